From an optimization exercise on the open Yosys and OpenROAD flow, aimed at a short achievable clock period and few clock cycles; shortcuts taken in it are not production practice. At most, simulation tests tie the RTL to the original design; equivalence was not proved. Order is by start time. A run may have started before the one above it ended, and the first run may already hold edits. Some runs may be left out. An edit can pass the tests and still lose a function that they never use. Function not checked in run 1: the RTL went through the layout flow alone. The flow treats the clock pin as an ideal source, which a real chip does not have. Power figures rest on the tool's default switching activity, not on a simulated workload.

--- flow/run.sh ---
#!/bin/bash
# synth_recipe.tcl (not shown) runs the flow's synth.tcl, then flattens the netlist and writes it again
# the make line also repeats each setting of config.mk as NAME=value (left out here)
make -C /OpenROAD-flow-scripts/flow DESIGN_CONFIG=/design/flow/config.mk WORK_HOME=/design/flow/orfs CLKGATE_MAP_FILE= SYNTH_SCRIPT=/design/flow/synth_recipe.tcl finish
--- flow/config.mk ---
export PLATFORM = sky130hd
export DESIGN_NAME = lc3b_cache
export DESIGN_NICKNAME = lc3b_cache
export VERILOG_FILES = /design/flow/design.v
export SDC_FILE = /design/flow/constraint.sdc
export NUM_CORES = 4
export LEC_CHECK = 0
export CAP_MARGIN = 20
export CORE_MARGIN = 2
export CORE_UTILIZATION = 40
export SLEW_MARGIN = 20
--- flow/constraint.sdc ---
create_clock -name core_clock -period 7.0 [get_ports {clk}]
set_input_delay 1.4000 -clock core_clock [delete_from_list [all_inputs] [get_ports {clk}]]
set_output_delay 1.4000 -clock core_clock [all_outputs]
set_load 0.01 [all_outputs]
--- flow/design.v ---
`default_nettype none
`default_nettype wire
`timescale 1ns/1ps
`default_nettype none
module byte_insert (
	input logic [4-1:0] sel_index,
	input logic [16-1:0] write_data,
	input logic [128-1:0] input_data,
	input logic [1:0] mem_byte_enable,
	output logic [128-1:0] output_data
	);
logic [6:0] lo_pos;
logic [6:0] hi_pos;
assign lo_pos = {sel_index[3:1], 4'h0};
assign hi_pos = {sel_index[3:1], 4'h8};
always_comb begin
	output_data = input_data;
	if (mem_byte_enable[0]) begin
		output_data[lo_pos +: 8] = write_data[7:0];
	end
	if (mem_byte_enable[1]) begin
		output_data[hi_pos +: 8] = write_data[16-1:8];
	end
end
endmodule
`default_nettype wire
`timescale 1ns/1ps
`default_nettype none
module set_sweep_counter (
	input wire logic clk,
	input wire logic rst_n,
	input wire logic sweep_start,
	output logic [3-1:0] sweep_index,
	output logic sweep_last
	);
logic [3-1:0] count;
always_ff @(posedge clk) begin
	if (!rst_n) begin
		count <= '0;
	end else if (sweep_start) begin
		count <= count + 1'b1;
	end
end
assign sweep_index = count;
assign sweep_last = (count == {3{1'b1}});  
endmodule
`default_nettype wire
`timescale 1ns/1ps
`default_nettype none
module cache_control (
	input wire logic clk,
	input wire logic rst_n,
	output logic ctrl_load_data,
	output logic ctrl_load_tag,
	output logic ctrl_set_dirty,
	output logic ctrl_clear_dirty,
	output logic ctrl_fill_select,
	output logic ctrl_wb_select,
	output logic ctrl_sweep_en,
	input wire logic ctrl_hit,
	input wire logic ctrl_dirty,
	input wire logic mem_read,
	input wire logic mem_write,
	input wire logic pmem_resp,
	input wire logic sweep_last,
	output logic sweep_start,
	output logic mem_resp,
	output logic pmem_read,
	output logic pmem_write
	);
typedef enum logic [2:0] {
	INIT,
	IDLE,
	WRITEBACK,
	FILL,
	RESPOND
} cache_state_t;
cache_state_t state;
cache_state_t next_state;
always_ff @(posedge clk) begin
	if (!rst_n) begin
		state <= INIT;
	end else begin
		state <= next_state;
	end
end
always_comb begin
	next_state = state;
	ctrl_load_data = 1'b0;
	ctrl_load_tag = 1'b0;
	ctrl_set_dirty = 1'b0;
	ctrl_clear_dirty = 1'b0;
	ctrl_fill_select = 1'b0;
	ctrl_wb_select = 1'b0;
	ctrl_sweep_en = 1'b0;
	sweep_start = 1'b0;
	mem_resp = 1'b0;
	pmem_read = 1'b0;
	pmem_write = 1'b0;
	case (state)
		INIT: begin
			sweep_start = 1'b1;
			ctrl_sweep_en = 1'b1;
			if (sweep_last) begin
				next_state = IDLE;
			end
		end
		IDLE: begin
			if (mem_read || mem_write) begin
				if (ctrl_hit) begin
					next_state = RESPOND;
					if (mem_write) begin
						ctrl_load_data = 1'b1;  
						ctrl_set_dirty = 1'b1;
					end
				end else if (ctrl_dirty) begin
					next_state = WRITEBACK;
				end else begin
					next_state = FILL;
				end
			end
		end
		WRITEBACK: begin
			pmem_write = 1'b1;
			ctrl_wb_select = 1'b1;  
			if (pmem_resp) begin
				next_state = FILL;
			end
		end
		FILL: begin
			pmem_read = 1'b1;
			ctrl_fill_select = 1'b1;
			if (pmem_resp) begin
				ctrl_load_data = 1'b1;
				ctrl_load_tag = 1'b1;
				ctrl_clear_dirty = 1'b1;
				next_state = IDLE;  
			end
		end
		RESPOND: begin
			mem_resp = 1'b1;
			next_state = IDLE;
		end
		default: begin
			next_state = INIT;
		end
	endcase
end
endmodule
`default_nettype wire
`timescale 1ns/1ps
`default_nettype none
module cache_datapath (
	input wire logic clk,
	input wire logic ctrl_load_data,
	input wire logic ctrl_load_tag,
	input wire logic ctrl_set_dirty,
	input wire logic ctrl_clear_dirty,
	input wire logic ctrl_fill_select,
	input wire logic ctrl_wb_select,
	input wire logic ctrl_sweep_en,
	input logic [3-1:0] ctrl_sweep_index,
	output logic ctrl_hit,
	output logic ctrl_dirty,
	input logic [16-1:0] mem_address,
	input logic [16-1:0] mem_wdata,
	input logic [1:0] mem_byte_enable,
	input logic [128-1:0] pmem_rdata,
	output logic [16-1:0] mem_rdata,
	output logic [9+3-1:0] pmem_address,
	output logic [128-1:0] pmem_wdata
	);
logic [128-1:0] data_array [8];
logic [9-1:0] tag_array [8];
logic valid_array [8];
logic dirty_array [8];
logic [9-1:0] req_tag;
logic [3-1:0] index;
logic [4-1:0] offset;
logic [128-1:0] line_out;
logic [128-1:0] merged_line;
logic [128-1:0] line_in;
logic [9-1:0] stored_tag;
assign offset = mem_address[4-1:0];
assign index = mem_address[4 +: 3];
assign req_tag = mem_address[16-1 -: 9];
assign line_out = data_array[index];
assign stored_tag = tag_array[index];
byte_insert merge (
	.sel_index(offset),
	.write_data(mem_wdata),
	.input_data(line_out),
	.mem_byte_enable(mem_byte_enable),
	.output_data(merged_line)
);
assign line_in = ctrl_fill_select ? pmem_rdata : merged_line;
always_ff @(posedge clk) begin
	if (ctrl_sweep_en) begin
		valid_array[ctrl_sweep_index] <= 1'b0;
		dirty_array[ctrl_sweep_index] <= 1'b0;
	end else begin
		if (ctrl_load_data) begin
			data_array[index] <= line_in;
		end
		if (ctrl_load_tag) begin
			tag_array[index] <= req_tag;
			valid_array[index] <= 1'b1;
		end
		if (ctrl_set_dirty) begin
			dirty_array[index] <= 1'b1;
		end else if (ctrl_clear_dirty) begin
			dirty_array[index] <= 1'b0;
		end
	end
end
assign ctrl_hit = valid_array[index] && (stored_tag == req_tag);
assign ctrl_dirty = valid_array[index] && dirty_array[index];  
assign mem_rdata = line_out[{offset[3:1], 4'h0} +: 16];
assign pmem_address = ctrl_wb_select ? {stored_tag, index} : {req_tag, index};
assign pmem_wdata = line_out;
endmodule
`default_nettype wire
`timescale 1ns/1ps
`default_nettype none
module lc3b_cache (
	input wire logic clk,
	input wire logic rst_n,
	input wire logic mem_read,
	input wire logic mem_write,
	input logic [16-1:0] mem_address,
	input logic [16-1:0] mem_wdata,
	input logic [1:0] mem_byte_enable,
	output logic [16-1:0] mem_rdata,
	output logic mem_resp,
	output logic pmem_read,
	output logic pmem_write,
	output logic [9+3-1:0] pmem_address,
	output logic [128-1:0] pmem_wdata,
	input logic [128-1:0] pmem_rdata,
	input wire logic pmem_resp
	);
logic sweep_start;
logic sweep_last;
logic ctrl_load_data;
logic ctrl_load_tag;
logic ctrl_set_dirty;
logic ctrl_clear_dirty;
logic ctrl_fill_select;
logic ctrl_wb_select;
logic ctrl_sweep_en;
logic ctrl_hit;
logic ctrl_dirty;
logic [3-1:0] ctrl_sweep_index;
cache_control control (
	.clk(clk),
	.rst_n(rst_n),
	.ctrl_load_data(ctrl_load_data),
	.ctrl_load_tag(ctrl_load_tag),
	.ctrl_set_dirty(ctrl_set_dirty),
	.ctrl_clear_dirty(ctrl_clear_dirty),
	.ctrl_fill_select(ctrl_fill_select),
	.ctrl_wb_select(ctrl_wb_select),
	.ctrl_sweep_en(ctrl_sweep_en),
	.ctrl_hit(ctrl_hit),
	.ctrl_dirty(ctrl_dirty),
	.mem_read(mem_read),
	.mem_write(mem_write),
	.pmem_resp(pmem_resp),
	.sweep_last(sweep_last),
	.sweep_start(sweep_start),
	.mem_resp(mem_resp),
	.pmem_read(pmem_read),
	.pmem_write(pmem_write)
);
set_sweep_counter sweep_counter (
	.clk(clk),
	.rst_n(rst_n),
	.sweep_start(sweep_start),
	.sweep_index(ctrl_sweep_index),
	.sweep_last(sweep_last)
);
cache_datapath datapath (
	.clk(clk),
	.ctrl_load_data(ctrl_load_data),
	.ctrl_load_tag(ctrl_load_tag),
	.ctrl_set_dirty(ctrl_set_dirty),
	.ctrl_clear_dirty(ctrl_clear_dirty),
	.ctrl_fill_select(ctrl_fill_select),
	.ctrl_wb_select(ctrl_wb_select),
	.ctrl_sweep_en(ctrl_sweep_en),
	.ctrl_sweep_index(ctrl_sweep_index),
	.ctrl_hit(ctrl_hit),
	.ctrl_dirty(ctrl_dirty),
	.mem_address(mem_address),
	.mem_wdata(mem_wdata),
	.mem_byte_enable(mem_byte_enable),
	.pmem_rdata(pmem_rdata),
	.mem_rdata(mem_rdata),
	.pmem_address(pmem_address),
	.pmem_wdata(pmem_wdata)
);
endmodule
`default_nettype wire
==> qor_table.md, run 1 <==
| Stage | Item | This run |
|:---|:---|:---|
| outcome | Status | complete, no violations |
| logic synthesis | Async S/R FF share, synth | 0 |
| logic synthesis | Sequential cell area fraction in the yosys report | 0.7193 |
| clock network | Clock buffers created by TritonCTS | 112 |
| timing | Setup ws final | 0.4958 ns |
| clock network | Clock tree sinks | 1118 |
| global routing | Number of global-route vias before repair | 28397 |
| worst hold path | Number of cells on the worst hold path | 2 |
| timing | Slew at the pin closest to its max-slew limit | 1.262 ns |
| clock network | Number of H-tree levels | 3 |
| pwr | Pwr per Cell Area | 266.6 nW/um2 |
| timing | RSZ-0062 raised after global routing | false |
| critical path | Crit path launch type | primary input |
| detailed routing | Drt first-iter violations | 3891 |
| floorplanning | Die X | 345.3 um |
| critical path | End of the worst register-to-register path | datapath.data_array[2][83]$_DFFE_PP_ |
| critical path | Reg2Reg Depth | 11 |
| finish | Area delta synth->final | 20.52% |
| global routing | Number of antenna violations at the first check in global routing | 13 |
| critical path | Launch point of the critical path | mem_address[4] |
| logic synthesis | Post-Synthesis Cells | 2844 |
| critical path | FF-to-FF Start | control.state[0]$_SDFFE_PN0P_ |
| global routing | GRT overflow | 0 |
| detailed routing | Vias after detailed routing | 30056 |
| clock network | Gates resized, CTS repair | 0 |
| timing | Worst setup skew after layout | 0.03957 ns |
| clock network | Worst-Skew Late Latency | 0.72 ns |
| timing | Number of setup violations in the final report | 0 |
| logic synthesis | Most used flip-flop cell after synthesis | sky130_fd_sc_hd__edfxtp_1 |
| finish | Leading cell types in the layout, fill and taps excluded | sky130_fd_sc_hd__edfxtp_1 (1112), sky130_fd_sc_hd__clkdlybuf4s50_1 (317), sky130_fd_sc_hd__nor2_1 (285) |
| detailed routing | Total Wirelength | 158200 um |
| critical path | Data required time of the worst path | 5.60 ns |
| clock network | Post-CTS Setup Repair Bufs | 0 |
| timing | Sum Neg Setup Slack | 0 ns |
| logic synthesis | Count of yosys warnings during synthesis | 4 |
| floorplanning | Core Region | 115900 um2 |
| floorplanning | Area of the die | 119200 um2 |
| critical path | Termination of the worst setup path | mem_rdata[3] |
| critical path | CP Capture Type | output pin |
| placed design | Final weighted congestion in routability-driven placement | 0.9256 |
| detailed routing | Final routed DRC violation total | 0 |
| logic synthesis | Number of nets in the synthesized netlist | 3021 |
| critical path | Most repeated library cell on the critical path | sky130_fd_sc_hd__buf_4 |
| placed design | Half-perimeter wire length after detailed placement | 103100 um |
| run | Number of max-capacitance violations reported | 0 |
| clock network | Root Buffer | sky130_fd_sc_hd__clkbuf_16 |
| timing | Final Cycle Share | 0.9292 |
| clock network | Worst-case clock buffer depth | 3 |
| finish | Fraction of layout cells with a size suffix above 1 | 0.1668 |
| finish | Nets | 3435 |
| logic synthesis | Synthesized area divided by synthesized cell count | 16.38 um2 |
| logic synthesis | Distinct cells, synth | 63 |
| finish | Most common cell after layout, fill and taps aside | sky130_fd_sc_hd__edfxtp_1 |
| worst hold path | Hold/Removal Path Class | flip-flop to flip-flop |
| critical path | CP arrival | 5.10 ns |
| detailed routing | DR vias/cell | 6.160 |
| detailed routing | Drt wl/cell | 32.42 um |
| floorplanning | Initial standard-cell utilization of the core | 0.4020 |
| pwr | Power consumption | 14.97 mW |
| critical path | Worst-path cell chain | buf_8 > buf_4 > nand2b_1 > buf_4 > o221ai_1 > mux4_2 > mux2_2 > clkdlybuf4s50_1 |
| detailed routing | Count of antenna-violating nets left after detailed routing | 0 |
| global routing | Global-route wire length before repair | 220300 um |
| placed design | Total of buffers placed on input and output ports | 324 |
| detailed routing | Detailed Routing Iterations Pass 1 | 6 |
| critical path | Reg-to-reg slack, setup | 2.11 ns |
| critical path | Maximum single-stage delay on the critical path | 0.95 ns |
| timing | Relative slew slack | 0.1555 |
| pwr | Static leakage power | 18.69 nW |
| global routing | Pin count of the biggest net entering global routing | 90 |
| pwr | Worst-case vdd ir drop | 0.0001875 V |
| timing | Final Critical Period | 6.504 ns |
| timing | Final number of hold-violating endpoints | 0 |
| timing | Max Freq | 153.7 MHz |
| clock network | Post-cts hold buffer count | 0 |
| global routing | Tot GR Track Use | 0.2593 |
| logic synthesis | Number of synthesized flops with an enable pin | 1112 |
| critical path | Slowest stage cell on the critical path | sky130_fd_sc_hd__o221ai_1 |
| critical path | Biggest fanout along the worst timing path | 42 |
| logic synthesis | Seq cells post-synth | 1118 |
| critical path | Start-to-end type of the worst setup path | primary input to output pin |
| clock network | TritonCTS clock tree | built |
| logic synthesis | Summed instance area of the synthesized netlist | 46590 um2 |
| floorplanning | I/O Pins | 326 |
| floorplanning | Rows | 125 |
| timing | Final-report max-slew violation count | 0 |
| clock network | Clk slew on worst S/H paths | 0.06 ns |
| floorplanning | Vert. Die Dim | 345.3 um |
| placed design | Post-place setup slack | 0.6221 ns |
cells by family after synthesis:
group | count (synthesis) | share of synthesized area
adder cells (fa/ha/maj) | 10 | 0.002686
AND/OR/NAND/NOR | 553 | 0.04888
multiplexers | 339 | 0.1074
buffers and inverters | 240 | 0.02602
AO/OA/AOI/OAI | 579 | 0.09472
flip-flops | 1118 | 0.7193
XOR/XNOR | 5 | 0.0009399
synthesized netlist by cell type, drive strengths merged, types with 2 or more instances:
cell / count / area, um2
dfxtp: 6 / 120.1
nand3: 19 / 95.09
nand3b: 2 / 15.01
a31oi: 5 / 31.28
nor3b: 2 / 15.01
and2: 5 / 31.28
xnor2: 4 / 35.03
a21oi: 72 / 360.4
a21o: 5 / 37.54
o22ai: 53 / 331.6
or2: 2 / 12.52
mux2i: 148 / 1481
nand2b: 4 / 25.02
nand2: 183 / 686.9
nor4: 4 / 46.29
mux2: 69 / 777.0
o21a: 24 / 180.2
clkbuf: 78 / 292.8
and3: 4 / 25.02
o221ai: 46 / 402.9
nor3: 10 / 60.06
a31o: 2 / 17.52
ha: 10 / 125.1
a2bb2oi: 3 / 26.28
edfxtp: 1112 / 33390
nor2: 295 / 1112
a32oi: 6 / 52.55
a211oi: 4 / 35.03
a22oi: 55 / 412.9
o21ai: 49 / 245.2
nor2b: 16 / 100.1
or3: 3 / 18.77
inv: 46 / 172.7
o22a: 15 / 131.4
a221oi: 204 / 1824
mux4: 122 / 2748
buf: 115 / 743.2
a221o: 5 / 50.05
a22o: 28 / 245.2
worst max-delay path: cells and delay by family:
kind,cells,cell delay (ns)
muxes,2,0.67
and+or+nand+nor,1,0.33
AOI/OAI and AO/OA,1,0.95
buffers and inverters,4,1.63
per-layer routing:
| metal | global-route usage | vias up | wire, um |
|---|---|---|---|
| met5 | 0 | - | 48 |
| met2 | 0.3809 | 1915 | 69570 |
| met1 | 0.3784 | 15495 | 64710 |
| met3 | 0.06159 | 272 | 18480 |
| li1 | - | 12366 | - |
| met4 | 0.08888 | 8 | 5387 |
sequential cells by signal, summed over array words and instances, names as in the netlist:
register / flops
datapath.valid_array: 8
sweep_counter.count: 3
control.state: 3
datapath.data_array: 1024
datapath.dirty_array: 8
datapath.tag_array: 72
power breakdown:
| part | internal, mW | switching (mW) | leakage (nW) |
|---|---|---|---|
| Combinational | 0.584 | 0.960 | 6.88 |
| Clock | 3.38 | 2.56 | 1.75 |
| Sequential | 7.48 | 0.00700 | 10.1 |
| Total | 11.4 | 3.53 | 18.7 |
final cells by class:
| class | count | area [um2] |
|---|---|---|
| inverter | 47 | 181.4 |
| multi-input combinational | 1486 | 12010 |
| tap | 1524 | 1907 |
| antenna | 4 | 10.01 |
| clock inverter | 70 | 701.9 |
| fill | 9801 | 59740 |
| timing repair buffer | 493 | 4936 |
| sequential | 1118 | 33510 |
| clock buffer | 137 | 2897 |
through the flow:
step / area (um2) / hold WS (ns) / util / instances
2_1_floorplan: 46610 / 0.5674 / - / 2844
3_3_place_gp: 52530 / 0.5882 / 0.4532 / 4666
3_5_place_dp: 52530 / 0.6015 / 0.4532 / 4666
4_1_cts: 56130 / 0.6156 / 0.4843 / 4873
5_1_grt: 56140 / 0.6497 / 0.4844 / 4876
6_report: 56150 / 0.6133 / 0.4845 / 4879
worst min-delay path by stage:
stage	from	slack, ns	end
2_1_floorplan	sweep_counter.count[1]$_SDFFE_PN0P_	0.57	sweep_counter.count[1]$_SDFFE_PN0P_
3_3_place_gp	control.state[0]$_SDFFE_PN0P_	0.59	control.state[0]$_SDFFE_PN0P_
3_5_place_dp	control.state[0]$_SDFFE_PN0P_	0.60	control.state[0]$_SDFFE_PN0P_
4_1_cts	control.state[0]$_SDFFE_PN0P_	0.62	control.state[0]$_SDFFE_PN0P_
5_1_grt	control.state[0]$_SDFFE_PN0P_	0.65	control.state[0]$_SDFFE_PN0P_
6_report	control.state[0]$_SDFFE_PN0P_	0.61	control.state[0]$_SDFFE_PN0P_
==> inputs of run 2 (changes only) <==
==> flow/design.v (replaced) <==
`default_nettype none
`default_nettype wire
`timescale 1ns/1ps
`default_nettype none
module byte_insert (
	input logic [4-1:0] sel_index,
	input logic [16-1:0] write_data,
	input logic [128-1:0] input_data,
	input logic [1:0] mem_byte_enable,
	output logic [128-1:0] output_data
	);
logic [6:0] lo_pos;
logic [6:0] hi_pos;
assign lo_pos = {sel_index[3:1], 4'h0};
assign hi_pos = {sel_index[3:1], 4'h8};
always_comb begin
	output_data = input_data;
	if (mem_byte_enable[0]) begin
		output_data[lo_pos +: 8] = write_data[7:0];
	end
	if (mem_byte_enable[1]) begin
		output_data[hi_pos +: 8] = write_data[16-1:8];
	end
end
endmodule
`default_nettype wire
`timescale 1ns/1ps
`default_nettype none
module set_sweep_counter (
	input wire logic clk,
	input wire logic rst_n,
	input wire logic sweep_start,
	output logic [3-1:0] sweep_index,
	output logic sweep_last
	);
logic [3-1:0] count;
always_ff @(posedge clk) begin
	if (!rst_n) begin
		count <= '0;
	end else if (sweep_start) begin
		count <= count + 1'b1;
	end
end
assign sweep_index = count;
assign sweep_last = (count == {3{1'b1}});  
endmodule
`default_nettype wire
`timescale 1ns/1ps
`default_nettype none
module cache_control (
	input wire logic clk,
	input wire logic rst_n,
	output logic ctrl_load_data,
	output logic ctrl_load_tag,
	output logic ctrl_set_dirty,
	output logic ctrl_clear_dirty,
	output logic ctrl_fill_select,
	output logic ctrl_wb_select,
	output logic ctrl_sweep_en,
	input wire logic ctrl_hit,
	input wire logic ctrl_dirty,
	input wire logic mem_read,
	input wire logic mem_write,
	input wire logic pmem_resp,
	input wire logic sweep_last,
	output logic sweep_start,
	output logic mem_resp,
	output logic pmem_read,
	output logic pmem_write
	);
typedef enum logic [2:0] {
	INIT,
	IDLE,
	WRITEBACK,
	FILL,
	RESPOND
} cache_state_t;
cache_state_t state;
cache_state_t next_state;
always_ff @(posedge clk) begin
	if (!rst_n) begin
		state <= INIT;
	end else begin
		state <= next_state;
	end
end
always_comb begin
	next_state = state;
	ctrl_load_data = 1'b0;
	ctrl_load_tag = 1'b0;
	ctrl_set_dirty = 1'b0;
	ctrl_clear_dirty = 1'b0;
	ctrl_fill_select = 1'b0;
	ctrl_wb_select = 1'b0;
	ctrl_sweep_en = 1'b0;
	sweep_start = 1'b0;
	mem_resp = 1'b0;
	pmem_read = 1'b0;
	pmem_write = 1'b0;
	case (state)
		INIT: begin
			sweep_start = 1'b1;
			ctrl_sweep_en = 1'b1;
			if (sweep_last) begin
				next_state = IDLE;
			end
		end
		IDLE: begin
			if (mem_read || mem_write) begin
				if (ctrl_hit) begin
					next_state = RESPOND;
					if (mem_write) begin
						ctrl_load_data = 1'b1;  
						ctrl_set_dirty = 1'b1;
					end
				end else if (ctrl_dirty) begin
					next_state = WRITEBACK;
				end else begin
					next_state = FILL;
				end
			end
		end
		WRITEBACK: begin
			pmem_write = 1'b1;
			ctrl_wb_select = 1'b1;  
			if (pmem_resp) begin
				next_state = FILL;
			end
		end
		FILL: begin
			pmem_read = 1'b1;
			ctrl_fill_select = 1'b1;
			if (pmem_resp) begin
				ctrl_load_data = 1'b1;
				ctrl_load_tag = 1'b1;
				ctrl_clear_dirty = 1'b1;
				next_state = IDLE;  
			end
		end
		RESPOND: begin
			mem_resp = 1'b1;
			next_state = IDLE;
		end
		default: begin
			next_state = INIT;
		end
	endcase
end
endmodule
`default_nettype wire
`timescale 1ns/1ps
`default_nettype none
module dec3_oh (
	input logic [2:0] a,
	output logic [7:0] oh
	);
always_comb begin
	for (int i = 0; i < 8; i++) begin
		oh[i] = (a == i[2:0]);
	end
end
endmodule
module sel8_oh #(
	parameter int W = 1
	) (
	input logic [7:0] oh,
	input logic [8*W-1:0] d,
	output logic [W-1:0] y
	);
always_comb begin
	y = '0;
	for (int k = 0; k < 8; k++) begin
		y = y | ({W{oh[k]}} & d[W*k +: W]);
	end
end
endmodule
module tag_eq #(
	parameter int W = 9
	) (
	input logic v,
	input logic [W-1:0] a,
	input logic [W-1:0] b,
	output logic m
	);
assign m = v && (a == b);
endmodule
`default_nettype wire
`timescale 1ns/1ps
`default_nettype none
module lc3b_cache (
	input wire logic clk,
	input wire logic rst_n,
	input wire logic mem_read,
	input wire logic mem_write,
	input logic [16-1:0] mem_address,
	input logic [16-1:0] mem_wdata,
	input logic [1:0] mem_byte_enable,
	output logic [16-1:0] mem_rdata,
	output logic mem_resp,
	output logic pmem_read,
	output logic pmem_write,
	output logic [9+3-1:0] pmem_address,
	output logic [128-1:0] pmem_wdata,
	input logic [128-1:0] pmem_rdata,
	input wire logic pmem_resp
	);
localparam int SETS = 8;
localparam int TB = 9;
localparam int IB = 3;
localparam int LB = 128;
localparam int WB = 16;
logic [LB-1:0] data_array [SETS];
logic [TB-1:0] tag_array [SETS];
logic [SETS-1:0] valid;
logic [SETS-1:0] dirty;
logic resp_q;
logic [WB-1:0] rdata_q;
logic pread_q;
logic pwrite_q;
logic [TB+IB-1:0] paddr_q;
logic [LB-1:0] pwdata_q;
assign mem_resp = resp_q;
assign mem_rdata = rdata_q;
assign pmem_read = pread_q;
assign pmem_write = pwrite_q;
assign pmem_address = paddr_q;
assign pmem_wdata = pwdata_q;
logic e_wb;
logic e_fill;
logic [IB-1:0] f_idx;
logic [TB-1:0] f_tag;
logic [15:0] mask;
logic st_q;
logic st_wr;
logic wc_q;
logic wc_pend_q;
logic [IB-1:0] wc_idx;
logic [2:0] wc_word;
logic [WB-1:0] wc_data;
logic [1:0] wc_be;
logic [TB-1:0] req_tag;
logic [IB-1:0] index;
logic [2:0] word;
logic req;
assign req_tag = mem_address[15:7];
assign index = mem_address[6:4];
assign word = mem_address[3:1];
assign req = mem_read | mem_write;
logic [SETS-1:0] idx_oh;
logic [7:0] word_oh;
dec3_oh u_idx_dec (.a(index), .oh(idx_oh));
dec3_oh u_word_dec (.a(word), .oh(word_oh));
logic [SETS-1:0] match;
for (genvar i = 0; i < SETS; i++) begin : g_match
	tag_eq #(.W(TB)) u_eq (.v(valid[i]), .a(tag_array[i]), .b(req_tag), .m(match[i]));
end
logic e_busy;
assign e_busy = e_wb | e_fill;
logic fill_now;
assign fill_now = e_fill & pmem_resp;
logic hit;
logic pend;
logic covered;
logic victim_dirty;
sel8_oh #(.W(1)) u_hit (.oh(idx_oh), .d(match), .y(hit));
assign pend = e_busy && (index == f_idx);
assign covered = |(word_oh & {mask[15] & mask[14], mask[13] & mask[12], mask[11] & mask[10],
	mask[9] & mask[8], mask[7] & mask[6], mask[5] & mask[4], mask[3] & mask[2], mask[1] & mask[0]});
sel8_oh #(.W(1)) u_vd (.oh(idx_oh), .d(valid & dirty), .y(victim_dirty));
logic [LB-1:0] line_out;
logic [WB-1:0] word_out;
logic [TB-1:0] victim_tag;
logic [WB-1:0] line_word [SETS];
logic [TB*SETS-1:0] tags_flat;
logic [WB*SETS-1:0] words_flat;
logic [LB*SETS-1:0] all_lines;
for (genvar i = 0; i < SETS; i++) begin : g_sel
	sel8_oh #(.W(WB)) u_word (.oh(word_oh), .d(data_array[i]), .y(line_word[i]));
	assign words_flat[WB*i +: WB] = line_word[i];
	assign tags_flat[TB*i +: TB] = tag_array[i];
	assign all_lines[LB*i +: LB] = data_array[i];
end
sel8_oh #(.W(WB)) u_rword (.oh(idx_oh), .d(words_flat), .y(word_out));
sel8_oh #(.W(LB)) u_line (.oh(idx_oh), .d(all_lines), .y(line_out));
sel8_oh #(.W(TB)) u_vtag (.oh(idx_oh), .d(tags_flat), .y(victim_tag));
logic lookup;
assign lookup = req && !resp_q;
logic e_free;
assign e_free = !e_busy || (fill_now && !pend);
logic start_miss;
assign start_miss = lookup && !hit && e_free;
logic answer_now;
assign answer_now = lookup && ((hit && (!pend || mem_write || covered || fill_now)) ||
	(!hit && e_free && mem_write));
logic [LB-1:0] pend_line;
logic [LB-1:0] fill_line;
logic [WB-1:0] fill_word;
always_comb begin
	pend_line = data_array[f_idx];
	for (int k = 0; k < 16; k++) begin
		fill_line[8*k +: 8] = mask[k] ? pend_line[8*k +: 8] : pmem_rdata[8*k +: 8];
	end
	fill_word = '0;
	for (int w = 0; w < 8; w++) begin
		fill_word = fill_word | ({WB{word_oh[w]}} & fill_line[16*w +: 16]);
	end
end
always_ff @(posedge clk) begin
	if (!rst_n) begin
		resp_q <= 1'b0;
		wc_q <= 1'b0;
		st_q <= 1'b0;
		e_wb <= 1'b0;
		e_fill <= 1'b0;
		pread_q <= 1'b0;
		pwrite_q <= 1'b0;
	end else begin
		resp_q <= answer_now;
		wc_q <= answer_now && mem_write;
		st_q <= start_miss;
		if (start_miss) begin
			e_wb <= victim_dirty;
			pwrite_q <= victim_dirty;
			e_fill <= !victim_dirty;
			pread_q <= !victim_dirty;
		end else if (e_wb && pmem_resp) begin
			e_wb <= 1'b0;
			pwrite_q <= 1'b0;
			e_fill <= 1'b1;
			pread_q <= 1'b1;
		end else if (fill_now) begin
			e_fill <= 1'b0;
			pread_q <= 1'b0;
		end
	end
end
always_ff @(posedge clk) begin
	if (!e_wb) begin
		pwdata_q <= line_out;
	end
	if (!e_busy || fill_now) begin
		paddr_q <= {victim_dirty ? victim_tag : req_tag, index};
		f_idx <= index;
		f_tag <= req_tag;
		st_wr <= mem_write;
	end else if (e_wb && pmem_resp) begin
		paddr_q <= {f_tag, f_idx};
	end
	wc_pend_q <= start_miss || (pend && !fill_now);
	wc_idx <= index;
	wc_word <= word;
	wc_data <= mem_wdata;
	wc_be <= mem_byte_enable;
	rdata_q <= (fill_now && pend) ? fill_word : word_out;
	if (st_q) begin
		mask <= '0;
	end
	if (wc_q && wc_pend_q) begin
		if (wc_be[0]) mask[{wc_word, 1'b0}] <= 1'b1;
		if (wc_be[1]) mask[{wc_word, 1'b1}] <= 1'b1;
	end
end
always_ff @(posedge clk) begin
	for (int i = 0; i < SETS; i++) begin
		for (int k = 0; k < 16; k++) begin
			if (wc_q && wc_idx == i[IB-1:0] && wc_word == k[3:1] && wc_be[k % 2]) begin
				data_array[i][8*k +: 8] <= wc_data[8*(k % 2) +: 8];
			end else if (fill_now && f_idx == i[IB-1:0]) begin
				data_array[i][8*k +: 8] <= fill_line[8*k +: 8];
			end
		end
		if (st_q && f_idx == i[IB-1:0]) begin
			tag_array[i] <= f_tag;
			dirty[i] <= st_wr;
		end else if (wc_q && wc_idx == i[IB-1:0]) begin
			dirty[i] <= 1'b1;
		end
	end
end
always_ff @(posedge clk) begin
	if (!rst_n) begin
		valid <= '0;
	end else if (st_q) begin
		valid[f_idx] <= 1'b1;
	end
end
endmodule
`default_nettype wire
--- a/flow/config.mk
+++ b/flow/config.mk
@@ -9,3 +9,5 @@
 export CORE_MARGIN = 2
 export CORE_UTILIZATION = 40
+export SETUP_SLACK_MARGIN = 4.5
 export SLEW_MARGIN = 20
+export SYNTH_HIERARCHICAL = 1
==> run 2 against run 1 <==
  * Still clean
  * Sequential share of layout area decreased by 23 points
  * Power increased by 62%
  * Worst setup slack improved by 3.2 ns
  * First-iteration DRC count increased to 4.5 times the previous value
  * Synthesized area increased by 64%
  * Critical path depth increased by 2
  * Sequential power increased by 23%
  * Clock power increased by 47%
  * Final area increased by 88%
  * Non-clock buffer count increased by 584
  * Critical path type is now primary input to flip-flop
  * Critical endpoint is now rdata_q[14]$_DFF_P_
  * Largest cell class is now multi-input gates
  * Largest power group unchanged
  * Highest routed layer unchanged
==> qor_table.md, run 2 <==
| Stage | Item | This run | Change |
|:---|:---|:---|:---|
| clock network | Clk slew on worst S/H paths | 0.06 ns | about the same |
| floorplanning | Area of the die | 194600 um2 | +63% |
| pwr | Cell internal power dissipation | 16.51 mW | +44% |
| detailed routing | Count of antenna-violating nets left after detailed routing | 0 | unchanged |
| finish | Biggest registers after layout | data_array: 1024 flops, pwdata_q: 128 flops, tag_array: 72 flops |  |
| finish | Max FFs per register | 1024 | unchanged |
| detailed routing | Detailed Routing Iterations Pass 1 | 14 | +8 |
| worst hold path | Worst Min Path Start | valid[5]$_SDFFE_PN0P_ |  |
| timing | Worst setup skew after layout | 0.03847 ns | -0.001104 ns |
| floorplanning | Initial standard-cell utilization of the core | 0.4024 | about the same |
| pwr | Sequential share of power | 0.378 | -0.122 |
| logic synthesis | Synthesized area divided by synthesized cell count | 10.38 um2 | -37% |
| finish | Nets | 8044 | +130% |
| logic synthesis | Count of yosys warnings during synthesis | 17 | +13 |
| timing | Max Freq | 299.4 MHz | +95% |
| clock network | Number of H-tree levels | 4 | +1 |
| critical path | CP Capture Type | flip-flop |  |
| pwr | Part of the power in the clock network | 0.361 | -0.036 |
| critical path | End of the worst register-to-register path | rdata_q[0]$_DFF_P_ |  |
| critical path | CP arrival | 4.09 ns | -1.01 ns |
| logic synthesis | Post-synth top cells | sky130_fd_sc_hd__edfxtp_1 (1257), sky130_fd_sc_hd__a22oi_1 (1235), sky130_fd_sc_hd__nor2_1 (1125) |  |
| global routing | Global-route wire length before repair | 634200 um | +190% |
| finish | Fraction of layout cells with a size suffix above 1 | 0.4073 | +0.2405 |
| critical path | FF-to-FF Start | f_idx[1]$_DFFE_PN_ |  |
| worst hold path | Terminating pin of the worst hold path | valid[5]$_SDFFE_PN0P_ |  |
| floorplanning | Rows | 160 | +28% |
| pwr | Static leakage power | 36.87 nW | +97% |
| pwr | Worst-case vdd ir drop | 0.0002244 V | +20% |
| clock network | Clock buffers created by TritonCTS | 156 | +39% |
| timing | Final number of hold-violating endpoints | 0 | unchanged |
| finish | Most common cell after layout, fill and taps aside | sky130_fd_sc_hd__edfxtp_1 |  |
| logic synthesis | Number of synthesized flops with an enable pin | 1257 | +13% |
| global routing | Number of antenna violations at the first check in global routing | 62 | +49 |
| clock network | Worst-case clock buffer depth | 3 | unchanged |
| floorplanning | Die X | 441.2 um | +28% |
| run | Number of max-capacitance violations reported | 0 | unchanged |
| timing | Final-report max-slew violation count | 0 | unchanged |
| worst hold path | Number of cells on the worst hold path | 2 | unchanged |
| timing | Number of setup violations in the final report | 0 | unchanged |
| logic synthesis | Sequential cell area fraction in the yosys report | 0.5121 | -0.2072 |
| placed design | Half-perimeter wire length after detailed placement | 305000 um | +200% |
| placed design | Final weighted congestion in routability-driven placement | 1.112 | +20% |
| critical path | Reg2Reg Depth | 12 | +1 |
| global routing | Pin count of the biggest net entering global routing | 79 | -12% |
| clock network | Root Buffer | sky130_fd_sc_hd__clkbuf_16 |  |
| detailed routing | Drt wl/cell | 47.30 um | +46% |
| timing | Final Cycle Share | 0.4771 | -0.4521 |
| global routing | Tot GR Track Use | 0.4819 | +0.2226 |
| finish | Area delta synth->final | 38.01% |  |
| logic synthesis | Async S/R FF share, synth | 0 | unchanged |
| logic synthesis | Summed instance area of the synthesized netlist | 76440 um2 | +64% |
| pwr | Combinational group share of total power | 0.261 | +0.158 |
| logic synthesis | Fraction of post-synthesis cell area in the top cell type by area | 0.4938 | -0.2229 |
| timing | RSZ-0062 raised after global routing | true |  |
| timing | Relative slew slack | 0.1523 | -0.003239 |
| detailed routing | Total Wirelength | 499100 um | +220% |
| global routing | GRT overflow | 0 | unchanged |
| finish | Number of fillers in the final layout | 15793 | +61% |
| global routing | Number of global-route vias before repair | 69965 | +150% |
| logic synthesis | Cell types with the largest area share after synthesis | sky130_fd_sc_hd__edfxtp_1 (49%), sky130_fd_sc_hd__a22oi_1 (12%), sky130_fd_sc_hd__a21oi_1 (7.1%) |  |
| outcome | Status | complete, no violations |  |
| detailed routing | DR vias/cell | 7.653 | +24% |
| critical path | Crit path launch type | primary input |  |
| pwr | Switch share | 0.3208 | +0.08500 |
| logic synthesis | Top cell type by total area after synthesis | sky130_fd_sc_hd__edfxtp_1 |  |
| timing | Final Critical Period | 3.340 ns | -3.164 ns |
| detailed routing | Drt first-iter violations | 17452 | +350% |
| logic synthesis | Most used flip-flop cell after synthesis | sky130_fd_sc_hd__edfxtp_1 |  |
| finish | Final standard cell area without fillers | 105500 um2 | +88% |
| finish | Biggest register | data_array |  |
| critical path | Biggest fanout along the worst timing path | 18 | -57% |
| detailed routing | Final routed DRC violation total | 0 | unchanged |
| floorplanning | Vert. Die Dim | 441.2 um | +28% |
| clock network | Worst-Skew Late Latency | 0.90 ns | +0.18 ns |
| clock network | TritonCTS clock tree | built |  |
| clock network | Post-cts hold buffer count | 0 | unchanged |
| logic synthesis | Most used standard cell by instance count after synthesis | sky130_fd_sc_hd__edfxtp_1 |  |
| critical path | Start-to-end type of the worst setup path | primary input to flip-flop |  |
| placed design | Total of buffers placed on input and output ports | 324 | unchanged |
| floorplanning | Core Region | 190000 um2 | +64% |
| pwr | Power consumption | 24.31 mW | +62% |
| logic synthesis | Distinct cells, synth | 79 | +25% |
| critical path | Reg-to-reg slack, setup | 3.77 ns | +1.66 ns |
| logic synthesis | Seq cells post-synth | 1327 | +19% |
| clock network | Clock tree sinks | 1327 | +19% |
| placed design | Standard cell area after detailed placement | 80940 um2 | +54% |
| logic synthesis | Number of nets in the synthesized netlist | 7542 | +150% |
| timing | Sum Neg Setup Slack | 0 ns | unchanged |
| pwr | Pwr per Cell Area | 230.4 nW/um2 | -14% |
| pwr | Switching power of the nets | 7.800 mW | +120% |
| critical path | Data required time of the worst path | 7.75 ns | +2.15 ns |
| detailed routing | Vias after detailed routing | 80750 | +170% |
| floorplanning | I/O Pins | 326 | unchanged |
| worst hold path | Hold/Removal Path Class | flip-flop to flip-flop |  |
| finish | Leading cell types in the layout, fill and taps excluded | sky130_fd_sc_hd__edfxtp_1 (1257), sky130_fd_sc_hd__a22oi_1 (1159), sky130_fd_sc_hd__nor2_1 (991) |  |
| timing | Slew at the pin closest to its max-slew limit | 1.272 ns | +0.009521 ns |
| finish | Post-Route Utilization | 0.5553 | +0.07082 |
| logic synthesis | Post-Synthesis Cells | 7362 | +160% |
[run 2: cell count changes after synthesis, sizes merged, moves of 68 or more]
cell / before / now
clkbuf: 78 / 360
mux2: 69 / 215
nand4: 1 / 314
mux2i: 148 / 80
edfxtp: 1112 / 1257
xnor2: 4 / 72
mux4: 122 / 0
a21oi: 72 / 1084
nor2: 295 / 1127
nand2: 183 / 347
a22oi: 55 / 1265
buf: 115 / 383
[run 2: cell families after synthesis]
family / after synthesis / synth area share
XOR/XNOR: 75 / 0.008593
multiplexers: 295 / 0.04239
buffers and inverters: 774 / 0.06467
adder cells (fa/ha/maj): 13 / 0.002128
AO/OA/AOI/OAI: 2858 / 0.2524
AND/OR/NAND/NOR: 2020 / 0.1177
flip-flops: 1327 / 0.5121
[run 2: per-layer routing]
layer,track usage,part of all wire,vias up,routed length (um)
li1,-,-,30029,-
met1,0.5886,0.34,39546,168600
met2,0.6385,0.38,8731,190300
met3,0.2947,0.19,2361,95790
met4,0.2782,0.084,83,41860
met5,0.03519,0.0052,-,2593
[run 2: worst max path at each step]
stage                            start                   to  slack [ns]
floorplan               mem_address[1]   rdata_q[0]$_DFF_P_        3.78
global placement        mem_address[1]  rdata_q[11]$_DFF_P_        1.81
detailed placement      mem_address[1]  rdata_q[11]$_DFF_P_        1.82
CTS                 f_idx[1]$_DFFE_PN_  rdata_q[14]$_DFF_P_        3.94
global route        f_idx[1]$_DFFE_PN_  rdata_q[14]$_DFF_P_        3.77
finish                  mem_address[1]  rdata_q[14]$_DFF_P_        3.66
[run 2: worst max-delay path, stage by stage]
cell	delay, ns
sky130_fd_sc_hd__buf_12	0.16
sky130_fd_sc_hd__and3b_4	0.31
sky130_fd_sc_hd__buf_4	0.18
sky130_fd_sc_hd__buf_4	0.21
sky130_fd_sc_hd__a22oi_1	0.95
sky130_fd_sc_hd__nand4_1	0.20
sky130_fd_sc_hd__a22oi_1	0.22
sky130_fd_sc_hd__nand4_1	0.17
sky130_fd_sc_hd__nor2_1	0.21
sky130_fd_sc_hd__a31oi_1	0.07
[run 2: repair_timing]
action                      CTS  global route
pin swaps                   225           258
setup endpoints to repair  2489          1946
gates cloned                 79            17
gates resized for setup    2389          1010
setup buffers               383           149
[run 2: final cells by class]
| class | instances | area (um2) | share of cell area |
|---|---|---|---|
| diodes | 45 | 112.6 | 0.001067 |
| flip-flops and latches | 1327 | 39210 | 0.3717 |
| inverters | 31 | 136.4 | 0.001293 |
| well taps | 2511 | 3142 | 0.02978 |
| clock inverters | 83 | 1047 | 0.009926 |
| clock buffers | 207 | 4230 | 0.04010 |
| multi-input cells | 5271 | 43510 | 0.4124 |
| repair buffers | 1077 | 14120 | 0.1338 |
[run 2: modules after synthesis (local to each module, per instance), excerpt]
module | flops+latches | cells inside
lc3b_cache | 1327 | 5563
dec3_oh | 0 | 8
[run 2: power groups by stage]
stage                     Combinational (mW)  Clock (mW)  Sequential (mW)
after detailed placement                3.52           0             9.35
after CTS                               5.26        8.69             9.18
after global placement                  3.51           0             9.34
after global routing                    6.23        8.98             9.21
final                                   6.34        8.77             9.20
after floorplan                         1.96           0             9.31
[run 2: metrics by stage]
stage | hold WS [ns] | instances | setup slack, ns
6_report | 0.5264 | 10552 | 3.660
5_1_grt | 0.5450 | 10521 | 3.765
4_1_cts | 0.5284 | 10341 | 3.939
3_5_place_dp | 0.5185 | 9589 | 1.825
3_3_place_gp | 0.5169 | 9589 | 1.810
2_1_floorplan | 0.4501 | 7362 | 3.776
Testbench counts for the RTL of run 2, summed over its fixed seeds: cycles 69,988.
==> inputs of run 3 (changes only) <==
--- a/flow/design.v
+++ b/flow/design.v
@@ -151,4 +151,58 @@
 `timescale 1ns/1ps
 `default_nettype none
+module g_aoi221 (
+	input logic a1, b1, a2, b2, c,
+	output logic y
+	);
+assign y = ~((a1 & b1) | (a2 & b2) | c);
+endmodule
+module g_and2 (
+	input logic a, b,
+	output logic y
+	);
+assign y = a & b;
+endmodule
+module g_aoi22 (
+	input logic a1, b1, a2, b2,
+	output logic y
+	);
+assign y = ~((a1 & b1) | (a2 & b2));
+endmodule
+module g_nand4 (
+	input logic a, b, c, d,
+	output logic y
+	);
+assign y = ~(a & b & c & d);
+endmodule
+module g_nand2 (
+	input logic a, b,
+	output logic y
+	);
+assign y = ~(a & b);
+endmodule
+module g_and4 (
+	input logic a, b, c, d,
+	output logic y
+	);
+assign y = a & b & c & d;
+endmodule
+module g_nor3 (
+	input logic a, b, c,
+	output logic y
+	);
+assign y = ~(a | b | c);
+endmodule
+module g_xor2 (
+	input logic a, b,
+	output logic y
+	);
+assign y = a ^ b;
+endmodule
+module g_mux2 (
+	input logic s, a, b,
+	output logic y
+	);
+assign y = s ? a : b;
+endmodule
 module dec3_oh (
 	input logic [2:0] a,
@@ -168,20 +222,68 @@
 	output logic [W-1:0] y
 	);
-always_comb begin
-	y = '0;
-	for (int k = 0; k < 8; k++) begin
-		y = y | ({W{oh[k]}} & d[W*k +: W]);
+for (genvar b = 0; b < W; b++) begin : g_bit
+	logic n0, n1, n2, n3;
+	g_aoi22 u0 (.a1(oh[0]), .b1(d[b]), .a2(oh[1]), .b2(d[W+b]), .y(n0));
+	g_aoi22 u1 (.a1(oh[2]), .b1(d[2*W+b]), .a2(oh[3]), .b2(d[3*W+b]), .y(n1));
+	g_aoi22 u2 (.a1(oh[4]), .b1(d[4*W+b]), .a2(oh[5]), .b2(d[5*W+b]), .y(n2));
+	g_aoi22 u3 (.a1(oh[6]), .b1(d[6*W+b]), .a2(oh[7]), .b2(d[7*W+b]), .y(n3));
+	g_nand4 u4 (.a(n0), .b(n1), .c(n2), .d(n3), .y(y[b]));
+end
+endmodule
+module sel9_oh #(
+	parameter int W = 1
+	) (
+	input logic [7:0] oh,
+	input logic [8*W-1:0] d,
+	input logic e,
+	input logic [W-1:0] x,
+	output logic [W-1:0] y
+	);
+for (genvar b = 0; b < W; b++) begin : g_bit
+	logic n0, n1, n2, n3, f;
+	g_and2 uf (.a(e), .b(x[b]), .y(f));
+	g_aoi22 u0 (.a1(oh[0]), .b1(d[b]), .a2(oh[1]), .b2(d[W+b]), .y(n0));
+	g_aoi22 u1 (.a1(oh[2]), .b1(d[2*W+b]), .a2(oh[3]), .b2(d[3*W+b]), .y(n1));
+	g_aoi22 u2 (.a1(oh[4]), .b1(d[4*W+b]), .a2(oh[5]), .b2(d[5*W+b]), .y(n2));
+	g_aoi221 u3 (.a1(oh[6]), .b1(d[6*W+b]), .a2(oh[7]), .b2(d[7*W+b]), .c(f), .y(n3));
+	g_nand4 u4 (.a(n0), .b(n1), .c(n2), .d(n3), .y(y[b]));
+end
+endmodule
+module hit8 #(
+	parameter int TB = 9
+	) (
+	input logic [7:0] sel,
+	input logic [8*TB-1:0] tags,
+	input logic [TB-1:0] req_tag,
+	output logic hit
+	);
+logic [7:0] miss_n;
+for (genvar i = 0; i < 8; i++) begin : g_set
+	logic [TB-1:0] x;
+	logic e0, e1, e2;
+	for (genvar j = 0; j < TB; j++) begin : g_x
+		g_xor2 u_x (.a(tags[TB*i+j]), .b(req_tag[j]), .y(x[j]));
 	end
+	g_nor3 u_e0 (.a(x[0]), .b(x[1]), .c(x[2]), .y(e0));
+	g_nor3 u_e1 (.a(x[3]), .b(x[4]), .c(x[5]), .y(e1));
+	g_nor3 u_e2 (.a(x[6]), .b(x[7]), .c(x[8]), .y(e2));
+	g_nand4 u_t (.a(sel[i]), .b(e0), .c(e1), .d(e2), .y(miss_n[i]));
 end
+logic a0, a1;
+g_and4 u_a0 (.a(miss_n[0]), .b(miss_n[1]), .c(miss_n[2]), .d(miss_n[3]), .y(a0));
+g_and4 u_a1 (.a(miss_n[4]), .b(miss_n[5]), .c(miss_n[6]), .d(miss_n[7]), .y(a1));
+g_nand2 u_h (.a(a0), .b(a1), .y(hit));
 endmodule
-module tag_eq #(
-	parameter int W = 9
+module mux2_w #(
+	parameter int W = 1
 	) (
-	input logic v,
+	input logic s,
 	input logic [W-1:0] a,
 	input logic [W-1:0] b,
-	output logic m
+	output logic [W-1:0] y
 	);
-assign m = v && (a == b);
+for (genvar k = 0; k < W; k++) begin : g_bit
+	g_mux2 u_m (.s(s), .a(a[k]), .b(b[k]), .y(y[k]));
+end
 endmodule
 `default_nettype wire
@@ -251,106 +353,107 @@
 dec3_oh u_idx_dec (.a(index), .oh(idx_oh));
 dec3_oh u_word_dec (.a(word), .oh(word_oh));
-logic [SETS-1:0] match;
-for (genvar i = 0; i < SETS; i++) begin : g_match
-	tag_eq #(.W(TB)) u_eq (.v(valid[i]), .a(tag_array[i]), .b(req_tag), .m(match[i]));
-end
 logic e_busy;
 assign e_busy = e_wb | e_fill;
 logic fill_now;
 assign fill_now = e_fill & pmem_resp;
-logic hit;
 logic pend;
+assign pend = e_busy && (index == f_idx);
+logic [TB*SETS-1:0] tags_flat;
+for (genvar i = 0; i < SETS; i++) begin : g_tags
+	assign tags_flat[TB*i +: TB] = tag_array[i];
+end
+logic hit;
+hit8 #(.TB(TB)) u_hit (.sel(idx_oh & valid), .tags(tags_flat), .req_tag(req_tag), .hit(hit));
 logic covered;
+logic [7:0] word_written;
+for (genvar w = 0; w < 8; w++) begin : g_cov
+	assign word_written[w] = mask[2*w] & mask[2*w+1];
+end
+sel8_oh #(.W(1)) u_cov (.oh(word_oh), .d(word_written), .y(covered));
 logic victim_dirty;
-sel8_oh #(.W(1)) u_hit (.oh(idx_oh), .d(match), .y(hit));
-assign pend = e_busy && (index == f_idx);
-assign covered = |(word_oh & {mask[15] & mask[14], mask[13] & mask[12], mask[11] & mask[10],
-	mask[9] & mask[8], mask[7] & mask[6], mask[5] & mask[4], mask[3] & mask[2], mask[1] & mask[0]});
 sel8_oh #(.W(1)) u_vd (.oh(idx_oh), .d(valid & dirty), .y(victim_dirty));
-logic [LB-1:0] line_out;
-logic [WB-1:0] word_out;
-logic [TB-1:0] victim_tag;
-logic [WB-1:0] line_word [SETS];
-logic [TB*SETS-1:0] tags_flat;
+logic [1:0] wmask_q;
+logic [WB-1:0] arrive_word;
+sel8_oh #(.W(WB)) u_arrive_word (.oh(word_oh), .d(pmem_rdata), .y(arrive_word));
+logic [WB-1:0] fill_word;
+assign fill_word = {wmask_q[1] ? rdata_q[15:8] : arrive_word[15:8],
+	wmask_q[0] ? rdata_q[7:0] : arrive_word[7:0]};
+logic rd_wait;
+logic fill_sel;
+assign fill_sel = fill_now && rd_wait;
 logic [WB*SETS-1:0] words_flat;
+for (genvar i = 0; i < SETS; i++) begin : g_word
+	logic [7:0] w_oh;
+	dec3_oh u_dec (.a(word), .oh(w_oh));
+	sel8_oh #(.W(WB)) u_word (.oh(w_oh), .d(data_array[i]), .y(words_flat[WB*i +: WB]));
+end
+logic [WB-1:0] word_out;
+sel9_oh #(.W(WB)) u_rword (.oh(idx_oh & {SETS{!fill_sel}}), .d(words_flat), .e(fill_sel), .x(fill_word), .y(word_out));
 logic [LB*SETS-1:0] all_lines;
-for (genvar i = 0; i < SETS; i++) begin : g_sel
-	sel8_oh #(.W(WB)) u_word (.oh(word_oh), .d(data_array[i]), .y(line_word[i]));
-	assign words_flat[WB*i +: WB] = line_word[i];
-	assign tags_flat[TB*i +: TB] = tag_array[i];
+for (genvar i = 0; i < SETS; i++) begin : g_lines
 	assign all_lines[LB*i +: LB] = data_array[i];
 end
-sel8_oh #(.W(WB)) u_rword (.oh(idx_oh), .d(words_flat), .y(word_out));
-sel8_oh #(.W(LB)) u_line (.oh(idx_oh), .d(all_lines), .y(line_out));
+logic [SETS-1:0] l_oh;
+dec3_oh u_l_dec (.a(index), .oh(l_oh));
+logic [LB-1:0] line_out;
+sel8_oh #(.W(LB)) u_line (.oh(l_oh), .d(all_lines), .y(line_out));
+logic [TB-1:0] victim_tag;
 sel8_oh #(.W(TB)) u_vtag (.oh(idx_oh), .d(tags_flat), .y(victim_tag));
+logic [LB-1:0] pwdata_d;
+mux2_w #(.W(LB)) u_pwdata (.s(e_wb), .a(pwdata_q), .b(line_out), .y(pwdata_d));
+logic [TB+IB-1:0] paddr_look, paddr_busy, paddr_d;
+assign paddr_look = {victim_dirty ? victim_tag : req_tag, index};
+mux2_w #(.W(TB+IB)) u_paddr_busy (.s(e_wb && pmem_resp), .a({f_tag, f_idx}), .b(paddr_q), .y(paddr_busy));
+mux2_w #(.W(TB+IB)) u_paddr (.s(!e_busy || fill_now), .a(paddr_look), .b(paddr_busy), .y(paddr_d));
 logic lookup;
 assign lookup = req && !resp_q;
 logic e_free;
 assign e_free = !e_busy || (fill_now && !pend);
-logic start_miss;
-assign start_miss = lookup && !hit && e_free;
-logic answer_now;
-assign answer_now = lookup && ((hit && (!pend || mem_write || covered || fill_now)) ||
-	(!hit && e_free && mem_write));
-logic [LB-1:0] pend_line;
-logic [LB-1:0] fill_line;
-logic [WB-1:0] fill_word;
-always_comb begin
-	pend_line = data_array[f_idx];
-	for (int k = 0; k < 16; k++) begin
-		fill_line[8*k +: 8] = mask[k] ? pend_line[8*k +: 8] : pmem_rdata[8*k +: 8];
-	end
-	fill_word = '0;
-	for (int w = 0; w < 8; w++) begin
-		fill_word = fill_word | ({WB{word_oh[w]}} & fill_line[16*w +: 16]);
-	end
-end
+logic go_m;
+assign go_m = lookup && e_free;
+logic e_wb_base, e_fill_base;
+assign e_wb_base = e_wb && !pmem_resp;
+assign e_fill_base = (e_wb && pmem_resp) || (e_fill && !pmem_resp);
+logic [6:0] ctl_h, ctl_m, ctl_d;
+assign ctl_h = {rst_n && lookup && !mem_write && pend && !covered && !fill_now,
+	rst_n && lookup && (!pend || mem_write || covered || fill_sel),
+	rst_n && lookup && mem_write,
+	1'b0,
+	rst_n && e_wb_base,
+	rst_n && e_fill_base,
+	pend && !fill_now};
+assign ctl_m = {rst_n && lookup && !mem_write && (go_m || (rd_wait && pend && !fill_now)),
+	rst_n && go_m && mem_write,
+	rst_n && go_m && mem_write,
+	rst_n && go_m,
+	rst_n && (go_m ? victim_dirty : e_wb_base),
+	rst_n && (go_m ? !victim_dirty : e_fill_base),
+	go_m || (pend && !fill_now)};
+mux2_w #(.W(7)) u_ctl (.s(hit), .a(ctl_h), .b(ctl_m), .y(ctl_d));
 always_ff @(posedge clk) begin
-	if (!rst_n) begin
-		resp_q <= 1'b0;
-		wc_q <= 1'b0;
-		st_q <= 1'b0;
-		e_wb <= 1'b0;
-		e_fill <= 1'b0;
-		pread_q <= 1'b0;
-		pwrite_q <= 1'b0;
-	end else begin
-		resp_q <= answer_now;
-		wc_q <= answer_now && mem_write;
-		st_q <= start_miss;
-		if (start_miss) begin
-			e_wb <= victim_dirty;
-			pwrite_q <= victim_dirty;
-			e_fill <= !victim_dirty;
-			pread_q <= !victim_dirty;
-		end else if (e_wb && pmem_resp) begin
-			e_wb <= 1'b0;
-			pwrite_q <= 1'b0;
-			e_fill <= 1'b1;
-			pread_q <= 1'b1;
-		end else if (fill_now) begin
-			e_fill <= 1'b0;
-			pread_q <= 1'b0;
-		end
-	end
+	rd_wait <= ctl_d[6];
+	resp_q <= ctl_d[5];
+	wc_q <= ctl_d[4];
+	st_q <= ctl_d[3];
+	e_wb <= ctl_d[2];
+	pwrite_q <= ctl_d[2];
+	e_fill <= ctl_d[1];
+	pread_q <= ctl_d[1];
+	wc_pend_q <= ctl_d[0];
 end
 always_ff @(posedge clk) begin
-	if (!e_wb) begin
-		pwdata_q <= line_out;
-	end
+	pwdata_q <= pwdata_d;
+	paddr_q <= paddr_d;
 	if (!e_busy || fill_now) begin
-		paddr_q <= {victim_dirty ? victim_tag : req_tag, index};
 		f_idx <= index;
 		f_tag <= req_tag;
 		st_wr <= mem_write;
-	end else if (e_wb && pmem_resp) begin
-		paddr_q <= {f_tag, f_idx};
 	end
-	wc_pend_q <= start_miss || (pend && !fill_now);
 	wc_idx <= index;
 	wc_word <= word;
 	wc_data <= mem_wdata;
 	wc_be <= mem_byte_enable;
-	rdata_q <= (fill_now && pend) ? fill_word : word_out;
+	rdata_q <= word_out;
+	wmask_q <= st_q ? 2'b00 : {mask[{word, 1'b1}], mask[{word, 1'b0}]};
 	if (st_q) begin
 		mask <= '0;
@@ -366,6 +469,6 @@
 			if (wc_q && wc_idx == i[IB-1:0] && wc_word == k[3:1] && wc_be[k % 2]) begin
 				data_array[i][8*k +: 8] <= wc_data[8*(k % 2) +: 8];
-			end else if (fill_now && f_idx == i[IB-1:0]) begin
-				data_array[i][8*k +: 8] <= fill_line[8*k +: 8];
+			end else if (fill_now && f_idx == i[IB-1:0] && !mask[k]) begin
+				data_array[i][8*k +: 8] <= pmem_rdata[8*k +: 8];
 			end
 		end
==> flow/flow/run.sh (new file) <==
#!/bin/bash
# Own layout flow: the standard ORFS flow (standard.sh, with its
# synthesis unchanged), with the port buffers made as buf_8 cells instead of
# the small delay buffers buffer_ports picks by default, and with the resizer
# free to change a cell's footprint. Each step's full log is kept by ORFS under
# orfs/logs/; make's own output goes to make_finish.log here.
set -euo pipefail
W=$(pwd)
bash "$W/standard.sh" \
	MATCH_CELL_FOOTPRINT=0 \
	"BUFFER_PORTS_ARGS=-buffer_cell sky130_fd_sc_hd__buf_8" \
	finish > "$W/make_finish.log" 2>&1
==> flow/standard.sh (new file) <==
#!/bin/bash
# synth_recipe.tcl (not shown) runs the flow's synth.tcl, then flattens the netlist and writes it again
# the make line also repeats each setting of config.mk as NAME=value (left out here)
make -C /OpenROAD-flow-scripts/flow DESIGN_CONFIG=/design/flow/config.mk WORK_HOME=/design/flow/orfs CLKGATE_MAP_FILE= SYNTH_SCRIPT=/design/flow/synth_recipe.tcl "${@:-finish}"
--- a/flow/config.mk
+++ b/flow/config.mk
@@ -8,6 +8,6 @@
 export CAP_MARGIN = 20
 export CORE_MARGIN = 2
-export CORE_UTILIZATION = 40
-export SETUP_SLACK_MARGIN = 4.5
-export SLEW_MARGIN = 20
+export CORE_UTILIZATION = 50
+export SETUP_SLACK_MARGIN = 4.35
+export SLEW_MARGIN = 80
 export SYNTH_HIERARCHICAL = 1
removed: flow/run.sh
==> run 3 against run 2 <==
  * Still clean
  * Utilization increased by 13 points
  * Synthesized area fell by 1.1%
  * Clock skew fell by 0.012 ns
  * First-iteration DRC count shrank 56%
  * Power down 15%
  * Count of clock-buffer cells in the layout is 2 higher
==> qor_table.md, run 3 <==
| Stage | Item | This run | Change |
|:---|:---|:---|:---|
| outcome | Status | complete, no violations |  |
| logic synthesis | Most used standard cell by instance count after synthesis | sky130_fd_sc_hd__a22oi_2 |  |
| finish | Post-Route Utilization | 0.6816 | +0.1262 |
| timing | Setup ws final | 4.027 ns | +0.3667 ns |
| detailed routing | Routed wl met2 | 145200 um | -24% |
| clock network | Clock buffers created by TritonCTS | 154 | -1.3% |
| timing | Sum Neg Setup Slack | 0 ns | unchanged |
| global routing | Pin count of the biggest net entering global routing | 36 | -54% |
| finish | Biggest registers after layout | data_array: 1024 flops, pwdata_q: 128 flops, tag_array: 72 flops |  |
| critical path | CP arrival | 3.62 ns | -0.47 ns |
| placed design | Post-place setup slack | 2.976 ns | +1.151 ns |
| pwr | Pwr per Cell Area | 202.9 nW/um2 | -12% |
| global routing | Tot GR Track Use | 0.4078 | -0.07409 |
| finish | Nets | 6613 | -18% |
| clock network | TritonCTS clock tree | built |  |
| global routing | Global-route wire length before repair | 440300 um | -31% |
| clock network | Number of H-tree levels | 4 | unchanged |
| finish | Max FFs per register | 1024 | unchanged |
| timing | Max Freq | 336.3 MHz | +12% |
| global routing | Number of global-route vias before repair | 56164 | -20% |
| placed design | Half-perimeter wire length after detailed placement | 250300 um | -18% |
| critical path | Data required time of the worst path | 7.65 ns | -0.10 ns |
| placed design | Total of buffers placed on input and output ports | 324 | unchanged |
| finish | Biggest register | data_array |  |
| global routing | Number of antenna violations at the first check in global routing | 5 | -92% |
| detailed routing | Count of antenna-violating nets left after detailed routing | 0 | unchanged |
| logic synthesis | Count of yosys warnings during synthesis | 12 | -5 |
| logic synthesis | Post-synth top cells | sky130_fd_sc_hd__a22oi_2 (1180), sky130_fd_sc_hd__edfxtp_1 (1117), sky130_fd_sc_hd__mux2_2 (878) |  |
| logic synthesis | Distinct cells, synth | 60 | -24% |
| timing | Number of setup violations in the final report | 0 | unchanged |
| timing | Final-layout worst hold slack | 0.4804 ns | -0.04605 ns |
| critical path | Crit path launch type | primary input |  |
| clock network | Root Buffer | sky130_fd_sc_hd__clkbuf_16 |  |
| logic synthesis | Cell types with the largest area share after synthesis | sky130_fd_sc_hd__edfxtp_1 (44%), sky130_fd_sc_hd__a22oi_2 (20%), sky130_fd_sc_hd__mux2_2 (13%) |  |
| timing | Final number of hold-violating endpoints | 0 | unchanged |
| floorplanning | Area of the die | 154300 um2 | -21% |
| logic synthesis | Most used flip-flop cell after synthesis | sky130_fd_sc_hd__edfxtp_1 |  |
| critical path | Worst-path cell chain | buf_16 > buf_16 > buf_16 > buf_4 > buf_12 > clkbuf_16 > and3_4 > buf_6 > a22oi_2 > clkbuf_2 > nand4_1 > a221oi_2 > nand4_1 |  |
| logic synthesis | Number of synthesized flops with an enable pin | 1117 | -11% |
| finish | Most common cell after layout, fill and taps aside | sky130_fd_sc_hd__a22oi_2 |  |
| placed design | Final weighted congestion in routability-driven placement | 1.005 | -9.6% |
| detailed routing | Detailed Routing Iterations Pass 1 | 6 | -8 |
| floorplanning | Core Region | 150000 um2 | -21% |
| finish | Number of fillers in the final layout | 10482 | -34% |
| worst hold path | Hold/Removal Path Class | flip-flop to flip-flop |  |
| critical path | Maximum single-stage delay on the critical path | 0.28 ns | -0.67 ns |
| floorplanning | Rows | 142 | -11% |
| critical path | Slowest stage cell on the critical path | sky130_fd_sc_hd__a221oi_2 |  |
| detailed routing | Met1 layer wirelength in the final routing | 126200 um | -25% |
| critical path | Biggest fanout along the worst timing path | 17 | -1 |
| detailed routing | DR vias/cell | 6.775 | -11% |
| run | Number of max-capacitance violations reported | 0 | unchanged |
| clock network | Worst-Skew Late Latency | 0.80 ns | -0.10 ns |
| detailed routing | Drt wl/cell | 37.52 um | -21% |
| logic synthesis | Synthesized area divided by synthesized cell count | 15.31 um2 | +47% |
| detailed routing | Total Wirelength | 321800 um | -36% |
| critical path | Cell family with most CP delay | buffers and inverters |  |
| worst hold path | Number of cells on the worst hold path | 0 | -2 |
| timing | Final-report max-slew violation count | 0 | unchanged |
| clock network | Clock tree sinks | 1330 | +0.23% |
| clock network | Post-cts hold buffer count | 0 | unchanged |
| clock network | Worst-case clock buffer depth | 3 | unchanged |
| timing | RSZ-0062 raised after global routing | true |  |
| finish | Antenna diode count | 0 | -100% |
| detailed routing | Max layer used | met5 |  |
| logic synthesis | Sequential cell area fraction in the yosys report | 0.5002 | -0.01195 |
| timing | Worst setup skew after layout | 0.02662 ns | -0.01185 ns |
| logic synthesis | Top cell type by total area after synthesis | sky130_fd_sc_hd__edfxtp_1 |  |
| critical path | Most repeated library cell on the critical path | sky130_fd_sc_hd__buf_16 |  |
| logic synthesis | Async S/R FF share, synth | 0 | unchanged |
| detailed routing | Vias after detailed routing | 58100 | -28% |
| floorplanning | Vert. Die Dim | 392.8 um | -11% |
| floorplanning | Initial standard-cell utilization of the core | 0.5041 | +0.1017 |
| timing | Final Cycle Share | 0.4247 | -0.05238 |
| floorplanning | Die X | 392.8 um | -11% |
| critical path | Number of stages on the worst setup path | 13 | +3 |
| finish | Area delta synth->final | 35.21% |  |
| logic synthesis | Post-Synthesis Cells | 4936 | -33% |
| timing | Final Critical Period | 2.973 ns | -0.3667 ns |
| critical path | Reg2Reg Depth | 9 | -3 |
| critical path | CP Buf/Inv Count | 8 | +5 |
| critical path | CP Capture Type | flip-flop |  |
| clock network | Clk slew on worst S/H paths | 0.06 ns | about the same |
| detailed routing | Drt first-iter violations | 7709 | -56% |
| detailed routing | Final routed DRC violation total | 0 | unchanged |
| global routing | GRT overflow | 0 | unchanged |
| logic synthesis | Seq cells post-synth | 1330 | +0.23% |
| pwr | Static leakage power | 34.68 nW | -5.9% |
| floorplanning | I/O Pins | 326 | unchanged |
| logic synthesis | Summed instance area of the synthesized netlist | 75590 um2 | -1.1% |
| finish | Fraction of layout cells with a size suffix above 1 | 0.7078 | +0.3004 |
| logic synthesis | Number of nets in the synthesized netlist | 5116 | -32% |
| detailed routing | Met3 wirelength from detailed routing | 41650 um | -57% |
| pwr | Worst-case vdd ir drop | 0.0002477 V | +10% |
| finish | Leading cell types in the layout, fill and taps excluded | sky130_fd_sc_hd__a22oi_2 (1180), sky130_fd_sc_hd__edfxtp_1 (1117), sky130_fd_sc_hd__mux2_2 (863) |  |
| critical path | Start-to-end type of the worst setup path | primary input to flip-flop |  |
| logic synthesis | Fraction of post-synthesis cell area in the top cell type by area | 0.4438 | -0.05003 |
==> run 3: cell count changes in the layout (fill, tap and decap cells not counted), moves of 134 or more <==
cell,change
sky130_fd_sc_hd__buf_8,+324
sky130_fd_sc_hd__clkbuf_2,+306
sky130_fd_sc_hd__clkdlybuf4s50_1,-149
sky130_fd_sc_hd__a21oi_1,-154
sky130_fd_sc_hd__a22oi_2,+1074
sky130_fd_sc_hd__buf_12,-134
sky130_fd_sc_hd__edfxtp_1,-140
sky130_fd_sc_hd__nor2_1,-975
sky130_fd_sc_hd__a21oi_2,-814
sky130_fd_sc_hd__nand2_4,-171
sky130_fd_sc_hd__a22oi_1,-1159
sky130_fd_sc_hd__mux2_1,+170
sky130_fd_sc_hd__mux2_2,+734
==> run 3: worst reg2reg max path: cells and delay by family (launching register included) <==
family	cells	cell delay (ns)
buffers and inverters	4	0.80
adder cells (fa/ha/maj)	2	0.61
flip-flops	1	0.37
multiplexers	1	0.36
AND/OR/NAND/NOR	2	0.25
==> run 3: final timing paths <==
kind                                         start                           to  slack, ns
worst max register to register  wc_word[0]$_DFF_P_  data_array[2][78]$_DFFE_PP_       4.36
worst min register to register  f_tag[2]$_DFFE_PP_    tag_array[5][2]$_DFFE_PP_       0.48
worst min-delay path            f_tag[2]$_DFFE_PP_    tag_array[5][2]$_DFFE_PP_       0.48
worst max-delay path                mem_address[3]           rdata_q[6]$_DFF_P_       4.03
==> run 3: layer usage <==
layer | GRT usage | up-vias
met2 | 0.6300 | 3714
met3 | 0.1474 | 563
met1 | 0.5494 | 29933
met5 | 0 | -
li1 | - | 23882
met4 | 0.08617 | 8
==> run 3: final cells by class <==
| type | instances | area [um2] | area share |
|---|---|---|---|
| multi-input cells | 3378 | 39790 | 0.3893 |
| flip-flops and latches | 1330 | 38180 | 0.3736 |
| repair buffers | 1535 | 16450 | 0.1610 |
| clock buffers | 209 | 4193 | 0.04102 |
| well taps | 2016 | 2522 | 0.02468 |
| clock inverters | 74 | 930.9 | 0.009108 |
| inverters | 34 | 133.9 | 0.001310 |
==> run 3: report_power, final <==
group	internal [mW]	leakage, nW	total (mW)	switching, mW
Combinational	1.58	20.3	3.27	1.69
Sequential	8.85	11.9	9.10	0.249
Clock	4.85	2.49	8.36	3.51
Total	15.3	34.7	20.7	5.45
==> run 3: logic make-up (layout without fill, tap and decap cells) <==
logic type | count (synthesis) | count (layout) | share of synthesized area
AO/OA/AOI/OAI | 1357 | 1357 | 0.2120
XOR/XNOR | 75 | 75 | 0.008690
adder cells (fa/ha/maj) | 13 | 13 | 0.002152
buffers and inverters | 228 | 1852 | 0.01371
flip-flops | 1330 | 1330 | 0.5002
multiplexers | 1214 | 1214 | 0.1893
other | 1 | 1 | 0.00004961
AND/OR/NAND/NOR | 718 | 718 | 0.07396
==> run 3: repair_timing <==
action | in CTS | in global routing
resized for setup | 313 | 74
gates cloned | 13 | 3
setup buffers | 104 | 56
endpoints found under the setup margin | 416 | 336
pin swaps | 57 | 53
==> run 3: Yosys stat by module (local to each module, per instance), a selection <==
module      cell area (um2)  flops+latches
g_mux2                15.01              0
g_nand2               3.754              0
g_and2                6.256              0
g_nand4               6.256              0
g_aoi221              15.01              0
g_aoi22               12.51              0
g_nor3                10.01              0
g_xor2                8.758              0
dec3_oh               65.06              0
lc3b_cache            54570           1330
g_and4                8.758              0
==> run 3: through the flow <==
step	instance area, um2	instances	total power [mW]
2_1_floorplan	76690	4936	10.50
3_3_place_gp	83950	7163	11.80
3_5_place_dp	93950	8056	12.21
4_1_cts	101000	8456	20.61
5_1_grt	102200	8576	21.18
6_report	102200	8576	20.74
Testbench counts for the RTL of run 3, summed over its fixed seeds: cycles 70,032.
==> inputs of run 4 (changes only) <==
--- a/flow/config.mk
+++ b/flow/config.mk
@@ -9,5 +9,7 @@
 export CORE_MARGIN = 2
 export CORE_UTILIZATION = 50
-export SETUP_SLACK_MARGIN = 4.35
+export CTS_CLUSTER_DIAMETER = 100
+export CTS_CLUSTER_SIZE = 20
+export SETUP_SLACK_MARGIN = 4.4
 export SLEW_MARGIN = 80
 export SYNTH_HIERARCHICAL = 1
==> run 4 against run 3 <==
  * Sequential share of layout area is 1.0 points higher
  * Sequential power hardly changed
  * Final area is 2.6% lower
  * Synthesized area stayed put
  * Clock power is 39% lower
  * Count of clock-buffer cells in the layout is 75 lower
==> qor_table.md, run 4 <==
| Stage | Item | This run | Change |
|:---|:---|:---|:---|
| critical path | CP arrival | 3.72 ns | +0.10 ns |
| logic synthesis | Count of yosys warnings during synthesis | 12 | unchanged |
| global routing | Tot GR Track Use | 0.4106 | +0.002799 |
| finish | Most common cell after layout, fill and taps aside | sky130_fd_sc_hd__a22oi_2 |  |
| timing | Final-report max-slew violation count | 0 | unchanged |
| timing | Final number of hold-violating endpoints | 0 | unchanged |
| critical path | Biggest fanout along the worst timing path | 14 | -3 |
| detailed routing | Detailed Routing Iterations Pass 1 | 6 | unchanged |
| critical path | Launch point of the critical path | mem_address[3] |  |
| timing | Final Cycle Share | 0.4440 | +0.01928 |
| placed design | Half-perimeter wire length after detailed placement | 255600 um | +2.1% |
| critical path | FF-to-FF Start | wc_word[0]$_DFF_P_ |  |
| detailed routing | Total Wirelength | 324700 um | +0.89% |
| timing | Max Freq | 321.7 MHz | -4.3% |
| logic synthesis | Post-synth top cells | sky130_fd_sc_hd__a22oi_2 (1180), sky130_fd_sc_hd__edfxtp_1 (1117), sky130_fd_sc_hd__mux2_2 (878) |  |
| worst hold path | Hold/Removal Path Class | flip-flop to flip-flop |  |
| clock network | Worst-case clock buffer depth | 3 | unchanged |
| logic synthesis | Fraction of post-synthesis cell area in the top cell type by area | 0.4438 | unchanged |
| critical path | CP Capture Type | flip-flop |  |
| floorplanning | Die X | 392.8 um | unchanged |
| logic synthesis | Most used standard cell by instance count after synthesis | sky130_fd_sc_hd__a22oi_2 |  |
| logic synthesis | Most used flip-flop cell after synthesis | sky130_fd_sc_hd__edfxtp_1 |  |
| finish | Area delta synth->final | 31.69% |  |
| outcome | Status | complete, no violations |  |
| clock network | TritonCTS clock tree | built |  |
| floorplanning | Rows | 142 | unchanged |
| detailed routing | Drt first-iter violations | 7535 | -2.3% |
| logic synthesis | Synthesized area divided by synthesized cell count | 15.31 um2 | unchanged |
| timing | RSZ-0062 raised after global routing | true |  |
| logic synthesis | Summed instance area of the synthesized netlist | 75590 um2 | unchanged |
| pwr | Pwr per Cell Area | 175.6 nW/um2 | -13% |
| finish | Number of fillers in the final layout | 10981 | +4.8% |
| detailed routing | Final routed DRC violation total | 0 | unchanged |
| timing | Setup ws final | 3.892 ns | -0.1350 ns |
| logic synthesis | Top cell type by total area after synthesis | sky130_fd_sc_hd__edfxtp_1 |  |
| detailed routing | DR vias/cell | 6.805 | +0.45% |
| detailed routing | Count of antenna-violating nets left after detailed routing | 0 | unchanged |
| worst hold path | Number of cells on the worst hold path | 1 | +1 |
| finish | Biggest registers after layout | data_array: 1024 flops, pwdata_q: 128 flops, tag_array: 72 flops |  |
| pwr | Worst-case vdd ir drop | 0.0002050 V | -17% |
| logic synthesis | Seq cells post-synth | 1330 | unchanged |
| worst hold path | Terminating pin of the worst hold path | pwdata_q[108]$_DFF_P_ |  |
| critical path | Reg2Reg Depth | 9 | unchanged |
| clock network | Post-cts hold buffer count | 0 | unchanged |
| detailed routing | Vias after detailed routing | 57688 | -0.71% |
| placed design | Post-place setup slack | 2.867 ns | -0.1096 ns |
| clock network | Clock tree sinks | 1330 | unchanged |
| floorplanning | Area of the die | 154300 um2 | unchanged |
| finish | Fraction of layout cells with a size suffix above 1 | 0.7035 | -0.004260 |
| logic synthesis | Cell types with the largest area share after synthesis | sky130_fd_sc_hd__edfxtp_1 (44%), sky130_fd_sc_hd__a22oi_2 (20%), sky130_fd_sc_hd__mux2_2 (13%) |  |
| timing | Final Critical Period | 3.108 ns | +0.1350 ns |
| floorplanning | Vert. Die Dim | 392.8 um | unchanged |
| pwr | Static leakage power | 33.46 nW | -3.5% |
| global routing | Pin count of the biggest net entering global routing | 33 | -8.3% |
| timing | Number of setup violations in the final report | 0 | unchanged |
| finish | Leading cell types in the layout, fill and taps excluded | sky130_fd_sc_hd__a22oi_2 (1180), sky130_fd_sc_hd__edfxtp_1 (1117), sky130_fd_sc_hd__mux2_2 (863) |  |
| timing | Final-layout worst hold slack | 0.5056 ns | +0.02521 ns |
| finish | Biggest register | data_array |  |
| floorplanning | Initial standard-cell utilization of the core | 0.5041 | unchanged |
| timing | Sum Neg Setup Slack | 0 ns | unchanged |
| logic synthesis | Number of synthesized flops with an enable pin | 1117 | unchanged |
| logic synthesis | Number of nets in the synthesized netlist | 5116 | unchanged |
| critical path | Crit path launch type | primary input |  |
| clock network | Number of H-tree levels | 3 | -1 |
| finish | Post-Route Utilization | 0.6638 | -0.01776 |
| clock network | Root Buffer | sky130_fd_sc_hd__clkbuf_16 |  |
| detailed routing | Drt wl/cell | 38.30 um | +2.1% |
| pwr | Power consumption | 17.48 mW | -16% |
| global routing | Number of antenna violations at the first check in global routing | 8 | +3 |
| critical path | Data required time of the worst path | 7.62 ns | -0.03 ns |
| logic synthesis | Async S/R FF share, synth | 0 | unchanged |
| critical path | Start-to-end type of the worst setup path | primary input to flip-flop |  |
| timing | Worst setup skew after layout | 0.03943 ns | +0.01280 ns |
| run | Number of max-capacitance violations reported | 0 | unchanged |
| placed design | Total of buffers placed on input and output ports | 324 | unchanged |
| logic synthesis | Sequential cell area fraction in the yosys report | 0.5002 | unchanged |
| floorplanning | I/O Pins | 326 | unchanged |
| floorplanning | Core Region | 150000 um2 | unchanged |
| critical path | End of the worst register-to-register path | data_array[2][7]$_DFFE_PP_ |  |
| clock network | Clock buffers created by TritonCTS | 77 | -50% |
| clock network | Clk slew on worst S/H paths | 0.09 ns | +0.03 ns |
| global routing | Number of global-route vias before repair | 55064 | -2.0% |
| clock network | Worst-Skew Late Latency | 0.76 ns | -0.04 ns |
| finish | Nets | 6575 | -0.57% |
| global routing | Global-route wire length before repair | 441300 um | +0.23% |
| finish | Max FFs per register | 1024 | unchanged |
| critical path | Reg-to-reg slack, setup | 4.39 ns | +0.03 ns |
| logic synthesis | Post-Synthesis Cells | 4936 | unchanged |
| worst hold path | Worst Min Path Start | pwdata_q[108]$_DFF_P_ |  |
| logic synthesis | Distinct cells, synth | 60 | unchanged |
| placed design | Final weighted congestion in routability-driven placement | 1.016 | +1.2% |
| global routing | GRT overflow | 0 | unchanged |
==> run 4: cell counts after synthesis <==
No cell type changed its count.
==> run 4: power by group <==
part           internal (mW)  switching [mW]  leakage (nW)  total [mW]
Clock                   2.17            2.92          1.10        5.10
Combinational           1.59            1.71          20.4        3.30
Sequential              8.84           0.252          11.9        9.09
==> run 4: kinds of logic after synthesis <==
kind of cell / synth area share
flip-flops: 0.5002
buffers and inverters: 0.01371
AO/OA/AOI/OAI: 0.2120
AND/OR/NAND/NOR: 0.07396
multiplexers: 0.1893
other: 0.00004961
XOR/XNOR: 0.008690
adder cells (fa/ha/maj): 0.002152
==> run 4: worst max-delay path by stage <==
stage                                        to  cells after the start
floorplan                 pwdata_q[100]$_DFF_P_                      4
global placement    data_array[7][61]$_DFFE_PP_                      6
detailed placement          rdata_q[14]$_DFF_P_                     13
CTS                         rdata_q[12]$_DFF_P_                     14
global route                rdata_q[15]$_DFF_P_                     14
finish                      rdata_q[15]$_DFF_P_                     14
==> run 4: layer usage <==
layer | part of all wire | GRT usage | wire length [um]
met4 | 0.037 | 0.1180 | 12010
met5 | 0.00016 | 0 | 51
met1 | 0.39 | 0.5580 | 125900
met2 | 0.44 | 0.6241 | 144300
met3 | 0.13 | 0.1356 | 42350
==> run 4: worst max-delay path: stages <==
cell,delay (ns)
sky130_fd_sc_hd__buf_12,0.08
sky130_fd_sc_hd__buf_16,0.10
sky130_fd_sc_hd__buf_16,0.11
sky130_fd_sc_hd__buf_16,0.13
sky130_fd_sc_hd__buf_12,0.11
sky130_fd_sc_hd__clkbuf_16,0.17
sky130_fd_sc_hd__and3b_4,0.23
sky130_fd_sc_hd__clkbuf_8,0.18
sky130_fd_sc_hd__a22oi_2,0.19
sky130_fd_sc_hd__nand4_1,0.21
sky130_fd_sc_hd__mux2_4,0.32
sky130_fd_sc_hd__and2_1,0.15
sky130_fd_sc_hd__a221oi_2,0.20
sky130_fd_sc_hd__nand4_1,0.13
==> run 4: final cells by class <==
cell class,count,area [um2],area share
multi-input combinational,3378,39770,0.3995
sequential,1330,38190,0.3837
timing repair buffer,1574,16610,0.1669
tap,2016,2522,0.02534
clock buffer,134,2182,0.02192
inverter,34,132.6,0.001332
clock inverter,9,126.4,0.001270
antenna,2,5.005,0.00005028
==> run 4: Yosys stat by module, one instance, submodules excluded, excerpt <==
module / cells / copies in the design / flip-flops and latches
dec3_oh: 8 / 11 / 0
g_and4: 1 / 2 / 0
g_aoi22: 1 / 1180 / 0
g_aoi221: 1 / 16 / 0
g_nand4: 1 / 307 / 0
g_nor3: 1 / 24 / 0
lc3b_cache: 3071 / 1 / 1330
==> run 4: stage by stage <==
step           instances  area, um2
2_1_floorplan       4936      76660
3_3_place_gp        7167      83930
3_5_place_dp        8070      93940
4_1_cts             8320      97990
5_1_grt             8475      99540
6_report            8477      99540
==> run 4: timing repair <==
action                                 CTS  global route
pin swaps                               43            40
setup endpoints to repair              373           270
endpoints found under the hold margin    0             0
setup buffers                           94            90
gates resized for setup                313            67
cloned                                  13             8
==> inputs of run 5 (changes only) <==
--- a/flow/design.v
+++ b/flow/design.v
@@ -157,10 +157,4 @@
 assign y = ~((a1 & b1) | (a2 & b2) | c);
 endmodule
-module g_and2 (
-	input logic a, b,
-	output logic y
-	);
-assign y = a & b;
-endmodule
 module g_aoi22 (
 	input logic a1, b1, a2, b2,
@@ -231,20 +225,18 @@
 end
 endmodule
-module sel9_oh #(
+module sel8c_oh #(
 	parameter int W = 1
 	) (
 	input logic [7:0] oh,
 	input logic [8*W-1:0] d,
-	input logic e,
-	input logic [W-1:0] x,
+	input logic [W-1:0] c,
 	output logic [W-1:0] y
 	);
 for (genvar b = 0; b < W; b++) begin : g_bit
-	logic n0, n1, n2, n3, f;
-	g_and2 uf (.a(e), .b(x[b]), .y(f));
+	logic n0, n1, n2, n3;
 	g_aoi22 u0 (.a1(oh[0]), .b1(d[b]), .a2(oh[1]), .b2(d[W+b]), .y(n0));
 	g_aoi22 u1 (.a1(oh[2]), .b1(d[2*W+b]), .a2(oh[3]), .b2(d[3*W+b]), .y(n1));
 	g_aoi22 u2 (.a1(oh[4]), .b1(d[4*W+b]), .a2(oh[5]), .b2(d[5*W+b]), .y(n2));
-	g_aoi221 u3 (.a1(oh[6]), .b1(d[6*W+b]), .a2(oh[7]), .b2(d[7*W+b]), .c(f), .y(n3));
+	g_aoi221 u3 (.a1(oh[6]), .b1(d[6*W+b]), .a2(oh[7]), .b2(d[7*W+b]), .c(c[b]), .y(n3));
 	g_nand4 u4 (.a(n0), .b(n1), .c(n2), .d(n3), .y(y[b]));
 end
@@ -374,13 +366,13 @@
 sel8_oh #(.W(1)) u_vd (.oh(idx_oh), .d(valid & dirty), .y(victim_dirty));
 logic [1:0] wmask_q;
-logic [WB-1:0] arrive_word;
-sel8_oh #(.W(WB)) u_arrive_word (.oh(word_oh), .d(pmem_rdata), .y(arrive_word));
-logic [WB-1:0] fill_word;
-assign fill_word = {wmask_q[1] ? rdata_q[15:8] : arrive_word[15:8],
-	wmask_q[0] ? rdata_q[7:0] : arrive_word[7:0]};
 logic rd_wait;
 logic fill_sel;
 assign fill_sel = fill_now && rd_wait;
 logic [WB*SETS-1:0] words_flat;
+logic [8*8-1:0] lo_bytes, hi_bytes;
+for (genvar w = 0; w < 8; w++) begin : g_bytes
+	assign lo_bytes[8*w +: 8] = pmem_rdata[16*w +: 8];
+	assign hi_bytes[8*w +: 8] = pmem_rdata[16*w+8 +: 8];
+end
 for (genvar i = 0; i < SETS; i++) begin : g_word
 	logic [7:0] w_oh;
@@ -388,6 +380,13 @@
 	sel8_oh #(.W(WB)) u_word (.oh(w_oh), .d(data_array[i]), .y(words_flat[WB*i +: WB]));
 end
+logic [1:0] e_arr, e_keep;
+assign e_arr = {2{fill_sel}} & ~wmask_q;
+assign e_keep = {2{fill_sel}} & wmask_q;
+logic [WB-1:0] keep_word, arrive_word;
+assign keep_word = {{8{e_keep[1]}} & rdata_q[15:8], {8{e_keep[0]}} & rdata_q[7:0]};
+sel8c_oh #(.W(8)) u_arrive_lo (.oh(word_oh & {8{e_arr[0]}}), .d(lo_bytes), .c(keep_word[7:0]), .y(arrive_word[7:0]));
+sel8c_oh #(.W(8)) u_arrive_hi (.oh(word_oh & {8{e_arr[1]}}), .d(hi_bytes), .c(keep_word[15:8]), .y(arrive_word[15:8]));
 logic [WB-1:0] word_out;
-sel9_oh #(.W(WB)) u_rword (.oh(idx_oh & {SETS{!fill_sel}}), .d(words_flat), .e(fill_sel), .x(fill_word), .y(word_out));
+sel8c_oh #(.W(WB)) u_rword (.oh(idx_oh & {SETS{!fill_sel}}), .d(words_flat), .c(arrive_word), .y(word_out));
 logic [LB*SETS-1:0] all_lines;
 for (genvar i = 0; i < SETS; i++) begin : g_lines
==> flow/flow/run.sh (replaced) <==
#!/bin/bash
# Own layout flow: the standard ORFS flow (standard.sh, with its
# synthesis unchanged), with
# - the port buffers made as buf_8 cells instead of the small delay buffers
#   buffer_ports picks by default,
# - the resizer free to change a cell's footprint,
# - a fanout limit set before each repair step (flow/max_fanout.tcl).
# Each step's full log is kept by ORFS under orfs/logs/; make's own output
# goes to make_finish.log here.
set -euo pipefail
W=$(pwd)
MF="$W/flow/max_fanout.tcl"
bash "$W/standard.sh" \
	MATCH_CELL_FOOTPRINT=0 \
	"BUFFER_PORTS_ARGS=-buffer_cell sky130_fd_sc_hd__buf_8" \
	PRE_RESIZE_TCL="$MF" \
	PRE_CTS_TCL="$MF" \
	PRE_GLOBAL_ROUTE_TCL="$MF" \
	finish > "$W/make_finish.log" 2>&1
==> flow/flow/max_fanout.tcl (new file) <==
# Limit the fanout the resizer leaves on any net, so that high-fanout nets
# (the address bits and their decoded selects) get balanced buffer trees
# instead of chains of slew-repair buffers.
set_max_fanout 16 [current_design]
--- a/flow/config.mk
+++ b/flow/config.mk
@@ -9,6 +9,4 @@
 export CORE_MARGIN = 2
 export CORE_UTILIZATION = 50
-export CTS_CLUSTER_DIAMETER = 100
-export CTS_CLUSTER_SIZE = 20
 export SETUP_SLACK_MARGIN = 4.4
 export SLEW_MARGIN = 80
==> run 5 against run 4 <==
  * Sequential power about the same
  * Sequential share of layout area down 1.4 points
  * Maximum frequency is 4.2% higher
  * Largest power group unchanged
  * Clock skew shrank 0.017 ns
==> qor_table.md, run 5 <==
| Stage | Item | This run | Change |
|:---|:---|:---|:---|
| outcome | Status | complete, no violations |  |
| floorplanning | Core Region | 150000 um2 | unchanged |
| global routing | GRT overflow | 0 | unchanged |
| finish | Biggest registers after layout | data_array: 1024 flops, pwdata_q: 128 flops, tag_array: 72 flops |  |
| worst hold path | Number of cells on the worst hold path | 0 | -1 |
| critical path | Cell family with most CP delay | simple AND/OR/NAND/NOR gates |  |
| clock network | Post-cts hold buffer count | 0 | unchanged |
| floorplanning | Die X | 392.7 um | about the same |
| finish | Area delta synth->final | 36.56% |  |
| logic synthesis | Distinct cells, synth | 61 | +1.7% |
| global routing | Number of antenna violations at the first check in global routing | 20 | +12 |
| finish | Register Area | 38190 um2 | about the same |
| timing | Final Cycle Share | 0.4260 | -0.01802 |
| finish | Multi-input logic area | 40020 um2 | +0.63% |
| clock network | Clock tree sinks | 1330 | unchanged |
| detailed routing | Count of antenna-violating nets left after detailed routing | 0 | unchanged |
| detailed routing | Final routed DRC violation total | 0 | unchanged |
| global routing | Global-route met1 utilization | 0.5908 | +0.03286 |
| timing | Sum Neg Setup Slack | 0 ns | unchanged |
| floorplanning | Rows | 142 | unchanged |
| pwr | Switching power of the nets | 5.588 mW | +14% |
| finish | Number of fillers in the final layout | 10530 | -4.1% |
| logic synthesis | Async S/R FF share, synth | 0 | unchanged |
| critical path | Number of stages on the worst setup path | 11 | -3 |
| timing | RSZ-0062 raised after global routing | true |  |
| logic synthesis | Fraction of post-synthesis cell area in the top cell type by area | 0.4439 | about the same |
| logic synthesis | Count of yosys warnings during synthesis | 12 | unchanged |
| pwr | Combinational group share of total power | 0.160 | -0.029 |
| timing | Final-layout worst hold slack | 0.4860 ns | -0.01962 ns |
| finish | Fraction of layout cells with a size suffix above 1 | 0.7164 | +0.01290 |
| critical path | Reg2Reg Depth | 10 | +1 |
| critical path | CP Buf/Inv Count | 5 | -2 |
| placed design | Half-perimeter wire length after detailed placement | 268000 um | +4.8% |
| timing | Worst setup skew after layout | 0.02202 ns | -0.01741 ns |
| critical path | Slowest stage cell on the critical path | sky130_fd_sc_hd__nand4_1 |  |
| logic synthesis | Number of nets in the synthesized netlist | 5119 | +0.059% |
| pwr | Static leakage power | 35.43 nW | +5.9% |
| logic synthesis | Seq cells post-synth | 1330 | unchanged |
| logic synthesis | Most used standard cell by instance count after synthesis | sky130_fd_sc_hd__a22oi_2 |  |
| logic synthesis | Post-synth top cells | sky130_fd_sc_hd__a22oi_2 (1164), sky130_fd_sc_hd__edfxtp_1 (1117), sky130_fd_sc_hd__mux2_2 (862) |  |
| pwr | Sequential share of power | 0.437 | -0.083 |
| timing | Final-report max-slew violation count | 0 | unchanged |
| floorplanning | Area of the die | 154200 um2 | about the same |
| pwr | Switch share | 0.2678 | -0.01160 |
| clock network | Clk slew on worst S/H paths | 0.06 ns | -0.03 ns |
| logic synthesis | Number of synthesized flops with an enable pin | 1117 | unchanged |
| detailed routing | Drt first-iter violations | 8467 | +12% |
| global routing | Tot GR Track Use | 0.4408 | +0.03015 |
| finish | Leading cell types in the layout, fill and taps excluded | sky130_fd_sc_hd__a22oi_2 (1164), sky130_fd_sc_hd__edfxtp_1 (1117), sky130_fd_sc_hd__mux2_2 (853) |  |
| clock network | Clock buffers created by TritonCTS | 155 | +100% |
| floorplanning | I/O Pins | 326 | unchanged |
| global routing | Number of global-route vias before repair | 57066 | +3.6% |
| clock network | Worst-Skew Late Latency | 0.80 ns | +0.04 ns |
| timing | Number of setup violations in the final report | 0 | unchanged |
| critical path | Data required time of the worst path | 7.57 ns | -0.05 ns |
| pwr | Part of the power in the clock network | 0.403 | +0.111 |
| floorplanning | Initial standard-cell utilization of the core | 0.5039 | about the same |
| logic synthesis | Cell types with the largest area share after synthesis | sky130_fd_sc_hd__edfxtp_1 (44%), sky130_fd_sc_hd__a22oi_2 (19%), sky130_fd_sc_hd__mux2_2 (13%) |  |
| detailed routing | DR vias/cell | 6.941 | +2.0% |
| global routing | M2 GR Usage | 0.6297 | +0.005602 |
| detailed routing | Vias after detailed routing | 60545 | +5.0% |
| global routing | Global-route wire length before repair | 467600 um | +6.0% |
| critical path | Crit path launch type | primary input |  |
| logic synthesis | Most used flip-flop cell after synthesis | sky130_fd_sc_hd__edfxtp_1 |  |
| clock network | TritonCTS clock tree | built |  |
| finish | Biggest register | data_array |  |
| finish | Nets | 6748 | +2.6% |
| detailed routing | Total Wirelength | 349300 um | +7.6% |
| critical path | Start-to-end type of the worst setup path | primary input to flip-flop |  |
| pwr | Cell internal power dissipation | 15.27 mW | +21% |
| timing | Final number of hold-violating endpoints | 0 | unchanged |
| critical path | CP arrival | 3.56 ns | -0.16 ns |
| timing | Final Critical Period | 2.982 ns | -0.1261 ns |
| logic synthesis | Post-Synthesis Cells | 4939 | +0.061% |
| floorplanning | Vert. Die Dim | 392.7 um | about the same |
| global routing | Pin count of the biggest net entering global routing | 17 | -48% |
| logic synthesis | Top cell type by total area after synthesis | sky130_fd_sc_hd__edfxtp_1 |  |
| detailed routing | Drt wl/cell | 40.05 um | +4.6% |
| logic synthesis | Sequential cell area fraction in the yosys report | 0.5003 | about the same |
| placed design | Final weighted congestion in routability-driven placement | 0.9977 | -1.8% |
| run | Number of max-capacitance violations reported | 0 | unchanged |
| detailed routing | Detailed Routing Iterations Pass 1 | 6 | unchanged |
| logic synthesis | Summed instance area of the synthesized netlist | 75560 um2 | about the same |
| logic synthesis | Synthesized area divided by synthesized cell count | 15.30 um2 | about the same |
| global routing | M3 GR Usage | 0.1964 | +0.06081 |
| finish | Most common cell after layout, fill and taps aside | sky130_fd_sc_hd__a22oi_2 |  |
| placed design | Total of buffers placed on input and output ports | 324 | unchanged |
| pwr | Worst-case vdd ir drop | 0.0002558 V | +25% |
| finish | Max FFs per register | 1024 | unchanged |
| critical path | Biggest fanout along the worst timing path | 8 | -6 |
| timing | Max Freq | 335.3 MHz | +4.2% |
| global routing | Global-route layer with the greatest usage | met2 |  |
| pwr | Pwr per Cell Area | 202.2 nW/um2 | +15% |
| critical path | CP Capture Type | flip-flop |  |
| critical path | Worst-path cell chain | buf_8 > buf_12 > buf_12 > and3b_2 > and2_4 > buf_4 > a221oi_4 > buf_4 > nand4_1 > a221oi_2 > nand4_1 |  |
| critical path | Maximum single-stage delay on the critical path | 0.29 ns | -0.03 ns |
| worst hold path | Hold/Removal Path Class | flip-flop to flip-flop |  |
## run 5: worst reg2reg max path: stages (launching register included)
cell	delay [ns]
sky130_fd_sc_hd__dfxtp_4	0.40
sky130_fd_sc_hd__nor2b_4	0.18
sky130_fd_sc_hd__buf_4	0.18
sky130_fd_sc_hd__nand2_8	0.14
sky130_fd_sc_hd__buf_4	0.25
sky130_fd_sc_hd__buf_8	0.17
sky130_fd_sc_hd__buf_16	0.17
sky130_fd_sc_hd__buf_12	0.19
sky130_fd_sc_hd__nor2_4	0.20
sky130_fd_sc_hd__buf_4	0.18
sky130_fd_sc_hd__mux2_2	0.34
## run 5: final timing paths
check / startpoint / end / slack, ns
worst max-delay path: mem_address[1] / rdata_q[3]$_DFF_P_ / 4.02
worst min-delay path: f_tag[7]$_DFFE_PP_ / tag_array[7][7]$_DFFE_PP_ / 0.49
worst max register to register: wc_idx[0]$_DFF_P_ / data_array[0][0]$_DFFE_PP_ / 4.35
worst min register to register: f_tag[7]$_DFFE_PP_ / tag_array[7][7]$_DFFE_PP_ / 0.49
## run 5: power by group through the flow
stage	Combinational [mW]	Sequential, mW	Clock (mW)
after floorplan	1.29	9.17	0
after global placement	2.43	9.36	0
after detailed placement	2.92	9.27	0
after CTS	3.10	9.12	8.40
after global routing	3.40	9.13	8.71
final	3.34	9.12	8.41
## run 5: routing by layer
layer  vias to the layer above  wire [um]
li1                      24210          -
met2                      4684     146700
met3                       793      54750
met5                         -        395
met4                        24      15740
met1                     30834     131800
## run 5: repair_timing
action	in CTS	in global routing
resized for setup	540	217
pin swaps	230	194
gates cloned	8	4
setup endpoints to repair	553	628
setup buffers	148	121
## run 5: kinds of logic (layout without fill, tap and decap cells)
logic type                 Yosys count  after routing  synth area share
AOI/OAI and AO/OA                 1357           1357            0.2126
DFF                               1330           1330            0.5003
muxes                             1198           1198            0.1870
and+or+nand+nor                    737            737           0.07549
buffers and inverters              228           1989           0.01371
xor gates and xnor gates            75             75          0.008693
adders and majority gates           13             13          0.002153
other                                1              8        0.00004963
## run 5: Yosys stat by module (local to each module, per instance), excerpt
module      flip-flops and latches  area (um2)  times used  cells inside
g_xor2                           0       8.758          72             1
g_and4                           0       8.758           2             1
lc3b_cache                    1330       54600           1          3090
g_aoi221                         0       15.01          32             1
g_nand2                          0       3.754           1             1
g_nor3                           0       10.01          24             1
dec3_oh                          0       65.06          11             8
g_mux2                           0       15.01         159             1
## run 5: cell type report
| class | count | share of cell area |
|---|---|---|
| multi-input cells | 3381 | 0.3878 |
| well taps | 2016 | 0.02445 |
| repair buffers | 1667 | 0.1661 |
| inverters | 33 | 0.001200 |
| clock buffers | 205 | 0.04169 |
| clock inverters | 84 | 0.008452 |
| diodes | 7 | 0.0001698 |
| flip-flops and latches | 1330 | 0.3701 |
## run 5: through the flow
step	utilization	cell area (um2)	setup WS (ns)	power (mW)	instances
after floorplan	-	76760	0.7849	10.46	4939
after global placement	0.5595	83900	2.486	11.79	7152
after detailed placement	0.6215	93190	2.555	12.19	8091
after CTS	0.6741	101100	4.187	20.62	8536
after global routing	0.6880	103200	4.080	21.23	8717
final	0.6881	103200	4.018	20.86	8723
Testbench counts for the RTL of run 5, summed over its fixed seeds: cycles 70,032.
==> inputs of run 6 (changes only) <==
--- a/flow/design.v
+++ b/flow/design.v
@@ -209,4 +209,15 @@
 end
 endmodule
+module dec3en_oh (
+	input logic [2:0] a,
+	input logic en,
+	output logic [7:0] oh
+	);
+always_comb begin
+	for (int i = 0; i < 8; i++) begin
+		oh[i] = en && (a == i[2:0]);
+	end
+end
+endmodule
 module sel8_oh #(
 	parameter int W = 1
@@ -357,10 +368,4 @@
 logic hit;
 hit8 #(.TB(TB)) u_hit (.sel(idx_oh & valid), .tags(tags_flat), .req_tag(req_tag), .hit(hit));
-logic covered;
-logic [7:0] word_written;
-for (genvar w = 0; w < 8; w++) begin : g_cov
-	assign word_written[w] = mask[2*w] & mask[2*w+1];
-end
-sel8_oh #(.W(1)) u_cov (.oh(word_oh), .d(word_written), .y(covered));
 logic victim_dirty;
 sel8_oh #(.W(1)) u_vd (.oh(idx_oh), .d(valid & dirty), .y(victim_dirty));
@@ -385,24 +390,33 @@
 logic [WB-1:0] keep_word, arrive_word;
 assign keep_word = {{8{e_keep[1]}} & rdata_q[15:8], {8{e_keep[0]}} & rdata_q[7:0]};
-sel8c_oh #(.W(8)) u_arrive_lo (.oh(word_oh & {8{e_arr[0]}}), .d(lo_bytes), .c(keep_word[7:0]), .y(arrive_word[7:0]));
-sel8c_oh #(.W(8)) u_arrive_hi (.oh(word_oh & {8{e_arr[1]}}), .d(hi_bytes), .c(keep_word[15:8]), .y(arrive_word[15:8]));
+logic [7:0] arr_oh_lo, arr_oh_hi;
+dec3en_oh u_arr_dec_lo (.a(word), .en(e_arr[0]), .oh(arr_oh_lo));
+dec3en_oh u_arr_dec_hi (.a(word), .en(e_arr[1]), .oh(arr_oh_hi));
+sel8c_oh #(.W(8)) u_arrive_lo (.oh(arr_oh_lo), .d(lo_bytes), .c(keep_word[7:0]), .y(arrive_word[7:0]));
+sel8c_oh #(.W(8)) u_arrive_hi (.oh(arr_oh_hi), .d(hi_bytes), .c(keep_word[15:8]), .y(arrive_word[15:8]));
 logic [WB-1:0] word_out;
-sel8c_oh #(.W(WB)) u_rword (.oh(idx_oh & {SETS{!fill_sel}}), .d(words_flat), .c(arrive_word), .y(word_out));
+logic [SETS-1:0] r_oh;
+dec3en_oh u_r_dec (.a(index), .en(!fill_sel), .oh(r_oh));
+sel8c_oh #(.W(WB)) u_rword (.oh(r_oh), .d(words_flat), .c(arrive_word), .y(word_out));
 logic [LB*SETS-1:0] all_lines;
 for (genvar i = 0; i < SETS; i++) begin : g_lines
 	assign all_lines[LB*i +: LB] = data_array[i];
 end
+logic [TB*SETS-1:0] vtags_flat;
+for (genvar i = 0; i < SETS; i++) begin : g_vtag
+	mux2_w #(.W(TB)) u_vt (.s(valid[i] & dirty[i]), .a(tag_array[i]), .b(req_tag), .y(vtags_flat[TB*i +: TB]));
+end
 logic [SETS-1:0] l_oh;
-dec3_oh u_l_dec (.a(index), .oh(l_oh));
-logic [LB-1:0] line_out;
-sel8_oh #(.W(LB)) u_line (.oh(l_oh), .d(all_lines), .y(line_out));
-logic [TB-1:0] victim_tag;
-sel8_oh #(.W(TB)) u_vtag (.oh(idx_oh), .d(tags_flat), .y(victim_tag));
+dec3en_oh u_l_dec (.a(index), .en(!e_wb), .oh(l_oh));
 logic [LB-1:0] pwdata_d;
-mux2_w #(.W(LB)) u_pwdata (.s(e_wb), .a(pwdata_q), .b(line_out), .y(pwdata_d));
-logic [TB+IB-1:0] paddr_look, paddr_busy, paddr_d;
-assign paddr_look = {victim_dirty ? victim_tag : req_tag, index};
+sel8c_oh #(.W(LB)) u_pwdata (.oh(l_oh), .d(all_lines), .c({LB{e_wb}} & pwdata_q), .y(pwdata_d));
+logic look_en;
+assign look_en = !e_busy || fill_now;
+logic [TB+IB-1:0] paddr_busy, paddr_d;
 mux2_w #(.W(TB+IB)) u_paddr_busy (.s(e_wb && pmem_resp), .a({f_tag, f_idx}), .b(paddr_q), .y(paddr_busy));
-mux2_w #(.W(TB+IB)) u_paddr (.s(!e_busy || fill_now), .a(paddr_look), .b(paddr_busy), .y(paddr_d));
+logic [SETS-1:0] a_oh;
+dec3en_oh u_a_dec (.a(index), .en(look_en), .oh(a_oh));
+sel8c_oh #(.W(TB)) u_paddr_tag (.oh(a_oh), .d(vtags_flat), .c({TB{!look_en}} & paddr_busy[TB+IB-1:IB]), .y(paddr_d[TB+IB-1:IB]));
+assign paddr_d[IB-1:0] = look_en ? index : paddr_busy[IB-1:0];
 logic lookup;
 assign lookup = req && !resp_q;
@@ -415,6 +429,6 @@
 assign e_fill_base = (e_wb && pmem_resp) || (e_fill && !pmem_resp);
 logic [6:0] ctl_h, ctl_m, ctl_d;
-assign ctl_h = {rst_n && lookup && !mem_write && pend && !covered && !fill_now,
-	rst_n && lookup && (!pend || mem_write || covered || fill_sel),
+assign ctl_h = {rst_n && lookup && !mem_write && pend && !fill_now,
+	rst_n && lookup && (!pend || mem_write || fill_sel),
 	rst_n && lookup && mem_write,
 	1'b0,
==> run 6 against run 5 <==
  * Sequential share of layout area rose by 0.65 points
  * Global-route usage increased by 0.67 points
  * Maximum frequency down 5.7%
  * Critical endpoint is now rdata_q[1]$_DFF_P_
  * Still clean on timing, DRC and antenna
  * Synthesized cell count is 0.91% higher
  * First-iteration DRC count is 5.1% higher
  * Worst setup slack got worse by 0.18 ns
==> qor_table.md, run 6 <==
| Stage | Item | This run | Change |
|:---|:---|:---|:---|
| timing | Max Freq | 316.2 MHz | -5.7% |
| finish | Max FFs per register | 1024 | unchanged |
| pwr | Power consumption | 21.09 mW | +1.1% |
| run | Number of max-capacitance violations reported | 0 | unchanged |
| floorplanning | Vert. Die Dim | 391.4 um | -0.34% |
| critical path | Cell family with most CP delay | buffers and inverters |  |
| critical path | CP arrival | 3.76 ns | +0.20 ns |
| critical path | Data required time of the worst path | 7.59 ns | +0.02 ns |
| critical path | CP Capture Type | flip-flop |  |
| global routing | GRT overflow | 0 | unchanged |
| clock network | Worst-Skew Late Latency | 0.82 ns | +0.02 ns |
| detailed routing | Routed wl met2 | 151500 um | +3.3% |
| clock network | Post-cts hold buffer count | 0 | unchanged |
| timing | Final Cycle Share | 0.4518 | +0.02583 |
| logic synthesis | Post-synth top cells | sky130_fd_sc_hd__edfxtp_1 (1117), sky130_fd_sc_hd__a22oi_2 (1023), sky130_fd_sc_hd__mux2_2 (1009) |  |
| pwr | Pwr per Cell Area | 207.5 nW/um2 | +2.6% |
| detailed routing | Drt wl/cell | 40.60 um | +1.4% |
| detailed routing | Met1 layer wirelength in the final routing | 131000 um | -0.57% |
| logic synthesis | Distinct cells, synth | 58 | -4.9% |
| finish | Final standard cell area without fillers | 101600 um2 | -1.5% |
| outcome | Status | complete, no violations |  |
| critical path | Start-to-end type of the worst setup path | primary input to flip-flop |  |
| clock network | Clk slew on worst S/H paths | 0.06 ns | about the same |
| critical path | Crit path launch type | primary input |  |
| timing | Final Critical Period | 3.163 ns | +0.1808 ns |
| placed design | Total of buffers placed on input and output ports | 324 | unchanged |
| detailed routing | Met3 wirelength from detailed routing | 53840 um | -1.7% |
| floorplanning | Die X | 391.4 um | -0.34% |
| timing | Number of setup violations in the final report | 0 | unchanged |
| finish | Leading cell types in the layout, fill and taps excluded | sky130_fd_sc_hd__edfxtp_1 (1117), sky130_fd_sc_hd__a22oi_2 (1023), sky130_fd_sc_hd__mux2_2 (1009) |  |
| global routing | Number of antenna violations at the first check in global routing | 23 | +15% |
| placed design | Final weighted congestion in routability-driven placement | 1.019 | +2.1% |
| global routing | Number of global-route vias before repair | 57520 | +0.80% |
| logic synthesis | Top cell type by total area after synthesis | sky130_fd_sc_hd__edfxtp_1 |  |
| finish | Fraction of layout cells with a size suffix above 1 | 0.7174 | +0.001009 |
| placed design | Standard cell area after detailed placement | 92830 um2 | -0.38% |
| detailed routing | Total Wirelength | 351600 um | +0.67% |
| finish | Number of fillers in the final layout | 10506 | -0.23% |
| timing | RSZ-0062 raised after global routing | true |  |
| detailed routing | Count of antenna-violating nets left after detailed routing | 0 | unchanged |
| logic synthesis | Seq cells post-synth | 1330 | unchanged |
| pwr | Worst-case vdd ir drop | 0.0002335 V | -8.7% |
| logic synthesis | Sequential cell area fraction in the yosys report | 0.5038 | +0.003428 |
| global routing | Tot GR Track Use | 0.4475 | +0.006705 |
| timing | Worst setup skew after layout | 0.02527 ns | +0.003250 ns |
| logic synthesis | Fraction of post-synthesis cell area in the top cell type by area | 0.4469 | +0.003042 |
| clock network | Clock tree sinks | 1330 | unchanged |
| critical path | Worst-path cell chain | buf_8 > and3_4 > buf_12 > clkinv_8 > buf_12 > nor2_4 > buf_6 > nor4b_4 > buf_2 > buf_6 > buf_6 > buf_6 > a22oi_2 > nand4_1 > a221oi_2 > nand4_1 |  |
| detailed routing | Detailed Routing Iterations Pass 1 | 6 | unchanged |
| clock network | TritonCTS clock tree | built |  |
| floorplanning | Area of the die | 153200 um2 | -0.67% |
| finish | Biggest register | data_array |  |
| logic synthesis | Synthesized area divided by synthesized cell count | 15.06 um2 | -1.6% |
| placed design | Post-place setup slack | 2.676 ns | +0.1203 ns |
| critical path | Launch point of the critical path | pmem_resp |  |
| worst hold path | Hold/Removal Path Class | flip-flop to flip-flop |  |
| logic synthesis | Summed instance area of the synthesized netlist | 75050 um2 | -0.68% |
| logic synthesis | Async S/R FF share, synth | 0 | unchanged |
| logic synthesis | Most used flip-flop cell after synthesis | sky130_fd_sc_hd__edfxtp_1 |  |
| critical path | CP Buf/Inv Count | 9 | +4 |
| finish | Area delta synth->final | 35.41% |  |
| global routing | Pin count of the biggest net entering global routing | 17 | unchanged |
| finish | Biggest registers after layout | data_array: 1024 flops, pwdata_q: 128 flops, tag_array: 72 flops |  |
| timing | Sum Neg Setup Slack | 0 ns | unchanged |
| floorplanning | Initial standard-cell utilization of the core | 0.5023 | -0.001644 |
| floorplanning | Rows | 142 | unchanged |
| logic synthesis | Number of synthesized flops with an enable pin | 1117 | unchanged |
| critical path | FF-to-FF Start | pread_q$_DFF_P_ |  |
| critical path | Most repeated library cell on the critical path | sky130_fd_sc_hd__buf_6 |  |
| worst hold path | Worst Min Path Start | valid[4]$_SDFFE_PN0P_ |  |
| detailed routing | Final routed DRC violation total | 0 | unchanged |
| logic synthesis | Cell types with the largest area share after synthesis | sky130_fd_sc_hd__edfxtp_1 (45%), sky130_fd_sc_hd__a22oi_2 (17%), sky130_fd_sc_hd__mux2_2 (15%) |  |
| detailed routing | Max layer used | met5 |  |
| detailed routing | Vias after detailed routing | 60455 | -0.15% |
| global routing | Global-route wire length before repair | 471000 um | +0.72% |
| detailed routing | DR vias/cell | 6.980 | +0.57% |
| timing | Final-report max-slew violation count | 0 | unchanged |
| logic synthesis | Number of nets in the synthesized netlist | 5164 | +0.88% |
| floorplanning | Core Region | 149400 um2 | -0.36% |
| clock network | Clock buffers created by TritonCTS | 153 | -1.3% |
| logic synthesis | Post-Synthesis Cells | 4984 | +0.91% |
| critical path | Slowest stage cell on the critical path | sky130_fd_sc_hd__nand4_1 |  |
| pwr | Static leakage power | 33.94 nW | -4.2% |
| finish | Most common cell after layout, fill and taps aside | sky130_fd_sc_hd__edfxtp_1 |  |
| critical path | Biggest fanout along the worst timing path | 5 | -3 |
| critical path | Maximum single-stage delay on the critical path | 0.29 ns | about the same |
| detailed routing | Drt first-iter violations | 8900 | +5.1% |
| placed design | Half-perimeter wire length after detailed placement | 272600 um | +1.7% |
| logic synthesis | Count of yosys warnings during synthesis | 13 | +1 |
| logic synthesis | Most used standard cell by instance count after synthesis | sky130_fd_sc_hd__edfxtp_1 |  |
| timing | Setup ws final | 3.837 ns | -0.1808 ns |
| timing | Final number of hold-violating endpoints | 0 | unchanged |
| finish | Nets | 6689 | -0.87% |
| floorplanning | I/O Pins | 326 | unchanged |
==> run 6: cells by family (layout without fill, tap and decap cells) <==
family,Yosys count,in the layout,share of synthesized area
buffers and inverters,234,1887,0.01252
and+or+nand+nor,854,856,0.08053
adders and majority gates,13,13,0.002167
other,1,7,0.00004997
AOI/OAI and AO/OA,1352,1352,0.2183
DFF,1330,1330,0.5038
muxes,1125,1125,0.1739
xor gates and xnor gates,75,75,0.008753
==> run 6: routing by layer <==
metal,global-route usage,vias up
met2,0.6545,4483
met5,0.01085,-
met1,0.5833,30928
met3,0.1998,779
met4,0.1591,22
li1,-,24243
==> run 6: worst reg2reg max path, stage by stage (launching register included) <==
cell and delay [ns]:
sky130_fd_sc_hd__dfxtp_4 0.37, sky130_fd_sc_hd__and3_4 0.17, sky130_fd_sc_hd__buf_12 0.13, sky130_fd_sc_hd__clkinv_8 0.06
sky130_fd_sc_hd__buf_12 0.11, sky130_fd_sc_hd__nor2_4 0.05, sky130_fd_sc_hd__buf_6 0.15, sky130_fd_sc_hd__nor4b_4 0.13
sky130_fd_sc_hd__buf_2 0.15, sky130_fd_sc_hd__buf_6 0.12, sky130_fd_sc_hd__buf_6 0.11, sky130_fd_sc_hd__buf_6 0.11
sky130_fd_sc_hd__a22oi_2 0.19, sky130_fd_sc_hd__nand4_1 0.20, sky130_fd_sc_hd__a221oi_2 0.27, sky130_fd_sc_hd__nand4_1 0.29
==> run 6: worst paths after layout <==
path / endpoint / depth (start not counted) / slack, ns
min: valid[4]$_SDFFE_PN0P_ / 1 / 0.50
max reg2reg: rdata_q[1]$_DFF_P_ / 15 / 4.18
min reg2reg: valid[4]$_SDFFE_PN0P_ / 1 / 0.50
max: rdata_q[1]$_DFF_P_ / 16 / 3.84
==> run 6: per-module statistics from Yosys, one instance, submodules excluded, a selection <==
module	flip-flops and latches	cell area, um2
lc3b_cache	1330	54470
g_aoi22	0	12.51
dec3_oh	0	65.06
dec3en_oh	0	96.34
g_nand2	0	3.754
g_and4	0	8.758
g_mux2	0	15.01
g_nor3	0	10.01
g_aoi221	0	15.01
g_nand4	0	6.256
g_xor2	0	8.758
==> run 6: layout make-up <==
| type | count | area, um2 | area share |
|---|---|---|---|
| Clock buffer | 218 | 4380 | 0.04311 |
| Inverter | 26 | 120.1 | 0.001182 |
| Tap cell | 2016 | 2522 | 0.02482 |
| Sequential cell | 1330 | 38270 | 0.3766 |
| Clock inverter | 67 | 899.6 | 0.008853 |
| Multi-Input combinational cell | 3422 | 39870 | 0.3924 |
| Antenna cell | 6 | 15.01 | 0.0001478 |
| Timing Repair Buffer | 1576 | 15540 | 0.1529 |
==> run 6: power by group <==
group | switching [mW] | leakage, nW | internal (mW) | total, mW
combinational | 1.76 | 19.4 | 1.49 | 3.25
sequential | 0.327 | 11.9 | 8.89 | 9.22
clock | 3.51 | 2.57 | 5.11 | 8.62
==> run 6: per-stage QoR <==
stage / hold slack [ns] / utilization / instances
finish: 0.5014 / 0.6801 / 8661
global route: 0.5321 / 0.6800 / 8657
CTS: 0.5025 / 0.6716 / 8559
detailed placement: 0.4927 / 0.6213 / 8173
global placement: 0.4817 / 0.5601 / 7208
floorplan: 0.4421 / - / 4984
==> run 6: timing repair <==
item	CTS	global route
cloned	2	2
setup endpoints to repair	515	491
pin swaps	90	77
setup buffers	99	42
resized for setup	488	118
Testbench counts for the RTL of run 6, summed over its fixed seeds: cycles 70,052.
==> inputs of run 7 (changes only) <==
--- a/flow/design.v
+++ b/flow/design.v
@@ -320,4 +320,5 @@
 logic [SETS-1:0] dirty;
 logic resp_q;
+logic resp_int;  
 logic [WB-1:0] rdata_q;
 logic pread_q;
@@ -385,18 +386,24 @@
 	sel8_oh #(.W(WB)) u_word (.oh(w_oh), .d(data_array[i]), .y(words_flat[WB*i +: WB]));
 end
-logic [1:0] e_arr, e_keep;
-assign e_arr = {2{fill_sel}} & ~wmask_q;
-assign e_keep = {2{fill_sel}} & wmask_q;
-logic [WB-1:0] keep_word, arrive_word;
-assign keep_word = {{8{e_keep[1]}} & rdata_q[15:8], {8{e_keep[0]}} & rdata_q[7:0]};
+logic [1:0] e_arr, r_en;
+assign e_arr = {2{rd_wait}} & ~wmask_q;
+assign r_en = ~e_arr;
 logic [7:0] arr_oh_lo, arr_oh_hi;
 dec3en_oh u_arr_dec_lo (.a(word), .en(e_arr[0]), .oh(arr_oh_lo));
 dec3en_oh u_arr_dec_hi (.a(word), .en(e_arr[1]), .oh(arr_oh_hi));
-sel8c_oh #(.W(8)) u_arrive_lo (.oh(arr_oh_lo), .d(lo_bytes), .c(keep_word[7:0]), .y(arrive_word[7:0]));
-sel8c_oh #(.W(8)) u_arrive_hi (.oh(arr_oh_hi), .d(hi_bytes), .c(keep_word[15:8]), .y(arrive_word[15:8]));
+logic [WB-1:0] arrive_word;
+sel8_oh #(.W(8)) u_arrive_lo (.oh(arr_oh_lo), .d(lo_bytes), .y(arrive_word[7:0]));
+sel8_oh #(.W(8)) u_arrive_hi (.oh(arr_oh_hi), .d(hi_bytes), .y(arrive_word[15:8]));
+logic [8*SETS-1:0] lo_words, hi_words;
+for (genvar i = 0; i < SETS; i++) begin : g_half
+	assign lo_words[8*i +: 8] = words_flat[WB*i +: 8];
+	assign hi_words[8*i +: 8] = words_flat[WB*i+8 +: 8];
+end
+logic [SETS-1:0] r_oh_lo, r_oh_hi;
+dec3en_oh u_r_dec_lo (.a(index), .en(r_en[0]), .oh(r_oh_lo));
+dec3en_oh u_r_dec_hi (.a(index), .en(r_en[1]), .oh(r_oh_hi));
 logic [WB-1:0] word_out;
-logic [SETS-1:0] r_oh;
-dec3en_oh u_r_dec (.a(index), .en(!fill_sel), .oh(r_oh));
-sel8c_oh #(.W(WB)) u_rword (.oh(r_oh), .d(words_flat), .c(arrive_word), .y(word_out));
+sel8c_oh #(.W(8)) u_rword_lo (.oh(r_oh_lo), .d(lo_words), .c(arrive_word[7:0]), .y(word_out[7:0]));
+sel8c_oh #(.W(8)) u_rword_hi (.oh(r_oh_hi), .d(hi_words), .c(arrive_word[15:8]), .y(word_out[15:8]));
 logic [LB*SETS-1:0] all_lines;
 for (genvar i = 0; i < SETS; i++) begin : g_lines
@@ -420,5 +427,5 @@
 assign paddr_d[IB-1:0] = look_en ? index : paddr_busy[IB-1:0];
 logic lookup;
-assign lookup = req && !resp_q;
+assign lookup = req && !resp_int;
 logic e_free;
 assign e_free = !e_busy || (fill_now && !pend);
@@ -444,13 +451,16 @@
 	go_m || (pend && !fill_now)};
 mux2_w #(.W(7)) u_ctl (.s(hit), .a(ctl_h), .b(ctl_m), .y(ctl_d));
+logic [2:0] ctl_o;
+mux2_w #(.W(3)) u_ctl_out (.s(hit), .a({ctl_h[5], ctl_h[2], ctl_h[1]}), .b({ctl_m[5], ctl_m[2], ctl_m[1]}), .y(ctl_o));
 always_ff @(posedge clk) begin
 	rd_wait <= ctl_d[6];
-	resp_q <= ctl_d[5];
+	resp_int <= ctl_d[5];
+	resp_q <= ctl_o[2];
 	wc_q <= ctl_d[4];
 	st_q <= ctl_d[3];
 	e_wb <= ctl_d[2];
-	pwrite_q <= ctl_d[2];
+	pwrite_q <= ctl_o[1];
 	e_fill <= ctl_d[1];
-	pread_q <= ctl_d[1];
+	pread_q <= ctl_o[0];
 	wc_pend_q <= ctl_d[0];
 end
==> run 7 against run 6 <==
  * Via count fell by 0.44%
  * Global-route usage decreased by 0.69 points
  * Largest cell class unchanged
  * Maximum frequency rose by 12%
  * Wire length down 1.1%
  * Critical path type unchanged
  * Worst setup slack improved by 0.34 ns
  * Sequential power barely moved
  * Sequential share of layout area increased by 0.25 points
  * Synthesized cell count about the same
  * Flip-flop and latch count rose by 3
  * Final cell count decreased by 0.68%
  * Count of clock-buffer cells in the layout up 16
  * Power shrank 0.74%
==> qor_table.md, run 7 <==
| Stage | Item | This run | Change |
|:---|:---|:---|:---|
| critical path | Maximum single-stage delay on the critical path | 0.28 ns | about the same |
| finish | Multi-input logic area | 39610 um2 | -0.67% |
| critical path | Crit path launch type | primary input |  |
| detailed routing | Drt wl/cell | 40.42 um | -0.43% |
| timing | Number of setup violations in the final report | 0 | unchanged |
| detailed routing | Drt first-iter violations | 8670 | -2.6% |
| logic synthesis | Post-synth top cells | sky130_fd_sc_hd__edfxtp_1 (1117), sky130_fd_sc_hd__a22oi_2 (1039), sky130_fd_sc_hd__mux2_2 (932) |  |
| detailed routing | Detailed Routing Iterations Pass 1 | 6 | unchanged |
| critical path | Data required time of the worst path | 7.62 ns | +0.03 ns |
| floorplanning | I/O Pins | 326 | unchanged |
| logic synthesis | Fraction of post-synthesis cell area in the top cell type by area | 0.4448 | -0.002180 |
| clock network | Worst-Skew Late Latency | 0.80 ns | -0.02 ns |
| finish | Max FFs per register | 1024 | unchanged |
| global routing | M3 GR Usage | 0.1951 | -0.004761 |
| timing | Final number of hold-violating endpoints | 0 | unchanged |
| critical path | Reg-to-reg slack, setup | 4.30 ns | +0.12 ns |
| clock network | TritonCTS clock tree | built |  |
| critical path | Most repeated library cell on the critical path | sky130_fd_sc_hd__buf_12 |  |
| global routing | Number of global-route vias before repair | 57120 | -0.70% |
| timing | Final-report max-slew violation count | 0 | unchanged |
| logic synthesis | Distinct cells, synth | 60 | +3.4% |
| placed design | Half-perimeter wire length after detailed placement | 270900 um | -0.64% |
| finish | Register Area | 38300 um2 | about the same |
| critical path | Reg2Reg Depth | 11 | -4 |
| finish | Most common cell after layout, fill and taps aside | sky130_fd_sc_hd__edfxtp_1 |  |
| critical path | Start-to-end type of the worst setup path | primary input to flip-flop |  |
| timing | Final Cycle Share | 0.4028 | -0.04907 |
| clock network | Clock buffers created by TritonCTS | 156 | +2.0% |
| finish | Leading cell types in the layout, fill and taps excluded | sky130_fd_sc_hd__edfxtp_1 (1117), sky130_fd_sc_hd__a22oi_2 (1039), sky130_fd_sc_hd__mux2_2 (932) |  |
| placed design | Total of buffers placed on input and output ports | 324 | unchanged |
| critical path | Biggest fanout along the worst timing path | 8 | +3 |
| logic synthesis | Sequential cell area fraction in the yosys report | 0.5021 | -0.001661 |
| placed design | Standard cell area after detailed placement | 92720 um2 | -0.13% |
| timing | RSZ-0062 raised after global routing | true |  |
| critical path | CP Capture Type | flip-flop |  |
| detailed routing | Total Wirelength | 347700 um | -1.1% |
| global routing | M2 GR Usage | 0.6373 | -0.01719 |
| detailed routing | Count of antenna-violating nets left after detailed routing | 0 | unchanged |
| critical path | FF-to-FF Start | rd_wait$_DFF_P_ |  |
| run | Number of max-capacitance violations reported | 0 | unchanged |
| floorplanning | Core Region | 149800 um2 | +0.24% |
| clock network | Post-cts hold buffer count | 0 | unchanged |
| logic synthesis | Number of synthesized flops with an enable pin | 1117 | unchanged |
| global routing | Global-route met1 utilization | 0.5838 | about the same |
| logic synthesis | Number of nets in the synthesized netlist | 5161 | -0.058% |
| clock network | Clk slew on worst S/H paths | 0.06 ns | about the same |
| detailed routing | Final routed DRC violation total | 0 | unchanged |
| floorplanning | Die X | 392.4 um | +0.24% |
| timing | Final Critical Period | 2.819 ns | -0.3435 ns |
| logic synthesis | Synthesized area divided by synthesized cell count | 15.14 um2 | +0.55% |
| finish | Area delta synth->final | 33.97% |  |
| worst hold path | Terminating pin of the worst hold path | tag_array[6][5]$_DFFE_PP_ |  |
| logic synthesis | Summed instance area of the synthesized netlist | 75410 um2 | +0.49% |
| detailed routing | Vias after detailed routing | 60187 | -0.44% |
| logic synthesis | Seq cells post-synth | 1333 | +0.23% |
| timing | Max Freq | 354.7 MHz | +12% |
| critical path | CP Buf/Inv Count | 7 | -2 |
| global routing | Global-route wire length before repair | 466200 um | -1.0% |
| finish | Final standard cell area without fillers | 101000 um2 | -0.58% |
| worst hold path | Number of cells on the worst hold path | 0 | -1 |
| floorplanning | Vert. Die Dim | 392.4 um | +0.24% |
| logic synthesis | Most used flip-flop cell after synthesis | sky130_fd_sc_hd__edfxtp_1 |  |
| finish | Post-Route Utilization | 0.6745 | -0.005548 |
| logic synthesis | Post-Synthesis Cells | 4981 | -0.060% |
| critical path | Worst-path cell chain | buf_12 > buf_12 > buf_6 > buf_12 > buf_8 > and3b_4 > buf_12 > a22oi_2 > buf_6 > nand4_1 > a221oi_2 > nand4_1 |  |
| outcome | Status | complete, no violations |  |
| critical path | Cell family with most CP delay | buffers and inverters |  |
| critical path | CP arrival | 3.44 ns | -0.32 ns |
| logic synthesis | Cell types with the largest area share after synthesis | sky130_fd_sc_hd__edfxtp_1 (44%), sky130_fd_sc_hd__a22oi_2 (17%), sky130_fd_sc_hd__mux2_2 (14%) |  |
| finish | Fraction of layout cells with a size suffix above 1 | 0.7052 | -0.01222 |
| critical path | End of the worst register-to-register path | rdata_q[11]$_DFF_P_ |  |
| finish | Biggest registers after layout | data_array: 1024 flops, pwdata_q: 128 flops, tag_array: 72 flops |  |
| global routing | GRT overflow | 0 | unchanged |
| pwr | Worst-case vdd ir drop | 0.0002464 V | +5.5% |
| timing | Worst setup skew after layout | 0.02223 ns | -0.003040 ns |
| logic synthesis | Count of yosys warnings during synthesis | 13 | unchanged |
| logic synthesis | Most used standard cell by instance count after synthesis | sky130_fd_sc_hd__edfxtp_1 |  |
| logic synthesis | Top cell type by total area after synthesis | sky130_fd_sc_hd__edfxtp_1 |  |
| floorplanning | Rows | 142 | unchanged |
| worst hold path | Worst Min Path Start | f_tag[5]$_DFFE_PN_ |  |
| timing | Final-layout worst hold slack | 0.4998 ns | -0.001631 ns |
| worst hold path | Hold/Removal Path Class | flip-flop to flip-flop |  |
| logic synthesis | Async S/R FF share, synth | 0 | unchanged |
| placed design | Final weighted congestion in routability-driven placement | 1.028 | +0.93% |
| critical path | Slowest stage cell on the critical path | sky130_fd_sc_hd__a221oi_2 |  |
| global routing | Global-route layer with the greatest usage | met2 |  |
| global routing | Number of antenna violations at the first check in global routing | 11 | -52% |
| finish | Nets | 6630 | -0.88% |
| global routing | Tot GR Track Use | 0.4406 | -0.006927 |
| global routing | Pin count of the biggest net entering global routing | 17 | unchanged |
| pwr | Static leakage power | 33.61 nW | -0.98% |
| floorplanning | Initial standard-cell utilization of the core | 0.5035 | +0.001264 |
| timing | Sum Neg Setup Slack | 0 ns | unchanged |
| detailed routing | DR vias/cell | 6.997 | +0.24% |
| finish | Biggest register | data_array |  |
| floorplanning | Area of the die | 154000 um2 | +0.48% |
| pwr | Pwr per Cell Area | 207.2 nW/um2 | -0.17% |
| clock network | Clock tree sinks | 1333 | +0.23% |
| finish | Number of fillers in the final layout | 10604 | +0.93% |
run 7: changes by cell type after synthesis, sizes merged, moves of 2 or more:
| cell | delta |
|---|---|
| dfxtp | +3 |
| buf | +7 |
| and3 | -17 |
| a221oi | -16 |
| clkbuf | -9 |
| and4b | +3 |
| mux2 | +3 |
| nand2 | +2 |
| nor2 | -2 |
| a22oi | +16 |
| and4bb | +3 |
| nand2b | +2 |
run 7: report_power, final:
part           switching, mW  internal, mW  total (mW)
logic                   1.76          1.51        3.27
registers              0.314          8.91        9.22
clock network           3.55          4.89        8.44
run 7: how the worst max path moves through the flow:
| stage | slack [ns] | endpoint | start | cells after the start |
|---|---|---|---|---|
| after floorplan | -0.18 | pwdata_q[100]$_DFF_P_ | mem_address[6] | 3 |
| after global placement | 2.71 | rdata_q[9]$_DFF_P_ | mem_address[1] | 7 |
| after detailed placement | 2.72 | rdata_q[9]$_DFF_P_ | mem_address[1] | 12 |
| after CTS | 4.24 | pmem_wdata[88] | pwdata_q[88]$_DFF_P_ | 1 |
| after global routing | 4.19 | rdata_q[9]$_DFF_P_ | mem_address[1] | 13 |
| final | 4.18 | rdata_q[6]$_DFF_P_ | mem_address[1] | 12 |
run 7: through the flow:
| step | setup slack (ns) | cells | total power, mW |
|---|---|---|---|
| floorplan | -0.1801 | 4981 | 10.55 |
| global placement | 2.714 | 7197 | 11.92 |
| detailed placement | 2.722 | 8145 | 12.32 |
| CTS | 4.236 | 8503 | 20.73 |
| global route | 4.190 | 8597 | 21.30 |
| finish | 4.181 | 8602 | 20.93 |
run 7: cell families (layout without fill, tap and decap cells):
group / after synthesis / in the layout / synth area share
AOI/OAI and AO/OA: 1351 / 1351 / 0.2167
DFF: 1333 / 1333 / 0.5021
muxes: 1128 / 1128 / 0.1737
and+or+nand+nor: 847 / 848 / 0.08375
buffers and inverters: 233 / 1832 / 0.01284
xor gates and xnor gates: 75 / 75 / 0.008710
adders and majority gates: 13 / 13 / 0.002157
other: 1 / 6 / 0.00004972
run 7: area by class of cell:
class                      instances  area share
antenna                            5   0.0001238
inverter                          27    0.001040
multi-input combinational       3416      0.3920
tap                             2016     0.02497
sequential                      1333      0.3791
timing repair buffer            1516      0.1512
clock buffer                     234     0.04549
clock inverter                    55    0.006006
run 7: metal layers:
| metal | vias up | wire length, um |
|---|---|---|
| met5 | - | 219 |
| met4 | 10 | 15290 |
| met3 | 744 | 53730 |
| met2 | 4706 | 147600 |
| met1 | 30650 | 130900 |
| li1 | 24077 | - |
run 7: Yosys stat by module (local to each module, per instance), excerpt:
module,cells inside,area (um2),copies in the design
dec3en_oh,8,96.34,6
g_aoi22,1,12.51,1039
g_nand2,1,3.754,1
g_nand4,1,6.256,306
g_nor3,1,10.01,24
g_xor2,1,8.758,72
run 7: timing repair:
action                     4_1_cts  5_1_grt
cloned                           2        6
gates resized for setup        520      128
setup buffers                   67       42
pin swaps                       88       58
setup endpoints to repair      506      408
Testbench counts for the RTL of run 7, summed over its fixed seeds: cycles 70,052.
==> inputs of run 8 (changes only) <==
--- a/flow/config.mk
+++ b/flow/config.mk
@@ -8,5 +8,5 @@
 export CAP_MARGIN = 20
 export CORE_MARGIN = 2
-export CORE_UTILIZATION = 50
+export CORE_UTILIZATION = 60
 export SETUP_SLACK_MARGIN = 4.4
 export SLEW_MARGIN = 80
==> run 8 against run 7 <==
  * Still clean on timing, DRC and antenna
  * Synthesized cell count unchanged
  * Maximum frequency up 0.99%
  * Count of clock-buffer cells in the layout down 26
  * Combinational power up 2%
==> qor_table.md, run 8 <==
| Stage | Item | This run | Change |
|:---|:---|:---|:---|
| floorplanning | Rows | 130 | -8.5% |
| logic synthesis | Seq cells post-synth | 1333 | unchanged |
| clock network | TritonCTS clock tree | built |  |
| outcome | Status | complete, no violations |  |
| timing | Worst setup skew after layout | 0.03814 ns | +0.01592 ns |
| global routing | Global-route wire length before repair | 456800 um | -2.0% |
| clock network | Clock tree sinks | 1333 | unchanged |
| detailed routing | DR vias/cell | 7.703 | +10% |
| timing | Final Critical Period | 2.792 ns | -0.02755 ns |
| finish | Finished Layout Cells | 8222 | -4.4% |
| floorplanning | Core Region | 125200 um2 | -16% |
| critical path | Crit path launch type | primary input |  |
| detailed routing | Vias after detailed routing | 63330 | +5.2% |
| finish | Fraction of layout cells with a size suffix above 1 | 0.7050 | about the same |
| critical path | CP arrival | 3.47 ns | +0.03 ns |
| global routing | Tot GR Track Use | 0.5121 | +0.07159 |
| finish | Area delta synth->final | 33.03% |  |
| logic synthesis | Distinct cells, synth | 60 | unchanged |
| floorplanning | I/O Pins | 326 | unchanged |
| logic synthesis | Fraction of post-synthesis cell area in the top cell type by area | 0.4448 | unchanged |
| logic synthesis | Number of nets in the synthesized netlist | 5161 | unchanged |
| floorplanning | Initial standard-cell utilization of the core | 0.6021 | +0.09862 |
| pwr | Pwr per Cell Area | 203.5 nW/um2 | -1.8% |
| finish | Biggest registers after layout | data_array: 1024 flops, pwdata_q: 128 flops, tag_array: 72 flops |  |
| timing | Max Freq | 358.2 MHz | +0.99% |
| floorplanning | Area of the die | 128500 um2 | -17% |
| logic synthesis | Synthesized area divided by synthesized cell count | 15.14 um2 | unchanged |
| detailed routing | Total Wirelength | 345100 um | -0.76% |
| critical path | CP Buf/Inv Count | 6 | -1 |
| placed design | Placed Cells | 7727 | -5.1% |
| worst hold path | Hold/Removal Path Class | flip-flop to flip-flop |  |
| logic synthesis | Most used flip-flop cell after synthesis | sky130_fd_sc_hd__edfxtp_1 |  |
| global routing | GRT overflow | 0 | unchanged |
| critical path | Biggest fanout along the worst timing path | 8 | unchanged |
| placed design | Half-perimeter wire length after detailed placement | 255200 um | -5.8% |
| logic synthesis | Count of yosys warnings during synthesis | 13 | unchanged |
| critical path | Cell family with most CP delay | buffers and inverters |  |
| logic synthesis | Post-synth top cells | sky130_fd_sc_hd__edfxtp_1 (1117), sky130_fd_sc_hd__a22oi_2 (1039), sky130_fd_sc_hd__mux2_2 (932) |  |
| timing | Sum Neg Setup Slack | 0 ns | unchanged |
| timing | Final number of hold-violating endpoints | 0 | unchanged |
| pwr | Static leakage power | 33.43 nW | -0.53% |
| global routing | Number of global-route vias before repair | 59029 | +3.3% |
| placed design | Total of buffers placed on input and output ports | 324 | unchanged |
| logic synthesis | Most used standard cell by instance count after synthesis | sky130_fd_sc_hd__edfxtp_1 |  |
| global routing | Number of antenna violations at the first check in global routing | 12 | +1 |
| floorplanning | Vert. Die Dim | 358.5 um | -8.6% |
| clock network | Clock buffers created by TritonCTS | 149 | -4.5% |
| finish | Most common cell after layout, fill and taps aside | sky130_fd_sc_hd__edfxtp_1 |  |
| timing | RSZ-0062 raised after global routing | true |  |
| critical path | Data required time of the worst path | 7.67 ns | +0.05 ns |
| finish | Max FFs per register | 1024 | unchanged |
| critical path | Slowest stage cell on the critical path | sky130_fd_sc_hd__and4bb_4 |  |
| critical path | Worst-path cell chain | buf_12 > clkbuf_16 > buf_4 > clkbuf_16 > and4bb_4 > a22oi_2 > clkbuf_2 > nand4_1 > a221oi_2 > nand4_1 > buf_6 |  |
| placed design | Final weighted congestion in routability-driven placement | 1.078 | +4.9% |
| detailed routing | Drt wl/cell | 41.97 um | +3.8% |
| floorplanning | Die X | 358.5 um | -8.6% |
| finish | Number of fillers in the final layout | 6817 | -36% |
| logic synthesis | Summed instance area of the synthesized netlist | 75410 um2 | unchanged |
| logic synthesis | Top cell type by total area after synthesis | sky130_fd_sc_hd__edfxtp_1 |  |
| detailed routing | Final routed DRC violation total | 0 | unchanged |
| finish | Nets | 6619 | -0.17% |
| finish | Multi-input logic area | 39700 um2 | +0.23% |
| detailed routing | Count of antenna-violating nets left after detailed routing | 0 | unchanged |
| timing | Setup ws final | 4.208 ns | +0.02755 ns |
| finish | Post-Route Utilization | 0.8010 | +0.1265 |
| timing | Number of setup violations in the final report | 0 | unchanged |
| logic synthesis | Sequential cell area fraction in the yosys report | 0.5021 | unchanged |
| logic synthesis | Async S/R FF share, synth | 0 | unchanged |
| finish | Biggest register | data_array |  |
| detailed routing | Detailed Routing Iterations Pass 1 | 12 | +6 |
| critical path | Start-to-end type of the worst setup path | primary input to flip-flop |  |
| clock network | Worst-Skew Late Latency | 0.82 ns | +0.02 ns |
| critical path | CP Capture Type | flip-flop |  |
| run | Number of max-capacitance violations reported | 0 | unchanged |
| pwr | Worst-case vdd ir drop | 0.0002706 V | +9.8% |
| logic synthesis | Number of synthesized flops with an enable pin | 1117 | unchanged |
| timing | Final-report max-slew violation count | 0 | unchanged |
| global routing | Pin count of the biggest net entering global routing | 17 | unchanged |
| logic synthesis | Post-Synthesis Cells | 4981 | unchanged |
| detailed routing | Drt first-iter violations | 12259 | +41% |
| placed design | Post-place setup slack | 2.913 ns | +0.1914 ns |
| critical path | Maximum single-stage delay on the critical path | 0.26 ns | -0.02 ns |
| timing | Final-layout worst hold slack | 0.5197 ns | +0.01993 ns |
| finish | Register Area | 38290 um2 | about the same |
| logic synthesis | Cell types with the largest area share after synthesis | sky130_fd_sc_hd__edfxtp_1 (44%), sky130_fd_sc_hd__a22oi_2 (17%), sky130_fd_sc_hd__mux2_2 (14%) |  |
| timing | Final Cycle Share | 0.3988 | -0.003936 |
| finish | Leading cell types in the layout, fill and taps excluded | sky130_fd_sc_hd__edfxtp_1 (1117), sky130_fd_sc_hd__a22oi_2 (1039), sky130_fd_sc_hd__mux2_2 (932) |  |
| clock network | Clk slew on worst S/H paths | 0.06 ns | about the same |
==> run 8: Yosys stat by module (local to each module, per instance), excerpt <==
| module | cells inside | flops+latches |
|---|---|---|
| g_nor3 | 1 | 0 |
| g_and4 | 1 | 0 |
| g_aoi221 | 1 | 0 |
| g_nand4 | 1 | 0 |
| dec3_oh | 8 | 0 |
| g_mux2 | 1 | 0 |
| g_xor2 | 1 | 0 |
| lc3b_cache | 3170 | 1333 |
| g_nand2 | 1 | 0 |
| dec3en_oh | 8 | 0 |
==> run 8: cells by family (layout without fill, tap and decap cells) <==
| kind of cell | Yosys count | after routing | synth area share |
|---|---|---|---|
| muxes | 1128 | 1128 | 0.1737 |
| DFF | 1333 | 1333 | 0.5021 |
| other | 1 | 11 | 0.00004972 |
| AOI/OAI and AO/OA | 1351 | 1351 | 0.2167 |
| xor gates and xnor gates | 75 | 75 | 0.008710 |
| adders and majority gates | 13 | 13 | 0.002157 |
| buffers and inverters | 233 | 1811 | 0.01284 |
| and+or+nand+nor | 847 | 850 | 0.08375 |
==> run 8: worst register-to-register path, cell delays in order (launching register included) <==
cell                       delay, ns
sky130_fd_sc_hd__dfxtp_4        0.36
sky130_fd_sc_hd__buf_12         0.17
sky130_fd_sc_hd__buf_12         0.18
sky130_fd_sc_hd__inv_2          0.26
sky130_fd_sc_hd__and4b_4        0.39
sky130_fd_sc_hd__buf_6          0.24
sky130_fd_sc_hd__buf_4          0.15
sky130_fd_sc_hd__buf_6          0.23
sky130_fd_sc_hd__buf_8          0.26
sky130_fd_sc_hd__a22oi_2        0.13
sky130_fd_sc_hd__clkbuf_2       0.18
sky130_fd_sc_hd__nand4_1        0.10
==> run 8: stage by stage <==
step | cell area (um2) | power (mW)
6_report | 100300 | 20.41
5_1_grt | 100300 | 20.67
4_1_cts | 98370 | 20.03
3_5_place_dp | 91890 | 12.26
3_3_place_gp | 83490 | 11.84
2_1_floorplan | 76750 | 10.55
==> run 8: area by class of cell <==
class,instances,share of cell area
repair buffers,1510,0.1534
flip-flops and latches,1333,0.3816
multi-input cells,3418,0.3957
diodes,10,0.0002494
well taps,1650,0.02058
clock inverters,66,0.005799
inverters,27,0.001073
clock buffers,208,0.04153
==> run 8: path summary, 6_finish.rpt <==
check	startpoint	end	slack, ns	cells past startpoint
worst max-delay path	mem_address[2]	rdata_q[7]$_DFF_P_	4.21	11
worst min-delay path	mask[4]$_DFF_P_	mask[4]$_DFF_P_	0.52	1
worst max register to register	e_wb$_DFF_P_	pwdata_q[62]$_DFF_P_	4.31	11
worst min register to register	mask[4]$_DFF_P_	mask[4]$_DFF_P_	0.52	1
==> run 8: timing repair <==
item                                    CTS  global route
hold buffers                              0             0
resized for setup                       430           238
setup buffers                            64            50
endpoints found under the setup margin  505           387
gates cloned                              5            11
pin swaps                                40            96
==> run 8: routing by layer <==
layer  track usage  wire [um]
met1        0.6340     115600
met2        0.7388     143400
met3        0.2663      61160
met4        0.2378      23900
met5       0.01259        998
==> run 8: where the power goes <==
part / internal, mW / switching [mW] / leakage [nW]
clock network: 4.43 / 3.43 / 2.33
logic: 1.52 / 1.81 / 19.2
registers: 8.91 / 0.308 / 11.9
total: 14.9 / 5.55 / 33.4
==> inputs of run 9 (changes only) <==
--- a/flow/config.mk
+++ b/flow/config.mk
@@ -8,6 +8,7 @@
 export CAP_MARGIN = 20
 export CORE_MARGIN = 2
-export CORE_UTILIZATION = 60
-export SETUP_SLACK_MARGIN = 4.4
+export CORE_UTILIZATION = 50
+export PLACE_DENSITY = 0.75
+export SETUP_SLACK_MARGIN = 4.6
 export SLEW_MARGIN = 80
 export SYNTH_HIERARCHICAL = 1
==> run 9 against run 8 <==
  * Synthesized area is the same
  * Worst hold slack lost 0.044 ns
  * Final cell count grew 7.4%
  * Die area grew 20%
  * Largest cell class unchanged
  * Critical endpoint is now rdata_q[15]$_DFF_P_
  * Global-route usage shrank 7.1 points
==> qor_table.md, run 9 <==
| Stage | Item | This run | Change |
|:---|:---|:---|:---|
| floorplanning | Area of the die | 154000 um2 | +20% |
| timing | Worst setup skew after layout | 0.04962 ns | +0.01148 ns |
| logic synthesis | Top cell type by total area after synthesis | sky130_fd_sc_hd__edfxtp_1 |  |
| clock network | Clock tree sinks | 1333 | unchanged |
| pwr | Worst-case vdd ir drop | 0.0002735 V | +1.1% |
| floorplanning | Die X | 392.4 um | +9.4% |
| detailed routing | Detailed Routing Iterations Pass 1 | 9 | -3 |
| finish | Most common cell after layout, fill and taps aside | sky130_fd_sc_hd__edfxtp_1 |  |
| critical path | CP Capture Type | flip-flop |  |
| timing | Final number of hold-violating endpoints | 0 | unchanged |
| timing | Slew at the pin closest to its max-slew limit | 0.8591 ns |  |
| critical path | Reg2Reg Depth | 12 | +1 |
| detailed routing | DR vias/cell | 7.519 | -2.4% |
| logic synthesis | Sequential cell area fraction in the yosys report | 0.5021 | unchanged |
| logic synthesis | Post-Synthesis Cells | 4981 | unchanged |
| global routing | Number of antenna violations at the first check in global routing | 31 | +19 |
| logic synthesis | Cell types with the largest area share after synthesis | sky130_fd_sc_hd__edfxtp_1 (44%), sky130_fd_sc_hd__a22oi_2 (17%), sky130_fd_sc_hd__mux2_2 (14%) |  |
| worst hold path | Hold/Removal Path Class | flip-flop to flip-flop |  |
| finish | Leading cell types in the layout, fill and taps excluded | sky130_fd_sc_hd__edfxtp_1 (1117), sky130_fd_sc_hd__a22oi_2 (1039), sky130_fd_sc_hd__mux2_2 (929) |  |
| placed design | Post-place setup slack | 2.556 ns | -0.3576 ns |
| placed design | Final weighted congestion in routability-driven placement | 1.040 | -3.5% |
| global routing | Global-route wire length before repair | 473500 um | +3.6% |
| timing | Max Freq | 329.3 MHz | -8.1% |
| floorplanning | Initial standard-cell utilization of the core | 0.5035 | -0.09862 |
| finish | Biggest registers after layout | data_array: 1024 flops, pwdata_q: 128 flops, tag_array: 72 flops |  |
| global routing | Pin count of the biggest net entering global routing | 23 | +6 |
| logic synthesis | Number of nets in the synthesized netlist | 5161 | unchanged |
| logic synthesis | Seq cells post-synth | 1333 | unchanged |
| pwr | Static leakage power | 35.40 nW | +5.9% |
| clock network | Post-cts hold buffer count | 0 | unchanged |
| finish | Fraction of layout cells with a size suffix above 1 | 0.7211 | +0.01613 |
| floorplanning | Core Region | 149800 um2 | +20% |
| logic synthesis | Post-synth top cells | sky130_fd_sc_hd__edfxtp_1 (1117), sky130_fd_sc_hd__a22oi_2 (1039), sky130_fd_sc_hd__mux2_2 (932) |  |
| worst hold path | Number of cells on the worst hold path | 0 | -1 |
| floorplanning | Rows | 142 | +9.2% |
| timing | Setup ws final | 3.963 ns | -0.2450 ns |
| clock network | Clk slew on worst S/H paths | 0.06 ns | about the same |
| clock network | TritonCTS clock tree | built |  |
| timing | RSZ-0062 raised after global routing | true |  |
| detailed routing | Total Wirelength | 377700 um | +9.5% |
| logic synthesis | Fraction of post-synthesis cell area in the top cell type by area | 0.4448 | unchanged |
| global routing | Number of global-route vias before repair | 60839 | +3.1% |
| finish | Nets | 6844 | +3.4% |
| logic synthesis | Count of yosys warnings during synthesis | 13 | unchanged |
| floorplanning | Vert. Die Dim | 392.4 um | +9.4% |
| finish | Finished Layout Cells | 8830 | +7.4% |
| floorplanning | I/O Pins | 326 | unchanged |
| pwr | Power consumption | 21.32 mW | +4.4% |
| detailed routing | Drt first-iter violations | 11979 | -2.3% |
| run | Number of max-capacitance violations reported | 0 | unchanged |
| critical path | Crit path launch type | primary input |  |
| logic synthesis | Distinct cells, synth | 60 | unchanged |
| logic synthesis | Async S/R FF share, synth | 0 | unchanged |
| logic synthesis | Summed instance area of the synthesized netlist | 75410 um2 | unchanged |
| logic synthesis | Most used standard cell by instance count after synthesis | sky130_fd_sc_hd__edfxtp_1 |  |
| placed design | Total of buffers placed on input and output ports | 324 | unchanged |
| timing | Sum Neg Setup Slack | 0 ns | unchanged |
| logic synthesis | Synthesized area divided by synthesized cell count | 15.14 um2 | unchanged |
| placed design | Placed Cells | 8072 | +4.5% |
| logic synthesis | Most used flip-flop cell after synthesis | sky130_fd_sc_hd__edfxtp_1 |  |
| detailed routing | Count of antenna-violating nets left after detailed routing | 0 | unchanged |
| logic synthesis | Number of synthesized flops with an enable pin | 1117 | unchanged |
| detailed routing | Drt wl/cell | 42.78 um | +1.9% |
| timing | Final Cycle Share | 0.4338 | +0.03500 |
| critical path | Start-to-end type of the worst setup path | primary input to flip-flop |  |
| global routing | Tot GR Track Use | 0.4412 | -0.07092 |
| timing | Relative slew slack | 0.4251 |  |
| global routing | GRT overflow | 0 | unchanged |
| critical path | CP arrival | 3.76 ns | +0.29 ns |
| critical path | Biggest fanout along the worst timing path | 8 | unchanged |
| finish | Max FFs per register | 1024 | unchanged |
| pwr | Pwr per Cell Area | 202.4 nW/um2 | -0.55% |
| timing | Final Critical Period | 3.037 ns | +0.2450 ns |
| outcome | Status | complete, no violations |  |
| clock network | Worst-Skew Late Latency | 0.87 ns | +0.05 ns |
| detailed routing | Final routed DRC violation total | 0 | unchanged |
| finish | Biggest register | data_array |  |
| timing | Number of setup violations in the final report | 0 | unchanged |
| timing | Final-report max-slew violation count | 0 | unchanged |
| placed design | Half-perimeter wire length after detailed placement | 256800 um | +0.63% |
| finish | Area delta synth->final | 39.70% |  |
| detailed routing | Vias after detailed routing | 66389 | +4.8% |
| critical path | Data required time of the worst path | 7.72 ns | +0.05 ns |
| clock network | Clock buffers created by TritonCTS | 150 | +0.67% |
-- run 9: area by class of cell --
class	count	area, um2
Multi-Input combinational cell	3423	40200
Clock inverter	66	757.0
Timing Repair Buffer	1729	19030
Sequential cell	1333	38330
Clock buffer	213	4317
Inverter	27	143.9
Tap cell	2016	2522
Antenna cell	23	57.56
Fill cell	9146	44420
-- run 9: worst max-delay path, cell delays in order --
cell and delay (ns):
sky130_fd_sc_hd__buf_12 0.13, sky130_fd_sc_hd__buf_12 0.15, sky130_fd_sc_hd__buf_8 0.14, sky130_fd_sc_hd__and3_4 0.19
sky130_fd_sc_hd__buf_6 0.19, sky130_fd_sc_hd__a22oi_2 0.42, sky130_fd_sc_hd__clkbuf_2 0.29, sky130_fd_sc_hd__nand4_1 0.14
sky130_fd_sc_hd__a221oi_2 0.27, sky130_fd_sc_hd__nand4_1 0.21, sky130_fd_sc_hd__buf_6 0.20
-- run 9: per-stage QoR --
stage | util | hold WS (ns) | instance area, um2
final | 0.7034 | 0.4757 | 105400
after CTS | 0.6772 | 0.4952 | 101400
after floorplan | - | 0.4421 | 76440
after global placement | 0.5578 | 0.4679 | 83540
after global routing | 0.7031 | 0.4882 | 105300
after detailed placement | 0.6161 | 0.4825 | 92270
-- run 9: logic make-up after synthesis --
family	count (synthesis)	share of synthesized area
multiplexers	1128	0.1737
flip-flops	1333	0.5021
XOR/XNOR	75	0.008710
AO/OA/AOI/OAI	1351	0.2167
other	1	0.00004972
AND/OR/NAND/NOR	847	0.08375
buffers and inverters	233	0.01284
adder cells (fa/ha/maj)	13	0.002157
-- run 9: modules after synthesis, one instance, submodules excluded, a selection --
module | times used | cell area, um2 | flops+latches
dec3_oh | 9 | 65.06 | 0
dec3en_oh | 6 | 96.34 | 0
g_and4 | 2 | 8.758 | 0
g_aoi22 | 1039 | 12.51 | 0
g_aoi221 | 153 | 15.01 | 0
g_mux2 | 94 | 15.01 | 0
g_nand2 | 1 | 3.754 | 0
g_nand4 | 306 | 6.256 | 0
g_nor3 | 24 | 10.01 | 0
g_xor2 | 72 | 8.758 | 0
lc3b_cache | 1 | 54740 | 1333
-- run 9: worst paths after layout --
| path | startpoint | endpoint | slack, ns |
|---|---|---|---|
| worst min register to register | f_tag[2]$_DFFE_PN_ | tag_array[4][2]$_DFFE_PP_ | 0.48 |
| worst min-delay path | f_tag[2]$_DFFE_PN_ | tag_array[4][2]$_DFFE_PP_ | 0.48 |
| worst max register to register | e_wb$_DFF_P_ | resp_q$_DFF_P_ | 4.21 |
| worst max-delay path | mem_address[1] | rdata_q[15]$_DFF_P_ | 3.96 |
-- run 9: routing by layer --
metal | vias up | share of wire | GRT usage
met2 | 6874 | 0.41 | 0.6623
met4 | 52 | 0.090 | 0.2252
met5 | - | 0.0028 | 0.005423
met1 | 32555 | 0.32 | 0.5346
li1 | 24551 | - | -
met3 | 2357 | 0.17 | 0.1963
-- run 9: where the power goes --
group | internal [mW] | switching (mW)
sequential | 8.91 | 0.332
clock | 4.83 | 3.63
combinational | 1.68 | 1.94
total | 15.4 | 5.90
-- run 9: timing repair --
item / CTS / global route
pin swaps: 263 / 297
gates resized for setup: 880 / 387
setup endpoints to repair: 1290 / 1006
setup buffers: 158 / 186
gates cloned: 17 / 16
endpoints found under the hold margin: 0 / 0
==> inputs of run 10 (changes only) <==
--- a/flow/design.v
+++ b/flow/design.v
@@ -354,7 +354,5 @@
 assign req = mem_read | mem_write;
 logic [SETS-1:0] idx_oh;
-logic [7:0] word_oh;
 dec3_oh u_idx_dec (.a(index), .oh(idx_oh));
-dec3_oh u_word_dec (.a(word), .oh(word_oh));
 logic e_busy;
 assign e_busy = e_wb | e_fill;
@@ -390,6 +388,6 @@
 assign r_en = ~e_arr;
 logic [7:0] arr_oh_lo, arr_oh_hi;
-dec3en_oh u_arr_dec_lo (.a(word), .en(e_arr[0]), .oh(arr_oh_lo));
-dec3en_oh u_arr_dec_hi (.a(word), .en(e_arr[1]), .oh(arr_oh_hi));
+dec3en_oh u_arr_dec_lo (.a(wc_word), .en(e_arr[0]), .oh(arr_oh_lo));
+dec3en_oh u_arr_dec_hi (.a(wc_word), .en(e_arr[1]), .oh(arr_oh_hi));
 logic [WB-1:0] arrive_word;
 sel8_oh #(.W(8)) u_arrive_lo (.oh(arr_oh_lo), .d(lo_bytes), .y(arrive_word[7:0]));
--- a/flow/config.mk
+++ b/flow/config.mk
@@ -8,7 +8,6 @@
 export CAP_MARGIN = 20
 export CORE_MARGIN = 2
-export CORE_UTILIZATION = 50
-export PLACE_DENSITY = 0.75
-export SETUP_SLACK_MARGIN = 4.6
+export CORE_UTILIZATION = 60
+export SETUP_SLACK_MARGIN = 4.4
 export SLEW_MARGIN = 80
 export SYNTH_HIERARCHICAL = 1
==> run 10 against run 9 <==
  * Still clean on timing, DRC and antenna
  * Final cell count down 5.2%
  * Die area down 16%
  * Utilization up 11 points
  * Clock skew down 0.0046 ns
  * Clock power down 4.8%
  * Flip-flop and latch count unchanged
  * Final area down 2.8%
  * Global-route usage up 9.1 points
  * Non-clock buffer count down 76
  * Via count up 0.29%
  * Largest power group unchanged
  * Highest routed layer unchanged
==> qor_table.md, run 10 <==
| Stage | Item | This run | Change |
|:---|:---|:---|:---|
| outcome | Status | complete, no violations |  |
| pwr | Switching power of the nets | 5.734 mW | -2.8% |
| pwr | Part of the power in the clock network | 0.387 | -0.010 |
| clock network | TritonCTS clock tree | built |  |
| global routing | Tot GR Track Use | 0.5324 | +0.09122 |
| critical path | Reg2Reg Depth | 9 | -3 |
| detailed routing | Detailed Routing Iterations Pass 1 | 14 | +5 |
| timing | Final-report max-slew violation count | 0 | unchanged |
| placed design | Final weighted congestion in routability-driven placement | 1.024 | -1.6% |
| floorplanning | Core Region | 125200 um2 | -16% |
| timing | Final Critical Period | 2.883 ns | -0.1535 ns |
| detailed routing | Drt first-iter violations | 12579 | +5.0% |
| logic synthesis | Number of synthesized flops with an enable pin | 1117 | unchanged |
| logic synthesis | Sequential cell area fraction in the yosys report | 0.5020 | about the same |
| timing | RSZ-0062 raised after global routing | true |  |
| logic synthesis | Async S/R FF share, synth | 0 | unchanged |
| finish | Area delta synth->final | 35.74% |  |
| critical path | Most repeated library cell on the critical path | sky130_fd_sc_hd__buf_12 |  |
| logic synthesis | Count of yosys warnings during synthesis | 13 | unchanged |
| logic synthesis | Synthesized area divided by synthesized cell count | 15.14 um2 | about the same |
| critical path | Biggest fanout along the worst timing path | 5 | -3 |
| detailed routing | Total Wirelength | 370900 um | -1.8% |
| detailed routing | Count of antenna-violating nets left after detailed routing | 0 | unchanged |
| logic synthesis | Distinct cells, synth | 61 | +1.7% |
| global routing | Global-route wire length before repair | 474100 um | +0.13% |
| pwr | Switch share | 0.2757 | -0.001134 |
| pwr | Sequential share of power | 0.444 | +0.011 |
| clock network | Clock tree sinks | 1333 | unchanged |
| detailed routing | Final routed DRC violation total | 0 | unchanged |
| timing | Slew at the pin closest to its max-slew limit | 0.5307 ns | -0.3284 ns |
| clock network | Worst-Skew Late Latency | 0.83 ns | -0.04 ns |
| logic synthesis | Fraction of post-synthesis cell area in the top cell type by area | 0.4447 | about the same |
| critical path | Termination of the worst setup path | pwdata_q[63]$_DFF_P_ |  |
| pwr | Cell internal power dissipation | 15.06 mW | -2.3% |
| placed design | Standard cell area after detailed placement | 92030 um2 | -0.26% |
| critical path | Slowest stage cell on the critical path | sky130_fd_sc_hd__a221oi_2 |  |
| critical path | Start-to-end type of the worst setup path | primary input to flip-flop |  |
| floorplanning | Initial standard-cell utilization of the core | 0.6022 | +0.09873 |
| timing | Setup ws final | 4.117 ns | +0.1535 ns |
| critical path | FF-to-FF Start | f_idx[1]$_DFFE_PN_ |  |
| finish | Nets | 6760 | -1.2% |
| global routing | Number of antenna violations at the first check in global routing | 38 | +23% |
| global routing | M3 GR Usage | 0.2893 | +0.09299 |
| finish | Fraction of layout cells with a size suffix above 1 | 0.7123 | -0.008756 |
| run | Number of max-capacitance violations reported | 0 | unchanged |
| finish | Number of fillers in the final layout | 6203 | -32% |
| pwr | Pwr per Cell Area | 203.1 nW/um2 | +0.38% |
| critical path | Data required time of the worst path | 7.66 ns | -0.06 ns |
| floorplanning | Die X | 358.6 um | -8.6% |
| timing | Final number of hold-violating endpoints | 0 | unchanged |
| clock network | Clock buffers created by TritonCTS | 146 | -2.7% |
| timing | Relative slew slack | 0.6462 | +0.2211 |
| global routing | Global-route met1 utilization | 0.6437 | +0.1091 |
| critical path | Crit path launch type | primary input |  |
| finish | Biggest register | data_array |  |
| floorplanning | Rows | 130 | -8.5% |
| detailed routing | Drt wl/cell | 44.33 um | +3.6% |
| global routing | GRT overflow | 0 | unchanged |
| detailed routing | Vias after detailed routing | 66579 | +0.29% |
| floorplanning | I/O Pins | 326 | unchanged |
| logic synthesis | Post-Synthesis Cells | 4981 | unchanged |
| logic synthesis | Most used standard cell by instance count after synthesis | sky130_fd_sc_hd__edfxtp_1 |  |
| critical path | CP arrival | 3.54 ns | -0.22 ns |
| global routing | M2 GR Usage | 0.7608 | +0.09850 |
| logic synthesis | Top cell type by total area after synthesis | sky130_fd_sc_hd__edfxtp_1 |  |
| critical path | Launch point of the critical path | mem_address[5] |  |
| pwr | Combinational group share of total power | 0.169 | about the same |
| clock network | Post-cts hold buffer count | 0 | unchanged |
| logic synthesis | Seq cells post-synth | 1333 | unchanged |
| logic synthesis | Summed instance area of the synthesized netlist | 75430 um2 | about the same |
| global routing | Pin count of the biggest net entering global routing | 18 | -22% |
| logic synthesis | Cell types with the largest area share after synthesis | sky130_fd_sc_hd__edfxtp_1 (44%), sky130_fd_sc_hd__a22oi_2 (17%), sky130_fd_sc_hd__mux2_2 (14%) |  |
| critical path | End of the worst register-to-register path | data_array[4][122]$_DFFE_PP_ |  |
| critical path | CP Capture Type | flip-flop |  |
| placed design | Total of buffers placed on input and output ports | 324 | unchanged |
| critical path | Maximum single-stage delay on the critical path | 0.31 ns | -0.11 ns |
| finish | Final standard cell area without fillers | 102400 um2 | -2.8% |
| timing | Max Freq | 346.8 MHz | +5.3% |
| clock network | Clk slew on worst S/H paths | 0.06 ns | about the same |
| timing | Worst setup skew after layout | 0.04499 ns | -0.004628 ns |
| global routing | Global-route layer with the greatest usage | met2 |  |
| finish | Leading cell types in the layout, fill and taps excluded | sky130_fd_sc_hd__edfxtp_1 (1117), sky130_fd_sc_hd__a22oi_2 (1039), sky130_fd_sc_hd__mux2_2 (932) |  |
| timing | Number of setup violations in the final report | 0 | unchanged |
| floorplanning | Area of the die | 128600 um2 | -16% |
| pwr | Power consumption | 20.80 mW | -2.4% |
| floorplanning | Vert. Die Dim | 358.6 um | -8.6% |
| finish | Max FFs per register | 1024 | unchanged |
| pwr | Worst-case vdd ir drop | 0.0002934 V | +7.3% |
| worst hold path | Hold/Removal Path Class | flip-flop to flip-flop |  |
| logic synthesis | Post-synth top cells | sky130_fd_sc_hd__edfxtp_1 (1117), sky130_fd_sc_hd__a22oi_2 (1039), sky130_fd_sc_hd__mux2_2 (932) |  |
| placed design | Post-place setup slack | 2.459 ns | -0.09651 ns |
| finish | Most common cell after layout, fill and taps aside | sky130_fd_sc_hd__edfxtp_1 |  |
| critical path | Worst-path cell chain | buf_12 > buf_12 > buf_12 > and4b_4 > buf_12 > buf_12 > buf_12 > buf_8 > buf_6 > buf_2 > buf_4 > clkbuf_2 > a221oi_2 > nand4_1 |  |
| finish | Register Area | 38280 um2 | -0.11% |
| timing | Final Cycle Share | 0.4119 | -0.02193 |
| logic synthesis | Number of nets in the synthesized netlist | 5161 | unchanged |
| placed design | Half-perimeter wire length after detailed placement | 259100 um | +0.90% |
| critical path | Reg-to-reg slack, setup | 4.26 ns | +0.05 ns |
| global routing | Number of global-route vias before repair | 60518 | -0.53% |
| finish | Multi-input logic area | 39950 um2 | -0.63% |
| finish | Biggest registers after layout | data_array: 1024 flops, pwdata_q: 128 flops, tag_array: 72 flops |  |
| logic synthesis | Most used flip-flop cell after synthesis | sky130_fd_sc_hd__edfxtp_1 |  |
| pwr | Static leakage power | 34.43 nW | -2.7% |
| detailed routing | DR vias/cell | 7.957 | +5.8% |
run 10: logic make-up after synthesis:
group,share of synthesized area
AOI/OAI and AO/OA,0.2166
DFF,0.5020
muxes,0.1737
and+or+nand+nor,0.08393
buffers and inverters,0.01282
xor gates and xnor gates,0.008709
adders and majority gates,0.002156
other,0.00004972
run 10: through the flow:
| stage | hold WS (ns) | setup TNS [ns] | std cells | util |
|---|---|---|---|---|
| floorplan | 0.4421 | -18.94 | 4981 | - |
| global placement | 0.4776 | 0 | 6824 | 0.6668 |
| detailed placement | 0.4707 | 0 | 7755 | 0.7348 |
| CTS | 0.4841 | 0 | 8105 | 0.7909 |
| global route | 0.5167 | 0 | 8352 | 0.8172 |
| finish | 0.4924 | 0 | 8367 | 0.8175 |
run 10: critical path: cells and delay by family:
family                 cells  cell delay (ns)
buffers and inverters     11             1.44
AND/OR/NAND/NOR            2             0.38
AO/OA/AOI/OAI              1             0.31
run 10: layout make-up:
cell class / instances / share of cell area
Antenna cell: 18 / 0.0004399
Clock buffer: 204 / 0.04033
Clock inverter: 63 / 0.006208
Inverter: 27 / 0.001088
Multi-Input combinational cell: 3419 / 0.3902
Sequential cell: 1333 / 0.3739
Tap cell: 1650 / 0.02016
Timing Repair Buffer: 1653 / 0.1677
run 10: timing repair:
item | in CTS | in global routing
setup buffers | 74 | 155
pin swaps | 68 | 196
cloned | 9 | 8
resized for setup | 552 | 420
setup endpoints to repair | 1268 | 602
run 10: power groups by stage:
stage	Clock (mW)	Sequential (mW)	Combinational, mW
after floorplan	0	9.24	1.30
after global routing	8.21	9.23	3.50
after global placement	0	9.39	2.47
final	8.05	9.23	3.51
after detailed placement	0	9.35	2.93
after CTS	7.85	9.21	3.08
run 10: per-layer routing:
layer	vias up	wire length (um)	part of all wire
met1	32569	118700	0.32
met3	2280	68500	0.18
met4	58	32130	0.087
met2	7290	150500	0.41
li1	24382	-	-
met5	-	1131	0.0030
run 10: per-module statistics from Yosys (local to each module, per instance), a selection:
module	cell area, um2	times used
g_mux2	15.01	94
g_xor2	8.758	72
g_aoi221	15.01	153
g_nand4	6.256	306
g_and4	8.758	2
g_aoi22	12.51	1039
run 10: how the worst min path moves through the flow:
stage | from | end | slack (ns) | depth (start not counted)
after floorplan | valid[0]$_SDFFE_PN0P_ | valid[0]$_SDFFE_PN0P_ | 0.44 | 2
after global placement | valid[1]$_SDFFE_PN0P_ | valid[1]$_SDFFE_PN0P_ | 0.48 | 2
after detailed placement | mask[4]$_DFF_P_ | mask[4]$_DFF_P_ | 0.47 | 1
after CTS | mask[4]$_DFF_P_ | mask[4]$_DFF_P_ | 0.48 | 1
after global routing | mask[4]$_DFF_P_ | mask[4]$_DFF_P_ | 0.52 | 1
final | mask[4]$_DFF_P_ | mask[4]$_DFF_P_ | 0.49 | 1
Testbench counts for the RTL of run 10, summed over its fixed seeds: cycles 70,052.
==> inputs of run 11 (changes only) <==
--- a/flow/config.mk
+++ b/flow/config.mk
@@ -8,5 +8,5 @@
 export CAP_MARGIN = 20
 export CORE_MARGIN = 2
-export CORE_UTILIZATION = 60
+export CORE_UTILIZATION = 70
 export SETUP_SLACK_MARGIN = 4.4
 export SLEW_MARGIN = 80
==> run 11 against run 10 <==
  * The run now fails in 5_1_grt
  * Synthesized cell count unchanged
  * Synthesized area stayed put
==> qor_table.md, run 11 <==
| Stage | Item | This run | Change |
|:---|:---|:---|:---|
| logic synthesis | Post-Synthesis Cells | 4981 | unchanged |
| logic synthesis | Fraction of post-synthesis cell area in the top cell type by area | 0.4447 | unchanged |
| logic synthesis | Number of nets in the synthesized netlist | 5161 | unchanged |
| global routing | GRT overflow | 767 |  |
| placed design | Placed Cells | 7438 | -4.1% |
| logic synthesis | Top cell type by total area after synthesis | sky130_fd_sc_hd__edfxtp_1 |  |
| floorplanning | I/O Pins | 326 | unchanged |
| logic synthesis | Async S/R FF share, synth | 0 | unchanged |
| logic synthesis | Summed instance area of the synthesized netlist | 75430 um2 | unchanged |
| clock network | Post-cts hold buffer count | 0 | unchanged |
| logic synthesis | Synthesized area divided by synthesized cell count | 15.14 um2 | unchanged |
| floorplanning | Die X | 332.3 um | -7.3% |
| logic synthesis | Most used flip-flop cell after synthesis | sky130_fd_sc_hd__edfxtp_1 |  |
| floorplanning | Initial standard-cell utilization of the core | 0.7056 | +0.1033 |
| outcome | Error | [ERROR GRT-0232] Routing congestion too high. Check the congestion heatmap in the GUI. |  |
| clock network | Clock buffers created by TritonCTS | 144 | -1.4% |
| logic synthesis | Post-synth top cells | sky130_fd_sc_hd__edfxtp_1 (1117), sky130_fd_sc_hd__a22oi_2 (1039), sky130_fd_sc_hd__mux2_2 (932) |  |
| logic synthesis | Cell types with the largest area share after synthesis | sky130_fd_sc_hd__edfxtp_1 (44%), sky130_fd_sc_hd__a22oi_2 (17%), sky130_fd_sc_hd__mux2_2 (14%) |  |
| logic synthesis | Number of synthesized flops with an enable pin | 1117 | unchanged |
| clock network | Clock tree sinks | 1333 | unchanged |
| logic synthesis | Seq cells post-synth | 1333 | unchanged |
| logic synthesis | Sequential cell area fraction in the yosys report | 0.5020 | unchanged |
| placed design | Total of buffers placed on input and output ports | 324 | unchanged |
| logic synthesis | Count of yosys warnings during synthesis | 13 | unchanged |
| global routing | Tot GR Track Use | 0.8852 |  |
| logic synthesis | Distinct cells, synth | 61 | unchanged |
| floorplanning | Rows | 120 | -7.7% |
| global routing | Pin count of the biggest net entering global routing | 17 |  |
| placed design | Post-place setup slack | 2.599 ns | +0.1395 ns |
| floorplanning | Vert. Die Dim | 332.3 um | -7.3% |
| outcome | Last flow stage reached | 5_1_grt |  |
| outcome | Status | stopped before the end |  |
| placed design | Final weighted congestion in routability-driven placement | 1.063 | +3.9% |
| logic synthesis | Most used standard cell by instance count after synthesis | sky130_fd_sc_hd__edfxtp_1 |  |
| placed design | Half-perimeter wire length after detailed placement | 260800 um | +0.65% |
==> run 11: Yosys stat by module, one instance, submodules excluded, excerpt <==
module      times used  cell area, um2  cells inside  flip-flops and latches
dec3_oh              9           65.06             8                       0
dec3en_oh            6           96.34             8                       0
g_and4               2           8.758             1                       0
g_aoi22           1039           12.51             1                       0
g_aoi221           153           15.01             1                       0
g_mux2              94           15.01             1                       0
g_nand2              1           3.754             1                       0
g_nand4            306           6.256             1                       0
g_nor3              24           10.01             1                       0
g_xor2              72           8.758             1                       0
lc3b_cache           1           54750          3170                    1333
==> run 11: layer usage <==
layer / track usage / GRT overflow
met1: 0.8767 / 72
met2: 0.9757 / 332
met3: 0.8201 / 71
met4: 0.8840 / 284
met5: 0.5866 / 8
==> run 11: what timing repair did <==
| item | 4_1_cts |
|---|---|
| setup endpoints to repair | 1464 |
| pin swaps | 74 |
| setup buffers | 108 |
| gates resized for setup | 500 |
| gates cloned | 6 |
==> run 11: power by group through the flow <==
| stage | Sequential (mW) | Clock (mW) | Combinational (mW) |
|---|---|---|---|
| after detailed placement | 9.35 | 0 | 2.94 |
| after global placement | 9.37 | 0 | 2.44 |
| after floorplan | 9.24 | 0 | 1.30 |
| after CTS | 9.22 | 7.83 | 3.16 |
==> run 11: cells by family after synthesis <==
| kind of cell | count (synthesis) | share of synthesized area |
|---|---|---|
| AO/OA/AOI/OAI | 1351 | 0.2166 |
| flip-flops | 1333 | 0.5020 |
| multiplexers | 1128 | 0.1737 |
| AND/OR/NAND/NOR | 847 | 0.08393 |
| buffers and inverters | 233 | 0.01282 |
| XOR/XNOR | 75 | 0.008709 |
| adder cells (fa/ha/maj) | 13 | 0.002156 |
| other | 1 | 0.00004972 |
==> run 11: worst max path at each step <==
stage	start	end	slack, ns	depth (start not counted)
detailed placement	mem_address[5]	pwdata_q[63]$_DFF_P_	2.60	12
CTS	pwdata_q[121]$_DFF_P_	pmem_wdata[121]	4.26	1
floorplan	mem_address[6]	pwdata_q[100]$_DFF_P_	-0.18	3
global placement	mem_address[1]	rdata_q[7]$_DFF_P_	3.09	6
==> run 11: per-stage QoR <==
stage | setup TNS [ns] | cell area (um2) | hold WS [ns]
after floorplan | -18.94 | 76760 | 0.4421
after detailed placement | 0 | 91110 | 0.5109
after CTS | 0 | 98090 | 0.5235
after global placement | 0 | 83130 | 0.4742
==> inputs of run 12 (changes only) <==
--- a/flow/design.v
+++ b/flow/design.v
@@ -404,16 +404,18 @@
 sel8c_oh #(.W(8)) u_rword_lo (.oh(r_oh_lo), .d(lo_words), .c(arrive_word[7:0]), .y(word_out[7:0]));
 sel8c_oh #(.W(8)) u_rword_hi (.oh(r_oh_hi), .d(hi_words), .c(arrive_word[15:8]), .y(word_out[15:8]));
-logic [LB*SETS-1:0] all_lines;
-for (genvar i = 0; i < SETS; i++) begin : g_lines
-	assign all_lines[LB*i +: LB] = data_array[i];
-end
 logic [TB*SETS-1:0] vtags_flat;
 for (genvar i = 0; i < SETS; i++) begin : g_vtag
 	mux2_w #(.W(TB)) u_vt (.s(valid[i] & dirty[i]), .a(tag_array[i]), .b(req_tag), .y(vtags_flat[TB*i +: TB]));
 end
-logic [SETS-1:0] l_oh;
-dec3en_oh u_l_dec (.a(index), .en(!e_wb), .oh(l_oh));
 logic [LB-1:0] pwdata_d;
-sel8c_oh #(.W(LB)) u_pwdata (.oh(l_oh), .d(all_lines), .c({LB{e_wb}} & pwdata_q), .y(pwdata_d));
+for (genvar k = 0; k < LB / WB; k++) begin : g_pw
+	logic [SETS-1:0] l_oh;
+	logic [WB*SETS-1:0] slices;
+	for (genvar i = 0; i < SETS; i++) begin : g_slice
+		assign slices[WB*i +: WB] = data_array[i][WB*k +: WB];
+	end
+	dec3en_oh u_l_dec (.a(index), .en(!e_wb), .oh(l_oh));
+	sel8c_oh #(.W(WB)) u_pwdata (.oh(l_oh), .d(slices), .c({WB{e_wb}} & pwdata_q[WB*k +: WB]), .y(pwdata_d[WB*k +: WB]));
+end
 logic look_en;
 assign look_en = !e_busy || fill_now;
--- a/flow/config.mk
+++ b/flow/config.mk
@@ -8,5 +8,7 @@
 export CAP_MARGIN = 20
 export CORE_MARGIN = 2
-export CORE_UTILIZATION = 70
+export CORE_UTILIZATION = 60
+export CTS_CLUSTER_DIAMETER = 100
+export CTS_CLUSTER_SIZE = 20
 export SETUP_SLACK_MARGIN = 4.4
 export SLEW_MARGIN = 80
==> run 12 against run 11 <==
  * Now clean on timing, DRC and antenna
  * Synthesized area rose by 0.89%
  * Synthesized cell count rose by 1.1%
==> qor_table.md, run 12 <==
| Stage | Item | This run | Change |
|:---|:---|:---|:---|
| outcome | Status | complete, no violations |  |
| floorplanning | Die X | 360.1 um | +8.4% |
| finish | Area delta synth->final | 29.88% |  |
| logic synthesis | Top cell type by total area after synthesis | sky130_fd_sc_hd__edfxtp_1 |  |
| worst hold path | Hold/Removal Path Class | flip-flop to flip-flop |  |
| global routing | Tot GR Track Use | 0.5207 |  |
| logic synthesis | Post-Synthesis Cells | 5037 | +1.1% |
| clock network | Clock buffers created by TritonCTS | 93 | -35% |
| critical path | Launch point of the critical path | mem_address[3] |  |
| logic synthesis | Async S/R FF share, synth | 0 | unchanged |
| logic synthesis | Most used standard cell by instance count after synthesis | sky130_fd_sc_hd__edfxtp_1 |  |
| floorplanning | Initial standard-cell utilization of the core | 0.6052 | -0.1003 |
| critical path | Biggest fanout along the worst timing path | 9 |  |
| global routing | GRT overflow | 0 |  |
| floorplanning | Core Region | 125700 um2 |  |
| critical path | End of the worst register-to-register path | rdata_q[1]$_DFF_P_ |  |
| pwr | Part of the power in the clock network | 0.302 |  |
| floorplanning | Vert. Die Dim | 360.1 um | +8.4% |
| critical path | Data required time of the worst path | 7.55 ns |  |
| clock network | Clock tree sinks | 1333 | unchanged |
| detailed routing | Routed wl met2 | 148400 um |  |
| detailed routing | Drt wl/cell | 42.34 um |  |
| worst hold path | Number of cells on the worst hold path | 0 |  |
| timing | Worst setup skew after layout | 0.03091 ns |  |
| detailed routing | Met3 wirelength from detailed routing | 57360 um |  |
| finish | Finished Layout Cells | 8236 |  |
| timing | Number of setup violations in the final report | 0 |  |
| logic synthesis | Cell types with the largest area share after synthesis | sky130_fd_sc_hd__edfxtp_1 (44%), sky130_fd_sc_hd__a22oi_2 (17%), sky130_fd_sc_hd__mux2_2 (14%) |  |
| timing | Final Cycle Share | 0.4461 |  |
| finish | Biggest registers after layout | data_array: 1024 flops, pwdata_q: 128 flops, tag_array: 72 flops |  |
| global routing | Pin count of the biggest net entering global routing | 18 |  |
| logic synthesis | Number of nets in the synthesized netlist | 5217 | +1.1% |
| critical path | CP arrival | 3.68 ns |  |
| critical path | Reg-to-reg slack, setup | 4.28 ns |  |
| finish | Max FFs per register | 1024 |  |
| pwr | Pwr per Cell Area | 183.1 nW/um2 |  |
| pwr | Switching power of the nets | 5.118 mW |  |
| logic synthesis | Summed instance area of the synthesized netlist | 76100 um2 | +0.89% |
| finish | Number of fillers in the final layout | 7109 |  |
| critical path | FF-to-FF Start | wc_word[2]$_DFF_P_ |  |
| detailed routing | Final routed DRC violation total | 0 |  |
| timing | Final Critical Period | 3.122 ns |  |
| timing | RSZ-0062 raised after global routing | true |  |
| logic synthesis | Post-synth top cells | sky130_fd_sc_hd__edfxtp_1 (1117), sky130_fd_sc_hd__a22oi_2 (1039), sky130_fd_sc_hd__mux2_2 (932) |  |
| finish | Leading cell types in the layout, fill and taps excluded | sky130_fd_sc_hd__edfxtp_1 (1117), sky130_fd_sc_hd__a22oi_2 (1039), sky130_fd_sc_hd__mux2_2 (932) |  |
| finish | Fraction of layout cells with a size suffix above 1 | 0.6954 |  |
| detailed routing | Drt first-iter violations | 10938 |  |
| clock network | Clk slew on worst S/H paths | 0.08 ns |  |
| pwr | Power consumption | 18.10 mW |  |
| global routing | Number of antenna violations at the first check in global routing | 23 |  |
| placed design | Total of buffers placed on input and output ports | 324 | unchanged |
| timing | Sum Neg Setup Slack | 0 ns |  |
| finish | Nets | 6673 |  |
| detailed routing | Detailed Routing Iterations Pass 1 | 6 |  |
| global routing | Global-route wire length before repair | 470300 um |  |
| pwr | Worst-case vdd ir drop | 0.0002555 V |  |
| global routing | Number of global-route vias before repair | 60386 |  |
| pwr | Static leakage power | 32.65 nW |  |
| critical path | Reg2Reg Depth | 10 |  |
| placed design | Final weighted congestion in routability-driven placement | 1.093 | +2.8% |
| logic synthesis | Most used flip-flop cell after synthesis | sky130_fd_sc_hd__edfxtp_1 |  |
| detailed routing | Met1 layer wirelength in the final routing | 113100 um |  |
| timing | Final-report max-slew violation count | 0 |  |
| clock network | Worst-Skew Late Latency | 0.76 ns |  |
| critical path | Start-to-end type of the worst setup path | primary input to flip-flop |  |
| run | Number of max-capacitance violations reported | 0 |  |
| floorplanning | I/O Pins | 326 | unchanged |
| logic synthesis | Seq cells post-synth | 1333 | unchanged |
| pwr | Switch share | 0.2828 |  |
| worst hold path | Worst Min Path Start | f_tag[5]$_DFFE_PN_ |  |
| floorplanning | Rows | 130 | +8.3% |
| logic synthesis | Count of yosys warnings during synthesis | 13 | unchanged |
| detailed routing | Count of antenna-violating nets left after detailed routing | 0 |  |
| clock network | TritonCTS clock tree | built |  |
| detailed routing | Max layer used | met5 |  |
| logic synthesis | Sequential cell area fraction in the yosys report | 0.4976 | -0.004416 |
| timing | Max Freq | 320.3 MHz |  |
| detailed routing | Vias after detailed routing | 62865 |  |
| pwr | Combinational group share of total power | 0.190 |  |
| critical path | CP Capture Type | flip-flop |  |
| logic synthesis | Distinct cells, synth | 61 | unchanged |
| critical path | Crit path launch type | primary input |  |
| placed design | Placed Cells | 7849 | +5.5% |
| finish | Biggest register | data_array |  |
| critical path | Termination of the worst setup path | rdata_q[7]$_DFF_P_ |  |
| timing | Final number of hold-violating endpoints | 0 |  |
| floorplanning | Area of the die | 129700 um2 |  |
| detailed routing | Total Wirelength | 348700 um |  |
| finish | Most common cell after layout, fill and taps aside | sky130_fd_sc_hd__edfxtp_1 |  |
| logic synthesis | Number of synthesized flops with an enable pin | 1117 | unchanged |
| placed design | Half-perimeter wire length after detailed placement | 270200 um | +3.6% |
| logic synthesis | Synthesized area divided by synthesized cell count | 15.11 um2 | -0.23% |
| pwr | Cell internal power dissipation | 12.98 mW |  |
| logic synthesis | Fraction of post-synthesis cell area in the top cell type by area | 0.4408 | -0.003912 |
| detailed routing | DR vias/cell | 7.633 |  |
| pwr | Sequential share of power | 0.508 |  |
-- run 12: changes by cell type after synthesis, moves of 2 or more --
cell,change
sky130_fd_sc_hd__and4b_2,+21
sky130_fd_sc_hd__and4bb_2,+21
sky130_fd_sc_hd__and4_2,+7
sky130_fd_sc_hd__nor4b_2,+7
sky130_fd_sc_hd__buf_1,-4
sky130_fd_sc_hd__clkbuf_1,+4
sky130_fd_sc_hd__buf_4,+3
sky130_fd_sc_hd__buf_2,-2
sky130_fd_sc_hd__nand2_2,+2
sky130_fd_sc_hd__nand2_4,-2
-- run 12: kinds of logic after synthesis --
group,after synthesis,share of synthesized area
adders and majority gates,13,0.002138
and+or+nand+nor,903,0.09198
muxes,1128,0.1722
AOI/OAI and AO/OA,1351,0.2147
other,1,0.00004928
xor gates and xnor gates,75,0.008632
DFF,1333,0.4976
buffers and inverters,233,0.01273
-- run 12: repair_timing --
| action | in CTS | in global routing |
|---|---|---|
| endpoints found under the setup margin | 833 | 361 |
| hold buffers | 0 | 0 |
| pin swaps | 50 | 22 |
| resized for setup | 430 | 64 |
| setup buffers | 85 | 19 |
-- run 12: worst min path at each step --
stage / slack [ns] / to
2_1_floorplan: 0.44 / valid[0]$_SDFFE_PN0P_
3_3_place_gp: 0.45 / mask[4]$_DFF_P_
3_5_place_dp: 0.48 / valid[5]$_SDFFE_PN0P_
4_1_cts: 0.50 / valid[5]$_SDFFE_PN0P_
5_1_grt: 0.52 / tag_array[5][5]$_DFFE_PP_
6_report: 0.51 / tag_array[5][5]$_DFFE_PP_
-- run 12: per-stage QoR --
| stage | instance area, um2 | utilization | hold slack, ns | setup WS (ns) |
|---|---|---|---|---|
| 6_report | 98830 | 0.7861 | 0.5058 | 3.878 |
| 5_1_grt | 98810 | 0.7859 | 0.5191 | 3.905 |
| 4_1_cts | 97910 | 0.7787 | 0.4983 | 4.071 |
| 3_5_place_dp | 93540 | 0.7440 | 0.4818 | 2.664 |
| 3_3_place_gp | 84640 | 0.6732 | 0.4498 | 3.101 |
| 2_1_floorplan | 78080 | - | 0.4421 | 4.033 |
-- run 12: worst max-delay path, stage by stage --
cell and delay (ns):
sky130_fd_sc_hd__buf_8 0.07, sky130_fd_sc_hd__buf_12 0.15, sky130_fd_sc_hd__buf_12 0.14, sky130_fd_sc_hd__buf_16 0.14, sky130_fd_sc_hd__buf_8 0.15, sky130_fd_sc_hd__and3b_4 0.22
sky130_fd_sc_hd__buf_4 0.19, sky130_fd_sc_hd__a22oi_2 0.16, sky130_fd_sc_hd__clkbuf_2 0.21, sky130_fd_sc_hd__nand4_1 0.12, sky130_fd_sc_hd__a22oi_2 0.21, sky130_fd_sc_hd__clkbuf_2 0.22
sky130_fd_sc_hd__nand4_1 0.25
-- run 12: power by group through the flow --
stage          sequential, mW  combinational, mW  clock, mW
4_1_cts                  9.19               3.20       5.40
3_5_place_dp             9.37               3.06          0
5_1_grt                  9.21               3.44       5.69
6_report                 9.20               3.43       5.47
3_3_place_gp             9.38               2.58          0
2_1_floorplan            9.24               1.32          0
-- run 12: modules after synthesis (local to each module, per instance), excerpt --
module | area (um2) | copies in the design | cells inside | flip-flops and latches
g_nor3 | 10.01 | 24 | 1 | 0
g_aoi22 | 12.51 | 1039 | 1 | 0
g_mux2 | 15.01 | 94 | 1 | 0
g_aoi221 | 15.01 | 153 | 1 | 0
g_nand4 | 6.256 | 306 | 1 | 0
lc3b_cache | 54750 | 1 | 3170 | 1333
dec3_oh | 65.06 | 9 | 8 | 0
g_nand2 | 3.754 | 1 | 1 | 0
g_xor2 | 8.758 | 72 | 1 | 0
-- run 12: layout make-up --
cell class / instances / area [um2] / share of cell area
sequential: 1333 / 38340 / 0.3879
clock buffer: 167 / 2605 / 0.02636
timing repair buffer: 1567 / 14950 / 0.1513
clock inverter: 8 / 110.1 / 0.001114
tap: 1650 / 2064 / 0.02089
antenna: 13 / 32.53 / 0.0003292
inverter: 27 / 111.4 / 0.001127
multi-input combinational: 3471 / 40630 / 0.4110
-- run 12: metal layers --
layer / vias up / global-route usage
met5: - / 0.0003700
met4: 22 / 0.3236
met3: 1527 / 0.2392
met2: 5940 / 0.7689
met1: 31076 / 0.6168
li1: 24300 / -
Testbench counts for the RTL of run 12, summed over its fixed seeds: cycles 70,052.
==> inputs of run 13 (changes only) <==
--- a/flow/design.v
+++ b/flow/design.v
@@ -354,5 +354,7 @@
 assign req = mem_read | mem_write;
 logic [SETS-1:0] idx_oh;
+logic [7:0] word_oh;
 dec3_oh u_idx_dec (.a(index), .oh(idx_oh));
+dec3_oh u_word_dec (.a(word), .oh(word_oh));
 logic e_busy;
 assign e_busy = e_wb | e_fill;
@@ -388,6 +390,6 @@
 assign r_en = ~e_arr;
 logic [7:0] arr_oh_lo, arr_oh_hi;
-dec3en_oh u_arr_dec_lo (.a(wc_word), .en(e_arr[0]), .oh(arr_oh_lo));
-dec3en_oh u_arr_dec_hi (.a(wc_word), .en(e_arr[1]), .oh(arr_oh_hi));
+dec3en_oh u_arr_dec_lo (.a(word), .en(e_arr[0]), .oh(arr_oh_lo));
+dec3en_oh u_arr_dec_hi (.a(word), .en(e_arr[1]), .oh(arr_oh_hi));
 logic [WB-1:0] arrive_word;
 sel8_oh #(.W(8)) u_arrive_lo (.oh(arr_oh_lo), .d(lo_bytes), .y(arrive_word[7:0]));
@@ -404,18 +406,16 @@
 sel8c_oh #(.W(8)) u_rword_lo (.oh(r_oh_lo), .d(lo_words), .c(arrive_word[7:0]), .y(word_out[7:0]));
 sel8c_oh #(.W(8)) u_rword_hi (.oh(r_oh_hi), .d(hi_words), .c(arrive_word[15:8]), .y(word_out[15:8]));
+logic [LB*SETS-1:0] all_lines;
+for (genvar i = 0; i < SETS; i++) begin : g_lines
+	assign all_lines[LB*i +: LB] = data_array[i];
+end
 logic [TB*SETS-1:0] vtags_flat;
 for (genvar i = 0; i < SETS; i++) begin : g_vtag
 	mux2_w #(.W(TB)) u_vt (.s(valid[i] & dirty[i]), .a(tag_array[i]), .b(req_tag), .y(vtags_flat[TB*i +: TB]));
 end
+logic [SETS-1:0] l_oh;
+dec3en_oh u_l_dec (.a(index), .en(!e_wb), .oh(l_oh));
 logic [LB-1:0] pwdata_d;
-for (genvar k = 0; k < LB / WB; k++) begin : g_pw
-	logic [SETS-1:0] l_oh;
-	logic [WB*SETS-1:0] slices;
-	for (genvar i = 0; i < SETS; i++) begin : g_slice
-		assign slices[WB*i +: WB] = data_array[i][WB*k +: WB];
-	end
-	dec3en_oh u_l_dec (.a(index), .en(!e_wb), .oh(l_oh));
-	sel8c_oh #(.W(WB)) u_pwdata (.oh(l_oh), .d(slices), .c({WB{e_wb}} & pwdata_q[WB*k +: WB]), .y(pwdata_d[WB*k +: WB]));
-end
+sel8c_oh #(.W(LB)) u_pwdata (.oh(l_oh), .d(all_lines), .c({LB{e_wb}} & pwdata_q), .y(pwdata_d));
 logic look_en;
 assign look_en = !e_busy || fill_now;
--- a/flow/config.mk
+++ b/flow/config.mk
@@ -9,7 +9,5 @@
 export CORE_MARGIN = 2
 export CORE_UTILIZATION = 60
-export CTS_CLUSTER_DIAMETER = 100
-export CTS_CLUSTER_SIZE = 20
 export SETUP_SLACK_MARGIN = 4.4
-export SLEW_MARGIN = 80
+export SLEW_MARGIN = 60
 export SYNTH_HIERARCHICAL = 1
==> run 13 against run 12 <==
  * Utilization is 2.6 points lower
  * Wire length decreased by 6.5%
  * Synthesized area is 0.90% lower
  * Worst hold slack worse by 0.017 ns
  * Critical path type unchanged
  * Critical endpoint unchanged
  * Highest routed layer unchanged
==> qor_table.md, run 13 <==
| Stage | Item | This run | Change |
|:---|:---|:---|:---|
| outcome | Status | complete, no violations |  |
| run | Number of max-capacitance violations reported | 0 | unchanged |
| pwr | Worst-case vdd ir drop | 0.0002941 V | +15% |
| clock network | TritonCTS clock tree | built |  |
| pwr | Switch share | 0.2653 | -0.01744 |
| logic synthesis | Summed instance area of the synthesized netlist | 75410 um2 | -0.90% |
| global routing | Pin count of the biggest net entering global routing | 17 | -1 |
| finish | Fraction of layout cells with a size suffix above 1 | 0.6671 | -0.02830 |
| placed design | Total of buffers placed on input and output ports | 324 | unchanged |
| floorplanning | Vert. Die Dim | 358.5 um | -0.44% |
| timing | Max Freq | 325.5 MHz | +1.6% |
| placed design | Half-perimeter wire length after detailed placement | 242700 um | -10% |
| timing | Final-report max-slew violation count | 0 | unchanged |
| critical path | Maximum single-stage delay on the critical path | 0.47 ns | +0.22 ns |
| pwr | Cell internal power dissipation | 14.98 mW | +15% |
| critical path | CP Capture Type | flip-flop |  |
| logic synthesis | Most used standard cell by instance count after synthesis | sky130_fd_sc_hd__edfxtp_1 |  |
| detailed routing | Final routed DRC violation total | 0 | unchanged |
| logic synthesis | Synthesized area divided by synthesized cell count | 15.14 um2 | +0.22% |
| timing | RSZ-0062 raised after global routing | true |  |
| placed design | Standard cell area after detailed placement | 85950 um2 | -8.1% |
| critical path | Start-to-end type of the worst setup path | primary input to flip-flop |  |
| finish | Biggest registers after layout | data_array: 1024 flops, pwdata_q: 128 flops, tag_array: 72 flops |  |
| logic synthesis | Seq cells post-synth | 1333 | unchanged |
| placed design | Final weighted congestion in routability-driven placement | 1.078 | -1.4% |
| detailed routing | Drt wl/cell | 43.16 um | +1.9% |
| logic synthesis | Cell types with the largest area share after synthesis | sky130_fd_sc_hd__edfxtp_1 (44%), sky130_fd_sc_hd__a22oi_2 (17%), sky130_fd_sc_hd__mux2_2 (14%) |  |
| timing | Final number of hold-violating endpoints | 0 | unchanged |
| clock network | Clock tree sinks | 1333 | unchanged |
| pwr | Switching power of the nets | 5.412 mW | +5.7% |
| clock network | Clock buffers created by TritonCTS | 147 | +58% |
| finish | Final standard cell area without fillers | 95250 um2 | -3.6% |
| timing | Relative slew slack | 0.5547 |  |
| detailed routing | Drt first-iter violations | 9676 | -12% |
| finish | Biggest register | data_array |  |
| pwr | Combinational group share of total power | 0.149 | -0.041 |
| finish | Finished Layout Cells | 7554 | -8.3% |
| logic synthesis | Number of synthesized flops with an enable pin | 1117 | unchanged |
| global routing | Tot GR Track Use | 0.4916 | -0.02911 |
| logic synthesis | Distinct cells, synth | 60 | -1.6% |
| logic synthesis | Fraction of post-synthesis cell area in the top cell type by area | 0.4448 | +0.003993 |
| pwr | Part of the power in the clock network | 0.398 | +0.096 |
| critical path | Biggest fanout along the worst timing path | 16 | +7 |
| timing | Slew at the pin closest to its max-slew limit | 0.6658 ns |  |
| finish | Nets | 5944 | -11% |
| critical path | Data required time of the worst path | 7.47 ns | -0.08 ns |
| floorplanning | Die X | 358.5 um | -0.44% |
| global routing | GRT overflow | 0 | unchanged |
| logic synthesis | Count of yosys warnings during synthesis | 13 | unchanged |
| placed design | Placed Cells | 7058 | -10% |
| global routing | Number of antenna violations at the first check in global routing | 17 | -26% |
| clock network | Clk slew on worst S/H paths | 0.06 ns | -0.02 ns |
| timing | Final-layout worst hold slack | 0.4892 ns | -0.01662 ns |
| logic synthesis | Top cell type by total area after synthesis | sky130_fd_sc_hd__edfxtp_1 |  |
| critical path | CP arrival | 3.54 ns | -0.14 ns |
| detailed routing | Detailed Routing Iterations Pass 1 | 6 | unchanged |
| timing | Setup ws final | 3.928 ns | +0.05018 ns |
| timing | Number of setup violations in the final report | 0 | unchanged |
| critical path | Slowest stage cell on the critical path | sky130_fd_sc_hd__nand4_1 |  |
| pwr | Sequential share of power | 0.453 | -0.055 |
| detailed routing | Total Wirelength | 326100 um | -6.5% |
| critical path | Crit path launch type | primary input |  |
| pwr | Static leakage power | 30.17 nW | -7.6% |
| timing | Final Cycle Share | 0.4389 | -0.007169 |
| pwr | Pwr per Cell Area | 214.1 nW/um2 | +17% |
| detailed routing | Count of antenna-violating nets left after detailed routing | 0 | unchanged |
| logic synthesis | Post-synth top cells | sky130_fd_sc_hd__edfxtp_1 (1117), sky130_fd_sc_hd__a22oi_2 (1039), sky130_fd_sc_hd__mux2_2 (932) |  |
| floorplanning | Area of the die | 128500 um2 | -0.89% |
| detailed routing | DR vias/cell | 7.779 | +1.9% |
| finish | Number of fillers in the final layout | 7562 | +6.4% |
| worst hold path | Hold/Removal Path Class | flip-flop to flip-flop |  |
| logic synthesis | Async S/R FF share, synth | 0 | unchanged |
| placed design | Post-place setup slack | 1.922 ns | -0.7420 ns |
| worst hold path | Worst Min Path Start | mask[4]$_DFF_P_ |  |
| critical path | Most repeated library cell on the critical path | sky130_fd_sc_hd__nand4_1 |  |
| logic synthesis | Post-Synthesis Cells | 4981 | -1.1% |
| floorplanning | Rows | 130 | unchanged |
| finish | Leading cell types in the layout, fill and taps excluded | sky130_fd_sc_hd__edfxtp_1 (1117), sky130_fd_sc_hd__a22oi_2 (1039), sky130_fd_sc_hd__mux2_2 (932) |  |
| logic synthesis | Number of nets in the synthesized netlist | 5161 | -1.1% |
| detailed routing | Vias after detailed routing | 58760 | -6.5% |
| critical path | Launch point of the critical path | mem_address[3] |  |
| timing | Sum Neg Setup Slack | 0 ns | unchanged |
| floorplanning | Core Region | 125200 um2 | -0.39% |
| floorplanning | Initial standard-cell utilization of the core | 0.6021 | -0.003096 |
| global routing | Global-route wire length before repair | 434500 um | -7.6% |
| logic synthesis | Sequential cell area fraction in the yosys report | 0.5021 | +0.004508 |
| floorplanning | I/O Pins | 326 | unchanged |
| clock network | Worst-Skew Late Latency | 0.81 ns | +0.05 ns |
| timing | Worst setup skew after layout | 0.02558 ns | -0.005336 ns |
| finish | Max FFs per register | 1024 | unchanged |
| timing | Final Critical Period | 3.072 ns | -0.05018 ns |
| global routing | Number of global-route vias before repair | 54526 | -9.7% |
| critical path | Worst-path cell chain | buf_12 > clkbuf_16 > buf_6 > and3_4 > a22oi_2 > nand4_1 > a221oi_2 > nand4_1 |  |
| pwr | Power consumption | 20.40 mW | +13% |
| finish | Area delta synth->final | 26.29% |  |
| finish | Most common cell after layout, fill and taps aside | sky130_fd_sc_hd__edfxtp_1 |  |
| critical path | FF-to-FF Start | rd_wait$_DFF_P_ |  |
| finish | Post-Route Utilization | 0.7605 | -0.02559 |
| logic synthesis | Most used flip-flop cell after synthesis | sky130_fd_sc_hd__edfxtp_1 |  |
run 13: changes by cell type in the layout (fill, tap and decap cells not counted), moves of 26 or more:
cell / delta
sky130_fd_sc_hd__clkbuf_1: -80
sky130_fd_sc_hd__clkbuf_2: -399
sky130_fd_sc_hd__buf_4: -36
sky130_fd_sc_hd__buf_2: -105
sky130_fd_sc_hd__dlymetal6s2s_1: -26
sky130_fd_sc_hd__o22ai_4: -35
sky130_fd_sc_hd__dfxtp_2: +47
sky130_fd_sc_hd__buf_12: +55
sky130_fd_sc_hd__buf_6: -146
sky130_fd_sc_hd__dfxtp_4: -45
sky130_fd_sc_hd__clkbuf_16: +71
sky130_fd_sc_hd__o22ai_2: +30
run 13: cell families (layout without fill, tap and decap cells):
logic type / Yosys count / count (layout) / share of synthesized area
multiplexers: 1128 / 1128 / 0.1737
AND/OR/NAND/NOR: 847 / 849 / 0.08375
flip-flops: 1333 / 1333 / 0.5021
adder cells (fa/ha/maj): 13 / 13 / 0.002157
other: 1 / 14 / 0.00004972
AO/OA/AOI/OAI: 1351 / 1351 / 0.2167
buffers and inverters: 233 / 1141 / 0.01284
XOR/XNOR: 75 / 75 / 0.008710
run 13: power groups by stage:
stage | registers, mW | clock network [mW] | logic [mW]
4_1_cts | 9.22 | 8.07 | 2.83
3_5_place_dp | 9.36 | 0 | 2.69
3_3_place_gp | 9.39 | 0 | 2.45
6_report | 9.24 | 8.12 | 3.04
2_1_floorplan | 9.24 | 0 | 1.30
5_1_grt | 9.24 | 8.37 | 3.08
run 13: final timing paths:
check                       end  slack (ns)  cells after the start
max reg2reg  rdata_q[7]$_DFF_P_        3.98                      7
max          rdata_q[7]$_DFF_P_        3.93                      8
min             mask[4]$_DFF_P_        0.49                      1
min reg2reg     mask[4]$_DFF_P_        0.49                      1
run 13: what timing repair did:
action	CTS	global route
hold buffers	0	0
pin swaps	107	104
gates cloned	5	9
setup buffers	111	78
endpoints found under the setup margin	1308	743
resized for setup	643	91
run 13: layer usage:
layer,vias to the layer above,GRT usage,part of all wire
met1,29655,0.6141,0.35
met5,-,0.01000,0.0021
li1,22738,-,-
met3,1042,0.2649,0.17
met4,33,0.1951,0.056
met2,5292,0.7114,0.42
run 13: worst max-delay path: cells and delay by family:
| kind | cells | cell delay (ns) |
|---|---|---|
| compound gates | 2 | 0.69 |
| buf+inv | 3 | 0.49 |
| simple gates | 3 | 0.94 |
run 13: final cells by class:
cell class,count,area (um2),share of cell area
Tap cell,1650,2064,0.02168
Antenna cell,13,32.53,0.0003416
Timing Repair Buffer,837,10550,0.1108
Clock inverter,67,665.6,0.006989
Timing Repair inverter,1,7.507,0.00007882
Inverter,27,112.6,0.001182
Sequential cell,1333,38230,0.4013
Multi-Input combinational cell,3417,39280,0.4124
Clock buffer,209,4309,0.04524
run 13: modules after synthesis (local to each module, per instance), excerpt:
module / area, um2 / flops+latches / cells / copies in the design
g_xor2: 8.758 / 0 / 1 / 72
g_aoi221: 15.01 / 0 / 1 / 153
g_and4: 8.758 / 0 / 1 / 2
g_nor3: 10.01 / 0 / 1 / 24
lc3b_cache: 54740 / 1333 / 3170 / 1
g_nand2: 3.754 / 0 / 1 / 1
Testbench counts for the RTL of run 13, summed over its fixed seeds: cycles 70,052.
==> inputs of run 14 (changes only) <==
--- a/flow/config.mk
+++ b/flow/config.mk
@@ -9,5 +9,5 @@
 export CORE_MARGIN = 2
 export CORE_UTILIZATION = 60
-export SETUP_SLACK_MARGIN = 4.4
-export SLEW_MARGIN = 60
+export SETUP_SLACK_MARGIN = 4.25
+export SLEW_MARGIN = 80
 export SYNTH_HIERARCHICAL = 1
==> run 14 against run 13 <==
  * Power rose by 0.61%
  * Sequential power fell by 0.4%
  * Maximum frequency rose by 5.2%
  * Via count rose by 6.0%
  * Largest cell class unchanged
==> qor_table.md, run 14 <==
| Stage | Item | This run | Change |
|:---|:---|:---|:---|
| outcome | Status | complete, no violations |  |
| detailed routing | Met3 wirelength from detailed routing | 61150 um | +7.7% |
| timing | Max Freq | 342.3 MHz | +5.2% |
| logic synthesis | Largest family of logic cells by synthesized area | compound AO/OA/AOI/OAI gates |  |
| critical path | CP arrival | 3.66 ns | +0.12 ns |
| timing | Number of setup violations in the final report | 0 | unchanged |
| placed design | Half-perimeter wire length after detailed placement | 255600 um | +5.3% |
| detailed routing | Final routed DRC violation total | 0 | unchanged |
| pwr | Cell internal power dissipation | 14.98 mW | about the same |
| logic synthesis | Summed instance area of the synthesized netlist | 75410 um2 | unchanged |
| logic synthesis | Number of synthesized flops with an enable pin | 1117 | unchanged |
| detailed routing | Routed wl met2 | 139600 um | +1.7% |
| logic synthesis | Post-Synthesis Cells | 4981 | unchanged |
| global routing | Number of antenna violations at the first check in global routing | 19 | +2 |
| logic synthesis | Count of yosys warnings during synthesis | 13 | unchanged |
| floorplanning | Vert. Die Dim | 358.5 um | unchanged |
| global routing | Tot GR Track Use | 0.5097 | +0.01808 |
| run | Number of max-capacitance violations reported | 0 | unchanged |
| pwr | Pwr per Cell Area | 208.2 nW/um2 | -2.8% |
| detailed routing | DR vias/cell | 7.654 | -1.6% |
| global routing | Global-route wire length before repair | 454100 um | +4.5% |
| pwr | Switching power of the nets | 5.536 mW | +2.3% |
| pwr | Worst-case vdd ir drop | 0.0002888 V | -1.8% |
| finish | Fraction of layout cells with a size suffix above 1 | 0.6825 | +0.01537 |
| critical path | Worst-path cell chain | buf_8 > buf_12 > buf_4 > and4bb_4 > buf_4 > buf_12 > buf_4 > buf_6 > buf_8 > a22oi_2 > nand4_1 |  |
| timing | RSZ-0062 raised after global routing | true |  |
| global routing | GRT overflow | 0 | unchanged |
| finish | Nets | 6521 | +9.7% |
| detailed routing | Total Wirelength | 339500 um | +4.1% |
| logic synthesis | Simple-gate portion of the synthesized area | 0.08375 | unchanged |
| critical path | Cell family with most CP delay | buffers and inverters |  |
| floorplanning | I/O Pins | 326 | unchanged |
| global routing | Number of global-route vias before repair | 58719 | +7.7% |
| pwr | Static leakage power | 32.71 nW | +8.4% |
| detailed routing | Drt wl/cell | 41.74 um | -3.3% |
| floorplanning | Core Region | 125200 um2 | unchanged |
| detailed routing | Detailed Routing Iterations Pass 1 | 8 | +2 |
| critical path | Data required time of the worst path | 7.73 ns | +0.26 ns |
| clock network | Clock tree sinks | 1333 | unchanged |
| clock network | TritonCTS clock tree | built |  |
| detailed routing | Vias after detailed routing | 62259 | +6.0% |
| pwr | Combinational group share of total power | 0.156 | +0.007 |
| logic synthesis | Async S/R FF share, synth | 0 | unchanged |
| logic synthesis | Most used standard cell by instance count after synthesis | sky130_fd_sc_hd__edfxtp_1 |  |
| floorplanning | Area of the die | 128500 um2 | unchanged |
| critical path | Maximum single-stage delay on the critical path | 0.45 ns | -0.02 ns |
| critical path | CP Buf/Inv Count | 8 | +5 |
| detailed routing | Count of antenna-violating nets left after detailed routing | 0 | unchanged |
| clock network | Clock buffers created by TritonCTS | 149 | +1.4% |
| clock network | Worst-Skew Late Latency | 0.83 ns | +0.02 ns |
| critical path | Most repeated library cell on the critical path | sky130_fd_sc_hd__buf_4 |  |
| detailed routing | Max layer used | met5 |  |
| placed design | Standard cell area after detailed placement | 91660 um2 | +6.6% |
| finish | Biggest register | data_array |  |
| logic synthesis | Adder-cell share of the synthesized area | 0.002157 | unchanged |
| pwr | Switch share | 0.2698 | +0.004436 |
| finish | Leading cell types in the layout, fill and taps excluded | sky130_fd_sc_hd__edfxtp_1 (1117), sky130_fd_sc_hd__a22oi_2 (1039), sky130_fd_sc_hd__mux2_2 (932) |  |
| timing | Worst setup skew after layout | 0.03591 ns | +0.01033 ns |
| clock network | Post-cts hold buffer count | 0 | unchanged |
| detailed routing | Drt first-iter violations | 10982 | +13% |
| detailed routing | Met1 layer wirelength in the final routing | 114800 um | +1.5% |
| timing | Final-report max-slew violation count | 0 | unchanged |
| logic synthesis | Post-synth top cells | sky130_fd_sc_hd__edfxtp_1 (1117), sky130_fd_sc_hd__a22oi_2 (1039), sky130_fd_sc_hd__mux2_2 (932) |  |
| critical path | Start-to-end type of the worst setup path | primary input to flip-flop |  |
| pwr | Sequential share of power | 0.448 | -0.005 |
| finish | Most common cell after layout, fill and taps aside | sky130_fd_sc_hd__edfxtp_1 |  |
| logic synthesis | Number of nets in the synthesized netlist | 5161 | unchanged |
| floorplanning | Rows | 130 | unchanged |
| placed design | Final weighted congestion in routability-driven placement | 1.028 | -4.6% |
| logic synthesis | Seq cells post-synth | 1333 | unchanged |
| logic synthesis | Most used flip-flop cell after synthesis | sky130_fd_sc_hd__edfxtp_1 |  |
| timing | Final number of hold-violating endpoints | 0 | unchanged |
| timing | Final Cycle Share | 0.4174 | -0.02150 |
| pwr | Part of the power in the clock network | 0.396 | -0.002 |
| worst hold path | Hold/Removal Path Class | flip-flop to flip-flop |  |
| logic synthesis | Xor and xnor area share after synthesis | 0.008710 | unchanged |
| finish | Max FFs per register | 1024 | unchanged |
| critical path | Slowest stage cell on the critical path | sky130_fd_sc_hd__and4bb_4 |  |
| finish | Final standard cell area without fillers | 98550 um2 | +3.5% |
| floorplanning | Die X | 358.5 um | unchanged |
| logic synthesis | Distinct cells, synth | 60 | unchanged |
| finish | Post-Route Utilization | 0.7869 | +0.02641 |
| finish | Area delta synth->final | 30.68% |  |
| critical path | Biggest fanout along the worst timing path | 16 | unchanged |
| clock network | Clk slew on worst S/H paths | 0.06 ns | about the same |
| logic synthesis | Sequential cell area fraction in the yosys report | 0.5021 | unchanged |
| floorplanning | Initial standard-cell utilization of the core | 0.6021 | unchanged |
| critical path | Crit path launch type | primary input |  |
| logic synthesis | Portion of netlist area occupied by mux cells | 0.1737 | unchanged |
| logic synthesis | Fraction of the mapped netlist area in compound gates | 0.2167 | unchanged |
| logic synthesis | Fraction of post-synthesis cell area in the top cell type by area | 0.4448 | unchanged |
| timing | Final Critical Period | 2.922 ns | -0.1505 ns |
| global routing | Pin count of the biggest net entering global routing | 17 | unchanged |
| critical path | CP Capture Type | flip-flop |  |
| logic synthesis | Cell types with the largest area share after synthesis | sky130_fd_sc_hd__edfxtp_1 (44%), sky130_fd_sc_hd__a22oi_2 (17%), sky130_fd_sc_hd__mux2_2 (14%) |  |
| logic synthesis | Top cell type by total area after synthesis | sky130_fd_sc_hd__edfxtp_1 |  |
| pwr | Power consumption | 20.52 mW | +0.61% |
| logic synthesis | Synthesized area divided by synthesized cell count | 15.14 um2 | unchanged |
| placed design | Total of buffers placed on input and output ports | 324 | unchanged |
| finish | Biggest registers after layout | data_array: 1024 flops, pwdata_q: 128 flops, tag_array: 72 flops |  |
-- run 14: repair_timing --
action                                  4_1_cts  5_1_grt
endpoints found under the setup margin      205      167
pin swaps                                    16       19
cloned                                        1        2
gates resized for setup                     203       80
hold endpoints to repair                      0        0
setup buffers                                25       16
-- run 14: path summary, 6_finish.rpt --
check,start,endpoint,slack [ns],cells past startpoint
worst min register to register,mask[4]$_DFF_P_,mask[4]$_DFF_P_,0.47,1
worst min-delay path,mask[4]$_DFF_P_,mask[4]$_DFF_P_,0.47,1
worst max-delay path,mem_address[6],pwdata_q[75]$_DFF_P_,4.08,11
worst max register to register,e_wb$_DFF_P_,pwdata_q[52]$_DFF_P_,4.17,10
-- run 14: logic make-up (layout without fill, tap and decap cells) --
| group | Yosys count | in the layout |
|---|---|---|
| DFF | 1333 | 1333 |
| muxes | 1128 | 1128 |
| and+or+nand+nor | 847 | 848 |
| xor gates and xnor gates | 75 | 75 |
| adders and majority gates | 13 | 13 |
| other | 1 | 16 |
| AOI/OAI and AO/OA | 1351 | 1351 |
| buffers and inverters | 233 | 1720 |
-- run 14: layer usage --
metal  global-route usage  vias up
met5             0.004815        -
met4               0.2456       36
met3               0.2824     1419
met2               0.7240     6017
met1               0.6264    30933
li1                     -    23854
-- run 14: power groups by stage --
stage | clock (mW) | combinational [mW] | sequential [mW]
2_1_floorplan | 0 | 1.29 | 9.24
3_3_place_gp | 0 | 2.47 | 9.38
3_5_place_dp | 0 | 2.91 | 9.35
4_1_cts | 8.03 | 2.98 | 9.19
5_1_grt | 8.35 | 3.23 | 9.20
6_report | 8.12 | 3.20 | 9.20
-- run 14: final cells by class --
type | count | area (um2)
Timing Repair Buffer | 1414 | 13740
Tap cell | 1650 | 2064
Sequential cell | 1333 | 38080
Clock buffer | 205 | 4238
Clock inverter | 74 | 709.4
Inverter | 27 | 107.6
Multi-Input combinational cell | 3416 | 39580
Antenna cell | 15 | 37.54
Fill cell | 7176 | 26690
-- run 14: modules after synthesis (local to each module, per instance), excerpt --
module,cells,flip-flops and latches,area (um2),copies in the design
dec3_oh,8,0,65.06,9
dec3en_oh,8,0,96.34,6
g_and4,1,0,8.758,2
g_aoi22,1,0,12.51,1039
g_aoi221,1,0,15.01,153
g_mux2,1,0,15.01,94
g_nand2,1,0,3.754,1
g_nand4,1,0,6.256,306
g_nor3,1,0,10.01,24
g_xor2,1,0,8.758,72
lc3b_cache,3170,1333,54740,1
-- run 14: metrics by stage --
step / hold WS (ns) / std cells / setup slack (ns) / setup TNS [ns]
final: 0.4735 / 8134 / 4.078 / 0
after global placement: 0.4765 / 6836 / 2.836 / 0
after floorplan: 0.4421 / 4981 / -0.1801 / -18.94
after global routing: 0.4926 / 8119 / 4.159 / 0
after CTS: 0.4712 / 8023 / 4.246 / 0
after detailed placement: 0.4577 / 7718 / 2.698 / 0
==> inputs of run 15 (changes only) <==
--- a/flow/config.mk
+++ b/flow/config.mk
@@ -6,8 +6,8 @@
 export NUM_CORES = 4
 export LEC_CHECK = 0
-export CAP_MARGIN = 20
+export CAP_MARGIN = 40
 export CORE_MARGIN = 2
 export CORE_UTILIZATION = 60
-export SETUP_SLACK_MARGIN = 4.25
-export SLEW_MARGIN = 80
+export SETUP_SLACK_MARGIN = 4.4
+export SLEW_MARGIN = 90
 export SYNTH_HIERARCHICAL = 1
==> run 15 against run 14 <==
  * The flow now stops in 3_5_place_dp
  * Synthesized area unchanged
  * Synthesized cell count unchanged
==> qor_table.md, run 15 <==
| Stage | Item | This run | Change |
|:---|:---|:---|:---|
| logic synthesis | Count of yosys warnings during synthesis | 13 | unchanged |
| logic synthesis | Simple-gate portion of the synthesized area | 0.08375 | unchanged |
| placed design | Final weighted congestion in routability-driven placement | 1.078 | +4.9% |
| logic synthesis | Most used flip-flop cell after synthesis | sky130_fd_sc_hd__edfxtp_1 |  |
| floorplanning | Die X | 358.5 um | unchanged |
| logic synthesis | Post-synth top cells | sky130_fd_sc_hd__edfxtp_1 (1117), sky130_fd_sc_hd__a22oi_2 (1039), sky130_fd_sc_hd__mux2_2 (932) |  |
| logic synthesis | Number of nets in the synthesized netlist | 5161 | unchanged |
| logic synthesis | Async S/R FF share, synth | 0 | unchanged |
| floorplanning | Vert. Die Dim | 358.5 um | unchanged |
| logic synthesis | Sequential cell area fraction in the yosys report | 0.5021 | unchanged |
| logic synthesis | Top cell type by total area after synthesis | sky130_fd_sc_hd__edfxtp_1 |  |
| logic synthesis | Most used standard cell by instance count after synthesis | sky130_fd_sc_hd__edfxtp_1 |  |
| outcome | Status | stopped before the end |  |
| placed design | Total of buffers placed on input and output ports | 324 | unchanged |
| logic synthesis | Xor and xnor area share after synthesis | 0.008710 | unchanged |
| logic synthesis | Summed instance area of the synthesized netlist | 75410 um2 | unchanged |
| outcome | Last flow stage reached | 3_5_place_dp |  |
| floorplanning | Initial standard-cell utilization of the core | 0.6021 | unchanged |
| outcome | Error | [ERROR DPL-0038] Utilization greater than 100%, impossible to legalize |  |
| logic synthesis | Largest family of logic cells by synthesized area | compound AO/OA/AOI/OAI gates |  |
| logic synthesis | Seq cells post-synth | 1333 | unchanged |
| logic synthesis | Fraction of post-synthesis cell area in the top cell type by area | 0.4448 | unchanged |
| logic synthesis | Distinct cells, synth | 60 | unchanged |
| floorplanning | Rows | 130 | unchanged |
| logic synthesis | Cell types with the largest area share after synthesis | sky130_fd_sc_hd__edfxtp_1 (44%), sky130_fd_sc_hd__a22oi_2 (17%), sky130_fd_sc_hd__mux2_2 (14%) |  |
| logic synthesis | Fraction of the mapped netlist area in compound gates | 0.2167 | unchanged |
| logic synthesis | Number of synthesized flops with an enable pin | 1117 | unchanged |
| floorplanning | I/O Pins | 326 | unchanged |
| logic synthesis | Adder-cell share of the synthesized area | 0.002157 | unchanged |
| logic synthesis | Post-Synthesis Cells | 4981 | unchanged |
| logic synthesis | Portion of netlist area occupied by mux cells | 0.1737 | unchanged |
| logic synthesis | Synthesized area divided by synthesized cell count | 15.14 um2 | unchanged |
[run 15: cells by family after synthesis]
kind of cell	Yosys count
xor+xnor	75
other cells	1
fa+ha+maj	13
buf+inv	233
flops	1333
mux	1128
simple gates	847
compound gates	1351
[run 15: how the worst max path moves through the flow]
stage          cells after the start  slack (ns)                            to      startpoint
2_1_floorplan                      3       -0.18         pwdata_q[100]$_DFF_P_  mem_address[6]
3_3_place_gp                       4        2.86  data_array[5][108]$_DFFE_PP_       pmem_resp
[run 15: power by group through the flow]
stage	logic (mW)	registers [mW]	clock network, mW
after floorplan	1.30	9.24	0
after global placement	2.45	9.39	0
[run 15: stage by stage]
stage          area [um2]  hold slack (ns)
3_3_place_gp        83490           0.4524
2_1_floorplan       76750           0.4421
[run 15: Yosys stat by module (local to each module, per instance), excerpt]
| module | cells | flops+latches |
|---|---|---|
| g_xor2 | 1 | 0 |
| g_and4 | 1 | 0 |
| lc3b_cache | 3170 | 1333 |
| g_nand2 | 1 | 0 |
| g_aoi22 | 1 | 0 |
| g_aoi221 | 1 | 0 |
| g_nor3 | 1 | 0 |
| g_nand4 | 1 | 0 |
| dec3_oh | 8 | 0 |
| dec3en_oh | 8 | 0 |
| g_mux2 | 1 | 0 |
==> inputs of run 16 (changes only) <==
--- a/flow/config.mk
+++ b/flow/config.mk
@@ -6,8 +6,8 @@
 export NUM_CORES = 4
 export LEC_CHECK = 0
-export CAP_MARGIN = 40
+export CAP_MARGIN = 20
 export CORE_MARGIN = 2
-export CORE_UTILIZATION = 60
+export CORE_UTILIZATION = 55
 export SETUP_SLACK_MARGIN = 4.4
-export SLEW_MARGIN = 90
+export SLEW_MARGIN = 80
 export SYNTH_HIERARCHICAL = 1
==> run 16 against run 15 <==
  * The run now finishes clean
  * Synthesized cell count did not move
  * Synthesized area stayed put
==> qor_table.md, run 16 <==
| Stage | Item | This run | Change |
|:---|:---|:---|:---|
| finish | Fraction of layout cells with a size suffix above 1 | 0.7068 |  |
| floorplanning | Area of the die | 140100 um2 |  |
| logic synthesis | Portion of netlist area occupied by mux cells | 0.1737 | unchanged |
| finish | Area delta synth->final | 34.02% |  |
| placed design | Placed Cells | 7919 |  |
| finish | Finished Layout Cells | 8407 |  |
| finish | Nets | 6674 |  |
| finish | Number of fillers in the final layout | 8412 |  |
| logic synthesis | Summed instance area of the synthesized netlist | 75410 um2 | unchanged |
| logic synthesis | Distinct cells, synth | 60 | unchanged |
| global routing | GRT overflow | 0 |  |
| timing | Number of setup violations in the final report | 0 |  |
| detailed routing | Count of antenna-violating nets left after detailed routing | 0 |  |
| detailed routing | Final routed DRC violation total | 0 |  |
| logic synthesis | Seq cells post-synth | 1333 | unchanged |
| logic synthesis | Number of synthesized flops with an enable pin | 1117 | unchanged |
| run | Number of max-capacitance violations reported | 0 |  |
| finish | Biggest registers after layout | data_array: 1024 flops, pwdata_q: 128 flops, tag_array: 72 flops |  |
| critical path | Start-to-end type of the worst setup path | primary input to flip-flop |  |
| timing | Worst setup skew after layout | 0.02624 ns |  |
| worst hold path | Hold/Removal Path Class | flip-flop to flip-flop |  |
| logic synthesis | Post-synth top cells | sky130_fd_sc_hd__edfxtp_1 (1117), sky130_fd_sc_hd__a22oi_2 (1039), sky130_fd_sc_hd__mux2_2 (932) |  |
| finish | Final standard cell area without fillers | 101100 um2 |  |
| floorplanning | Core Region | 135800 um2 |  |
| critical path | CP Capture Type | flip-flop |  |
| clock network | TritonCTS clock tree | built |  |
| placed design | Total of buffers placed on input and output ports | 324 | unchanged |
| global routing | Pin count of the biggest net entering global routing | 17 |  |
| timing | Final number of hold-violating endpoints | 0 |  |
| floorplanning | Die X | 374.3 um | +4.4% |
| logic synthesis | Adder-cell share of the synthesized area | 0.002157 | unchanged |
| finish | Max FFs per register | 1024 |  |
| placed design | Final weighted congestion in routability-driven placement | 1.022 | -5.2% |
| global routing | Global-route wire length before repair | 468900 um |  |
| detailed routing | Max layer used | met5 |  |
| outcome | Status | complete, no violations |  |
| floorplanning | I/O Pins | 326 | unchanged |
| floorplanning | Initial standard-cell utilization of the core | 0.5553 | -0.04682 |
| logic synthesis | Fraction of the mapped netlist area in compound gates | 0.2167 | unchanged |
| critical path | Reg2Reg Depth | 15 |  |
| global routing | Tot GR Track Use | 0.4800 |  |
| detailed routing | Met1 layer wirelength in the final routing | 123400 um |  |
| logic synthesis | Fraction of post-synthesis cell area in the top cell type by area | 0.4448 | unchanged |
| finish | Most common cell after layout, fill and taps aside | sky130_fd_sc_hd__edfxtp_1 |  |
| detailed routing | Met3 wirelength from detailed routing | 56150 um |  |
| detailed routing | Vias after detailed routing | 62096 |  |
| timing | RSZ-0062 raised after global routing | true |  |
| detailed routing | Drt wl/cell | 41.55 um |  |
| logic synthesis | Sequential cell area fraction in the yosys report | 0.5021 | unchanged |
| critical path | Biggest fanout along the worst timing path | 8 |  |
| pwr | Power consumption | 20.62 mW |  |
| logic synthesis | Number of nets in the synthesized netlist | 5161 | unchanged |
| clock network | Clock tree sinks | 1333 |  |
| global routing | Number of antenna violations at the first check in global routing | 20 |  |
| detailed routing | DR vias/cell | 7.386 |  |
| logic synthesis | Xor and xnor area share after synthesis | 0.008710 | unchanged |
| logic synthesis | Post-Synthesis Cells | 4981 | unchanged |
| detailed routing | Drt first-iter violations | 9923 |  |
| timing | Final-report max-slew violation count | 0 |  |
| pwr | Static leakage power | 33.77 nW |  |
| critical path | Crit path launch type | primary input |  |
| logic synthesis | Most used flip-flop cell after synthesis | sky130_fd_sc_hd__edfxtp_1 |  |
| clock network | Worst-Skew Late Latency | 0.81 ns |  |
| detailed routing | Total Wirelength | 349300 um |  |
| floorplanning | Vert. Die Dim | 374.3 um | +4.4% |
| logic synthesis | Top cell type by total area after synthesis | sky130_fd_sc_hd__edfxtp_1 |  |
| clock network | Clock buffers created by TritonCTS | 149 |  |
| pwr | Worst-case vdd ir drop | 0.0002292 V |  |
| detailed routing | Detailed Routing Iterations Pass 1 | 6 |  |
| logic synthesis | Cell types with the largest area share after synthesis | sky130_fd_sc_hd__edfxtp_1 (44%), sky130_fd_sc_hd__a22oi_2 (17%), sky130_fd_sc_hd__mux2_2 (14%) |  |
| logic synthesis | Synthesized area divided by synthesized cell count | 15.14 um2 | unchanged |
| global routing | Number of global-route vias before repair | 58933 |  |
| logic synthesis | Simple-gate portion of the synthesized area | 0.08375 | unchanged |
| finish | Biggest register | data_array |  |
| critical path | Data required time of the worst path | 7.68 ns |  |
| timing | Final Cycle Share | 0.3957 |  |
| finish | Leading cell types in the layout, fill and taps excluded | sky130_fd_sc_hd__edfxtp_1 (1117), sky130_fd_sc_hd__a22oi_2 (1039), sky130_fd_sc_hd__mux2_2 (932) |  |
| worst hold path | Number of cells on the worst hold path | 0 |  |
| pwr | Pwr per Cell Area | 204.0 nW/um2 |  |
| timing | Final Critical Period | 2.770 ns |  |
| timing | Sum Neg Setup Slack | 0 ns |  |
| clock network | Clk slew on worst S/H paths | 0.06 ns |  |
| finish | Post-Route Utilization | 0.7442 |  |
| logic synthesis | Most used standard cell by instance count after synthesis | sky130_fd_sc_hd__edfxtp_1 |  |
| placed design | Standard cell area after detailed placement | 92420 um2 |  |
| logic synthesis | Count of yosys warnings during synthesis | 13 | unchanged |
| floorplanning | Rows | 135 | +3.8% |
| logic synthesis | Largest family of logic cells by synthesized area | compound AO/OA/AOI/OAI gates |  |
| detailed routing | Routed wl met2 | 148000 um |  |
| critical path | CP arrival | 3.45 ns |  |
| placed design | Half-perimeter wire length after detailed placement | 265600 um |  |
| timing | Max Freq | 361.0 MHz |  |
| logic synthesis | Async S/R FF share, synth | 0 | unchanged |
-- run 16: cell counts after synthesis --
Identical to the previous run, type by type.
-- run 16: cells by family (layout without fill, tap and decap cells) --
kind of cell | Yosys count | after routing
AO/OA/AOI/OAI | 1351 | 1351
flip-flops | 1333 | 1333
multiplexers | 1128 | 1128
AND/OR/NAND/NOR | 847 | 848
buffers and inverters | 233 | 1870
XOR/XNOR | 75 | 75
adder cells (fa/ha/maj) | 13 | 13
other | 1 | 8
-- run 16: repair_timing --
item	in CTS	in global routing
setup buffers	82	51
hold buffers	0	0
setup endpoints to repair	347	409
cloned	6	3
resized for setup	544	212
pin swaps	83	107
-- run 16: final cells by class --
| class | instances | area, um2 | area share |
|---|---|---|---|
| clock inverter | 48 | 518.0 | 0.005125 |
| clock buffer | 228 | 4385 | 0.04339 |
| tap | 1781 | 2228 | 0.02205 |
| antenna | 7 | 17.52 | 0.0001733 |
| inverter | 27 | 106.4 | 0.001052 |
| sequential | 1333 | 38290 | 0.3789 |
| timing repair buffer | 1567 | 15940 | 0.1577 |
| multi-input combinational | 3416 | 39580 | 0.3916 |
-- run 16: report_power, final --
part / switching [mW] / leakage [nW] / internal (mW)
registers: 0.313 / 11.9 / 8.91
logic: 1.80 / 19.4 / 1.53
clock network: 3.44 / 2.38 / 4.63
total: 5.55 / 33.8 / 15.1
-- run 16: critical path, cell delays in order --
cell and delay (ns):
sky130_fd_sc_hd__buf_12 0.12, sky130_fd_sc_hd__buf_16 0.15, sky130_fd_sc_hd__buf_12 0.15, sky130_fd_sc_hd__clkbuf_16 0.16, sky130_fd_sc_hd__and3_4 0.21, sky130_fd_sc_hd__buf_6 0.17, sky130_fd_sc_hd__a22oi_2 0.16, sky130_fd_sc_hd__buf_4 0.19
sky130_fd_sc_hd__nand4_1 0.13, sky130_fd_sc_hd__a221oi_2 0.24, sky130_fd_sc_hd__nand4_1 0.15, sky130_fd_sc_hd__buf_4 0.20
-- run 16: final timing paths --
path | startpoint | endpoint | slack (ns)
worst min register to register | f_tag[4]$_DFFE_PN_ | tag_array[7][4]$_DFFE_PP_ | 0.50
worst max register to register | e_wb$_DFF_P_ | paddr_q[9]$_DFF_P_ | 4.41
worst min-delay path | f_tag[4]$_DFFE_PN_ | tag_array[7][4]$_DFFE_PP_ | 0.50
worst max-delay path | mem_address[1] | rdata_q[15]$_DFF_P_ | 4.23
-- run 16: per-layer routing --
metal,vias up,track usage
li1,24166,-
met1,31176,0.6167
met2,5585,0.6962
met3,1138,0.2106
met4,31,0.2175
met5,-,0.009262
-- run 16: metrics by stage --
step                worst slack (ns)  hold WS [ns]
floorplan                    -0.1801        0.4421
global placement               2.931        0.4729
detailed placement             2.803        0.4928
CTS                            4.244        0.5014
global route                   4.202        0.5182
finish                         4.230        0.5045
-- run 16: Yosys stat by module, one instance, submodules excluded, excerpt --
module,cells,flops+latches
dec3en_oh,8,0
dec3_oh,8,0
g_mux2,1,0
g_aoi221,1,0
g_aoi22,1,0
g_nor3,1,0
g_and4,1,0
g_xor2,1,0
g_nand4,1,0

## port drivers added, routing unchanged
The flow's constraints put no driver on any port. The routed layouts listed below were extracted and timed again, unchanged, in two steps. Step 1 assumes that a clkbuf_16 drives the clock port and a buf_2 every other input. Step 2 times the ports against the registers' clock, not the clock port: input delays grow and output delays shrink by t, the midpoint of the rising clock arrivals with the driver on. a / b / c = ideal ports / drivers / drivers and shift; a / b = the first two.
run | t, ns | setup WS [ns] | clock arrival spread, ns
run 1 | 0.782 | 0.496 / 0.444 / 0.444 | 0.043 / 0.042
run 2 | 0.960 | 3.660 / 3.534 / 2.573 | 0.039 / 0.039
run 3 | 0.869 | 4.027 / 4.014 / 3.174 | 0.034 / 0.034
run 4 | 0.820 | 3.892 / 3.910 / 3.090 | 0.045 / 0.045
run 5 | 0.875 | 4.018 / 4.050 / 3.176 | 0.024 / 0.023
run 6 | 0.889 | 3.837 / 3.881 / 2.993 | 0.029 / 0.029
run 7 | 0.875 | 4.181 / 4.162 / 3.327 | 0.025 / 0.025
run 8 | 0.885 | 4.208 / 4.171 / 3.357 | 0.041 / 0.041
run 9 | 0.939 | 3.963 / 4.001 / 3.063 | 0.057 / 0.057
run 10 | 0.907 | 4.117 / 4.122 / 3.252 | 0.045 / 0.045
run 12 | 0.831 | 3.878 / 3.849 / 3.017 | 0.032 / 0.031
run 13 | 0.879 | 3.928 / 3.956 / 3.076 | 0.027 / 0.027
run 14 | 0.895 | 4.078 / 4.122 / 3.227 | 0.035 / 0.036
run 16 | 0.883 | 4.230 / 4.156 / 3.367 | 0.029 / 0.029
After both steps every run listed still meets setup and hold. The setup slack of run 2, which loses most, moves by -0.126 ns with the drivers and by -1.087 ns with both steps.
